Source: an optimization exercise on an open RTL-to-GDS flow (aim: small area, a short achievable clock period and few clock cycles per item). Production flows keep margins and buffers that such runs may drop.
At most, simulation tests tie the RTL to the original design; equivalence was not proved.
Order is by start time. A run may have started before the one above it ended, and the first run may already hold edits.
Not every run is shown, and edits may drop behaviour that the tests do not exercise.
Function not checked in runs 3, 4, 10, 14 and 15: the RTL went through the layout flow alone.
The clock port is modelled as an ideal driver; clocking choices that lean on that would not hold on a real chip.
Power and IR drop assume default switching activity.

[flow/design.v]
package kal_pkg;
	typedef enum logic [1:0] {
		KIND_APPEND = 2'd0,
		KIND_SEARCH = 2'd1,
		KIND_REMOVE = 2'd2,
		KIND_INSERT = 2'd3
	} kind_e;
	typedef enum logic [2:0] {
		ST_OK       = 3'd0,
		ST_FULL     = 3'd1,
		ST_BADPOS   = 3'd2,
		ST_NOTFOUND = 3'd3,
		ST_EMPTY    = 3'd4
	} status_e;
	localparam int unsigned KEY_W     = 32;
	localparam int unsigned PAYLOAD_W = 32;
	localparam int unsigned CAP_W     = 5;
	localparam int unsigned POS_W     = 5;
	localparam int unsigned FOUND_W   = 4;
	localparam int unsigned COUNT_W   = 5;
	localparam logic [CAP_W-1:0] CAP_RESET = 5'd10;
	typedef struct packed {
		logic [KEY_W-1:0]     key;
		logic [PAYLOAD_W-1:0] payload;
	} entry_t;
	typedef struct packed {
		status_e              status;
		logic [FOUND_W-1:0]   found;
		logic [COUNT_W-1:0]   count;
		logic                 empty;
		logic                 full;
		logic [PAYLOAD_W-1:0] payload;
	} res_t;
endpackage
module kal_store #(
	parameter int DEPTH = 16
) (
	input  logic                     clk,
	input  logic                     we,
	input  logic [$clog2(DEPTH)-1:0] waddr,
	input  kal_pkg::entry_t                   wdata,
	input  logic [$clog2(DEPTH)-1:0] raddr,
	output kal_pkg::entry_t                   rdata
);
	logic [kal_pkg::KEY_W+kal_pkg::PAYLOAD_W-1:0] mem [0:DEPTH-1];
	always_ff @(posedge clk) begin
		if (we) begin
			mem[waddr] <= wdata;
		end
	end
	always_ff @(posedge clk) begin
		rdata <= mem[raddr];
	end
endmodule
module kal_ctrl #(
	parameter int MAX_ENTRIES = 16
) (
	input  logic                           clk,
	input  logic                           arst_n,
	input  logic                           in_valid,
	input  logic [1:0]                     kind,
	input  logic [kal_pkg::KEY_W-1:0]               key,
	input  logic [kal_pkg::PAYLOAD_W-1:0]           payload,
	input  logic [kal_pkg::POS_W-1:0]               position,
	input  logic [kal_pkg::CAP_W-1:0]               cap,
	output logic                           idle,
	input  logic                           out_free,
	output logic                           res_valid,
	output kal_pkg::res_t                           res,
	output logic                           mem_we,
	output logic [$clog2(MAX_ENTRIES)-1:0] mem_waddr,
	output kal_pkg::entry_t                         mem_wdata,
	output logic [$clog2(MAX_ENTRIES)-1:0] mem_raddr,
	input  kal_pkg::entry_t                         mem_rdata
);
	localparam int IW   = $clog2(MAX_ENTRIES);
	localparam int CW   = $clog2(MAX_ENTRIES + 1);
	localparam int CMPW = (CW > kal_pkg::POS_W) ? CW : kal_pkg::POS_W;
	typedef enum logic [4:0] {
		S_IDLE = 5'b00001,
		S_SCAN = 5'b00010,
		S_SHDN = 5'b00100,
		S_SHUP = 5'b01000,
		S_FIN  = 5'b10000
	} state_t;
	state_t             state_q, state_n;
	logic [CW-1:0]      cnt_q, cnt_n;
	logic [CW-1:0]      idx_q, idx_n;
	logic [IW-1:0]      found_q, found_n;
	kal_pkg::status_e            status_q, status_n;
	logic [kal_pkg::PAYLOAD_W-1:0] fpay_q, fpay_n;
	logic [1:0]         kind_q;
	logic [IW-1:0]      pos_q;
	kal_pkg::entry_t             item_q;
	logic [CMPW-1:0]    cap_x, max_x, eff_cap, cnt_x;
	logic               full;
	logic [CW-1:0]      idx_p1, idx_p2, idx_m1, idx_m2, cnt_m1;
	logic [CW:0]        idx_p1_wide;
	logic               accept;
	always_comb begin
		cap_x = CMPW'(cap);
		max_x = CMPW'(MAX_ENTRIES);
		cnt_x = CMPW'(cnt_q);
		if (cap == '0) begin
			eff_cap = CMPW'(1);
		end else if (cap_x > max_x) begin
			eff_cap = max_x;
		end else begin
			eff_cap = cap_x;
		end
		full = (cnt_x >= eff_cap);
	end
	assign idx_p1      = idx_q + 1'b1;
	assign idx_p2      = idx_q + 2'd2;
	assign idx_m1      = idx_q - 1'b1;
	assign idx_m2      = idx_q - 2'd2;
	assign cnt_m1      = cnt_q - 1'b1;
	assign idx_p1_wide = {1'b0, idx_q} + 1'b1;
	assign idle   = (state_q == S_IDLE);
	assign accept = idle && in_valid;
	always_comb begin
		state_n   = state_q;
		cnt_n     = cnt_q;
		idx_n     = idx_q;
		found_n   = found_q;
		status_n  = status_q;
		fpay_n    = fpay_q;
		mem_we    = 1'b0;
		mem_waddr = idx_q[IW-1:0];
		mem_wdata = mem_rdata;
		mem_raddr = idx_p1[IW-1:0];
		res_valid = 1'b0;
		case (state_q)
			S_IDLE: begin
				mem_raddr = (kind == kal_pkg::KIND_INSERT) ? cnt_m1[IW-1:0] : '0;
				if (in_valid) begin
					status_n = kal_pkg::ST_OK;
					found_n  = '0;
					fpay_n   = '0;
					idx_n    = '0;
					case (kind)
						kal_pkg::KIND_APPEND: begin
							state_n = S_FIN;
							if (full) begin
								status_n = kal_pkg::ST_FULL;
							end else begin
								mem_we    = 1'b1;
								mem_waddr = cnt_q[IW-1:0];
								mem_wdata = {key, payload};
								cnt_n     = cnt_q + 1'b1;
							end
						end
						kal_pkg::KIND_SEARCH, kal_pkg::KIND_REMOVE: begin
							state_n = S_SCAN;
						end
						kal_pkg::KIND_INSERT: begin
							if (full) begin
								status_n = kal_pkg::ST_FULL;
								state_n  = S_FIN;
							end else if (CMPW'(position) > cnt_x) begin
								status_n = kal_pkg::ST_BADPOS;
								state_n  = S_FIN;
							end else begin
								idx_n   = cnt_q;
								state_n = S_SHUP;
							end
						end
						default: begin
							state_n = S_FIN;
						end
					endcase
				end
			end
			S_SCAN: begin
				mem_raddr = idx_p1[IW-1:0];
				if (idx_q >= cnt_q) begin
					status_n = (cnt_q == '0) ? kal_pkg::ST_EMPTY : kal_pkg::ST_NOTFOUND;
					state_n  = S_FIN;
				end else if (mem_rdata.key == item_q.key) begin
					found_n = idx_q[IW-1:0];
					fpay_n  = mem_rdata.payload;
					state_n = (kind_q == kal_pkg::KIND_REMOVE) ? S_SHDN : S_FIN;
				end else begin
					idx_n = idx_p1;
				end
			end
			S_SHDN: begin
				mem_raddr = idx_p2[IW-1:0];
				if (idx_p1_wide < {1'b0, cnt_q}) begin
					mem_we = 1'b1;
					idx_n  = idx_p1;
				end else begin
					cnt_n   = cnt_m1;
					state_n = S_FIN;
				end
			end
			S_SHUP: begin
				mem_raddr = idx_m2[IW-1:0];
				if (CMPW'(idx_q) > CMPW'(pos_q)) begin
					mem_we = 1'b1;
					idx_n  = idx_m1;
				end else begin
					mem_we    = 1'b1;
					mem_waddr = pos_q;
					mem_wdata = item_q;
					cnt_n     = cnt_q + 1'b1;
					state_n   = S_FIN;
				end
			end
			S_FIN: begin
				if (out_free) begin
					res_valid = 1'b1;
					state_n   = S_IDLE;
				end
			end
			default: begin
				state_n = S_IDLE;
			end
		endcase
	end
	always_comb begin
		res.status = status_q;
		res.found  = found_q;
		res.count  = cnt_q;
		res.empty  = (cnt_q == '0);
		res.full   = full;
		res.payload = fpay_q;
	end
	always_ff @(posedge clk or negedge arst_n) begin
		if (!arst_n) begin
			state_q  <= S_IDLE;
			cnt_q    <= '0;
			idx_q    <= '0;
			found_q  <= '0;
			status_q <= kal_pkg::ST_OK;
			fpay_q   <= '0;
		end else begin
			state_q  <= state_n;
			cnt_q    <= cnt_n;
			idx_q    <= idx_n;
			found_q  <= found_n;
			status_q <= status_n;
			fpay_q   <= fpay_n;
		end
	end
	always_ff @(posedge clk) begin
		if (accept) begin
			kind_q         <= kind;
			pos_q          <= IW'(position);
			item_q.key     <= key;
			item_q.payload <= payload;
		end
	end
endmodule
module keyed_array_list #(
	parameter int MAX_ENTRIES = 16
) (
	input  logic                  clk,
	input  logic                  arst_n,
	input  logic                  cfg_we,
	input  logic [kal_pkg::CAP_W-1:0]      cfg_data,
	input  logic                  in_valid,
	output logic                  in_stall,
	input  logic [1:0]            kind,
	input  logic [kal_pkg::KEY_W-1:0]      key,
	input  logic [kal_pkg::PAYLOAD_W-1:0]  payload,
	input  logic [kal_pkg::POS_W-1:0]      position,
	output logic                  out_valid,
	input  logic                  out_stall,
	output logic [2:0]            status,
	output logic [kal_pkg::FOUND_W-1:0]    found_position,
	output logic [kal_pkg::COUNT_W-1:0]    entry_count_out,
	output logic                  is_empty,
	output logic                  is_full,
	output logic [kal_pkg::PAYLOAD_W-1:0] found_payload
);
	localparam int IW = $clog2(MAX_ENTRIES);
	logic [kal_pkg::CAP_W-1:0] cap_q;
	logic             idle;
	logic             out_free;
	logic             res_valid;
	kal_pkg::res_t             res;
	kal_pkg::res_t             res_q;
	logic             out_valid_q;
	logic             mem_we;
	logic [IW-1:0]    mem_waddr;
	logic [IW-1:0]    mem_raddr;
	kal_pkg::entry_t           mem_wdata;
	kal_pkg::entry_t           mem_rdata;
	always_ff @(posedge clk or negedge arst_n) begin
		if (!arst_n) begin
			cap_q <= kal_pkg::CAP_RESET;
		end else if (cfg_we) begin
			cap_q <= cfg_data;
		end
	end
	kal_ctrl #(
		.MAX_ENTRIES(MAX_ENTRIES)
	) u_ctrl (
		.clk      (clk),
		.arst_n   (arst_n),
		.in_valid (in_valid),
		.kind     (kind),
		.key      (key),
		.payload  (payload),
		.position (position),
		.cap      (cap_q),
		.idle     (idle),
		.out_free (out_free),
		.res_valid(res_valid),
		.res      (res),
		.mem_we   (mem_we),
		.mem_waddr(mem_waddr),
		.mem_wdata(mem_wdata),
		.mem_raddr(mem_raddr),
		.mem_rdata(mem_rdata)
	);
	kal_store #(
		.DEPTH(MAX_ENTRIES)
	) u_store (
		.clk  (clk),
		.we   (mem_we),
		.waddr(mem_waddr),
		.wdata(mem_wdata),
		.raddr(mem_raddr),
		.rdata(mem_rdata)
	);
	assign in_stall = !idle;
	assign out_free = !out_valid_q || !out_stall;
	always_ff @(posedge clk or negedge arst_n) begin
		if (!arst_n) begin
			out_valid_q <= 1'b0;
		end else if (res_valid) begin
			out_valid_q <= 1'b1;
		end else if (!out_stall) begin
			out_valid_q <= 1'b0;
		end
	end
	always_ff @(posedge clk) begin
		if (res_valid) begin
			res_q <= res;
		end
	end
	assign out_valid       = out_valid_q;
	assign status          = res_q.status;
	assign found_position  = res_q.found;
	assign entry_count_out = res_q.count;
	assign is_empty        = res_q.empty;
	assign is_full         = res_q.full;
	assign found_payload   = res_q.payload;
endmodule
[flow/run.sh]
#!/bin/bash
# synth_recipe.tcl (not shown) runs the flow's synth.tcl, then flattens the netlist and writes it again
# the make line also repeats each setting of config.mk as NAME=value (left out here)
make -C /OpenROAD-flow-scripts/flow DESIGN_CONFIG=/design/flow/config.mk WORK_HOME=/design/flow/orfs CLKGATE_MAP_FILE= SYNTH_SCRIPT=/design/flow/synth_recipe.tcl finish
[flow/config.mk]
export PLATFORM = sky130hd
export DESIGN_NAME = keyed_array_list
export DESIGN_NICKNAME = keyed_array_list
export VERILOG_FILES = /design/flow/design.v
export SDC_FILE = /design/flow/constraint.sdc
export NUM_CORES = 4
export LEC_CHECK = 0
export CAP_MARGIN = 20
export CORE_MARGIN = 6
export CORE_UTILIZATION = 40
export PLACE_DENSITY = 0.6
export SLEW_MARGIN = 20
[flow/constraint.sdc]
create_clock -name core_clock -period 6.0 [get_ports {clk}]
set_input_delay 1.2000 -clock core_clock [delete_from_list [all_inputs] [get_ports {clk}]]
set_output_delay 1.2000 -clock core_clock [all_outputs]
set_load 0.01 [all_outputs]
==> impl_metrics.yaml, run 1 <==
placed_design:
  place.gp.congestion: 0.804
  dpl_cell_area_um2: 53300
  dp_hpwl_um: 68300
  preCtsSetupSlack_ns: 0.869
  io_buffers: 128
  dp.cells: 4915
global_routing:
  use_met2_pct: 27.7
  top_usage_layer: "met2"
  grt_pass1_vias: 28100
  grt_first_pass_wirelength_um: 184000
  grt_use_met1_pct: 26.7
  antenna_found_initial: 3
  use_met3_pct: 3.71
  grt_max_degree: 113
  overflow: 0
  grt_usage_pct: 18.1
synthesis:
  synth_area_leaders: "edfxtp_1 (69%), mux2i_1 (6.5%), nand2_1 (3.6%), dfrtp_1 (2.9%), dfxtp_1 (2.6%)"
  yosysTopAreaCell: "edfxtp_1"
  syn_area_per_cell_um2: 15.2
  dominantRegCellSynth: "edfxtp_1"
  ys_async_sr_fraction_pct: 4.75
  synth_nets: 3395
  syn_inst: 3283
  ys_ff_latch: 1264
  synth_edf_count: 1140
  yosysUniqueCellTypes: 70
  ys_warn_count: 3
  synth_seq_area_share_pct: 74.1
  syn_area_um2: 49900
  synth_top_cell_area_share_pct: 68.6
drt:
  drc_errors: 0
  drtIter0Drc: 2455
  vias_per_cell: 5.55
  wirelength_um: 123000
  vias: 28600
  antenna_left: 0
  dr.pass1.iters: 5
  wire_per_inst_um: 23.9
die:
  io_pins: 129
  die_h_um: 365
  dieArea_um2: 133000
  die_w_um: 365
  core_area_um2: 124000
  start_util_pct: 40.3
  rows: 129
layout:
  seq_area_um2: 37000
  area_growth_pct: 15.5
  final_cells: 5154
  drive_gt1_share_pct: 8.96
  fin_util_pct: 46.6
  layout.nets: 3524
  final_cell_area_um2: 57700
  multi_input_area_um2: 11900
  fill_cells: 10600
cts:
  cts_buffer_depth: 3
  post-cts-setup-buffer-count: 0
  root_buffer: "clkbuf_16"
  clkTransAtPathRegs_ns: 0.06
  cts_sinks: 1264
  tritoncts: "done"
  cts_resized: 0
  insertion_delay_ns: 0.73
  postCtsHoldBufs: 0
  h-tree-depth: 4
  numCtsBuffers: 132
timing:
  min_period_ns: 4.84
  holdWs_ns: 0.448
  tightest_slew_ns: 1.15
  setup_slack_ns: 1.16
  slew_headroom_pct: 22.7
  setup_viol: 0
  fmax_ghz: 0.206
  hold_viol_final: 0
  slew_violations: 0
  rsz0062_at_grt: "false"
  final.setup.tns_ns: 0
  min_period_over_period_pct: 80.7
  clock-skew-final_ns: 0.0229
critical_path:
  crit_arrival_ns: 5.24
  worst_ep_required_time_ns: 6.39
  cp_max_fo: 41
  cp-start-kind: "register"
  path_class: "register to register"
  end_kind: "register"
power:
  p_total_mw: 32.5
  leakage_nw: 20.5
  power.density_nw_per_um2: 563
  irDropWorstVdd_mv: 0.624
run:
  maxCapViolations: 0
hold_path:
  min_path_type: "register to register"
status:
  outcome: "no timing/DRC/antenna violations"
==> layer usage <==
metal,vias to the layer above,wire length [µm]
met1,14600,56200
met2,925,55800
met3,179,8580
met5,-,0
li1,12900,-
met4,0,2400
==> kinds of logic (layout without fill, tap and decap cells) <==
logic type / Yosys count / after routing / share of synthesized area (%)
AO/OA/AOI/OAI: 564 / 564 / 8.39
XOR/XNOR: 47 / 47 / 0.824
adder cells (fa/ha/maj): 31 / 31 / 0.792
buffers and inverters: 265 / 498 / 2.52
flip-flops: 1264 / 1264 / 74.1
multiplexers: 326 / 326 / 6.55
other: 0 / 1 / 0
AND/OR/NAND/NOR: 786 / 786 / 6.78
==> final timing paths <==
kind                       slack [ns]                 end  depth (start not counted)               from
min reg2reg                      0.45           res_q[14]                          0  u_ctrl.fpay_q[14]
min in group asynchronous        0.65    u_ctrl.fpay_q[8]                          2             arst_n
max                              1.16  u_store.mem[3][40]                          9    u_ctrl.idx_q[3]
max reg2reg                      1.16  u_store.mem[3][40]                          9    u_ctrl.idx_q[3]
max in group asynchronous        4.79   u_ctrl.fpay_q[26]                          2             arst_n
min                              0.45           res_q[14]                          0  u_ctrl.fpay_q[14]
==> where the power goes <==
part / internal [mW] / total, mW / switching [mW]
Clock: 4.79 / 8.14 / 3.35
Combinational: 4.30 / 12.5 / 8.22
Sequential: 11.4 / 11.8 / 0.372
==> critical path, stage by stage, from the launching register on <==
cell     delay, ns
dfrtp_1       0.64
ha_1          0.36
a21oi_1       0.16
nor4b_1       0.50
o31a_2        0.88
a22oi_1       0.24
a21oi_1       0.27
nand2_1       0.29
nor2_4        0.73
buf_4         0.42
==> state kept, by name, summed over array words and instances, names as in the netlist <==
signal           count
u_store.mem       1024
u_ctrl.item_q       64
u_store.rdata       64
res_q               46
u_ctrl.fpay_q       32
cap_q                5
u_ctrl.cnt_q         5
u_ctrl.idx_q         5
u_ctrl.state_q       5
u_ctrl.found_q       4
u_ctrl.pos_q         4
u_ctrl.status_q      3
u_ctrl.kind_q        2
out_valid_q          1
==> synth_stat cells, types with 4 or more instances <==
| cell type | instances |
|---|---|
| xor2_1 | 34 |
| buf_6 | 7 |
| nand2_1 | 476 |
| inv_1 | 57 |
| a21oi_1 | 154 |
| dfrtp_1 | 57 |
| a22oi_1 | 33 |
| buf_2 | 56 |
| o21a_1 | 4 |
| o21ai_0 | 43 |
| nand2b_1 | 4 |
| mux2_2 | 4 |
| buf_1 | 13 |
| buf_8 | 10 |
| nand4_1 | 7 |
| nand3b_1 | 4 |
| a221oi_1 | 4 |
| o22ai_1 | 5 |
| nand3_1 | 176 |
| dfxtp_1 | 64 |
| o221ai_1 | 65 |
| edfxtp_1 | 1140 |
| ha_1 | 30 |
| clkbuf_1 | 114 |
| a32oi_1 | 64 |
| xnor2_1 | 13 |
| mux2i_1 | 322 |
| buf_4 | 7 |
| nor4_1 | 8 |
| nor2_1 | 46 |
| a22o_1 | 128 |
| nor3_1 | 43 |
| a221o_1 | 33 |
| nor2b_1 | 7 |
==> final cells by class <==
type,count,share of cell area (%)
Inverter,57,0.375
Timing Repair Buffer,203,3.80
Clock inverter,62,1.19
Multi-Input combinational cell,1754,20.6
Sequential cell,1264,64.2
Antenna cell,1,0.00434
Clock buffer,176,6.30
Tap cell,1637,3.55
==> placed cells by master, fill, tap and decap left out, drive strengths merged, types with 12 or more instances in the layout <==
cell type,instances
mux2i,322
a32oi,64
o221ai,66
dfrtp,57
edfxtp,1140
a22o,128
ha,30
nor3,44
a22oi,33
clkinv,45
nand2,476
a21oi,154
xnor2,13
nand3,176
nor2,47
inv,60
xor2,34
buf,76
a221o,33
dfxtp,64
clkbuf,176
bufinv,12
clkdlybuf4s50,127
o21ai,44
Testbench counts, summed over its fixed seeds: cycles 26,274, items 2,560.
==> inputs of run 2 (changes only) <==
==> flow/design.v (replaced) <==
package kal_pkg;
	localparam int KEY_W     = 32;
	localparam int PAYLOAD_W = 32;
	localparam int CAP_W     = 5;
	localparam int POS_W     = 5;
	localparam int FOUND_W   = 4;
	localparam int COUNT_W   = 5;
	localparam logic [4:0] CAP_RESET = 5'd10;
endpackage
module kal_store (
	input  logic              clk,
	input  logic [15:0]       we,
	input  logic [31:0]       wkey,
	input  logic [31:0]       wpay,
	output logic [16*32-1:0]  keys,
	output logic [16*32-1:0]  pays
);
	logic [31:0] mk [0:15];
	logic [31:0] mp [0:15];
	always_ff @(posedge clk) begin
		for (int s = 0; s < 16; s++) begin
			if (we[s]) begin
				mk[s] <= wkey;
				mp[s] <= wpay;
			end
		end
	end
	always_comb begin
		for (int s = 0; s < 16; s++) begin
			keys[s*32 +: 32] = mk[s];
			pays[s*32 +: 32] = mp[s];
		end
	end
endmodule
module keyed_array_list #(
	parameter int MAX_ENTRIES = 16
) (
	input  logic                  clk,
	input  logic                  arst_n,
	input  logic                  cfg_we,
	input  logic [kal_pkg::CAP_W-1:0]      cfg_data,
	input  logic                  in_valid,
	output logic                  in_stall,
	input  logic [1:0]            kind,
	input  logic [kal_pkg::KEY_W-1:0]      key,
	input  logic [kal_pkg::PAYLOAD_W-1:0]  payload,
	input  logic [kal_pkg::POS_W-1:0]      position,
	output logic                  out_valid,
	input  logic                  out_stall,
	output logic [2:0]            status,
	output logic [kal_pkg::FOUND_W-1:0]    found_position,
	output logic [kal_pkg::COUNT_W-1:0]    entry_count_out,
	output logic                  is_empty,
	output logic                  is_full,
	output logic [kal_pkg::PAYLOAD_W-1:0] found_payload
);
	logic [4:0] cap_q;
	logic [4:0] ecap;
	always_ff @(posedge clk or negedge arst_n) begin
		if (!arst_n) begin
			cap_q <= kal_pkg::CAP_RESET;
		end else if (cfg_we) begin
			cap_q <= cfg_data;
		end
	end
	always_comb begin
		if (cap_q == 5'd0) begin
			ecap = 5'd1;
		end else if (cap_q > 5'd16) begin
			ecap = 5'd16;
		end else begin
			ecap = cap_q;
		end
	end
	logic run_q;
	assign in_stall = !run_q;
	logic        a_v;
	logic [1:0]  a_kind;
	logic [31:0] a_key, a_pay;
	logic [4:0]  a_pos;
	always_ff @(posedge clk or negedge arst_n) begin
		if (!arst_n) begin
			a_v <= 1'b0;
		end else if (run_q) begin
			a_v <= in_valid;
		end
	end
	always_ff @(posedge clk) begin
		if (run_q) begin
			a_kind <= kind;
			a_key  <= key;
			a_pay  <= payload;
			a_pos  <= position;
		end
	end
	logic [15:0]      mem_we;
	logic [16*32-1:0] keys, pays;
	logic        b_v;
	logic [1:0]  b_kind;
	logic [31:0] b_key, b_pay;
	logic [4:0]  b_pos;
	logic [15:0] b_pmo;
	logic        b_eqp;
	kal_store u_store (
		.clk (clk),
		.we  (mem_we),
		.wkey(b_key),
		.wpay(b_pay),
		.keys(keys),
		.pays(pays)
	);
	logic [3:0]  ord [0:15];
	logic [15:0] raw;
	logic [15:0] pmo;
	logic        eqp;
	always_comb begin
		for (int s = 0; s < 16; s++) begin
			raw[s] = (keys[s*32 +: 32] == a_key);
		end
		for (int p = 0; p < 16; p++) begin
			pmo[p] = raw[ord[p]];
		end
		eqp = (a_key == b_key);
	end
	always_ff @(posedge clk or negedge arst_n) begin
		if (!arst_n) begin
			b_v <= 1'b0;
		end else if (run_q) begin
			b_v <= a_v;
		end
	end
	always_ff @(posedge clk) begin
		if (run_q) begin
			b_kind <= a_kind;
			b_key  <= a_key;
			b_pay  <= a_pay;
			b_pos  <= a_pos;
			b_pmo  <= pmo;
			b_eqp  <= eqp;
		end
	end
	logic [4:0]  n_q;
	logic [15:0] vmask;             
	logic [15:0] fs_oh;             
	logic [3:0]  fs_bin;
	logic [15:0] m_up, m_dn, m_new;  
	logic [15:0] pm, lower, ge, first_oh, le_n, qdec, gtq;
	logic        found, is_sr, is_ins, full, badpos, ins_ok, rem_ok, exec;
	logic [4:0]  q;
	logic [3:0]  fpos, fslot;
	logic [2:0]  st;
	logic [4:0]  n_nx;
	logic [15:0] vmask_nx, fs_nx;
	logic [3:0]  fs_bin_nx;
	logic [3:0]  ord_nx [0:15];
	logic [3:0]  ord_n1;
	always_comb begin
		for (int p = 0; p < 16; p++) begin
			if (m_up[p]) begin
				pm[p] = (p > 0) ? b_pmo[(p > 0) ? p - 1 : 0] : 1'b0;
			end else if (m_dn[p]) begin
				pm[p] = (p < 15) ? b_pmo[(p < 15) ? p + 1 : 15] : 1'b0;
			end else if (m_new[p]) begin
				pm[p] = b_eqp;
			end else begin
				pm[p] = b_pmo[p];
			end
			pm[p] = pm[p] & vmask[p];
		end
		lower[0] = 1'b0;
		for (int p = 1; p < 16; p++) begin
			lower[p] = lower[p-1] | pm[p-1];
		end
		ge       = lower | pm;
		first_oh = pm & ~lower;
		found    = ge[15];
		fpos  = '0;
		fslot = '0;
		for (int p = 0; p < 16; p++) begin
			fpos  = fpos  | ({4{first_oh[p]}} & 4'(p));
			fslot = fslot | ({4{first_oh[p]}} & ord[p]);
		end
		exec   = run_q & b_v;
		is_sr  = b_kind[0] ^ b_kind[1];
		is_ins = !is_sr;
		full   = (n_q >= ecap);
		q      = b_kind[0] ? b_pos : n_q;
		badpos = b_kind[0] & (b_pos > n_q);
		ins_ok = exec & is_ins & !full & !badpos;
		rem_ok = exec & (b_kind == 2'd2) & found;
		if (is_ins) begin
			st = full ? 3'd1 : badpos ? 3'd2 : 3'd0;
		end else begin
			st = found ? 3'd0 : (n_q == 5'd0) ? 3'd4 : 3'd3;
		end
		for (int p = 0; p < 16; p++) begin
			qdec[p] = (q == 5'(p));
			gtq[p]  = (5'(p) > q);
			le_n[p] = (p == 0) ? 1'b1 : vmask[(p > 0) ? p - 1 : 0];
		end
		ord_n1 = ord[4'(n_q + 5'd1)];
		if (ins_ok) begin
			n_nx      = n_q + 5'd1;
			vmask_nx  = le_n;
			fs_bin_nx = ord_n1;
		end else if (rem_ok) begin
			n_nx      = n_q - 5'd1;
			vmask_nx  = {1'b0, vmask[15:1]};
			fs_bin_nx = n_q[4] ? fslot : fs_bin;
		end else begin
			n_nx      = n_q;
			vmask_nx  = vmask;
			fs_bin_nx = fs_bin;
		end
		for (int s = 0; s < 16; s++) begin
			fs_nx[s] = (fs_bin_nx == 4'(s));
		end
		for (int p = 0; p < 16; p++) begin
			if (ins_ok && qdec[p]) begin
				ord_nx[p] = fs_bin;
			end else if (ins_ok && gtq[p] && le_n[p]) begin
				ord_nx[p] = ord[(p > 0) ? p - 1 : 0];
			end else if (rem_ok && ge[p]) begin
				ord_nx[p] = (p == 15) ? fslot : ord[(p < 15) ? p + 1 : 15];
			end else begin
				ord_nx[p] = ord[p];
			end
		end
		for (int s = 0; s < 16; s++) begin
			mem_we[s] = ins_ok & fs_oh[s];
		end
	end
	always_ff @(posedge clk or negedge arst_n) begin
		if (!arst_n) begin
			n_q    <= '0;
			vmask  <= '0;
			fs_oh  <= 16'h0001;
			fs_bin <= '0;
			m_up   <= '0;
			m_dn   <= '0;
			m_new  <= '0;
			for (int p = 0; p < 16; p++) begin
				ord[p] <= 4'(p);
			end
		end else if (run_q) begin
			n_q    <= n_nx;
			vmask  <= vmask_nx;
			fs_oh  <= fs_nx;
			fs_bin <= fs_bin_nx;
			m_up   <= ins_ok ? (gtq & le_n) : '0;
			m_dn   <= rem_ok ? ge : '0;
			m_new  <= ins_ok ? qdec : '0;
			for (int p = 0; p < 16; p++) begin
				ord[p] <= ord_nx[p];
			end
		end
	end
	logic        c_v;
	logic [2:0]  c_st;
	logic [3:0]  c_fpos, c_fslot;
	logic [4:0]  c_cnt;
	logic        c_em, c_fu, c_found;
	always_ff @(posedge clk or negedge arst_n) begin
		if (!arst_n) begin
			c_v <= 1'b0;
		end else if (run_q) begin
			c_v <= b_v;
		end
	end
	always_ff @(posedge clk) begin
		if (run_q) begin
			c_st    <= st;
			c_fpos  <= (is_sr & found) ? fpos : 4'd0;
			c_fslot <= fslot;
			c_found <= is_sr & found;
			c_cnt   <= n_nx;
			c_em    <= (n_nx == 5'd0);
			c_fu    <= (n_nx >= ecap);
		end
	end
	logic [31:0] pay_d;
	logic [45:0] res_d;
	logic        produce, o_v, o2_v, take;
	logic [45:0] o_q, o2_q;
	always_comb begin
		pay_d = '0;
		for (int s = 0; s < 16; s++) begin
			if (c_fslot == 4'(s)) begin
				pay_d = pays[s*32 +: 32];
			end
		end
		if (!c_found) begin
			pay_d = '0;
		end
		res_d   = {c_st, c_fpos, c_cnt, c_em, c_fu, pay_d};
		produce = run_q & c_v;
		take    = o_v & !out_stall;
	end
	logic o_v_nx, o2_v_nx;
	always_comb begin
		if (!o_v || take) begin
			o_v_nx  = o2_v | produce;
			o2_v_nx = o2_v & produce;
		end else begin
			o_v_nx  = 1'b1;
			o2_v_nx = o2_v | produce;
		end
	end
	always_ff @(posedge clk or negedge arst_n) begin
		if (!arst_n) begin
			o_v   <= 1'b0;
			o2_v  <= 1'b0;
			run_q <= 1'b1;
		end else begin
			o_v   <= o_v_nx;
			o2_v  <= o2_v_nx;
			run_q <= !(o_v_nx & o2_v_nx);
		end
	end
	always_ff @(posedge clk) begin
		if (!o_v || take) begin
			o_q <= o2_v ? o2_q : res_d;
		end
		if (produce && (o2_v || (o_v && !take))) begin
			o2_q <= res_d;
		end
	end
	assign out_valid       = o_v;
	assign status          = o_q[45:43];
	assign found_position  = o_q[42:39];
	assign entry_count_out = o_q[38:34];
	assign is_empty        = o_q[33];
	assign is_full         = o_q[32];
	assign found_payload   = o_q[31:0];
endmodule
==> run 2 against run 1 <==
  * Via count is 31% higher
  * Critical path type unchanged
  * Fmax up 8.6%
  * Register-to-register slack gained 0.38 ns
  * Core utilization is essentially flat
  * Still clean
  * Wire length grew 51%
  * Synthesized cell count increased by 21%
  * Sequential cell count is 194 higher
==> impl_metrics.yaml, run 2 <==
cts:
  tritoncts: "done"
  clkTransAtPathRegs_ns: 0.06
  cts_buffer_depth: 3
  cts_resized: 0
  postCtsHoldBufs: 0
  root_buffer: "clkbuf_16"
  h-tree-depth: 4
  insertion_delay_ns: 0.79
  cts_sinks: 1458
  post-cts-setup-buffer-count: 0
  numCtsBuffers: 154
synthesis:
  ys_async_sr_fraction_pct: 11.2
  yosysTopAreaCell: "edfxtp_1"
  synth_edf_count: 1294
  yosysMostFrequentCell: "edfxtp_1"
  ys_warn_count: 6
  dominantRegCellSynth: "edfxtp_1"
  syn_inst: 3958
  synth_area_leaders: "edfxtp_1 (63%), xor2_1 (7.8%), dfrtp_1 (5.2%), mux4_2 (2.9%), dfstp_2 (1.5%)"
  synth_top_cell_area_share_pct: 63.4
  synth_common_cells: "edfxtp_1 (1,294), xor2_1 (545), clkbuf_1 (171)"
  synth_seq_area_share_pct: 70.1
  syn_area_um2: 61300
  synth_nets: 4061
  yosysUniqueCellTypes: 92
  ys_ff_latch: 1458
  syn_area_per_cell_um2: 15.5
drt:
  drc_errors: 0
  vias_per_cell: 5.94
  vias: 37500
  wl_met1_um: 77500
  wl_met3_um: 16100
  antenna_left: 0
  dr.pass1.iters: 6
  dr.max_layer_used: "met4"
  wirelength_um: 185000
  wl_met2_um: 86900
  wire_per_inst_um: 29.4
  drtIter0Drc: 4442
die:
  io_pins: 129
  rows: 143
  dieArea_um2: 163000
  start_util_pct: 40.3
  die_h_um: 404
  die_w_um: 404
  core_area_um2: 152000
layout:
  fill_cells: 13100
  final_cell_area_um2: 70800
  largest_registers: "u_store.mk: 512 flops, u_store.mp: 512 flops, ord: 64 flops"
  final_common_cell: "edfxtp_1"
  layout.nets: 4249
  area_growth_pct: 15.5
  drive_gt1_share_pct: 15.2
  layout_common_cells: "edfxtp_1 (1,294), xor2_1 (545), nand2_1 (167), clkbuf_16 (156), nor4_1 (140)"
  fin_util_pct: 46.6
  final_cells: 6302
critical_path:
  crit_slowest_cell: "nor2_4"
  worst_path_most_repeated_cell: "buf_4"
  crit_arrival_ns: 4.94
  cp-start-kind: "register"
  path_class: "register to register"
  end_kind: "register"
  worst_ep_required_time_ns: 6.48
  path_buf_inv: 3
  crit_family: "simple AND/OR/NAND/NOR gates"
  cp_max_fo: 39
  slowest_delay_ns: 0.82
  crit_chain: "inv_1 -> ha_1 -> nand2b_1 -> a21o_1 -> a21oi_1 -> o211ai_1 -> or3_2 -> buf_4 -> nor2_4 -> buf_4"
  r2r_setup_slack_ns: 1.54
timing:
  min_period_ns: 4.46
  setup_slack_ns: 1.54
  slew_headroom_pct: 25.0
  hold_viol_final: 0
  min_period_over_period_pct: 74.3
  rsz0062_at_grt: "false"
  slew_violations: 0
  setup_viol: 0
  final.setup.tns_ns: 0
  holdWs_ns: 0.414
  fmax_ghz: 0.224
  clock-skew-final_ns: 0.0492
  tightest_slew_ns: 1.11
global_routing:
  grt_usage_pct: 22.2
  grt_pass1_vias: 36700
  overflow: 0
  antenna_found_initial: 3
  grt_max_degree: 90
  grt_first_pass_wirelength_um: 266000
placed_design:
  preCtsSetupSlack_ns: 1.63
  place.gp.congestion: 0.926
  dpl_cell_area_um2: 65600
  dp.cells: 6020
  dp_hpwl_um: 111000
  io_buffers: 128
power:
  p_total_mw: 34.4
  irDropWorstVdd_mv: 0.338
  leakage_nw: 24.2
  power.density_nw_per_um2: 486
run:
  maxCapViolations: 0
hold_path:
  min_path_type: "register to register"
status:
  outcome: "no timing/DRC/antenna violations"
[run 2: cell types whose count changed after synthesis, moves of 71 or more]
cell	before	now
a22oi_1	33	125
dfrtp_1	57	128
edfxtp_1	1140	1294
mux2_2	4	84
mux2i_1	322	37
mux4_2	0	80
nand2_1	476	168
nand3_1	176	76
nor2_1	46	135
nor4_1	8	143
xor2_1	34	545
[run 2: final cells by class]
class	count	area [µm²]	share of cell area (%)
inverters	75	282	0.397
clock inverters	88	1070	1.51
diodes	2	5.00	0.00707
clock buffers	192	4120	5.82
flip-flops and latches	1458	43000	60.7
well taps	2030	2540	3.59
repair buffers	270	2450	3.46
multi-input cells	2187	17400	24.5
[run 2: logic make-up after synthesis]
family          share of synthesized area (%)
simple gates                             6.01
flops                                    70.1
xor+xnor                                 7.94
mux                                      5.14
compound gates                           8.33
buf+inv                                  2.01
fa+ha+maj                               0.449
[run 2: final timing paths]
check                         start                end  depth (start not counted)
setup / recovery             n_q[0]  u_store.mk[1][25]                         10
hold / removal             a_pos[4]           b_pos[4]                          0
setup reg to reg             n_q[0]  u_store.mk[1][25]                         10
hold reg to reg            a_pos[4]           b_pos[4]                          0
max in group asynchronous    arst_n         ord[10][1]                          2
min in group asynchronous    arst_n               o2_v                          1
[run 2: per-layer routing]
metal	GRT usage, %	up-vias
li1	-	15800
met5	0	-
met3	3.90	328
met4	5.96	0
met2	35.5	1898
met1	31.7	19500
[run 2: power breakdown]
group | leakage (nW) | switching, mW | total [mW] | internal (mW)
registers | 14.0 | 2.12 | 15.7 | 13.6
clock network | 2.52 | 4.18 | 9.73 | 5.55
logic | 7.71 | 5.94 | 9.01 | 3.07
total | 24.2 | 12.2 | 34.4 | 22.2
Testbench counts for the RTL of run 2, summed over its fixed seeds: cycles 2,592, items 2,560.
==> inputs of run 3 (changes only) <==
--- a/flow/design.v
+++ b/flow/design.v
@@ -56,18 +56,18 @@
 );
-	logic [4:0] cap_q;
-	logic [4:0] ecap;
+	logic [4:0] ecap_q;
+	logic [4:0] cfg_ecap;
+	always_comb begin
+		if (cfg_data == 5'd0) begin
+			cfg_ecap = 5'd1;
+		end else if (cfg_data > 5'd16) begin
+			cfg_ecap = 5'd16;
+		end else begin
+			cfg_ecap = cfg_data;
+		end
+	end
 	always_ff @(posedge clk or negedge arst_n) begin
 		if (!arst_n) begin
-			cap_q <= kal_pkg::CAP_RESET;
+			ecap_q <= kal_pkg::CAP_RESET;
 		end else if (cfg_we) begin
-			cap_q <= cfg_data;
-		end
-	end
-	always_comb begin
-		if (cap_q == 5'd0) begin
-			ecap = 5'd1;
-		end else if (cap_q > 5'd16) begin
-			ecap = 5'd16;
-		end else begin
-			ecap = cap_q;
+			ecap_q <= cfg_ecap;
 		end
@@ -75,3 +75,4 @@
 	logic run_q;
-	assign in_stall = !run_q;
+	logic in_stall_q;
+	assign in_stall = in_stall_q;
 	logic        a_v;
@@ -103,2 +104,3 @@
 	logic        b_eqp;
+	logic        b_bp_m1, b_bp_0, b_bp_p1;
 	kal_store u_store (
@@ -112,2 +114,3 @@
 	logic [3:0]  ord [0:15];
+	logic [4:0]  n_q;
 	logic [15:0] raw;
@@ -133,17 +136,20 @@
 		if (run_q) begin
-			b_kind <= a_kind;
-			b_key  <= a_key;
-			b_pay  <= a_pay;
-			b_pos  <= a_pos;
-			b_pmo  <= pmo;
-			b_eqp  <= eqp;
+			b_kind  <= a_kind;
+			b_key   <= a_key;
+			b_pay   <= a_pay;
+			b_pos   <= a_pos;
+			b_pmo   <= pmo;
+			b_eqp   <= eqp;
+			b_bp_m1 <= ({1'b0, a_pos} > {1'b0, n_q} - 6'd1);
+			b_bp_0  <= (a_pos > n_q);
+			b_bp_p1 <= ({1'b0, a_pos} > {1'b0, n_q} + 6'd1);
 		end
 	end
-	logic [4:0]  n_q;
 	logic [15:0] vmask;             
-	logic [15:0] fs_oh;             
-	logic [3:0]  fs_bin;
+	logic [3:0]  fs_bin;            
+	logic        full_q;            
 	logic [15:0] m_up, m_dn, m_new;  
-	logic [15:0] pm, lower, ge, first_oh, le_n, qdec, gtq;
-	logic        found, is_sr, is_ins, full, badpos, ins_ok, rem_ok, exec;
+	logic        l_ins, l_rem;      
+	logic [15:0] pm, lower, ge, first_oh, le_n, qdec, gtq, fs_dec;
+	logic        found, is_sr, is_ins, badpos, ins_ok, rem_ok, exec;
 	logic [4:0]  q;
@@ -151,4 +157,5 @@
 	logic [2:0]  st;
-	logic [4:0]  n_nx;
-	logic [15:0] vmask_nx, fs_nx;
+	logic [4:0]  n_p1, n_m1, n_nx;
+	logic        fu_p1, fu_m1, full_nx, em_nx;
+	logic [15:0] vmask_nx;
 	logic [3:0]  fs_bin_nx;
@@ -175,3 +182,3 @@
 		first_oh = pm & ~lower;
-		found    = ge[15];
+		found    = |pm;
 		fpos  = '0;
@@ -185,9 +192,8 @@
 		is_ins = !is_sr;
-		full   = (n_q >= ecap);
 		q      = b_kind[0] ? b_pos : n_q;
-		badpos = b_kind[0] & (b_pos > n_q);
-		ins_ok = exec & is_ins & !full & !badpos;
+		badpos = b_kind[0] & (l_ins ? b_bp_p1 : l_rem ? b_bp_m1 : b_bp_0);
+		ins_ok = exec & is_ins & !full_q & !badpos;
 		rem_ok = exec & (b_kind == 2'd2) & found;
 		if (is_ins) begin
-			st = full ? 3'd1 : badpos ? 3'd2 : 3'd0;
+			st = full_q ? 3'd1 : badpos ? 3'd2 : 3'd0;
 		end else begin
@@ -196,9 +202,16 @@
 		for (int p = 0; p < 16; p++) begin
-			qdec[p] = (q == 5'(p));
-			gtq[p]  = (5'(p) > q);
-			le_n[p] = (p == 0) ? 1'b1 : vmask[(p > 0) ? p - 1 : 0];
-		end
-		ord_n1 = ord[4'(n_q + 5'd1)];
+			qdec[p]   = (q == 5'(p));
+			gtq[p]    = (5'(p) > q);
+			le_n[p]   = (p == 0) ? 1'b1 : vmask[(p > 0) ? p - 1 : 0];
+			fs_dec[p] = (fs_bin == 4'(p));
+		end
+		n_p1   = n_q + 5'd1;
+		n_m1   = n_q - 5'd1;
+		fu_p1  = (n_p1 >= ecap_q);
+		fu_m1  = (n_m1 >= ecap_q) && (n_q != 5'd0);
+		ord_n1 = ord[n_p1[3:0]];
 		if (ins_ok) begin
-			n_nx      = n_q + 5'd1;
+			n_nx      = n_p1;
+			full_nx   = fu_p1;
+			em_nx     = 1'b0;
 			vmask_nx  = le_n;
@@ -206,3 +219,5 @@
 		end else if (rem_ok) begin
-			n_nx      = n_q - 5'd1;
+			n_nx      = n_m1;
+			full_nx   = fu_m1;
+			em_nx     = (n_q == 5'd1);
 			vmask_nx  = {1'b0, vmask[15:1]};
@@ -211,2 +226,4 @@
 			n_nx      = n_q;
+			full_nx   = full_q;
+			em_nx     = (n_q == 5'd0);
 			vmask_nx  = vmask;
@@ -214,5 +231,2 @@
 		end
-		for (int s = 0; s < 16; s++) begin
-			fs_nx[s] = (fs_bin_nx == 4'(s));
-		end
 		for (int p = 0; p < 16; p++) begin
@@ -229,3 +243,3 @@
 		for (int s = 0; s < 16; s++) begin
-			mem_we[s] = ins_ok & fs_oh[s];
+			mem_we[s] = ins_ok & fs_dec[s];
 		end
@@ -236,4 +250,4 @@
 			vmask  <= '0;
-			fs_oh  <= 16'h0001;
 			fs_bin <= '0;
+			full_q <= 1'b0;
 			m_up   <= '0;
@@ -241,2 +255,4 @@
 			m_new  <= '0;
+			l_ins  <= 1'b0;
+			l_rem  <= 1'b0;
 			for (int p = 0; p < 16; p++) begin
@@ -244,12 +260,20 @@
 			end
-		end else if (run_q) begin
-			n_q    <= n_nx;
-			vmask  <= vmask_nx;
-			fs_oh  <= fs_nx;
-			fs_bin <= fs_bin_nx;
-			m_up   <= ins_ok ? (gtq & le_n) : '0;
-			m_dn   <= rem_ok ? ge : '0;
-			m_new  <= ins_ok ? qdec : '0;
-			for (int p = 0; p < 16; p++) begin
-				ord[p] <= ord_nx[p];
+		end else begin
+			if (cfg_we) begin
+				full_q <= (n_q >= cfg_ecap);
+			end else if (run_q) begin
+				full_q <= full_nx;
+			end
+			if (run_q) begin
+				n_q    <= n_nx;
+				vmask  <= vmask_nx;
+				fs_bin <= fs_bin_nx;
+				m_up   <= ins_ok ? (gtq & le_n) : '0;
+				m_dn   <= rem_ok ? ge : '0;
+				m_new  <= ins_ok ? qdec : '0;
+				l_ins  <= ins_ok;
+				l_rem  <= rem_ok;
+				for (int p = 0; p < 16; p++) begin
+					ord[p] <= ord_nx[p];
+				end
 			end
@@ -276,4 +300,4 @@
 			c_cnt   <= n_nx;
-			c_em    <= (n_nx == 5'd0);
-			c_fu    <= (n_nx >= ecap);
+			c_em    <= em_nx;
+			c_fu    <= full_nx;
 		end
@@ -310,9 +334,11 @@
 		if (!arst_n) begin
-			o_v   <= 1'b0;
-			o2_v  <= 1'b0;
-			run_q <= 1'b1;
+			o_v        <= 1'b0;
+			o2_v       <= 1'b0;
+			run_q      <= 1'b1;
+			in_stall_q <= 1'b0;
 		end else begin
-			o_v   <= o_v_nx;
-			o2_v  <= o2_v_nx;
-			run_q <= !(o_v_nx & o2_v_nx);
+			o_v        <= o_v_nx;
+			o2_v       <= o2_v_nx;
+			run_q      <= !(o_v_nx & o2_v_nx);
+			in_stall_q <= o_v_nx & o2_v_nx;
 		end
--- a/flow/config.mk
+++ b/flow/config.mk
@@ -7,2 +7,3 @@
 export LEC_CHECK = 0
+export ABC_CLOCK_PERIOD_IN_PS = 2800
 export CAP_MARGIN = 20
@@ -11,2 +12,3 @@
 export PLACE_DENSITY = 0.6
+export SETUP_SLACK_MARGIN = 3.2
 export SLEW_MARGIN = 20
==> run 3 against run 2 <==
  * Critical endpoint is now c_fpos[1]
  * Setup slack better by 1.3 ns
  * First-iteration DRC count increased by 11%
  * Sequential share of layout area down 3.9 points
  * Count of clock-buffer cells in the layout up 5
  * Core utilization rose by 2.8 points
  * Via count up 4.1%
  * Still clean on timing, DRC and antenna
  * Power is 3.2% higher
  * Worst hold slack got worse by 0.060 ns
  * Highest routed layer is now met5
  * Cell count is 5.5% higher
  * Combinational power increased by 28%
  * Register-to-register slack better by 1.3 ns
==> impl_metrics.yaml, run 3 <==
status:
  outcome: "no timing/DRC/antenna violations"
die:
  start_util_pct: 40.6
  core_area_um2: 153000
  dieArea_um2: 165000
  io_pins: 129
  rows: 143
  die_h_um: 406
  die_w_um: 406
critical_path:
  cp-start-kind: "register"
  worst_path_most_repeated_cell: "buf_6"
  crit_chain: "buf_6 -> buf_6 -> mux2i_1 -> o311a_1 -> o22ai_4 -> buf_6 -> buf_12 -> buf_4 -> nor4_4 -> buf_4 -> a222oi_1 -> o31ai_1 -> o21a_1"
  crit_slowest_cell: "a222oi_1"
  r2r-start: "b_eqp"
  r2r_setup_slack_ns: 2.82
  end_kind: "register"
  crit_arrival_ns: 3.69
  slowest_delay_ns: 0.54
  path_class: "register to register"
  worst_ep_required_time_ns: 6.51
  cp_max_fo: 4
  crit_start: "b_eqp"
global_routing:
  grt_pass1_vias: 38100
  antenna_found_initial: 7
  grt_usage_pct: 22.8
  overflow: 0
  grt_first_pass_wirelength_um: 275000
  grt_max_degree: 65
drt:
  drc_errors: 0
  wirelength_um: 193000
  wl_met2_um: 90200
  vias: 39000
  dr.max_layer_used: "met5"
  dr.pass1.iters: 6
  antenna_left: 0
  wire_per_inst_um: 29.0
  wl_met3_um: 18200
  drtIter0Drc: 4919
  wl_met1_um: 79200
  vias_per_cell: 5.86
synthesis:
  synth_common_cells: "edfxtp_1 (1,297), xor2_1 (546), nand2_1 (201)"
  ys_ff_latch: 1449
  ys_async_sr_fraction_pct: 10.5
  synth_seq_area_share_pct: 69.0
  yosysUniqueCellTypes: 92
  syn_area_um2: 62000
  dominantRegCellSynth: "edfxtp_1"
  synth_area_leaders: "edfxtp_1 (63%), xor2_1 (7.7%), dfrtp_1 (4.7%), mux4_2 (4.0%), mux2_2 (1.7%)"
  yosysTopAreaCell: "edfxtp_1"
  synth_top_cell_area_share_pct: 62.8
  yosysMostFrequentCell: "edfxtp_1"
  syn_inst: 4046
  synth_edf_count: 1297
  ys_warn_count: 6
  synth_nets: 4163
  syn_area_per_cell_um2: 15.3
timing:
  final.setup.tns_ns: 0
  min_period_over_period_pct: 53.0
  hold_viol_final: 0
  holdWs_ns: 0.354
  min_period_ns: 3.18
  tightest_slew_ns: 0.929
  setup_slack_ns: 2.82
  fmax_ghz: 0.315
  clock-skew-final_ns: 0.0529
  slew_violations: 0
  rsz0062_at_grt: "true"
  setup_viol: 0
  slew_headroom_pct: 38.1
power:
  p_total_mw: 35.5
  leakage_nw: 26.3
  irDropWorstVdd_mv: 0.316
  power.density_nw_per_um2: 471
cts:
  tritoncts: "done"
  insertion_delay_ns: 0.80
  h-tree-depth: 4
  postCtsHoldBufs: 0
  cts_sinks: 1449
  clkTransAtPathRegs_ns: 0.06
  cts_buffer_depth: 3
  root_buffer: "clkbuf_16"
  numCtsBuffers: 156
layout:
  drive_gt1_share_pct: 23.8
  fill_cells: 12900
  largest_registers: "u_store.mk: 512 flops, u_store.mp: 512 flops, ord: 64 flops"
  layout.nets: 4616
  layout_common_cells: "edfxtp_1 (1,297), xor2_1 (546), buf_4 (245), nand2_1 (176), clkbuf_16 (161)"
  final_cells: 6650
  area_growth_pct: 21.6
  final_common_cell: "edfxtp_1"
hold_path:
  min_path_type: "input pin to asynchronous set/reset pin"
placed_design:
  place.gp.congestion: 0.917
  preCtsSetupSlack_ns: 1.77
  dp_hpwl_um: 111000
  dp.cells: 6114
  io_buffers: 128
run:
  maxCapViolations: 0
[run 3: cell count changes in the layout (fill, tap and decap cells not counted), moves of 26 or more]
cell,delta
a221oi_1,-50
a22o_1,-43
a22oi_1,-26
buf_12,+36
buf_4,+111
buf_6,+69
clkdlybuf4s50_1,-48
dlygate4sd2_1,+48
mux2_4,+26
mux2i_1,+30
mux4_2,+30
nor2_4,+29
o21ai_0,+30
[run 3: per-layer routing]
metal / vias up / GRT usage (%)
met2: 2123 / 35.9
met1: 19900 / 32.1
li1: 16500 / -
met3: 384 / 4.83
met4: 2 / 6.93
met5: - / 0
[run 3: logic make-up after synthesis]
logic type / share of synthesized area (%)
buf+inv: 1.87
fa+ha+maj: 0.726
compound gates: 7.42
simple gates: 6.20
mux: 6.92
xor+xnor: 7.85
flops: 69.0
[run 3: report_power, final]
group	internal (mW)	switching [mW]
clock network	5.20	4.06
logic	4.42	7.03
registers	13.3	1.53
[run 3: area by class of cell]
class	instances	area, µm²	share of cell area, %
well taps	2030	2540	3.37
repair inverters	1	5.00	0.00664
clock inverters	80	781	1.04
multi-input cells	2311	19600	26.0
flip-flops and latches	1449	42800	56.8
repair buffers	513	5300	7.02
diodes	2	5.00	0.00664
clock buffers	197	4110	5.45
inverters	67	265	0.352
[run 3: what timing repair did]
item	CTS	global route
setup endpoints to repair	1406	596
gates cloned	15	7
resized for setup	297	177
setup buffers	165	70
pin swaps	69	81
[run 3: critical path, delay by kind of cell (launching register included)]
| kind | cells | cell delay, ns |
|---|---|---|
| muxes | 1 | 0.07 |
| and+or+nand+nor | 1 | 0.04 |
| AOI/OAI and AO/OA | 5 | 1.60 |
| DFF | 1 | 0.39 |
| buffers and inverters | 6 | 0.78 |
[run 3: final timing paths]
kind	to	cells past startpoint
max	c_fpos[1]	13
min	n_q[4]	1
min in group core_clock	b_pay[13]	0
max in group asynchronous	ord[2][2]	2
max reg2reg	c_fpos[1]	13
min reg2reg	b_pay[13]	0
[run 3: per-stage QoR]
stage               utilization (%)  instance area, µm²
floorplan                         -               62200
global placement               43.4               66300
finish                         49.3               75400
CTS                            48.4               74000
global route                   49.3               75400
detailed placement             43.4               66300
==> inputs of run 4 (changes only) <==
--- a/flow/design.v
+++ b/flow/design.v
@@ -34,2 +34,28 @@
 endmodule
+module kal_prefix (
+	input  logic [15:0] x,
+	output logic [15:0] any,
+	output logic [15:0] two
+);
+	logic [15:0] a [0:4];
+	logic [15:0] t [0:4];
+	always_comb begin
+		a[0] = x;
+		t[0] = '0;
+		for (int l = 0; l < 4; l++) begin
+			for (int p = 0; p < 16; p++) begin
+				if (((p >> l) & 1) == 1) begin
+					a[l+1][p] = a[l][p] | a[l][((p >> l) << l) - 1];
+					t[l+1][p] = t[l][p] | t[l][((p >> l) << l) - 1] |
+						(a[l][p] & a[l][((p >> l) << l) - 1]);
+				end else begin
+					a[l+1][p] = a[l][p];
+					t[l+1][p] = t[l][p];
+				end
+			end
+		end
+		any = a[4];
+		two = t[4];
+	end
+endmodule
 module keyed_array_list #(
@@ -77,6 +103,49 @@
 	assign in_stall = in_stall_q;
-	logic        a_v;
-	logic [1:0]  a_kind;
-	logic [31:0] a_key, a_pay;
-	logic [4:0]  a_pos;
+	logic [3:0]  ord_q [0:15];
+	logic [3:0]  ord [0:15];        
+	logic [4:0]  n_q;
+	logic [15:0] vmask;             
+	logic [3:0]  fs_q;              
+	logic [3:0]  fs;
+	logic        full_q;            
+	logic [15:0] m_up, m_dn, m_new;  
+	logic        l_ins, l_rem;      
+	logic        l_fsfix;           
+	logic [3:0]  w_slot;            
+	logic [15:0]      mem_we;
+	logic [16*32-1:0] keys, pays;
+	logic        a_v, b_v, c_v;
+	logic [1:0]  a_kind, b_kind;
+	logic [31:0] a_key, a_pay, b_key, b_pay;
+	logic [4:0]  a_pos, b_pos;
+	logic [15:0] a_raw;
+	logic        a_eq1, a_eq2;
+	logic [15:0] b_g, b_g2;
+	logic        b_eq;
+	logic        b_bp_m1, b_bp_0, b_bp_p1;
+	logic [2:0]  c_st;
+	logic [3:0]  c_fpos, c_fslot;
+	logic [4:0]  c_cnt;
+	logic        c_em, c_fu, c_found;
+	kal_store u_store (
+		.clk (clk),
+		.we  (mem_we),
+		.wkey(b_key),
+		.wpay(b_pay),
+		.keys(keys),
+		.pays(pays)
+	);
+	always_comb begin
+		for (int p = 0; p < 15; p++) begin
+			ord[p] = ord_q[p];
+		end
+		ord[15] = l_rem ? c_fslot : ord_q[15];
+		fs      = l_fsfix ? c_fslot : fs_q;
+	end
+	logic [15:0] raw;
+	always_comb begin
+		for (int s = 0; s < 16; s++) begin
+			raw[s] = (keys[s*32 +: 32] == key);
+		end
+	end
 	always_ff @(posedge clk or negedge arst_n) begin
@@ -94,35 +163,23 @@
 			a_pos  <= position;
+			a_raw  <= raw;
+			a_eq1  <= (key == a_key);
+			a_eq2  <= (key == b_key);
 		end
 	end
-	logic [15:0]      mem_we;
-	logic [16*32-1:0] keys, pays;
-	logic        b_v;
-	logic [1:0]  b_kind;
-	logic [31:0] b_key, b_pay;
-	logic [4:0]  b_pos;
-	logic [15:0] b_pmo;
-	logic        b_eqp;
-	logic        b_bp_m1, b_bp_0, b_bp_p1;
-	kal_store u_store (
-		.clk (clk),
-		.we  (mem_we),
-		.wkey(b_key),
-		.wpay(b_pay),
-		.keys(keys),
-		.pays(pays)
-	);
-	logic [3:0]  ord [0:15];
-	logic [4:0]  n_q;
-	logic [15:0] raw;
+	logic [15:0] rawx;
 	logic [15:0] pmo;
-	logic        eqp;
+	logic [15:0] g, g2;
 	always_comb begin
 		for (int s = 0; s < 16; s++) begin
-			raw[s] = (keys[s*32 +: 32] == a_key);
+			rawx[s] = (l_ins && w_slot == 4'(s)) ? a_eq2 : a_raw[s];
 		end
 		for (int p = 0; p < 16; p++) begin
-			pmo[p] = raw[ord[p]];
+			pmo[p] = rawx[ord[p]] & vmask[p];
 		end
-		eqp = (a_key == b_key);
 	end
+	kal_prefix u_prefix (
+		.x  (pmo),
+		.any(g),
+		.two(g2)
+	);
 	always_ff @(posedge clk or negedge arst_n) begin
@@ -140,4 +197,5 @@
 			b_pos   <= a_pos;
-			b_pmo   <= pmo;
-			b_eqp   <= eqp;
+			b_g     <= g;
+			b_g2    <= g2;
+			b_eq    <= a_eq1;
 			b_bp_m1 <= ({1'b0, a_pos} > {1'b0, n_q} - 6'd1);
@@ -147,9 +205,4 @@
 	end
-	logic [15:0] vmask;             
-	logic [3:0]  fs_bin;            
-	logic        full_q;            
-	logic [15:0] m_up, m_dn, m_new;  
-	logic        l_ins, l_rem;      
-	logic [15:0] pm, lower, ge, first_oh, le_n, qdec, gtq, fs_dec;
-	logic        found, is_sr, is_ins, badpos, ins_ok, rem_ok, exec;
+	logic [15:0] lower, ge, first_oh, le_n, qdec, gtq;
+	logic        found, is_sr, is_ins, is_rem, badpos, ins_ok, rem_ok, exec;
 	logic [4:0]  q;
@@ -160,3 +213,3 @@
 	logic [15:0] vmask_nx;
-	logic [3:0]  fs_bin_nx;
+	logic [3:0]  fs_nx;
 	logic [3:0]  ord_nx [0:15];
@@ -165,20 +218,13 @@
 		for (int p = 0; p < 16; p++) begin
-			if (m_up[p]) begin
-				pm[p] = (p > 0) ? b_pmo[(p > 0) ? p - 1 : 0] : 1'b0;
+			if (m_up[p] || m_new[p]) begin
+				ge[p] = ((p > 0) ? b_g[(p > 0) ? p - 1 : 0] : 1'b0) | b_eq;
 			end else if (m_dn[p]) begin
-				pm[p] = (p < 15) ? b_pmo[(p < 15) ? p + 1 : 15] : 1'b0;
-			end else if (m_new[p]) begin
-				pm[p] = b_eqp;
+				ge[p] = b_eq ? b_g2[(p < 15) ? p + 1 : 15] : b_g[(p < 15) ? p + 1 : 15];
 			end else begin
-				pm[p] = b_pmo[p];
+				ge[p] = b_g[p];
 			end
-			pm[p] = pm[p] & vmask[p];
 		end
-		lower[0] = 1'b0;
-		for (int p = 1; p < 16; p++) begin
-			lower[p] = lower[p-1] | pm[p-1];
-		end
-		ge       = lower | pm;
-		first_oh = pm & ~lower;
-		found    = |pm;
+		lower    = {ge[14:0], 1'b0};
+		first_oh = ge & ~lower;
+		found    = ge[15];
 		fpos  = '0;
@@ -192,2 +238,3 @@
 		is_ins = !is_sr;
+		is_rem = (b_kind == 2'd2);
 		q      = b_kind[0] ? b_pos : n_q;
@@ -195,3 +242,3 @@
 		ins_ok = exec & is_ins & !full_q & !badpos;
-		rem_ok = exec & (b_kind == 2'd2) & found;
+		rem_ok = exec & is_rem & found;
 		if (is_ins) begin
@@ -202,6 +249,5 @@
 		for (int p = 0; p < 16; p++) begin
-			qdec[p]   = (q == 5'(p));
-			gtq[p]    = (5'(p) > q);
-			le_n[p]   = (p == 0) ? 1'b1 : vmask[(p > 0) ? p - 1 : 0];
-			fs_dec[p] = (fs_bin == 4'(p));
+			qdec[p] = (q == 5'(p));
+			gtq[p]  = (5'(p) > q);
+			le_n[p] = (p == 0) ? 1'b1 : vmask[(p > 0) ? p - 1 : 0];
 		end
@@ -213,19 +259,19 @@
 		if (ins_ok) begin
-			n_nx      = n_p1;
-			full_nx   = fu_p1;
-			em_nx     = 1'b0;
-			vmask_nx  = le_n;
-			fs_bin_nx = ord_n1;
+			n_nx     = n_p1;
+			full_nx  = fu_p1;
+			em_nx    = 1'b0;
+			vmask_nx = le_n;
+			fs_nx    = ord_n1;
 		end else if (rem_ok) begin
-			n_nx      = n_m1;
-			full_nx   = fu_m1;
-			em_nx     = (n_q == 5'd1);
-			vmask_nx  = {1'b0, vmask[15:1]};
-			fs_bin_nx = n_q[4] ? fslot : fs_bin;
+			n_nx     = n_m1;
+			full_nx  = fu_m1;
+			em_nx    = (n_q == 5'd1);
+			vmask_nx = {1'b0, vmask[15:1]};
+			fs_nx    = fs;
 		end else begin
-			n_nx      = n_q;
-			full_nx   = full_q;
-			em_nx     = (n_q == 5'd0);
-			vmask_nx  = vmask;
-			fs_bin_nx = fs_bin;
+			n_nx     = n_q;
+			full_nx  = full_q;
+			em_nx    = (n_q == 5'd0);
+			vmask_nx = vmask;
+			fs_nx    = fs;
 		end
@@ -233,7 +279,7 @@
 			if (ins_ok && qdec[p]) begin
-				ord_nx[p] = fs_bin;
+				ord_nx[p] = fs;
 			end else if (ins_ok && gtq[p] && le_n[p]) begin
 				ord_nx[p] = ord[(p > 0) ? p - 1 : 0];
-			end else if (rem_ok && ge[p]) begin
-				ord_nx[p] = (p == 15) ? fslot : ord[(p < 15) ? p + 1 : 15];
+			end else if (exec && is_rem && ge[p] && p < 15) begin
+				ord_nx[p] = ord[(p < 15) ? p + 1 : 15];
 			end else begin
@@ -243,3 +289,3 @@
 		for (int s = 0; s < 16; s++) begin
-			mem_we[s] = ins_ok & fs_dec[s];
+			mem_we[s] = ins_ok & (fs == 4'(s));
 		end
@@ -248,13 +294,11 @@
 		if (!arst_n) begin
-			n_q    <= '0;
-			vmask  <= '0;
-			fs_bin <= '0;
+			n_q   <= '0;
+			vmask <= '0;
+			fs_q  <= '0;
 			full_q <= 1'b0;
-			m_up   <= '0;
-			m_dn   <= '0;
-			m_new  <= '0;
 			l_ins  <= 1'b0;
 			l_rem  <= 1'b0;
+			l_fsfix <= 1'b0;
 			for (int p = 0; p < 16; p++) begin
-				ord[p] <= 4'(p);
+				ord_q[p] <= 4'(p);
 			end
@@ -267,12 +311,10 @@
 			if (run_q) begin
-				n_q    <= n_nx;
-				vmask  <= vmask_nx;
-				fs_bin <= fs_bin_nx;
-				m_up   <= ins_ok ? (gtq & le_n) : '0;
-				m_dn   <= rem_ok ? ge : '0;
-				m_new  <= ins_ok ? qdec : '0;
-				l_ins  <= ins_ok;
-				l_rem  <= rem_ok;
+				n_q     <= n_nx;
+				vmask   <= vmask_nx;
+				fs_q    <= fs_nx;
+				l_ins   <= ins_ok;
+				l_rem   <= rem_ok;
+				l_fsfix <= rem_ok & n_q[4];
 				for (int p = 0; p < 16; p++) begin
-					ord[p] <= ord_nx[p];
+					ord_q[p] <= ord_nx[p];
 				end
@@ -281,7 +323,10 @@
 	end
-	logic        c_v;
-	logic [2:0]  c_st;
-	logic [3:0]  c_fpos, c_fslot;
-	logic [4:0]  c_cnt;
-	logic        c_em, c_fu, c_found;
+	always_ff @(posedge clk) begin
+		if (run_q) begin
+			m_up   <= ins_ok ? gtq : '0;
+			m_dn   <= rem_ok ? ge : '0;
+			m_new  <= ins_ok ? qdec : '0;
+			w_slot <= fs;
+		end
+	end
 	always_ff @(posedge clk or negedge arst_n) begin
@@ -311,8 +356,3 @@
 		for (int s = 0; s < 16; s++) begin
-			if (c_fslot == 4'(s)) begin
-				pay_d = pays[s*32 +: 32];
-			end
-		end
-		if (!c_found) begin
-			pay_d = '0;
+			pay_d = pay_d | ({32{c_found && c_fslot == 4'(s)}} & pays[s*32 +: 32]);
 		end
--- a/flow/config.mk
+++ b/flow/config.mk
@@ -7,3 +7,3 @@
 export LEC_CHECK = 0
-export ABC_CLOCK_PERIOD_IN_PS = 2800
+export ABC_CLOCK_PERIOD_IN_PS = 2600
 export CAP_MARGIN = 20
@@ -12,3 +12,3 @@
 export PLACE_DENSITY = 0.6
-export SETUP_SLACK_MARGIN = 3.2
+export SETUP_SLACK_MARGIN = 3.4
 export SLEW_MARGIN = 20
==> run 4 against run 3 <==
  * Now fails the layout checks on capacitance limit, slew limit
  * Synthesized cell count is 11% higher
  * Cell count up 12%
  * Area after synthesis up 3.7%
  * Worst hold slack improved by 0.065 ns
  * Count of clock-buffer cells in the layout is 5 higher
==> impl_metrics.yaml, run 4 <==
synthesis:
  synth_edf_count: 1382
  yosysTopAreaCell: "edfxtp_1"
  synth-xor-area-share_pct: 8.06
  syn_area_per_cell_um2: 14.3
  yosysMostFrequentCell: "edfxtp_1"
  syn_inst: 4492
  synth_nets: 4608
  ys_async_sr_fraction_pct: 7.06
  ys_ff_latch: 1487
  synth_seq_area_share_pct: 68.7
  synth_compound_area_share_pct: 9.08
  syn_area_um2: 64300
  synth_area_leaders: "edfxtp_1 (65%), xor2_1 (7.9%), dfrtp_1 (2.7%), a221oi_1 (2.1%), a22o_1 (2.0%)"
  synthSimpleGateAreaFrac_pct: 8.69
  ys_warn_count: 10
  yosysUniqueCellTypes: 104
  yosys.area_share.adder_pct: 0.778
  dominantRegCellSynth: "edfxtp_1"
  synth_common_cells: "edfxtp_1 (1,382), xor2_1 (578), nand2_1 (277)"
  yosys-mux-area-fraction_pct: 2.69
  synth_comb_area_leader: "compound AO/OA/AOI/OAI gates"
  synth_top_cell_area_share_pct: 64.5
critical_path:
  end_kind: "register"
  r2r_setup_slack_ns: 2.44
  path_class: "register to register"
  rr_endpoint: "b_g2[13]"
  crit_end: "b_g2[13]"
  crit_start: "l_ins"
  cp_max_fo: 5
  worst_ep_required_time_ns: 6.52
  r2r-start: "l_ins"
  crit_arrival_ns: 4.09
  r2r_cells: 10
  cp-start-kind: "register"
cts:
  cts_buffer_depth: 3
  insertion_delay_ns: 0.81
  postCtsHoldBufs: 0
  cts_sinks: 1487
  clkTransAtPathRegs_ns: 0.06
  root_buffer: "clkbuf_16"
  h-tree-depth: 4
  numCtsBuffers: 156
  tritoncts: "done"
layout:
  layout_common_cells: "edfxtp_1 (1,382), xor2_1 (576), buf_4 (268), nand2_1 (222), clkbuf_16 (191)"
  multi_input_area_um2: 21900
  seq_area_um2: 44200
  area_growth_pct: 33.0
  layout.nets: 5371
  fill_cells: 12400
  largest_registers: "u_store.mk: 512 flops, u_store.mp: 512 flops, ord_q: 64 flops"
  drive_gt1_share_pct: 30.1
  final_common_cell: "edfxtp_1"
die:
  start_util_pct: 40.5
  die_w_um: 413
  rows: 146
  dieArea_um2: 171000
  core_area_um2: 159000
  die_h_um: 413
  io_pins: 129
power:
  p_total_mw: 40.9
  leakage_nw: 30.3
  power.density_nw_per_um2: 478
  irDropWorstVdd_mv: 0.310
timing:
  slew_headroom_pct: -11.6
  fmax_ghz: 0.281
  tightest_slew_ns: 1.67
  final.setup.tns_ns: 0
  rsz0062_at_grt: "true"
  clock-skew-final_ns: 0.0566
  min_period_over_period_pct: 59.4
  setup_viol: 0
  slew_violations: 6
  min_period_ns: 3.56
  holdWs_ns: 0.419
  hold_viol_final: 0
drt:
  drtIter0Drc: 6773
  wirelength_um: 251000
  vias_per_cell: 6.23
  vias: 46500
  wire_per_inst_um: 33.7
  antenna_left: 0
  drc_errors: 0
  dr.pass1.iters: 9
hold_path:
  min_path_type: "register to register"
global_routing:
  grt_usage_pct: 27.5
  grt_first_pass_wirelength_um: 335000
  grt_pass1_vias: 43500
  overflow: 0
  antenna_found_initial: 7
  grt_max_degree: 134
run:
  maxCapViolations: 1
placed_design:
  place.gp.congestion: 0.943
  io_buffers: 128
  dp_hpwl_um: 129000
status:
  outcome: "finished with violations"
  so.violations: "capacitance limit, slew limit"
[run 4: kinds of logic after synthesis]
group | count (synthesis)
adder cells (fa/ha/maj) | 41
other | 1
buffers and inverters | 334
AND/OR/NAND/NOR | 1080
flip-flops | 1487
multiplexers | 159
AO/OA/AOI/OAI | 798
XOR/XNOR | 592
[run 4: worst min path at each step]
stage | depth (start not counted) | to | slack [ns] | startpoint
global route | 0 | b_pay[5] | 0.42 | a_pay[5]
CTS | 0 | b_pay[8] | 0.42 | a_pay[8]
detailed placement | 0 | b_pay[12] | 0.40 | a_pay[12]
finish | 0 | b_pay[22] | 0.42 | a_pay[22]
floorplan | 0 | b_eq | 0.40 | a_eq1
global placement | 0 | b_pay[9] | 0.40 | a_pay[9]
[run 4: repair_timing]
| item | in CTS | in global routing |
|---|---|---|
| setup endpoints to repair | 1496 | 1235 |
| resized for setup | 974 | 421 |
| setup buffers | 314 | 129 |
| gates cloned | 96 | 39 |
| pin swaps | 134 | 163 |
[run 4: worst max-delay path: stages, from the launching register on]
cell and delay, ns:
dfrtp_4 0.45, buf_8 0.15, or3b_4 0.46, o21a_4 0.27, or4_1 0.46, a311o_1 0.40, and4_4 0.18, nor3_4 0.23
a21boi_2 0.32, o21a_1 0.28, nand3_1 0.10
[run 4: metrics by stage]
step                      setup WS, ns  area [µm²]  utilization (%)  instances
after global routing              2.37       85500             53.8       7455
after global placement            1.29       68800             43.3       6590
final                             2.44       85500             53.8       7458
after detailed placement          1.19       68800             43.3       6591
after floorplan                   1.49       64500                -       4492
after CTS                         2.48       81900             51.5       7287
[run 4: where the power goes]
group	switching [mW]	leakage, nW	internal, mW
clock	4.25	2.42	5.24
sequential	2.12	14.1	14.3
combinational	9.09	13.7	5.83
total	15.5	30.3	25.4
[run 4: final cells by class]
cell class | instances | share of cell area [%]
inverters | 74 | 0.394
clock buffers | 202 | 4.89
well taps | 2072 | 3.03
repair buffers | 858 | 13.5
diodes | 3 | 0.00878
clock inverters | 84 | 0.944
multi-input cells | 2678 | 25.6
flip-flops and latches | 1487 | 51.7
[run 4: per-layer routing]
layer	vias to the layer above	routed length, µm	track usage (%)
met3	703	26700	5.86
met5	-	13	0
met1	23600	95500	37.0
met4	2	13000	10.6
met2	3217	116000	43.9
li1	19000	-	-
==> inputs of run 5 (changes only) <==
--- a/flow/design.v
+++ b/flow/design.v
@@ -110,6 +110,5 @@
 	logic        full_q;            
-	logic [15:0] m_up, m_dn, m_new;  
+	logic [15:0] m_sh;              
 	logic        l_ins, l_rem;      
 	logic        l_fsfix;           
-	logic [3:0]  w_slot;            
 	logic [15:0]      mem_we;
@@ -124,3 +123,3 @@
 	logic        b_eq;
-	logic        b_bp_m1, b_bp_0, b_bp_p1;
+	logic        b_ok_m1, b_ok_0, b_ok_p1;
 	logic [2:0]  c_st;
@@ -168,3 +167,3 @@
 	end
-	logic [15:0] rawx;
+	logic [15:0] newp;
 	logic [15:0] pmo;
@@ -172,7 +171,5 @@
 	always_comb begin
-		for (int s = 0; s < 16; s++) begin
-			rawx[s] = (l_ins && w_slot == 4'(s)) ? a_eq2 : a_raw[s];
-		end
 		for (int p = 0; p < 16; p++) begin
-			pmo[p] = rawx[ord[p]] & vmask[p];
+			newp[p] = l_ins & m_sh[p] & ((p == 0) ? 1'b1 : !m_sh[(p > 0) ? p - 1 : 0]);
+			pmo[p]  = newp[p] ? a_eq2 : (a_raw[ord[p]] & vmask[p]);
 		end
@@ -200,5 +197,5 @@
 			b_eq    <= a_eq1;
-			b_bp_m1 <= ({1'b0, a_pos} > {1'b0, n_q} - 6'd1);
-			b_bp_0  <= (a_pos > n_q);
-			b_bp_p1 <= ({1'b0, a_pos} > {1'b0, n_q} + 6'd1);
+			b_ok_m1 <= !a_kind[0] || !({1'b0, a_pos} > {1'b0, n_q} - 6'd1);
+			b_ok_0  <= !a_kind[0] || !(a_pos > n_q);
+			b_ok_p1 <= !a_kind[0] || !({1'b0, a_pos} > {1'b0, n_q} + 6'd1);
 		end
@@ -218,8 +215,8 @@
 		for (int p = 0; p < 16; p++) begin
-			if (m_up[p] || m_new[p]) begin
+			if (!m_sh[p]) begin
+				ge[p] = b_g[p];
+			end else if (l_ins) begin
 				ge[p] = ((p > 0) ? b_g[(p > 0) ? p - 1 : 0] : 1'b0) | b_eq;
-			end else if (m_dn[p]) begin
-				ge[p] = b_eq ? b_g2[(p < 15) ? p + 1 : 15] : b_g[(p < 15) ? p + 1 : 15];
 			end else begin
-				ge[p] = b_g[p];
+				ge[p] = b_eq ? b_g2[(p < 15) ? p + 1 : 15] : b_g[(p < 15) ? p + 1 : 15];
 			end
@@ -240,3 +237,3 @@
 		q      = b_kind[0] ? b_pos : n_q;
-		badpos = b_kind[0] & (l_ins ? b_bp_p1 : l_rem ? b_bp_m1 : b_bp_0);
+		badpos = !((l_ins & b_ok_p1) | (l_rem & b_ok_m1) | (!l_ins & !l_rem & b_ok_0));
 		ins_ok = exec & is_ins & !full_q & !badpos;
@@ -325,6 +322,3 @@
 		if (run_q) begin
-			m_up   <= ins_ok ? gtq : '0;
-			m_dn   <= rem_ok ? ge : '0;
-			m_new  <= ins_ok ? qdec : '0;
-			w_slot <= fs;
+			m_sh   <= ins_ok ? (gtq | qdec) : rem_ok ? ge : '0;
 		end
--- a/flow/config.mk
+++ b/flow/config.mk
@@ -7,8 +7,10 @@
 export LEC_CHECK = 0
-export ABC_CLOCK_PERIOD_IN_PS = 2600
+export ABC_CLOCK_PERIOD_IN_PS = 2800
 export CAP_MARGIN = 20
 export CORE_MARGIN = 6
-export CORE_UTILIZATION = 40
-export PLACE_DENSITY = 0.6
-export SETUP_SLACK_MARGIN = 3.4
+export CORE_UTILIZATION = 50
+export CTS_CLUSTER_SIZE = 20
+export PLACE_DENSITY = 0.65
+export SETUP_SLACK_MARGIN = 3.0
 export SLEW_MARGIN = 20
+export TNS_END_PERCENT = 20
==> run 5 against run 4 <==
  * The run now finishes clean
  * Largest cell class unchanged
  * Synthesized cell count is 10% lower
  * Sequential power is 4% lower
  * Via count decreased by 17%
  * Fmax is 10% higher
  * Global-route usage up 0.40 points
  * Clock power shrank 5.0%
  * Worst hold slack worse by 0.00073 ns
  * Sequential cell count is 36 lower
  * First-iteration DRC count down 36%
  * Wire length is 25% lower
  * Critical endpoint is now b_g2[10]
  * Critical path depth stayed put
  * Setup slack improved by 0.32 ns
==> impl_metrics.yaml, run 5 <==
timing:
  slew_violations: 0
  final.setup.tns_ns: 0
  min_period_over_period_pct: 54.0
  min_period_ns: 3.24
  slew_headroom_pct: 24.9
  clock-skew-final_ns: 0.0509
  rsz0062_at_grt: "true"
  tightest_slew_ns: 1.12
  hold_viol_final: 0
  fmax_ghz: 0.309
  setup_viol: 0
power:
  irDropWorstVdd_mv: 0.441
  p_total_mw: 34.6
  power.density_nw_per_um2: 484
  leakage_nw: 24.6
synthesis:
  synth_edf_count: 1346
  ys_ff_latch: 1451
  synth_seq_area_share_pct: 69.6
  dominantRegCellSynth: "edfxtp_1"
  syn_area_per_cell_um2: 15.4
  yosysUniqueCellTypes: 76
  ys_warn_count: 10
  ys_async_sr_fraction_pct: 7.24
  synth_nets: 4140
  synth_common_cells: "edfxtp_1 (1,346), xor2_1 (578), clkbuf_1 (203)"
  syn_inst: 4023
  syn_area_um2: 61900
  yosysMostFrequentCell: "edfxtp_1"
  yosysTopAreaCell: "edfxtp_1"
  synth_top_cell_area_share_pct: 65.3
  synth_area_leaders: "edfxtp_1 (65%), xor2_1 (8.2%), dfrtp_1 (2.8%), a221oi_1 (2.2%), a22o_1 (2.0%)"
cts:
  insertion_delay_ns: 0.79
  postCtsHoldBufs: 0
  tritoncts: "done"
  h-tree-depth: 4
  numCtsBuffers: 152
  cts_sinks: 1451
  cts_buffer_depth: 3
  clkTransAtPathRegs_ns: 0.06
  root_buffer: "clkbuf_16"
die:
  die_w_um: 364
  rows: 128
  io_pins: 129
  core_area_um2: 122000
  die_h_um: 364
  dieArea_um2: 132000
  start_util_pct: 50.6
critical_path:
  slowest_delay_ns: 0.56
  path_class: "register to register"
  r2r-start: "a_raw[9]"
  end_kind: "register"
  worst_ep_required_time_ns: 6.52
  crit_end: "b_g2[10]"
  r2r_setup_slack_ns: 2.76
  path_buf_inv: 2
  crit_family: "multiplexers"
  cp-start-kind: "register"
  rr_endpoint: "b_g2[10]"
  crit_arrival_ns: 3.76
  crit_start: "a_raw[9]"
  cp_max_fo: 8
  r2r_cells: 10
  worst-path-stages: 10
  crit_chain: "buf_12 -> mux4_2 -> mux4_2 -> a31o_4 -> nor3_4 -> nand3_4 -> nor2_4 -> buf_12 -> a22o_1 -> nand2_1"
  crit_slowest_cell: "mux4_2"
status:
  outcome: "no timing/DRC/antenna violations"
layout:
  final_cells: 6032
  layout_common_cells: "edfxtp_1 (1,346), xor2_1 (578), buf_4 (182), nand2_1 (174), clkbuf_16 (158)"
  fin_util_pct: 58.3
  area_growth_pct: 15.3
  layout.nets: 4401
  final_common_cell: "edfxtp_1"
  drive_gt1_share_pct: 16.7
  largest_registers: "u_store.mk: 512 flops, u_store.mp: 512 flops, ord_q: 64 flops"
placed_design:
  dp_hpwl_um: 113000
  place.gp.congestion: 0.975
  io_buffers: 128
  dp.cells: 5663
global_routing:
  antenna_found_initial: 6
  grt_pass1_vias: 37700
  grt_first_pass_wirelength_um: 270000
  grt_usage_pct: 27.9
  grt_max_degree: 77
  overflow: 0
run:
  maxCapViolations: 0
drt:
  antenna_left: 0
  wirelength_um: 189000
  wire_per_inst_um: 31.4
  vias: 38600
  drtIter0Drc: 4342
  dr.pass1.iters: 6
  vias_per_cell: 6.40
  drc_errors: 0
hold_path:
  min_path_type: "register to register"
==> run 5: cell types whose count changed after synthesis, sizes merged, moves of 19 or more <==
cell,previous run,this run
nand2,281,179
nand3,109,48
nor2,213,162
a21oi,99,49
mux4,2,52
mux2i,67,106
edfxtp,1382,1346
o21ai,152,120
nand4,110,79
o211ai,37,14
a21o,7,26
==> run 5: where the power goes <==
group	leakage [nW]	internal (mW)	switching [mW]
clock network	2.32	5.10	3.92
logic	8.57	3.64	6.27
registers	13.7	13.8	1.82
total	24.6	22.6	12.0
==> run 5: cell families after synthesis <==
| group | Yosys count | synth area share, % |
|---|---|---|
| AO/OA/AOI/OAI | 659 | 7.98 |
| buffers and inverters | 286 | 1.76 |
| adder cells (fa/ha/maj) | 41 | 0.808 |
| flip-flops | 1451 | 69.6 |
| XOR/XNOR | 588 | 8.32 |
| multiplexers | 260 | 5.46 |
| AND/OR/NAND/NOR | 738 | 6.07 |
==> run 5: what timing repair did <==
action                                   CTS  global route
endpoints found under the setup margin  1162           567
setup buffers                             43            42
pin swaps                                  8            20
cloned                                     3             4
gates resized for setup                   30            43
==> run 5: how the worst min path moves through the flow <==
stage / from / end / depth (start not counted)
6_report: a_pay[7] / b_pay[7] / 0
5_1_grt: a_pay[30] / b_pay[30] / 0
3_3_place_gp: a_pay[24] / b_pay[24] / 0
2_1_floorplan: a_eq1 / b_eq / 0
3_5_place_dp: a_pay[13] / b_pay[13] / 0
4_1_cts: a_pay[10] / b_pay[10] / 0
==> run 5: stage by stage <==
stage               area [µm²]  setup WS [ns]  hold WS (ns)
global placement         65600           2.02         0.401
global route             71400           2.65         0.426
floorplan                62100           1.61         0.400
detailed placement       65600           2.01         0.405
finish                   71400           2.76         0.418
CTS                      70800           2.77         0.419
==> run 5: area by class of cell <==
| type | instances | area, µm² |
|---|---|---|
| diodes | 4 | 10.0 |
| clock buffers | 203 | 4160 |
| clock inverters | 70 | 586 |
| fillers | 9378 | 51000 |
| inverters | 51 | 191 |
| multi-input cells | 2291 | 18300 |
| flip-flops and latches | 1451 | 43100 |
| well taps | 1625 | 2030 |
| repair buffers | 337 | 2990 |
==> run 5: metal layers <==
metal	wire [µm]	up-vias	track usage, %
li1	-	16200	-
met1	77000	19900	39.9
met2	87600	2128	43.8
met3	17600	383	5.16
met4	6950	0	9.01
met5	0	-	0
Testbench counts for the RTL of run 5, summed over its fixed seeds: cycles 2,592, items 2,560.
==> inputs of run 6 (changes only) <==
--- a/flow/design.v
+++ b/flow/design.v
@@ -34,28 +34,2 @@
 endmodule
-module kal_prefix (
-	input  logic [15:0] x,
-	output logic [15:0] any,
-	output logic [15:0] two
-);
-	logic [15:0] a [0:4];
-	logic [15:0] t [0:4];
-	always_comb begin
-		a[0] = x;
-		t[0] = '0;
-		for (int l = 0; l < 4; l++) begin
-			for (int p = 0; p < 16; p++) begin
-				if (((p >> l) & 1) == 1) begin
-					a[l+1][p] = a[l][p] | a[l][((p >> l) << l) - 1];
-					t[l+1][p] = t[l][p] | t[l][((p >> l) << l) - 1] |
-						(a[l][p] & a[l][((p >> l) << l) - 1]);
-				end else begin
-					a[l+1][p] = a[l][p];
-					t[l+1][p] = t[l][p];
-				end
-			end
-		end
-		any = a[4];
-		two = t[4];
-	end
-endmodule
 module keyed_array_list #(
@@ -110,3 +84,3 @@
 	logic        full_q;            
-	logic [15:0] m_sh;              
+	logic [15:0] m_up, m_dn, m_new;  
 	logic        l_ins, l_rem;      
@@ -115,11 +89,9 @@
 	logic [16*32-1:0] keys, pays;
-	logic        a_v, b_v, c_v;
-	logic [1:0]  a_kind, b_kind;
-	logic [31:0] a_key, a_pay, b_key, b_pay;
-	logic [4:0]  a_pos, b_pos;
-	logic [15:0] a_raw;
-	logic        a_eq1, a_eq2;
-	logic [15:0] b_g, b_g2;
+	logic        b_v, c_v;
+	logic [1:0]  b_kind;
+	logic [31:0] b_key, b_pay;
+	logic [4:0]  b_pos;
+	logic [15:0] b_pmo;
 	logic        b_eq;
-	logic        b_ok_m1, b_ok_0, b_ok_p1;
+	logic        b_bp_m1, b_bp_0, b_bp_p1;
 	logic [2:0]  c_st;
@@ -144,2 +116,3 @@
 	logic [15:0] raw;
+	logic [15:0] pmo;
 	always_comb begin
@@ -148,35 +121,6 @@
 		end
-	end
-	always_ff @(posedge clk or negedge arst_n) begin
-		if (!arst_n) begin
-			a_v <= 1'b0;
-		end else if (run_q) begin
-			a_v <= in_valid;
-		end
-	end
-	always_ff @(posedge clk) begin
-		if (run_q) begin
-			a_kind <= kind;
-			a_key  <= key;
-			a_pay  <= payload;
-			a_pos  <= position;
-			a_raw  <= raw;
-			a_eq1  <= (key == a_key);
-			a_eq2  <= (key == b_key);
-		end
-	end
-	logic [15:0] newp;
-	logic [15:0] pmo;
-	logic [15:0] g, g2;
-	always_comb begin
 		for (int p = 0; p < 16; p++) begin
-			newp[p] = l_ins & m_sh[p] & ((p == 0) ? 1'b1 : !m_sh[(p > 0) ? p - 1 : 0]);
-			pmo[p]  = newp[p] ? a_eq2 : (a_raw[ord[p]] & vmask[p]);
+			pmo[p] = raw[ord[p]];
 		end
 	end
-	kal_prefix u_prefix (
-		.x  (pmo),
-		.any(g),
-		.two(g2)
-	);
 	always_ff @(posedge clk or negedge arst_n) begin
@@ -185,3 +129,3 @@
 		end else if (run_q) begin
-			b_v <= a_v;
+			b_v <= in_valid;
 		end
@@ -190,15 +134,14 @@
 		if (run_q) begin
-			b_kind  <= a_kind;
-			b_key   <= a_key;
-			b_pay   <= a_pay;
-			b_pos   <= a_pos;
-			b_g     <= g;
-			b_g2    <= g2;
-			b_eq    <= a_eq1;
-			b_ok_m1 <= !a_kind[0] || !({1'b0, a_pos} > {1'b0, n_q} - 6'd1);
-			b_ok_0  <= !a_kind[0] || !(a_pos > n_q);
-			b_ok_p1 <= !a_kind[0] || !({1'b0, a_pos} > {1'b0, n_q} + 6'd1);
+			b_kind  <= kind;
+			b_key   <= key;
+			b_pay   <= payload;
+			b_pos   <= position;
+			b_pmo   <= pmo;
+			b_eq    <= (key == b_key);
+			b_bp_m1 <= ({1'b0, position} > {1'b0, n_q} - 6'd1);
+			b_bp_0  <= (position > n_q);
+			b_bp_p1 <= ({1'b0, position} > {1'b0, n_q} + 6'd1);
 		end
 	end
-	logic [15:0] lower, ge, first_oh, le_n, qdec, gtq;
+	logic [15:0] pm, lower, ge, first_oh, le_n, qdec, gtq;
 	logic        found, is_sr, is_ins, is_rem, badpos, ins_ok, rem_ok, exec;
@@ -215,13 +158,20 @@
 		for (int p = 0; p < 16; p++) begin
-			if (!m_sh[p]) begin
-				ge[p] = b_g[p];
-			end else if (l_ins) begin
-				ge[p] = ((p > 0) ? b_g[(p > 0) ? p - 1 : 0] : 1'b0) | b_eq;
+			if (m_up[p]) begin
+				pm[p] = (p > 0) ? b_pmo[(p > 0) ? p - 1 : 0] : 1'b0;
+			end else if (m_dn[p]) begin
+				pm[p] = (p < 15) ? b_pmo[(p < 15) ? p + 1 : 15] : 1'b0;
+			end else if (m_new[p]) begin
+				pm[p] = b_eq;
 			end else begin
-				ge[p] = b_eq ? b_g2[(p < 15) ? p + 1 : 15] : b_g[(p < 15) ? p + 1 : 15];
+				pm[p] = b_pmo[p];
 			end
+			pm[p] = pm[p] & vmask[p];
+		end
+		lower[0] = 1'b0;
+		for (int p = 1; p < 16; p++) begin
+			lower[p] = lower[p-1] | pm[p-1];
 		end
-		lower    = {ge[14:0], 1'b0};
-		first_oh = ge & ~lower;
-		found    = ge[15];
+		ge       = lower | pm;
+		first_oh = pm & ~lower;
+		found    = |pm;
 		fpos  = '0;
@@ -237,3 +187,3 @@
 		q      = b_kind[0] ? b_pos : n_q;
-		badpos = !((l_ins & b_ok_p1) | (l_rem & b_ok_m1) | (!l_ins & !l_rem & b_ok_0));
+		badpos = b_kind[0] & (l_ins ? b_bp_p1 : l_rem ? b_bp_m1 : b_bp_0);
 		ins_ok = exec & is_ins & !full_q & !badpos;
@@ -322,3 +272,5 @@
 		if (run_q) begin
-			m_sh   <= ins_ok ? (gtq | qdec) : rem_ok ? ge : '0;
+			m_up   <= ins_ok ? (gtq & le_n) : '0;
+			m_dn   <= rem_ok ? ge : '0;
+			m_new  <= ins_ok ? qdec : '0;
 		end
--- a/flow/config.mk
+++ b/flow/config.mk
@@ -10,7 +10,5 @@
 export CORE_MARGIN = 6
-export CORE_UTILIZATION = 50
-export CTS_CLUSTER_SIZE = 20
-export PLACE_DENSITY = 0.65
-export SETUP_SLACK_MARGIN = 3.0
+export CORE_UTILIZATION = 40
+export PLACE_DENSITY = 0.6
+export SETUP_SLACK_MARGIN = 3.2
 export SLEW_MARGIN = 20
-export TNS_END_PERCENT = 20
==> run 6 against run 5 <==
  * Clock power grew 2%
  * Via count shrank 2.5%
  * Sequential share of layout area is 5.2 points lower
  * Non-clock buffer count is 234 higher
  * Cell count increased by 4.8%
  * Synthesized cell count decreased by 5.9%
  * Power decreased by 13%
  * First-iteration DRC count is 7.5% lower
  * Clock skew shrank 0.015 ns
  * Sequential power shrank 13%
  * Fmax rose by 0.46%
==> impl_metrics.yaml, run 6 <==
status:
  outcome: "no timing/DRC/antenna violations"
die:
  die_h_um: 395
  die_w_um: 395
  rows: 140
  io_pins: 129
  start_util_pct: 40.3
  core_area_um2: 146000
  dieArea_um2: 156000
synthesis:
  syn_area_um2: 58700
  yosysTopAreaCell: "edfxtp_1"
  syn_inst: 3784
  dominantRegCellSynth: "edfxtp_1"
  synth_area_leaders: "edfxtp_1 (65%), xnor2_1 (5.9%), dfrtp_1 (2.9%), xor2_1 (2.4%), mux4_2 (2.3%)"
  yosysMostFrequentCell: "edfxtp_1"
  yosysUniqueCellTypes: 84
  synth_common_cells: "edfxtp_1 (1,274), xnor2_1 (394), clkbuf_1 (166)"
  syn_area_per_cell_um2: 15.5
  synth_edf_count: 1274
  ys_async_sr_fraction_pct: 7.55
  synth_top_cell_area_share_pct: 65.1
  synth_nets: 3901
  ys_warn_count: 7
  ys_ff_latch: 1378
  synth_seq_area_share_pct: 69.6
drt:
  dr.pass1.iters: 6
  vias: 37600
  vias_per_cell: 5.95
  wirelength_um: 193000
  drc_errors: 0
  antenna_left: 0
  drtIter0Drc: 4016
  wire_per_inst_um: 30.5
cts:
  clkTransAtPathRegs_ns: 0.06
  tritoncts: "done"
  cts_sinks: 1378
  postCtsHoldBufs: 0
  numCtsBuffers: 149
  insertion_delay_ns: 0.79
  root_buffer: "clkbuf_16"
  cts_buffer_depth: 3
  h-tree-depth: 4
power:
  cellInternalPower_mw: 20.6
  power.density_nw_per_um2: 407
  p_sw_mw: 9.50
  leakage_nw: 25.2
  power_frac_comb_pct: 24.2
  seqPwrFrac_pct: 45.4
  p_sw_share_pct: 31.5
  irDropWorstVdd_mv: 0.235
  clockPowerShare_pct: 30.4
hold_path:
  min_path_type: "register to register"
  holdPathStages: 0
global_routing:
  grt_max_degree: 76
  use_met3_pct: 5.13
  grt_usage_pct: 23.7
  grt_pass1_vias: 36300
  grt_use_met1_pct: 33.1
  grt_first_pass_wirelength_um: 270000
  overflow: 0
  use_met2_pct: 37.5
  antenna_found_initial: 3
  top_usage_layer: "met2"
critical_path:
  worst-path-stages: 9
  path_class: "register to register"
  crit_slowest_cell: "or4b_4"
  crit_chain: "nor2b_1 -> a211oi_1 -> o41ai_2 -> or4b_4 -> buf_4 -> or3_4 -> nor2_4 -> o21a_4 -> mux2_4"
  end_kind: "register"
  crit_family: "simple AND/OR/NAND/NOR gates"
  path_buf_inv: 1
  worst_ep_required_time_ns: 6.66
  cp-start-kind: "register"
  slowest_delay_ns: 0.64
  r2r_cells: 9
  cp_max_fo: 5
  crit_arrival_ns: 3.88
placed_design:
  dp_hpwl_um: 111000
  place.gp.congestion: 0.878
  io_buffers: 128
layout:
  fill_cells: 11900
  layout.nets: 4400
  layout_common_cells: "edfxtp_1 (1,274), xnor2_1 (322), buf_4 (265), clkbuf_16 (160), xor2_1 (158)"
  largest_registers: "u_store.mk: 512 flops, u_store.mp: 512 flops, ord_q: 64 flops"
  drive_gt1_share_pct: 27.6
  area_growth_pct: 26.1
  fin_util_pct: 50.8
  final_common_cell: "edfxtp_1"
timing:
  final.setup.tns_ns: 0
  setup_viol: 0
  slew_violations: 0
  slew_headroom_pct: 40.6
  hold_viol_final: 0
  fmax_ghz: 0.310
  holdWs_ns: 0.448
  tightest_slew_ns: 0.890
  rsz0062_at_grt: "true"
  min_period_ns: 3.22
  min_period_over_period_pct: 53.7
  clock-skew-final_ns: 0.0358
run:
  maxCapViolations: 0
[run 6: final cells by class]
| class | count | area, µm² | share of cell area (%) |
|---|---|---|---|
| repair buffers | 571 | 6380 | 8.62 |
| clock inverters | 79 | 812 | 1.10 |
| clock buffers | 191 | 4010 | 5.41 |
| flip-flops and latches | 1378 | 40900 | 55.2 |
| diodes | 1 | 2.50 | 0.00338 |
| multi-input cells | 2124 | 19300 | 26.1 |
| well taps | 1917 | 2400 | 3.24 |
| inverters | 59 | 230 | 0.311 |
[run 6: what timing repair did]
action,CTS,global route
cloned,16,9
setup buffers,169,75
resized for setup,711,242
setup endpoints to repair,1304,1150
pin swaps,116,92
[run 6: routing by layer]
metal | share of wire (%) | vias up
li1 | - | 15800
met1 | 41 | 19500
met2 | 47 | 1960
met3 | 8.9 | 367
met4 | 3.4 | 4
met5 | 0.014 | -
[run 6: cell families (layout without fill, tap and decap cells)]
kind of cell / Yosys count / count (layout) / synth area share, %
muxes: 253 / 253 / 5.79
other: 1 / 2 / 0.00638
DFF: 1378 / 1378 / 69.6
and+or+nand+nor: 676 / 679 / 5.92
adders and majority gates: 36 / 36 / 0.767
xor gates and xnor gates: 556 / 556 / 8.29
buffers and inverters: 285 / 900 / 1.90
AOI/OAI and AO/OA: 599 / 599 / 7.70
[run 6: path summary, 6_finish.rpt]
| path | start | end | slack (ns) |
|---|---|---|---|
| max | b_pmo[3] | ord_q[10][2] | 2.78 |
| min | c_cnt[3] | o2_q[37] | 0.45 |
| max reg2reg | b_pmo[3] | ord_q[10][2] | 2.78 |
| min reg2reg | c_cnt[3] | o2_q[37] | 0.45 |
| max in group asynchronous | arst_n | ord_q[6][0] | 4.24 |
| min in group asynchronous | arst_n | vmask[2] | 0.54 |
[run 6: power by group through the flow]
stage | registers, mW | clock network [mW] | logic [mW]
after global placement | 13.8 | 0 | 5.52
after detailed placement | 13.9 | 0 | 5.57
after CTS | 13.6 | 9.28 | 6.49
final | 13.7 | 9.17 | 7.28
after global routing | 13.8 | 9.68 | 7.66
after floorplan | 13.2 | 0 | 3.40
[run 6: per-stage QoR]
stage          std cells  power, mW  worst slack (ns)  area, µm²
2_1_floorplan       3784       16.6              2.09      59000
3_3_place_gp        5779       19.4             0.675      63300
3_5_place_dp        5780       19.4             0.634      63300
4_1_cts             6235       29.4              2.86      72200
5_1_grt             6319       31.1              2.67      74100
6_report            6320       30.1              2.78      74100
Testbench counts for the RTL of run 6, summed over its fixed seeds: cycles 2,584, items 2,560.
==> inputs of run 7 (changes only) <==
==> flow/design.v: back to that of run 5 <==
--- a/flow/config.mk
+++ b/flow/config.mk
@@ -10,5 +10,8 @@
 export CORE_MARGIN = 6
-export CORE_UTILIZATION = 40
-export PLACE_DENSITY = 0.6
-export SETUP_SLACK_MARGIN = 3.2
+export CORE_UTILIZATION = 50
+export CTS_CLUSTER_DIAMETER = 45
+export CTS_CLUSTER_SIZE = 26
+export PLACE_DENSITY = 0.65
+export SETUP_SLACK_MARGIN = 3.0
 export SLEW_MARGIN = 20
+export TNS_END_PERCENT = 20
==> run 7 against run 6 <==
  * Sequential cell count is 73 higher
  * Setup slack worse by 0.046 ns
  * Die area is 15% lower
  * Combinational power is 37% higher
  * Global-route usage is 4.3 points higher
  * Fmax is 1.4% lower
  * Design area is 2.6% lower
  * Cell count is 4.1% lower
  * First-iteration DRC count is 16% higher
  * Count of clock-buffer cells in the layout is 27 lower
  * Critical endpoint is now b_g2[13]
==> impl_metrics.yaml, run 7 <==
die:
  start_util_pct: 50.6
  io_pins: 129
  core_area_um2: 122000
  die_w_um: 364
  rows: 128
  die_h_um: 364
  dieArea_um2: 132000
power:
  p_total_mw: 35.6
  power.density_nw_per_um2: 494
  leakage_nw: 25.0
  seqPwrFrac_pct: 43.9
  p_sw_mw: 12.6
  power_frac_comb_pct: 28.2
  cellInternalPower_mw: 23.0
  irDropWorstVdd_mv: 0.432
  clockPowerShare_pct: 27.9
  p_sw_share_pct: 35.4
synthesis:
  yosysUniqueCellTypes: 76
  ys_ff_latch: 1451
  synth_top_cell_area_share_pct: 65.3
  yosys-mux-area-fraction_pct: 5.46
  yosysMostFrequentCell: "edfxtp_1"
  yosys.area_share.adder_pct: 0.808
  ys_warn_count: 10
  syn_area_per_cell_um2: 15.4
  synth_nets: 4140
  syn_inst: 4023
  synth_area_leaders: "edfxtp_1 (65%), xor2_1 (8.2%), dfrtp_1 (2.8%), a221oi_1 (2.2%), a22o_1 (2.0%)"
  synth-xor-area-share_pct: 8.32
  ys_async_sr_fraction_pct: 7.24
  synth_compound_area_share_pct: 7.98
  synth_seq_area_share_pct: 69.6
  syn_area_um2: 61900
  synth_edf_count: 1346
  synth_comb_area_leader: "XOR/XNOR gates"
  yosysTopAreaCell: "edfxtp_1"
  dominantRegCellSynth: "edfxtp_1"
  synthSimpleGateAreaFrac_pct: 6.07
  synth_common_cells: "edfxtp_1 (1,346), xor2_1 (578), clkbuf_1 (203)"
global_routing:
  grt_use_met1_pct: 40.0
  use_met3_pct: 5.07
  use_met2_pct: 44.2
  top_usage_layer: "met2"
  grt_max_degree: 77
  overflow: 0
  antenna_found_initial: 4
  grt_first_pass_wirelength_um: 272000
  grt_usage_pct: 28.0
  grt_pass1_vias: 37900
cts:
  clkTransAtPathRegs_ns: 0.07
  root_buffer: "clkbuf_16"
  insertion_delay_ns: 0.80
  cts_sinks: 1451
  cts_buffer_depth: 3
  tritoncts: "done"
  numCtsBuffers: 156
  h-tree-depth: 4
drt:
  vias_per_cell: 6.37
  wire_per_inst_um: 31.4
  drc_errors: 0
  drtIter0Drc: 4642
  antenna_left: 0
  vias: 38600
  wirelength_um: 190000
  dr.pass1.iters: 6
placed_design:
  place.gp.congestion: 0.975
  dp.cells: 5663
  dpl_cell_area_um2: 65600
  dp_hpwl_um: 113000
  preCtsSetupSlack_ns: 2.01
  io_buffers: 128
layout:
  largest_registers: "u_store.mk: 512 flops, u_store.mp: 512 flops, ord_q: 64 flops"
  drive_gt1_share_pct: 18.8
  final_common_cell: "edfxtp_1"
  layout.nets: 4421
  final_cells: 6064
  fill_cells: 9286
  layout_common_cells: "edfxtp_1 (1,346), xor2_1 (578), buf_4 (197), nand2_1 (173), clkbuf_16 (159)"
  final_cell_area_um2: 72200
  area_growth_pct: 16.6
  multi_input_area_um2: 18300
  seq_area_um2: 43100
status:
  outcome: "no timing/DRC/antenna violations"
run:
  maxCapViolations: 0
timing:
  final.setup.tns_ns: 0
  hold_viol_final: 0
  rsz0062_at_grt: "true"
  tightest_slew_ns: 1.12
  fmax_ghz: 0.306
  clock-skew-final_ns: 0.0365
  slew_violations: 0
  min_period_over_period_pct: 54.5
  slew_headroom_pct: 25.0
  setup_slack_ns: 2.73
  setup_viol: 0
  min_period_ns: 3.27
hold_path:
  holdPathStages: 0
  min_path_type: "register to register"
  hp-start: "a_pay[22]"
critical_path:
  r2r_cells: 9
  crit_arrival_ns: 3.79
  crit_start: "a_raw[10]"
  r2r-start: "a_raw[10]"
  cp-start-kind: "register"
  worst_ep_required_time_ns: 6.53
  end_kind: "register"
  cp_max_fo: 6
  path_class: "register to register"
-- run 7: changes by cell type after synthesis, sizes merged, moves of 30 or more --
cell	before	now
xor2	162	578
nor2	132	162
xnor2	394	10
edfxtp	1274	1346
nand4	139	79
nor4	71	149
clkbuf	167	203
-- run 7: layout make-up --
cell class / count / area share (%)
antenna: 2 / 0.00693
clock buffer: 164 / 5.51
clock inverter: 127 / 1.92
inverter: 51 / 0.265
multi-input combinational: 2292 / 25.4
sequential: 1451 / 59.7
tap: 1625 / 2.82
timing repair buffer: 352 / 4.36
-- run 7: metrics by stage --
step                      hold WS [ns]  util [%]
after global routing             0.428      59.0
after detailed placement         0.405      53.6
after CTS                        0.416      58.4
after floorplan                  0.400         -
final                            0.415      59.0
after global placement           0.401      53.6
-- run 7: worst paths after layout --
| path | end | slack, ns |
|---|---|---|
| worst max-delay path | b_g2[13] | 2.73 |
| worst min-delay path | b_pay[22] | 0.41 |
| worst max register to register | b_g2[13] | 2.73 |
| worst min register to register | b_pay[22] | 0.41 |
| max in group asynchronous | ord_q[10][0] | 4.12 |
| min in group asynchronous | vmask[6] | 0.45 |
-- run 7: power by group through the flow --
stage,clock network (mW),registers [mW],logic [mW]
finish,9.96,15.7,10.0
global route,10.5,15.8,10.6
CTS,10.1,15.6,9.34
global placement,0,15.9,8.80
floorplan,0,15.2,5.42
detailed placement,0,16.0,8.86
-- run 7: kinds of logic (layout without fill, tap and decap cells) --
group / Yosys count / count (layout)
AO/OA/AOI/OAI: 659 / 660
XOR/XNOR: 588 / 588
adder cells (fa/ha/maj): 41 / 41
buffers and inverters: 286 / 694
flip-flops: 1451 / 1451
multiplexers: 260 / 260
other: 0 / 2
AND/OR/NAND/NOR: 738 / 743
-- run 7: critical path, cell delays in order (launching register included) --
cell and delay (ns):
edfxtp_1 0.57, buf_4 0.22, mux4_2 0.45, o22ai_1 0.25
a311oi_1 0.15, a211oi_4 0.44, nand2_1 0.19, o21ai_2 0.36
o21a_2 0.27, nand3_1 0.08
-- run 7: repair_timing --
action,in CTS,in global routing
cloned,4,3
hold buffers,0,0
resized for setup,29,59
setup buffers,42,59
pin swaps,7,18
setup endpoints to repair,1163,666
-- run 7: layer usage --
| layer | vias up | routed length [µm] |
|---|---|---|
| li1 | 16300 | - |
| met1 | 19800 | 76600 |
| met2 | 2194 | 88400 |
| met3 | 391 | 18300 |
| met4 | 0 | 6850 |
| met5 | - | 0 |
Testbench counts for the RTL of run 7, summed over its fixed seeds: cycles 2,592, items 2,560.
==> inputs of run 8 (changes only) <==
--- a/flow/config.mk
+++ b/flow/config.mk
@@ -7,3 +7,3 @@
 export LEC_CHECK = 0
-export ABC_CLOCK_PERIOD_IN_PS = 2800
+export ABC_CLOCK_PERIOD_IN_PS = 2000
 export CAP_MARGIN = 20
@@ -11,4 +11,3 @@
 export CORE_UTILIZATION = 50
-export CTS_CLUSTER_DIAMETER = 45
-export CTS_CLUSTER_SIZE = 26
+export CTS_CLUSTER_SIZE = 20
 export PLACE_DENSITY = 0.65
==> run 8 against run 7 <==
  * Critical path type unchanged
  * Still clean
  * Setup slack improved by 0.032 ns
  * Area after synthesis is the same
  * Global-route usage decreased by 0.16 points
  * Combinational power is essentially flat
  * Non-clock buffer count down 15
  * Clock skew rose by 0.014 ns
==> impl_metrics.yaml, run 8 <==
status:
  outcome: "no timing/DRC/antenna violations"
power:
  power.density_nw_per_um2: 484
  irDropWorstVdd_mv: 0.441
  leakage_nw: 24.6
  p_total_mw: 34.6
timing:
  setup_slack_ns: 2.76
  clock-skew-final_ns: 0.0509
  setup_viol: 0
  min_period_ns: 3.24
  fmax_ghz: 0.309
  hold_viol_final: 0
  final.setup.tns_ns: 0
  tightest_slew_ns: 1.12
  min_period_over_period_pct: 54.0
  slew_violations: 0
  slew_headroom_pct: 24.9
  rsz0062_at_grt: "true"
layout:
  layout_common_cells: "edfxtp_1 (1,346), xor2_1 (578), buf_4 (182), nand2_1 (174), clkbuf_16 (158)"
  area_growth_pct: 15.3
  fill_cells: 9378
  multi_input_area_um2: 18300
  largest_registers: "u_store.mk: 512 flops, u_store.mp: 512 flops, ord_q: 64 flops"
  final_cells: 6032
  final_common_cell: "edfxtp_1"
  layout.nets: 4401
  drive_gt1_share_pct: 16.7
  seq_area_um2: 43100
  fin_util_pct: 58.3
global_routing:
  overflow: 0
  grt_usage_pct: 27.9
  antenna_found_initial: 6
  grt_first_pass_wirelength_um: 270000
  grt_pass1_vias: 37700
  grt_max_degree: 77
synthesis:
  ys_async_sr_fraction_pct: 7.24
  syn_area_per_cell_um2: 15.4
  synth_edf_count: 1346
  synth_area_leaders: "edfxtp_1 (65%), xor2_1 (8.2%), dfrtp_1 (2.8%), a221oi_1 (2.2%), a22o_1 (2.0%)"
  synth_nets: 4140
  synth_common_cells: "edfxtp_1 (1,346), xor2_1 (578), clkbuf_1 (203)"
  syn_area_um2: 61900
  yosysMostFrequentCell: "edfxtp_1"
  yosysTopAreaCell: "edfxtp_1"
  ys_ff_latch: 1451
  ys_warn_count: 10
  yosysUniqueCellTypes: 76
  synth_top_cell_area_share_pct: 65.3
  syn_inst: 4023
  synth_seq_area_share_pct: 69.6
  dominantRegCellSynth: "edfxtp_1"
drt:
  drc_errors: 0
  vias_per_cell: 6.40
  drtIter0Drc: 4342
  wirelength_um: 189000
  wire_per_inst_um: 31.4
  vias: 38600
  dr.pass1.iters: 6
  antenna_left: 0
die:
  die_w_um: 364
  start_util_pct: 50.6
  core_area_um2: 122000
  die_h_um: 364
  dieArea_um2: 132000
  io_pins: 129
  rows: 128
critical_path:
  cp_max_fo: 8
  path_class: "register to register"
  crit_slowest_cell: "mux4_2"
  slowest_delay_ns: 0.56
  crit_chain: "buf_12 -> mux4_2 -> mux4_2 -> a31o_4 -> nor3_4 -> nand3_4 -> nor2_4 -> buf_12 -> a22o_1 -> nand2_1"
  crit_arrival_ns: 3.76
  path_buf_inv: 2
  end_kind: "register"
  cp-start-kind: "register"
  crit_family: "multiplexers"
  worst_ep_required_time_ns: 6.52
placed_design:
  dp.cells: 5663
  dp_hpwl_um: 113000
  preCtsSetupSlack_ns: 2.01
  io_buffers: 128
  place.gp.congestion: 0.975
hold_path:
  min_path_type: "register to register"
cts:
  clkTransAtPathRegs_ns: 0.06
  h-tree-depth: 4
  numCtsBuffers: 152
  insertion_delay_ns: 0.79
  postCtsHoldBufs: 0
  root_buffer: "clkbuf_16"
  cts_sinks: 1451
  tritoncts: "done"
  cts_buffer_depth: 3
run:
  maxCapViolations: 0
[run 8: cell count changes in the layout (fill, tap and decap cells not counted), sizes merged]
cell and delta:
clkbuf +41, bufinv -5, clkdlybuf4s50 +3, o21a -1
clkinv +13, inv -55, dlymetal6s2s -3, buf -17
clkinvlp -10, diode +2
[run 8: report_power, final]
group	total, mW	switching, mW	internal [mW]
logic	9.90	6.27	3.64
clock network	9.02	3.92	5.10
registers	15.7	1.82	13.8
[run 8: path summary, 6_finish.rpt]
check | cells after the start | from | slack, ns | endpoint
setup reg to reg | 10 | a_raw[9] | 2.76 | b_g2[10]
min in group asynchronous | 1 | arst_n | 0.48 | vmask[0]
hold / removal | 0 | a_pay[7] | 0.42 | b_pay[7]
setup / recovery | 10 | a_raw[9] | 2.76 | b_g2[10]
hold reg to reg | 0 | a_pay[7] | 0.42 | b_pay[7]
max in group asynchronous | 2 | arst_n | 4.09 | ord_q[10][0]
[run 8: worst register-to-register path: cells and delay by family (launching register included)]
family	cells	cell delay, ns
DFF	1	0.48
buffers and inverters	2	0.34
and+or+nand+nor	4	0.72
muxes	2	1.01
AOI/OAI and AO/OA	2	0.41
[run 8: layout make-up]
cell class / instances / area share [%]
Sequential cell: 1451 / 60.4
Multi-Input combinational cell: 2291 / 25.6
Clock buffer: 203 / 5.82
Timing Repair Buffer: 337 / 4.19
Tap cell: 1625 / 2.85
Clock inverter: 70 / 0.820
Inverter: 51 / 0.268
Antenna cell: 4 / 0.0140
[run 8: timing repair]
item / in CTS / in global routing
setup buffers: 43 / 42
gates cloned: 3 / 4
gates resized for setup: 30 / 43
setup endpoints to repair: 1162 / 567
hold endpoints to repair: 0 / 0
pin swaps: 8 / 20
[run 8: through the flow]
step / hold WS, ns / area [µm²]
after floorplan: 0.400 / 62100
after global placement: 0.401 / 65600
after detailed placement: 0.405 / 65600
after CTS: 0.419 / 70800
after global routing: 0.426 / 71400
final: 0.418 / 71400
[run 8: kinds of logic (layout without fill, tap and decap cells)]
family	after synthesis	count (layout)	share of synthesized area, %
simple gates	738	743	6.07
mux	260	260	5.46
flops	1451	1451	69.6
fa+ha+maj	41	41	0.808
compound gates	659	659	7.98
buf+inv	286	661	1.76
other cells	0	4	0
xor+xnor	588	588	8.32
[run 8: routing by layer]
metal	share of wire, %	global-route usage (%)	vias to the layer above
met1	41	39.9	19900
met5	0	0	-
met3	9.3	5.16	383
met4	3.7	9.01	0
li1	-	-	16200
met2	46	43.8	2128
==> inputs of run 9 (changes only) <==
==> flow/flow/run.sh (new file) <==
#!/bin/bash
# Own layout flow: the standard flow (standard.sh, unchanged synthesis and
# steps) with two placement/CTS choices the flow settings cannot make:
#  - port buffers are plain buf_2 cells (resizable later) instead of the
#    delay cells buffer_ports picks by default;
#  - clock tree sinks are clustered without dummy loads.
# Each tool's output is in the ORFS logs under orfs/logs; the make run's own
# output goes to flow_make.log here.
set -uo pipefail
export BUFFER_PORTS_ARGS="-buffer_cell sky130_fd_sc_hd__buf_2"
export CTS_ARGS="-sink_clustering_enable -repair_clock_nets -sink_clustering_size 24 -sink_clustering_max_diameter 80 -dont_use_dummy_load"
bash standard.sh > flow_make.log 2>&1
rc=$?
# keep a copy of every ORFS step log beside the make log
mkdir -p logs_orfs
cp -r orfs/logs/*/keyed_array_list/base/. logs_orfs/ 2>/dev/null || true
exit $rc
==> flow/standard.sh (new file) <==
#!/bin/bash
# synth_recipe.tcl (not shown) runs the flow's synth.tcl, then flattens the netlist and writes it again
# the make line also repeats each setting of config.mk as NAME=value (left out here)
make -C /OpenROAD-flow-scripts/flow DESIGN_CONFIG=/design/flow/config.mk WORK_HOME=/design/flow/orfs CLKGATE_MAP_FILE= SYNTH_SCRIPT=/design/flow/synth_recipe.tcl "${@:-finish}"
--- a/flow/config.mk
+++ b/flow/config.mk
@@ -7,3 +7,3 @@
 export LEC_CHECK = 0
-export ABC_CLOCK_PERIOD_IN_PS = 2000
+export ABC_CLOCK_PERIOD_IN_PS = 2800
 export CAP_MARGIN = 20
removed: flow/run.sh
==> run 9 against run 8 <==
  * Worst hold slack got worse by 0.0085 ns
  * Area after synthesis unchanged
  * Wire length decreased by 2.5%
  * Power decreased by 11%
  * Via count decreased by 2.9%
  * Critical path depth decreased by 2
  * Die area unchanged
  * Non-clock buffer count decreased by 14
  * Clock skew increased by 0.045 ns
  * Combinational power decreased by 0.5%
  * Core utilization decreased by 2.8 points
  * Largest cell class unchanged
  * Largest power group unchanged
==> impl_metrics.yaml, run 9 <==
status:
  outcome: "no timing/DRC/antenna violations"
power:
  p_sw_share_pct: 36.4
  power_frac_comb_pct: 31.9
  p_sw_mw: 11.2
  seqPwrFrac_pct: 50.9
  power.density_nw_per_um2: 455
  clockPowerShare_pct: 17.2
  cellInternalPower_mw: 19.7
  leakage_nw: 23.2
  irDropWorstVdd_mv: 0.342
timing:
  hold_viol_final: 0
  setup_viol: 0
  min_period_over_period_pct: 53.2
  tightest_slew_ns: 1.23
  fmax_ghz: 0.313
  clock-skew-final_ns: 0.0961
  min_period_ns: 3.19
  rsz0062_at_grt: "true"
  final.setup.tns_ns: 0
  slew_violations: 0
  setup_slack_ns: 2.81
  slew_headroom_pct: 17.2
global_routing:
  antenna_found_initial: 9
  grt_pass1_vias: 35900
  grt_usage_pct: 26.8
  grt_first_pass_wirelength_um: 260000
  grt_max_degree: 141
  overflow: 0
drt:
  dr.pass1.iters: 6
  wire_per_inst_um: 31.7
  antenna_left: 0
  vias_per_cell: 6.43
  drc_errors: 0
  drtIter0Drc: 4681
  vias: 37500
  wirelength_um: 185000
synthesis:
  synth_area_leaders: "edfxtp_1 (65%), xor2_1 (8.2%), dfrtp_1 (2.8%), a221oi_1 (2.2%), a22o_1 (2.0%)"
  syn_area_per_cell_um2: 15.4
  synth_nets: 4140
  synth_seq_area_share_pct: 69.6
  syn_inst: 4023
  ys_ff_latch: 1451
  yosysMostFrequentCell: "edfxtp_1"
  synth_edf_count: 1346
  syn_area_um2: 61900
  yosysUniqueCellTypes: 76
  ys_async_sr_fraction_pct: 7.24
  ys_warn_count: 10
  synth_top_cell_area_share_pct: 65.3
  dominantRegCellSynth: "edfxtp_1"
  synth_common_cells: "edfxtp_1 (1,346), xor2_1 (578), clkbuf_1 (203)"
  yosysTopAreaCell: "edfxtp_1"
placed_design:
  place.gp.congestion: 0.976
  preCtsSetupSlack_ns: 1.91
  io_buffers: 128
  dpl_cell_area_um2: 64800
  dp_hpwl_um: 107000
run:
  maxCapViolations: 0
critical_path:
  cp_max_fo: 8
  crit_slowest_cell: "edfxtp_1"
  crit_family: "multiplexers"
  worst_ep_required_time_ns: 6.33
  path_class: "register to register"
  end_kind: "register"
  path_buf_inv: 0
  worst_path_most_repeated_cell: "mux4_2"
  crit_chain: "mux4_2 -> mux4_2 -> a31o_4 -> nor3_4 -> nand3_4 -> and3b_2 -> o21a_4 -> o211ai_1"
  crit_arrival_ns: 3.52
  r2r_setup_slack_ns: 2.81
  cp-start-kind: "register"
  slowest_delay_ns: 0.56
die:
  start_util_pct: 50.6
  io_pins: 129
  core_area_um2: 122000
  dieArea_um2: 132000
  die_h_um: 364
  die_w_um: 364
  rows: 128
hold_path:
  min_path_type: "register to register"
layout:
  fin_util_pct: 55.5
  final_common_cell: "edfxtp_1"
  layout.nets: 4318
  drive_gt1_share_pct: 17.2
  final_cell_area_um2: 68000
  area_growth_pct: 9.78
  largest_registers: "u_store.mk: 512 flops, u_store.mp: 512 flops, ord_q: 64 flops"
  layout_common_cells: "edfxtp_1 (1,346), xor2_1 (577), buf_4 (178), nand2_1 (172), a221oi_1 (156)"
cts:
  h-tree-depth: 3
  postCtsHoldBufs: 0
  tritoncts: "done"
  root_buffer: "clkbuf_16"
  numCtsBuffers: 77
  insertion_delay_ns: 0.69
  cts_sinks: 1451
  clkTransAtPathRegs_ns: 0.10
  cts_buffer_depth: 3
run 9: worst paths after layout:
kind | startpoint | endpoint | cells after the start
max reg2reg | a_raw[1] | b_g2[11] | 8
min in group asynchronous | arst_n | ord_q[10][2] | 1
min reg2reg | a_pay[27] | b_pay[27] | 0
max in group asynchronous | arst_n | ord_q[4][0] | 2
min | a_pay[27] | b_pay[27] | 0
max | a_raw[1] | b_g2[11] | 8
run 9: timing repair:
item	4_1_cts	5_1_grt
setup buffers	25	73
setup endpoints to repair	1157	468
pin swaps	7	24
cloned	6	5
gates resized for setup	15	68
run 9: power by group through the flow:
stage | logic (mW) | clock network (mW) | registers (mW)
floorplan | 5.42 | 0 | 15.2
global placement | 8.50 | 0 | 16.1
detailed placement | 8.57 | 0 | 16.1
CTS | 8.84 | 5.40 | 15.8
global route | 10.4 | 5.73 | 15.9
finish | 9.85 | 5.31 | 15.7
run 9: metrics by stage:
stage	hold slack, ns	power, mW	std cells
finish	0.409	30.9	5826
global route	0.414	32.0	5824
CTS	0.412	30.0	5746
detailed placement	0.405	24.7	5638
global placement	0.401	24.6	5638
floorplan	0.400	20.6	4023
run 9: kinds of logic (layout without fill, tap and decap cells):
logic type	Yosys count	count (layout)	synth area share (%)
adder cells (fa/ha/maj)	41	41	0.808
multiplexers	260	260	5.46
AO/OA/AOI/OAI	659	660	7.98
buffers and inverters	286	451	1.76
AND/OR/NAND/NOR	738	748	6.07
XOR/XNOR	588	588	8.32
flip-flops	1451	1451	69.6
other	0	2	0
run 9: cell type report:
type	instances	area (µm²)
Tap cell	1625	2030
Multi-Input combinational cell	2297	18400
Sequential cell	1451	43100
Inverter	51	198
Timing Repair Buffer	323	2300
Clock buffer	77	1930
Fill cell	9667	54400
Antenna cell	2	5.00
run 9: layer usage:
layer,up-vias,global-route usage [%],routed length (µm)
li1,15900,-,-
met4,2,9.93,8250
met1,19200,38.0,74500
met2,1966,42.7,86000
met5,-,0,13
met3,408,3.76,15700
run 9: worst register-to-register path, delay by kind of cell, from the launching register on:
family,cells,cell delay (ns)
DFF,1,0.56
muxes,2,1.03
AOI/OAI and AO/OA,3,0.56
and+or+nand+nor,3,0.68
==> inputs of run 10 (changes only) <==
--- a/flow/design.v
+++ b/flow/design.v
@@ -101,4 +101,5 @@
 	logic run_q;
-	logic in_stall_q;
-	assign in_stall = in_stall_q;
+	logic o_v_w;
+	assign run_q    = !(o_v_w && out_stall);
+	assign in_stall = !run_q;
 	logic [3:0]  ord_q [0:15];
@@ -345,4 +346,4 @@
 	logic [45:0] res_d;
-	logic        produce, o_v, o2_v, take;
-	logic [45:0] o_q, o2_q;
+	logic        o_v;
+	logic [45:0] o_q;
 	always_comb begin
@@ -352,15 +353,3 @@
 		end
-		res_d   = {c_st, c_fpos, c_cnt, c_em, c_fu, pay_d};
-		produce = run_q & c_v;
-		take    = o_v & !out_stall;
-	end
-	logic o_v_nx, o2_v_nx;
-	always_comb begin
-		if (!o_v || take) begin
-			o_v_nx  = o2_v | produce;
-			o2_v_nx = o2_v & produce;
-		end else begin
-			o_v_nx  = 1'b1;
-			o2_v_nx = o2_v | produce;
-		end
+		res_d = {c_st, c_fpos, c_cnt, c_em, c_fu, pay_d};
 	end
@@ -368,11 +357,5 @@
 		if (!arst_n) begin
-			o_v        <= 1'b0;
-			o2_v       <= 1'b0;
-			run_q      <= 1'b1;
-			in_stall_q <= 1'b0;
-		end else begin
-			o_v        <= o_v_nx;
-			o2_v       <= o2_v_nx;
-			run_q      <= !(o_v_nx & o2_v_nx);
-			in_stall_q <= o_v_nx & o2_v_nx;
+			o_v <= 1'b0;
+		end else if (run_q) begin
+			o_v <= c_v;
 		end
@@ -380,9 +363,7 @@
 	always_ff @(posedge clk) begin
-		if (!o_v || take) begin
-			o_q <= o2_v ? o2_q : res_d;
-		end
-		if (produce && (o2_v || (o_v && !take))) begin
-			o2_q <= res_d;
+		if (run_q) begin
+			o_q <= res_d;
 		end
 	end
+	assign o_v_w           = o_v;
 	assign out_valid       = o_v;
==> run 10 against run 9 <==
  * Die area down 3.3%
  * Fmax decreased by 7.6%
  * Via count fell by 4.3%
  * Power fell by 19%
  * Register-to-register slack worse by 0.26 ns
  * Highest routed layer unchanged
==> impl_metrics.yaml, run 10 <==
status:
  outcome: "no timing/DRC/antenna violations"
critical_path:
  crit_family: "compound AO/OA/AOI/OAI gates"
  cp_max_fo: 5
  rr_endpoint: "b_g2[14]"
  worst-path-stages: 8
  crit_arrival_ns: 3.88
  cp-start-kind: "register"
  crit_slowest_cell: "dfstp_4"
  end_kind: "register"
  worst_ep_required_time_ns: 6.42
  slowest_delay_ns: 0.69
  crit_end: "b_g2[14]"
  path_buf_inv: 0
  r2r_cells: 8
  r2r-start: "ord_q[3][0]"
  path_class: "register to register"
  crit_chain: "mux4_2 -> mux4_2 -> a21o_1 -> a211oi_1 -> nand4_1 -> a32oi_4 -> a21boi_4 -> o21ai_1"
  crit_start: "ord_q[3][0]"
  r2r_setup_slack_ns: 2.54
  worst_path_most_repeated_cell: "mux4_2"
layout:
  final_cells: 5569
  area_growth_pct: 9.70
  layout.nets: 4151
  final_common_cell: "edfxtp_1"
  drive_gt1_share_pct: 15.9
  layout_common_cells: "edfxtp_1 (1,300), xor2_1 (578), nand2_1 (181), buf_4 (160), a221oi_1 (157)"
  fin_util_pct: 55.5
  fill_cells: 9272
  largest_registers: "u_store.mk: 512 flops, u_store.mp: 512 flops, ord_q: 64 flops"
synthesis:
  synth_nets: 3985
  synth_common_cells: "edfxtp_1 (1,300), xor2_1 (578), clkbuf_1 (192)"
  ys_ff_latch: 1402
  yosysTopAreaCell: "edfxtp_1"
  synth_area_leaders: "edfxtp_1 (65%), xor2_1 (8.5%), dfrtp_1 (2.8%), a221oi_1 (2.4%), a22o_1 (2.1%)"
  yosysMostFrequentCell: "edfxtp_1"
  ys_async_sr_fraction_pct: 7.28
  ys_warn_count: 10
  dominantRegCellSynth: "edfxtp_1"
  synth_top_cell_area_share_pct: 65.3
  syn_inst: 3868
  synth_edf_count: 1300
  synth_seq_area_share_pct: 69.6
  syn_area_um2: 59800
  syn_area_per_cell_um2: 15.5
  yosysUniqueCellTypes: 80
global_routing:
  grt_usage_pct: 26.2
  overflow: 0
  antenna_found_initial: 2
  grt_first_pass_wirelength_um: 246000
  grt_max_degree: 74
  grt_pass1_vias: 34800
die:
  dieArea_um2: 128000
  die_h_um: 358
  core_area_um2: 118000
  die_w_um: 358
  io_pins: 129
  rows: 126
  start_util_pct: 50.6
timing:
  tightest_slew_ns: 1.15
  min_period_over_period_pct: 57.6
  rsz0062_at_grt: "true"
  min_period_ns: 3.46
  hold_viol_final: 0
  slew_headroom_pct: 22.9
  final.setup.tns_ns: 0
  fmax_ghz: 0.289
  slew_violations: 0
  setup_viol: 0
  clock-skew-final_ns: 0.0858
power:
  clockPowerShare_pct: 21.0
  power_frac_comb_pct: 24.8
  power.density_nw_per_um2: 380
  irDropWorstVdd_mv: 0.309
  seqPwrFrac_pct: 54.3
  cellInternalPower_mw: 16.8
  leakage_nw: 22.4
  p_sw_share_pct: 32.8
  p_sw_mw: 8.18
hold_path:
  min_path_type: "register to register"
drt:
  drc_errors: 0
  wire_per_inst_um: 30.6
  antenna_left: 0
  wirelength_um: 171000
  vias: 35800
  vias_per_cell: 6.43
  dr.pass1.iters: 5
  drtIter0Drc: 4250
cts:
  cts_buffer_depth: 3
  postCtsHoldBufs: 0
  root_buffer: "clkbuf_16"
  numCtsBuffers: 76
  tritoncts: "done"
  h-tree-depth: 3
  insertion_delay_ns: 0.67
  clkTransAtPathRegs_ns: 0.09
  cts_sinks: 1402
placed_design:
  dp_hpwl_um: 99900
  place.gp.congestion: 0.951
  dp.cells: 5401
  io_buffers: 128
run:
  maxCapViolations: 0
[run 10: routing by layer]
metal / part of all wire [%] / global-route usage (%) / vias to the layer above
li1: - / - / 15300
met1: 42 / 38.6 / 18400
met2: 46 / 41.2 / 1838
met3: 9.4 / 4.68 / 298
met4: 2.6 / 6.05 / 2
met5: 0.0076 / 0 / -
[run 10: final cells by class]
type / instances / area, µm² / area share, %
multi-input cells: 2208 / 17700 / 26.9
repair buffers: 308 / 2300 / 3.51
clock buffers: 76 / 1900 / 2.90
flip-flops and latches: 1402 / 41600 / 63.5
inverters: 38 / 151 / 0.231
well taps: 1536 / 1920 / 2.93
diodes: 1 / 2.50 / 0.00382
[run 10: per-stage QoR]
stage               setup slack [ns]  hold WS, ns  total power, mW  cell area (µm²)
finish                          2.54        0.386             25.0            65600
global route                    2.52        0.390             25.8            65600
floorplan                       2.21        0.400             16.7            59900
global placement                1.78        0.400             19.3            62500
CTS                             2.59        0.388             24.8            65400
detailed placement              1.75        0.405             19.3            62600
[run 10: worst min-delay path by stage]
stage,startpoint,to,slack (ns),depth (start not counted)
6_report,c_cnt[0],o_q[34],0.39,0
5_1_grt,c_cnt[0],o_q[34],0.39,0
4_1_cts,c_cnt[0],o_q[34],0.39,0
3_5_place_dp,a_pay[14],b_pay[14],0.40,0
3_3_place_gp,a_pay[1],b_pay[1],0.40,0
2_1_floorplan,a_eq1,b_eq,0.40,0
[run 10: logic make-up (layout without fill, tap and decap cells)]
| family | Yosys count | after routing | share of synthesized area [%] |
|---|---|---|---|
| other cells | 0 | 1 | 0 |
| compound gates | 647 | 647 | 8.01 |
| flops | 1402 | 1402 | 69.6 |
| simple gates | 705 | 707 | 6.05 |
| mux | 225 | 225 | 5.19 |
| xor+xnor | 588 | 588 | 8.61 |
| buf+inv | 260 | 422 | 1.67 |
| fa+ha+maj | 41 | 41 | 0.837 |
[run 10: repair_timing]
item                                    in CTS  in global routing
setup buffers                               74                 12
pin swaps                                   15                  8
resized for setup                           44                 22
endpoints found under the setup margin    1140                833
gates cloned                                 5                  0
[run 10: power by group through the flow]
stage / Combinational, mW / Clock [mW] / Sequential [mW]
2_1_floorplan: 3.36 / 0 / 13.3
3_3_place_gp: 5.48 / 0 / 13.8
3_5_place_dp: 5.50 / 0 / 13.8
4_1_cts: 6.00 / 5.30 / 13.5
5_1_grt: 6.52 / 5.64 / 13.7
6_report: 6.18 / 5.23 / 13.5
[run 10: worst reg2reg max path, cell delays in order (launching register included)]
cell      delay [ns]
dfstp_4         0.69
mux4_2          0.52
mux4_2          0.59
a21o_1          0.23
a211oi_1        0.28
nand4_1         0.20
a32oi_4         0.36
a21boi_4        0.27
o21ai_1         0.09
==> inputs of run 11 (changes only) <==
--- a/flow/design.v
+++ b/flow/design.v
@@ -34,28 +34,2 @@
 endmodule
-module kal_prefix (
-	input  logic [15:0] x,
-	output logic [15:0] any,
-	output logic [15:0] two
-);
-	logic [15:0] a [0:4];
-	logic [15:0] t [0:4];
-	always_comb begin
-		a[0] = x;
-		t[0] = '0;
-		for (int l = 0; l < 4; l++) begin
-			for (int p = 0; p < 16; p++) begin
-				if (((p >> l) & 1) == 1) begin
-					a[l+1][p] = a[l][p] | a[l][((p >> l) << l) - 1];
-					t[l+1][p] = t[l][p] | t[l][((p >> l) << l) - 1] |
-						(a[l][p] & a[l][((p >> l) << l) - 1]);
-				end else begin
-					a[l+1][p] = a[l][p];
-					t[l+1][p] = t[l][p];
-				end
-			end
-		end
-		any = a[4];
-		two = t[4];
-	end
-endmodule
 module keyed_array_list #(
@@ -111,3 +85,3 @@
 	logic        full_q;            
-	logic [15:0] m_sh;              
+	logic [15:0] m_up, m_dn, m_new;  
 	logic        l_ins, l_rem;      
@@ -116,11 +90,9 @@
 	logic [16*32-1:0] keys, pays;
-	logic        a_v, b_v, c_v;
-	logic [1:0]  a_kind, b_kind;
-	logic [31:0] a_key, a_pay, b_key, b_pay;
-	logic [4:0]  a_pos, b_pos;
-	logic [15:0] a_raw;
-	logic        a_eq1, a_eq2;
-	logic [15:0] b_g, b_g2;
+	logic        b_v, c_v;
+	logic [1:0]  b_kind;
+	logic [31:0] b_key, b_pay;
+	logic [4:0]  b_pos;
+	logic [15:0] b_pmo;
 	logic        b_eq;
-	logic        b_ok_m1, b_ok_0, b_ok_p1;
+	logic        b_bp_m1, b_bp_0, b_bp_p1;
 	logic [2:0]  c_st;
@@ -145,2 +117,3 @@
 	logic [15:0] raw;
+	logic [15:0] pmo;
 	always_comb begin
@@ -149,35 +122,6 @@
 		end
-	end
-	always_ff @(posedge clk or negedge arst_n) begin
-		if (!arst_n) begin
-			a_v <= 1'b0;
-		end else if (run_q) begin
-			a_v <= in_valid;
-		end
-	end
-	always_ff @(posedge clk) begin
-		if (run_q) begin
-			a_kind <= kind;
-			a_key  <= key;
-			a_pay  <= payload;
-			a_pos  <= position;
-			a_raw  <= raw;
-			a_eq1  <= (key == a_key);
-			a_eq2  <= (key == b_key);
-		end
-	end
-	logic [15:0] newp;
-	logic [15:0] pmo;
-	logic [15:0] g, g2;
-	always_comb begin
 		for (int p = 0; p < 16; p++) begin
-			newp[p] = l_ins & m_sh[p] & ((p == 0) ? 1'b1 : !m_sh[(p > 0) ? p - 1 : 0]);
-			pmo[p]  = newp[p] ? a_eq2 : (a_raw[ord[p]] & vmask[p]);
+			pmo[p] = raw[ord[p]];
 		end
 	end
-	kal_prefix u_prefix (
-		.x  (pmo),
-		.any(g),
-		.two(g2)
-	);
 	always_ff @(posedge clk or negedge arst_n) begin
@@ -186,3 +130,3 @@
 		end else if (run_q) begin
-			b_v <= a_v;
+			b_v <= in_valid;
 		end
@@ -191,15 +135,14 @@
 		if (run_q) begin
-			b_kind  <= a_kind;
-			b_key   <= a_key;
-			b_pay   <= a_pay;
-			b_pos   <= a_pos;
-			b_g     <= g;
-			b_g2    <= g2;
-			b_eq    <= a_eq1;
-			b_ok_m1 <= !a_kind[0] || !({1'b0, a_pos} > {1'b0, n_q} - 6'd1);
-			b_ok_0  <= !a_kind[0] || !(a_pos > n_q);
-			b_ok_p1 <= !a_kind[0] || !({1'b0, a_pos} > {1'b0, n_q} + 6'd1);
+			b_kind  <= kind;
+			b_key   <= key;
+			b_pay   <= payload;
+			b_pos   <= position;
+			b_pmo   <= pmo;
+			b_eq    <= (key == b_key);
+			b_bp_m1 <= ({1'b0, position} > {1'b0, n_q} - 6'd1);
+			b_bp_0  <= (position > n_q);
+			b_bp_p1 <= ({1'b0, position} > {1'b0, n_q} + 6'd1);
 		end
 	end
-	logic [15:0] lower, ge, first_oh, le_n, qdec, gtq;
+	logic [15:0] pm, lower, ge, first_oh, le_n, qdec, gtq;
 	logic        found, is_sr, is_ins, is_rem, badpos, ins_ok, rem_ok, exec;
@@ -216,13 +159,20 @@
 		for (int p = 0; p < 16; p++) begin
-			if (!m_sh[p]) begin
-				ge[p] = b_g[p];
-			end else if (l_ins) begin
-				ge[p] = ((p > 0) ? b_g[(p > 0) ? p - 1 : 0] : 1'b0) | b_eq;
+			if (m_up[p]) begin
+				pm[p] = (p > 0) ? b_pmo[(p > 0) ? p - 1 : 0] : 1'b0;
+			end else if (m_dn[p]) begin
+				pm[p] = (p < 15) ? b_pmo[(p < 15) ? p + 1 : 15] : 1'b0;
+			end else if (m_new[p]) begin
+				pm[p] = b_eq;
 			end else begin
-				ge[p] = b_eq ? b_g2[(p < 15) ? p + 1 : 15] : b_g[(p < 15) ? p + 1 : 15];
+				pm[p] = b_pmo[p];
 			end
+			pm[p] = pm[p] & vmask[p];
+		end
+		lower[0] = 1'b0;
+		for (int p = 1; p < 16; p++) begin
+			lower[p] = lower[p-1] | pm[p-1];
 		end
-		lower    = {ge[14:0], 1'b0};
-		first_oh = ge & ~lower;
-		found    = ge[15];
+		ge       = lower | pm;
+		first_oh = pm & ~lower;
+		found    = |pm;
 		fpos  = '0;
@@ -238,3 +188,3 @@
 		q      = b_kind[0] ? b_pos : n_q;
-		badpos = !((l_ins & b_ok_p1) | (l_rem & b_ok_m1) | (!l_ins & !l_rem & b_ok_0));
+		badpos = b_kind[0] & (l_ins ? b_bp_p1 : l_rem ? b_bp_m1 : b_bp_0);
 		ins_ok = exec & is_ins & !full_q & !badpos;
@@ -323,3 +273,5 @@
 		if (run_q) begin
-			m_sh   <= ins_ok ? (gtq | qdec) : rem_ok ? ge : '0;
+			m_up   <= ins_ok ? (gtq & le_n) : '0;
+			m_dn   <= rem_ok ? ge : '0;
+			m_new  <= ins_ok ? qdec : '0;
 		end
--- a/flow/flow/run.sh
+++ b/flow/flow/run.sh
@@ -10,3 +10,3 @@
 export BUFFER_PORTS_ARGS="-buffer_cell sky130_fd_sc_hd__buf_2"
-export CTS_ARGS="-sink_clustering_enable -repair_clock_nets -sink_clustering_size 24 -sink_clustering_max_diameter 80 -dont_use_dummy_load"
+export CTS_ARGS="-sink_clustering_enable -repair_clock_nets -sink_clustering_size 30 -sink_clustering_max_diameter 80 -dont_use_dummy_load"
 bash standard.sh > flow_make.log 2>&1
--- a/flow/config.mk
+++ b/flow/config.mk
@@ -10,7 +10,6 @@
 export CORE_MARGIN = 6
-export CORE_UTILIZATION = 50
-export CTS_CLUSTER_SIZE = 20
-export PLACE_DENSITY = 0.65
-export SETUP_SLACK_MARGIN = 3.0
+export CORE_UTILIZATION = 62
+export PLACE_DENSITY = 0.72
+export SETUP_SLACK_MARGIN = 3.2
 export SLEW_MARGIN = 20
-export TNS_END_PERCENT = 20
+export TNS_END_PERCENT = 30
==> run 11 against run 10 <==
  * Setup slack improved by 0.29 ns
  * Register-to-register slack improved by 0.45 ns
  * Synthesized cell count decreased by 3.4%
  * First-iteration DRC count increased by 32%
  * Worst hold slack improved by 0.035 ns
  * Fmax increased by 9.3%
  * Count of clock-buffer cells in the layout decreased by 21
  * Die area decreased by 21%
  * Clock power decreased by 17%
  * Sequential share of layout area decreased by 3.8 points
  * Critical endpoint is now b_pmo[7]
  * Largest power group unchanged
  * Highest routed layer is now met4
==> impl_metrics.yaml, run 11 <==
critical_path:
  crit_start: "key[11]"
  rr_endpoint: "ord_q[12][1]"
  end_kind: "register"
  r2r_cells: 11
  cp-start-kind: "input pin"
  r2r-start: "b_eq"
  crit_arrival_ns: 3.61
  path_class: "input pin to register"
  cp_max_fo: 7
  crit_end: "b_pmo[7]"
  worst_ep_required_time_ns: 6.44
  r2r_setup_slack_ns: 2.99
power:
  clockPowerShare_pct: 18.0
  p_sw_mw: 8.20
  leakage_nw: 22.5
  power_frac_comb_pct: 29.2
  p_sw_share_pct: 34.1
  irDropWorstVdd_mv: 0.261
  power.density_nw_per_um2: 364
  cellInternalPower_mw: 15.8
  seqPwrFrac_pct: 52.9
timing:
  clock-skew-final_ns: 0.105
  holdWs_ns: 0.421
  min_period_over_period_pct: 52.7
  setup_viol: 0
  fmax_ghz: 0.316
  rsz0062_at_grt: "true"
  tightest_slew_ns: 1.12
  final.setup.tns_ns: 0
  slew_headroom_pct: 25.6
  slew_violations: 0
  min_period_ns: 3.16
  hold_viol_final: 0
cts:
  cts_buffer_depth: 3
  postCtsHoldBufs: 0
  insertion_delay_ns: 0.74
  root_buffer: "clkbuf_16"
  clkTransAtPathRegs_ns: 0.08
  cts_sinks: 1329
  tritoncts: "done"
  h-tree-depth: 2
  numCtsBuffers: 55
status:
  outcome: "no timing/DRC/antenna violations"
synthesis:
  syn_inst: 3736
  synth_area_leaders: "edfxtp_1 (64%), xor2_1 (4.4%), xnor2_1 (4.0%), dfrtp_1 (2.9%), mux4_2 (2.3%)"
  syn_area_um2: 57900
  yosys.area_share.adder_pct: 0.778
  ys_warn_count: 7
  synth_compound_area_share_pct: 8.30
  synth_common_cells: "edfxtp_1 (1,228), xor2_1 (290), xnor2_1 (265)"
  synth_nets: 3853
  synth_seq_area_share_pct: 68.1
  synth_top_cell_area_share_pct: 63.7
  synth_comb_area_leader: "XOR/XNOR gates"
  yosysMostFrequentCell: "edfxtp_1"
  dominantRegCellSynth: "edfxtp_1"
  ys_ff_latch: 1329
  synth_edf_count: 1228
  synth-xor-area-share_pct: 8.39
  synthSimpleGateAreaFrac_pct: 6.85
  syn_area_per_cell_um2: 15.5
  yosys-mux-area-fraction_pct: 4.79
  yosysUniqueCellTypes: 101
  yosysTopAreaCell: "edfxtp_1"
  ys_async_sr_fraction_pct: 7.60
drt:
  drtIter0Drc: 5609
  drc_errors: 0
  vias_per_cell: 7.02
  antenna_left: 0
  wirelength_um: 181000
  wire_per_inst_um: 34.4
  vias: 37000
  dr.pass1.iters: 6
layout:
  final_cell_area_um2: 66100
  layout_common_cells: "edfxtp_1 (1,228), xor2_1 (286), xnor2_1 (242), buf_4 (241), a22o_1 (147)"
  area_growth_pct: 14.1
  final_common_cell: "edfxtp_1"
  largest_registers: "u_store.mk: 512 flops, u_store.mp: 512 flops, ord_q: 64 flops"
  drive_gt1_share_pct: 24.6
  layout.nets: 4139
die:
  die_w_um: 318
  rows: 111
  start_util_pct: 62.9
  die_h_um: 318
  io_pins: 129
  dieArea_um2: 101000
  core_area_um2: 92100
global_routing:
  overflow: 0
  grt_pass1_vias: 35500
  grt_usage_pct: 34.1
  grt_first_pass_wirelength_um: 254000
  antenna_found_initial: 2
  grt_max_degree: 66
hold_path:
  min_path_type: "register to register"
placed_design:
  place.gp.congestion: 0.962
  dp_hpwl_um: 108000
  dpl_cell_area_um2: 60100
  io_buffers: 128
run:
  maxCapViolations: 0
==> run 11: per-stage QoR <==
step	std cells	utilization, %	power, mW	setup slack [ns]
after floorplan	3736	-	15.8	2.63
after global placement	4998	65.3	18.1	1.48
after detailed placement	4998	65.3	18.2	1.45
after CTS	5143	69.1	22.9	2.98
after global routing	5263	71.7	24.7	2.86
final	5265	71.7	24.0	2.84
==> run 11: cell families after synthesis <==
family,Yosys count
other cells,1
fa+ha+maj,36
flops,1329
mux,195
buf+inv,303
compound gates,588
xor+xnor,555
simple gates,729
==> run 11: power by group through the flow <==
stage                     clock network, mW  logic [mW]  registers [mW]
after floorplan                           0        3.73            12.1
after global placement                    0        5.29            12.8
after detailed placement                  0        5.38            12.8
after CTS                              4.32        5.91            12.6
after global routing                   4.63        7.28            12.8
final                                  4.33        7.01            12.7
==> run 11: worst min path at each step <==
stage | startpoint | to | cells after the start
finish | c_em | o_q[33] | 0
global route | c_cnt[2] | o_q[36] | 0
CTS | c_em | o_q[33] | 0
detailed placement | c_em | o_q[33] | 0
global placement | c_st[2] | o_q[45] | 0
floorplan | c_fu | o_q[32] | 0
==> run 11: critical path, stage by stage <==
cell,delay [ns]
buf_16,0.14
buf_8,0.13
xor2_1,0.16
nor4_1,0.29
nand4_1,0.50
nor2_2,0.27
buf_6,0.13
buf_8,0.13
mux4_2,0.25
nor3b_2,0.05
nor4_2,0.34
==> run 11: metal layers <==
metal  routed length (µm)  GRT usage, %
met1                65400          47.0
met2                84900          54.5
met3                21100          6.41
met5                    0             0
met4                 9910          13.7
==> run 11: layout make-up <==
class,count,area [µm²]
multi-input combinational,2110,19100
sequential,1329,39500
inverter,68,293
timing repair buffer,457,4250
fill,5884,26000
timing repair inverter,1,8.76
antenna,2,5.00
tap,1243,1560
clock buffer,55,1380
==> run 11: timing repair <==
item                                    4_1_cts  5_1_grt
gates resized for setup                     283      279
gates cloned                                  6        6
endpoints found under the setup margin     1256      504
setup buffers                                84      114
pin swaps                                    60      121
Testbench counts for the RTL of run 11, summed over its fixed seeds: cycles 2,584, items 2,560.
==> inputs of run 12 (changes only) <==
--- a/flow/flow/run.sh
+++ b/flow/flow/run.sh
@@ -10,3 +10,3 @@
 export BUFFER_PORTS_ARGS="-buffer_cell sky130_fd_sc_hd__buf_2"
-export CTS_ARGS="-sink_clustering_enable -repair_clock_nets -sink_clustering_size 30 -sink_clustering_max_diameter 80 -dont_use_dummy_load"
+export CTS_ARGS="-sink_clustering_enable -repair_clock_nets -sink_clustering_size 24 -sink_clustering_max_diameter 80 -dont_use_dummy_load"
 bash standard.sh > flow_make.log 2>&1
--- a/flow/config.mk
+++ b/flow/config.mk
@@ -10,6 +10,7 @@
 export CORE_MARGIN = 6
-export CORE_UTILIZATION = 62
-export PLACE_DENSITY = 0.72
-export SETUP_SLACK_MARGIN = 3.2
+export CORE_UTILIZATION = 50
+export CTS_CLUSTER_SIZE = 20
+export PLACE_DENSITY = 0.65
+export SETUP_SLACK_MARGIN = 3.0
 export SLEW_MARGIN = 20
-export TNS_END_PERCENT = 30
+export TNS_END_PERCENT = 20
==> run 12 against run 11 <==
  * Sequential cell count is the same
  * Setup slack gained 0.045 ns
  * Clock power grew 16%
  * Register-to-register slack lost 0.11 ns
  * Cell count grew 3.4%
  * Clock skew shrank 0.028 ns
  * Die area grew 23%
  * Global-route usage shrank 7.2 points
  * Sequential power is essentially flat
  * Design area shrank 1.8%
  * Synthesized cell count is the same
  * Critical endpoint is now c_cnt[4]
  * Largest cell class unchanged
  * Largest power group unchanged
  * Highest routed layer unchanged
==> impl_metrics.yaml, run 12 <==
cts:
  cts_sinks: 1329
  cts_buffer_depth: 3
  tritoncts: "done"
  numCtsBuffers: 72
  clkTransAtPathRegs_ns: 0.07
  insertion_delay_ns: 0.70
  postCtsHoldBufs: 0
  root_buffer: "clkbuf_16"
  h-tree-depth: 3
critical_path:
  r2r_setup_slack_ns: 2.88
  crit_slowest_cell: "a2111oi_2"
  cp_max_fo: 26
  worst_ep_required_time_ns: 6.38
  crit_end: "c_cnt[4]"
  slowest_delay_ns: 0.74
  crit_family: "simple AND/OR/NAND/NOR gates"
  crit_arrival_ns: 3.50
  r2r-start: "b_pmo[10]"
  worst-path-stages: 10
  end_kind: "register"
  crit_start: "b_pmo[10]"
  r2r_cells: 10
  crit_chain: "nor3b_2 -> a2111oi_2 -> nor4b_4 -> nand4_1 -> buf_4 -> o31ai_4 -> buf_8 -> inv_4 -> nor3_1 -> or3_1"
  cp-start-kind: "register"
  rr_endpoint: "c_cnt[4]"
  path_class: "register to register"
  path_buf_inv: 3
timing:
  setup_slack_ns: 2.88
  slew_violations: 0
  min_period_over_period_pct: 52.0
  clock-skew-final_ns: 0.0773
  tightest_slew_ns: 1.11
  final.setup.tns_ns: 0
  min_period_ns: 3.12
  fmax_ghz: 0.321
  rsz0062_at_grt: "true"
  holdWs_ns: 0.421
  slew_headroom_pct: 26.1
  hold_viol_final: 0
  setup_viol: 0
placed_design:
  io_buffers: 128
  place.gp.congestion: 0.940
  preCtsSetupSlack_ns: 1.25
  dp.cells: 5271
  dpl_cell_area_um2: 60500
  dp_hpwl_um: 105000
synthesis:
  syn_area_per_cell_um2: 15.5
  synth-xor-area-share_pct: 8.39
  synth_nets: 3853
  synth_area_leaders: "edfxtp_1 (64%), xor2_1 (4.4%), xnor2_1 (4.0%), dfrtp_1 (2.9%), mux4_2 (2.3%)"
  synthSimpleGateAreaFrac_pct: 6.85
  yosysTopAreaCell: "edfxtp_1"
  synth_compound_area_share_pct: 8.30
  synth_top_cell_area_share_pct: 63.7
  yosysMostFrequentCell: "edfxtp_1"
  dominantRegCellSynth: "edfxtp_1"
  syn_area_um2: 57900
  yosysUniqueCellTypes: 101
  syn_inst: 3736
  synth_comb_area_leader: "XOR/XNOR gates"
  synth_edf_count: 1228
  synth_seq_area_share_pct: 68.1
  yosys-mux-area-fraction_pct: 4.79
  ys_warn_count: 7
  yosys.area_share.adder_pct: 0.778
  synth_common_cells: "edfxtp_1 (1,228), xor2_1 (290), xnor2_1 (265)"
  ys_ff_latch: 1329
  ys_async_sr_fraction_pct: 7.60
run:
  maxCapViolations: 0
layout:
  largest_registers: "u_store.mk: 512 flops, u_store.mp: 512 flops, ord_q: 64 flops"
  area_growth_pct: 12.0
  final_cell_area_um2: 64900
  layout.nets: 4052
  final_common_cell: "edfxtp_1"
  drive_gt1_share_pct: 20.3
  final_cells: 5445
  fin_util_pct: 56.6
  layout_common_cells: "edfxtp_1 (1,228), xor2_1 (285), xnor2_1 (253), buf_4 (183), a22o_1 (147)"
  num_antenna_cells: 0
die:
  start_util_pct: 50.6
  rows: 124
  die_w_um: 352
  core_area_um2: 115000
  io_pins: 129
  die_h_um: 352
  dieArea_um2: 124000
global_routing:
  grt_pass1_vias: 34100
  antenna_found_initial: 2
  grt_first_pass_wirelength_um: 247000
  grt_max_degree: 82
  grt_usage_pct: 26.9
  overflow: 0
drt:
  antenna_left: 0
  vias: 35800
  vias_per_cell: 6.57
  drtIter0Drc: 4374
  wirelength_um: 175000
  wire_per_inst_um: 32.1
  drc_errors: 0
  dr.pass1.iters: 7
power:
  power.density_nw_per_um2: 363
  irDropWorstVdd_mv: 0.245
  p_total_mw: 23.5
  leakage_nw: 21.8
status:
  outcome: "no timing/DRC/antenna violations"
hold_path:
  min_path_type: "register to register"
==> run 12: power by group <==
group | switching, mW | internal (mW) | leakage (nW) | total (mW)
logic | 3.72 | 2.15 | 8.33 | 5.87
registers | 1.26 | 11.4 | 12.6 | 12.6
clock network | 2.86 | 2.15 | 0.887 | 5.01
==> run 12: worst register-to-register path, cell delays in order (launching register included) <==
cell and delay, ns:
edfxtp_1 0.57, nor3b_2 0.10, a2111oi_2 0.74, nor4b_4 0.13, nand4_1 0.18, buf_4 0.15, o31ai_4 0.07, buf_8 0.22
inv_4 0.25, nor3_1 0.10, or3_1 0.35
==> run 12: cell families after synthesis <==
kind of cell,after synthesis
AND/OR/NAND/NOR,729
XOR/XNOR,555
flip-flops,1329
AO/OA/AOI/OAI,588
multiplexers,195
buffers and inverters,303
adder cells (fa/ha/maj),36
other,1
==> run 12: area by class of cell <==
class,instances,area [µm²]
multi-input cells,2108,18300
fillers,8886,49600
repair buffers,356,3130
inverters,68,273
well taps,1512,1890
flip-flops and latches,1329,39500
clock buffers,72,1800
==> run 12: worst min path at each step <==
stage / from / endpoint / slack [ns] / cells past startpoint
global placement: c_cnt[4] / o_q[38] / 0.40 / 0
detailed placement: c_cnt[3] / o_q[37] / 0.41 / 0
CTS: c_cnt[4] / o_q[38] / 0.42 / 0
global route: c_fpos[3] / o_q[42] / 0.43 / 0
floorplan: c_fu / o_q[32] / 0.40 / 0
finish: c_cnt[4] / o_q[38] / 0.42 / 0
==> run 12: timing repair <==
item                       in CTS  in global routing
gates cloned                    0                  7
setup buffers                  42                 53
gates resized for setup       208                138
setup endpoints to repair    1245                260
pin swaps                      42                 49
==> run 12: per-layer routing <==
metal	vias up	track usage [%]	wire, µm
li1	14900	-	-
met1	18500	38.1	69800
met2	2090	43.2	82000
met3	328	5.24	17400
met4	0	7.12	5650
met5	-	0	0
==> inputs of run 13 (changes only) <==
--- a/flow/flow/run.sh
+++ b/flow/flow/run.sh
@@ -5,3 +5,5 @@
 #    delay cells buffer_ports picks by default;
-#  - clock tree sinks are clustered without dummy loads.
+#  - clock tree sinks are clustered without dummy loads;
+#  - after CTS, one more setup repair pass that may change drive strengths
+#    (flow/extra_repair.tcl).
 # Each tool's output is in the ORFS logs under orfs/logs; the make run's own
@@ -10,2 +12,4 @@
 export BUFFER_PORTS_ARGS="-buffer_cell sky130_fd_sc_hd__buf_2"
+export POST_CTS_TCL="$(pwd)/flow/extra_repair.tcl"
+export EXTRA_SETUP_MARGIN=3.4
 export CTS_ARGS="-sink_clustering_enable -repair_clock_nets -sink_clustering_size 24 -sink_clustering_max_diameter 80 -dont_use_dummy_load"
==> flow/flow/extra_repair.tcl (new file) <==
# Sourced by ORFS after clock tree synthesis (POST_CTS_TCL): one more setup
# repair pass, with placement parasitics and the propagated clock, allowing
# any drive strength (the CTS pass keeps each cell's footprint), then
# re-legalize the placement.
puts "extra setup repair after CTS"
estimate_parasitics -placement
repair_timing -setup -setup_margin $::env(EXTRA_SETUP_MARGIN) -repair_tns 100 -verbose
detailed_placement
check_placement -verbose
report_worst_slack -max
==> run 13 against run 12 <==
  * Wire length up 2.1%
  * Count of clock-buffer cells in the layout unchanged
  * Power up 3.0%
  * Still clean on timing, DRC and antenna
  * Critical path depth down 1
  * Cell count up 1.9%
  * First-iteration DRC count up 2.6%
  * Sequential share of layout area down 1.9 points
  * Highest routed layer unchanged
  * Setup slack better by 0.097 ns
  * Area after synthesis unchanged
  * Largest cell class unchanged
  * Synthesized cell count unchanged
  * Clock power about the same
==> impl_metrics.yaml, run 13 <==
drt:
  dr.pass1.iters: 6
  vias: 36200
  wirelength_um: 179000
  drc_errors: 0
  wire_per_inst_um: 32.2
  antenna_left: 0
  drtIter0Drc: 4487
  vias_per_cell: 6.53
critical_path:
  worst_ep_required_time_ns: 6.44
  r2r-start: "b_eq"
  crit_slowest_cell: "nand4_1"
  cp-start-kind: "input pin"
  crit_chain: "buf_6 -> xor2_1 -> nor4_1 -> nand4_1 -> nor2_4 -> buf_6 -> mux4_2 -> nor3b_1 -> nor4_1"
  crit_family: "simple AND/OR/NAND/NOR gates"
  slowest_delay_ns: 0.40
  path_class: "input pin to register"
  crit_arrival_ns: 3.46
  end_kind: "register"
  crit_start: "key[24]"
  cp_max_fo: 14
  path_buf_inv: 2
cts:
  clkTransAtPathRegs_ns: 0.07
  insertion_delay_ns: 0.70
  cts_sinks: 1329
  tritoncts: "done"
timing:
  slew_violations: 0
  slew_headroom_pct: 24.6
  tightest_slew_ns: 1.13
  rsz0062_at_grt: "true"
  min_period_ns: 3.02
  final.setup.tns_ns: 0
  min_period_over_period_pct: 50.4
  hold_viol_final: 0
  fmax_ghz: 0.331
  clock-skew-final_ns: 0.0773
  holdWs_ns: 0.421
  setup_viol: 0
  setup_slack_ns: 2.98
layout:
  largest_registers: "u_store.mk: 512 flops, u_store.mp: 512 flops, ord_q: 64 flops"
  layout_common_cells: "edfxtp_1 (1,228), xor2_1 (274), xnor2_1 (245), buf_4 (235), a22o_1 (147)"
  fin_util_pct: 58.5
  final_cell_area_um2: 66900
  seq_area_um2: 39500
  drive_gt1_share_pct: 24.5
  multi_input_area_um2: 19100
  final_cells: 5550
  area_growth_pct: 15.6
  fill_cells: 8678
  final_common_cell: "edfxtp_1"
  layout.nets: 4156
die:
  core_area_um2: 115000
  die_h_um: 352
  rows: 124
  io_pins: 129
  die_w_um: 352
  start_util_pct: 50.6
  dieArea_um2: 124000
placed_design:
  io_buffers: 128
  dp_hpwl_um: 105000
  place.gp.congestion: 0.940
  dpl_cell_area_um2: 60500
  dp.cells: 5271
  preCtsSetupSlack_ns: 1.25
global_routing:
  grt_max_degree: 82
  overflow: 0
  grt_first_pass_wirelength_um: 256000
  antenna_found_initial: 3
  grt_usage_pct: 27.8
  grt_pass1_vias: 35100
power:
  power.density_nw_per_um2: 362
  irDropWorstVdd_mv: 0.244
  leakage_nw: 22.7
  p_total_mw: 24.2
synthesis:
  syn_inst: 3736
  synth_nets: 3853
  dominantRegCellSynth: "edfxtp_1"
  ys_ff_latch: 1329
  synth_top_cell_area_share_pct: 63.7
  synth_area_leaders: "edfxtp_1 (64%), xor2_1 (4.4%), xnor2_1 (4.0%), dfrtp_1 (2.9%), mux4_2 (2.3%)"
  ys_warn_count: 7
  synth_seq_area_share_pct: 68.1
  yosysMostFrequentCell: "edfxtp_1"
  yosysUniqueCellTypes: 101
  yosysTopAreaCell: "edfxtp_1"
  syn_area_per_cell_um2: 15.5
  syn_area_um2: 57900
  ys_async_sr_fraction_pct: 7.60
  synth_edf_count: 1228
  synth_common_cells: "edfxtp_1 (1,228), xor2_1 (290), xnor2_1 (265)"
status:
  outcome: "no timing/DRC/antenna violations"
hold_path:
  hp-start: "c_cnt[4]"
  min_path_type: "register to register"
run:
  maxCapViolations: 0
[run 13: cell counts after synthesis]
No cell type changed its count.
[run 13: kinds of logic after synthesis]
kind of cell	after synthesis	share of synthesized area [%]
buf+inv	303	2.77
xor+xnor	555	8.39
simple gates	729	6.85
mux	195	4.79
fa+ha+maj	36	0.778
compound gates	588	8.30
other cells	1	0.00648
flops	1329	68.1
[run 13: layer usage]
metal | routed length, µm | track usage [%] | part of all wire (%)
met1 | 70400 | 39.3 | 39
met2 | 83900 | 44.8 | 47
met3 | 18000 | 5.12 | 10
met4 | 6230 | 7.88 | 3.5
met5 | 0 | 0 | 0
[run 13: final timing paths]
check	cells after the start	endpoint	slack (ns)
worst max-delay path	9	b_pmo[14]	2.98
worst min-delay path	0	o_q[38]	0.42
worst max register to register	11	c_cnt[4]	3.01
worst min register to register	0	o_q[38]	0.42
max in group asynchronous	2	o_v	4.22
min in group asynchronous	1	vmask[3]	0.64
[run 13: area by class of cell]
class / instances / area share, %
Timing Repair Buffer: 457 / 6.60
Clock buffer: 72 / 2.69
Sequential cell: 1329 / 58.9
Multi-Input combinational cell: 2109 / 28.5
Tap cell: 1512 / 2.83
Inverter: 68 / 0.423
Antenna cell: 1 / 0.00374
Timing Repair inverter: 2 / 0.0411
[run 13: worst reg2reg max path, delay by kind of cell, from the launching register on]
family	cells	cell delay, ns
buffers and inverters	4	0.70
AO/OA/AOI/OAI	2	0.35
multiplexers	1	0.17
AND/OR/NAND/NOR	4	1.05
flip-flops	1	0.45
[run 13: power by group]
group	internal [mW]	total (mW)	switching [mW]
registers	11.4	12.6	1.26
logic	2.57	6.57	4.00
clock network	2.15	5.00	2.86
==> inputs of run 14 (changes only) <==
--- a/flow/design.v
+++ b/flow/design.v
@@ -85,3 +85,3 @@
 	logic        full_q;            
-	logic [15:0] m_up, m_dn, m_new;  
+	logic [15:0] m_sh;              
 	logic        l_ins, l_rem;      
@@ -159,10 +159,10 @@
 		for (int p = 0; p < 16; p++) begin
-			if (m_up[p]) begin
-				pm[p] = (p > 0) ? b_pmo[(p > 0) ? p - 1 : 0] : 1'b0;
-			end else if (m_dn[p]) begin
+			if (!m_sh[p]) begin
+				pm[p] = b_pmo[p];
+			end else if (!l_ins) begin
 				pm[p] = (p < 15) ? b_pmo[(p < 15) ? p + 1 : 15] : 1'b0;
-			end else if (m_new[p]) begin
+			end else if ((p == 0) ? 1'b1 : !m_sh[(p > 0) ? p - 1 : 0]) begin
 				pm[p] = b_eq;
 			end else begin
-				pm[p] = b_pmo[p];
+				pm[p] = (p > 0) ? b_pmo[(p > 0) ? p - 1 : 0] : 1'b0;
 			end
@@ -273,5 +273,3 @@
 		if (run_q) begin
-			m_up   <= ins_ok ? (gtq & le_n) : '0;
-			m_dn   <= rem_ok ? ge : '0;
-			m_new  <= ins_ok ? qdec : '0;
+			m_sh   <= ins_ok ? ((gtq & le_n) | qdec) : rem_ok ? ge : '0;
 		end
--- a/flow/flow/run.sh
+++ b/flow/flow/run.sh
@@ -5,5 +5,3 @@
 #    delay cells buffer_ports picks by default;
-#  - clock tree sinks are clustered without dummy loads;
-#  - after CTS, one more setup repair pass that may change drive strengths
-#    (flow/extra_repair.tcl).
+#  - clock tree sinks are clustered without dummy loads.
 # Each tool's output is in the ORFS logs under orfs/logs; the make run's own
@@ -12,4 +10,2 @@
 export BUFFER_PORTS_ARGS="-buffer_cell sky130_fd_sc_hd__buf_2"
-export POST_CTS_TCL="$(pwd)/flow/extra_repair.tcl"
-export EXTRA_SETUP_MARGIN=3.4
 export CTS_ARGS="-sink_clustering_enable -repair_clock_nets -sink_clustering_size 24 -sink_clustering_max_diameter 80 -dont_use_dummy_load"
removed: flow/flow/extra_repair.tcl
==> run 14 against run 13 <==
  * Worst hold slack better by 0.0021 ns
  * Die area is 2.9% lower
  * Critical path depth is 2 lower
  * Power is 3.9% lower
  * Cell count is 2.7% lower
  * Setup slack worse by 0.17 ns
  * Highest routed layer unchanged
==> impl_metrics.yaml, run 14 <==
critical_path:
  end_kind: "register"
  crit_chain: "inv_1 -> ha_1 -> nor2b_4 -> and3_4 -> nand3_4 -> nor2_4 -> buf_12"
  cp_max_fo: 48
  path_class: "register to register"
  r2r_setup_slack_ns: 2.81
  worst_ep_required_time_ns: 6.31
  cp-start-kind: "register"
  crit_slowest_cell: "nor2_4"
  r2r-start: "b_kind[0]"
  slowest_delay_ns: 0.62
  crit_arrival_ns: 3.50
  r2r_cells: 7
  crit_start: "b_kind[0]"
layout:
  largest_registers: "u_store.mk: 512 flops, u_store.mp: 512 flops, ord_q: 64 flops"
  area_growth_pct: 14.1
  drive_gt1_share_pct: 21.5
  final_cell_area_um2: 64100
  fin_util_pct: 57.8
  layout.nets: 4028
  final_common_cell: "edfxtp_1"
  layout_common_cells: "edfxtp_1 (1,196), xor2_1 (403), buf_4 (188), a221oi_1 (148), a22o_1 (142)"
  fill_cells: 8505
cts:
  tritoncts: "done"
  numCtsBuffers: 68
  cts_buffer_depth: 3
  h-tree-depth: 3
  root_buffer: "clkbuf_16"
  clkTransAtPathRegs_ns: 0.09
  cts_sinks: 1297
  insertion_delay_ns: 0.69
die:
  dieArea_um2: 121000
  die_w_um: 347
  die_h_um: 347
  core_area_um2: 111000
  rows: 122
  start_util_pct: 50.6
  io_pins: 129
placed_design:
  preCtsSetupSlack_ns: 1.46
  dp_hpwl_um: 103000
  place.gp.congestion: 0.933
  dpl_cell_area_um2: 59100
  io_buffers: 128
timing:
  min_period_ns: 3.19
  fmax_ghz: 0.313
  setup_viol: 0
  min_period_over_period_pct: 53.2
  final.setup.tns_ns: 0
  hold_viol_final: 0
  setup_slack_ns: 2.81
  tightest_slew_ns: 0.989
  slew_violations: 0
  slew_headroom_pct: 32.2
  clock-skew-final_ns: 0.0933
  rsz0062_at_grt: "true"
global_routing:
  grt_first_pass_wirelength_um: 245000
  antenna_found_initial: 1
  grt_max_degree: 65
  grt_pass1_vias: 33700
  grt_usage_pct: 27.6
  overflow: 0
synthesis:
  dominantRegCellSynth: "edfxtp_1"
  syn_area_um2: 56200
  yosysMostFrequentCell: "edfxtp_1"
  yosysTopAreaCell: "edfxtp_1"
  syn_inst: 3682
  yosysUniqueCellTypes: 74
  synth_top_cell_area_share_pct: 63.9
  synth_nets: 3799
  ys_async_sr_fraction_pct: 7.79
  ys_warn_count: 7
  synth_area_leaders: "edfxtp_1 (64%), xor2_1 (6.5%), dfrtp_1 (3.0%), mux4_2 (2.4%), a221oi_1 (2.3%)"
  synth_seq_area_share_pct: 68.5
  synth_common_cells: "edfxtp_1 (1,196), xor2_1 (418), clkbuf_1 (151)"
  syn_area_per_cell_um2: 15.3
  ys_ff_latch: 1297
  synth_edf_count: 1196
hold_path:
  hp-start: "c_fpos[2]"
  holdPathStages: 0
  min_path_type: "register to register"
drt:
  drtIter0Drc: 5074
  antenna_left: 0
  vias_per_cell: 6.59
  wire_per_inst_um: 32.3
  wirelength_um: 175000
  drc_errors: 0
  vias: 35600
  dr.pass1.iters: 7
status:
  outcome: "no timing/DRC/antenna violations"
power:
  p_total_mw: 23.3
  leakage_nw: 21.5
  power.density_nw_per_um2: 363
  irDropWorstVdd_mv: 0.264
run:
  maxCapViolations: 0
[run 14: cell count changes in the layout (fill, tap and decap cells not counted), moves of 18 or more]
cell,change
o21ai_0,+27
buf_4,-47
nor4_1,+27
xor2_1,+129
xnor2_1,-130
inv_1,-18
and3_1,+19
edfxtp_1,-32
mux2_2,+21
nand4_1,-18
[run 14: stage by stage]
stage | hold WS (ns) | cells
finish | 0.423 | 5398
global route | 0.430 | 5397
CTS | 0.425 | 5284
detailed placement | 0.405 | 5189
global placement | 0.402 | 5189
floorplan | 0.400 | 3682
[run 14: final cells by class]
cell class | instances | area, µm² | area share, %
antenna | 1 | 2.50 | 0.00390
clock buffer | 68 | 1700 | 2.65
inverter | 46 | 200 | 0.312
multi-input combinational | 2109 | 18200 | 28.4
sequential | 1297 | 38500 | 60.0
tap | 1488 | 1860 | 2.90
timing repair buffer | 389 | 3640 | 5.67
[run 14: metal layers]
metal / wire [µm] / vias to the layer above / GRT usage, %
li1: - / 14800 / -
met2: 81500 / 2155 / 44.2
met4: 7020 / 0 / 8.87
met5: 0 / - / 0
met3: 16900 / 337 / 3.87
met1: 69100 / 18300 / 39.5
[run 14: cell families (layout without fill, tap and decap cells)]
kind of cell,count (synthesis),count (layout),share of synthesized area [%]
DFF,1297,1297,68.5
buffers and inverters,284,503,2.08
AOI/OAI and AO/OA,604,604,8.30
adders and majority gates,36,36,0.801
and+or+nand+nor,713,721,6.81
xor gates and xnor gates,555,555,8.65
other,0,1,0
muxes,193,193,4.88
[run 14: report_power, final]
| part | switching, mW | leakage (nW) | internal (mW) |
|---|---|---|---|
| clock network | 2.77 | 0.838 | 2.03 |
| registers | 1.25 | 12.2 | 11.1 |
| logic | 3.80 | 8.44 | 2.32 |
[run 14: what timing repair did]
item / 4_1_cts / 5_1_grt
setup buffers: 21 / 107
pin swaps: 13 / 85
gates cloned: 6 / 6
resized for setup: 102 / 339
hold buffers: 0 / 0
setup endpoints to repair: 1169 / 349
[run 14: worst max-delay path: cells and delay by family, from the launching register on]
kind,cells,cell delay (ns)
fa+ha+maj,1,0.43
buf+inv,2,0.46
simple gates,4,1.44
flops,1,0.38
[run 14: path summary, 6_finish.rpt]
path | to
min reg2reg | o_q[41]
min | o_q[41]
max in group asynchronous | ord_q[8][0]
max reg2reg | u_store.mk[10][7]
max | u_store.mk[10][7]
min in group asynchronous | vmask[1]
==> inputs of run 15 (changes only) <==
--- a/flow/design.v
+++ b/flow/design.v
@@ -153,3 +153,2 @@
 	logic        fu_p1, fu_m1, full_nx, em_nx;
-	logic [15:0] vmask_nx;
 	logic [3:0]  fs_nx;
@@ -159,2 +158,5 @@
 		for (int p = 0; p < 16; p++) begin
+			vmask[p] = (n_q > 5'(p));
+		end
+		for (int p = 0; p < 16; p++) begin
 			if (!m_sh[p]) begin
@@ -210,3 +212,2 @@
 			em_nx    = 1'b0;
-			vmask_nx = le_n;
 			fs_nx    = ord_n1;
@@ -216,3 +217,2 @@
 			em_nx    = (n_q == 5'd1);
-			vmask_nx = {1'b0, vmask[15:1]};
 			fs_nx    = fs;
@@ -222,3 +222,2 @@
 			em_nx    = (n_q == 5'd0);
-			vmask_nx = vmask;
 			fs_nx    = fs;
@@ -243,3 +242,2 @@
 			n_q   <= '0;
-			vmask <= '0;
 			fs_q  <= '0;
@@ -260,3 +258,2 @@
 				n_q     <= n_nx;
-				vmask   <= vmask_nx;
 				fs_q    <= fs_nx;
==> run 15 against run 14 <==
  * Largest power group unchanged
  * Count of clock-buffer cells in the layout rose by 1
  * Sequential cell count fell by 16
  * First-iteration DRC count fell by 5.2%
  * Sequential share of layout area fell by 0.12 points
  * Register-to-register slack improved by 0.09 ns
  * Largest cell class unchanged
  * Critical path depth rose by 4
==> impl_metrics.yaml, run 15 <==
global_routing:
  grt_pass1_vias: 33800
  grt_max_degree: 65
  grt_usage_pct: 28.3
  antenna_found_initial: 3
  grt_first_pass_wirelength_um: 249000
  overflow: 0
drt:
  wire_per_inst_um: 33.3
  dr.pass1.iters: 10
  wirelength_um: 178000
  dr.max_layer_used: "met5"
  antenna_left: 0
  wl_met3_um: 18500
  wl_met1_um: 68900
  drc_errors: 0
  vias: 35400
  drtIter0Drc: 4812
  vias_per_cell: 6.63
  wl_met2_um: 81500
synthesis:
  synthSimpleGateAreaFrac_pct: 6.93
  yosysUniqueCellTypes: 99
  synth_area_leaders: "edfxtp_1 (64%), xor2_1 (4.5%), xnor2_1 (4.1%), mux4_2 (2.7%), dfrtp_1 (2.3%)"
  ys_warn_count: 7
  yosys-mux-area-fraction_pct: 5.41
  synth_compound_area_share_pct: 7.97
  syn_area_per_cell_um2: 15.5
  yosysMostFrequentCell: "edfxtp_1"
  dominantRegCellSynth: "edfxtp_1"
  synth-xor-area-share_pct: 8.68
  synth_edf_count: 1196
  synth_top_cell_area_share_pct: 64.1
  synth_comb_area_leader: "XOR/XNOR gates"
  yosysTopAreaCell: "edfxtp_1"
  synth_seq_area_share_pct: 68.0
  yosys.area_share.adder_pct: 0.804
  synth_nets: 3731
  ys_async_sr_fraction_pct: 6.64
  synth_common_cells: "edfxtp_1 (1,196), xor2_1 (290), xnor2_1 (265)"
  syn_area_um2: 56000
  ys_ff_latch: 1281
  syn_inst: 3614
cts:
  tritoncts: "done"
  h-tree-depth: 3
  numCtsBuffers: 69
  clkTransAtPathRegs_ns: 0.09
  cts_sinks: 1281
  root_buffer: "clkbuf_16"
  postCtsHoldBufs: 0
  insertion_delay_ns: 0.69
  cts_buffer_depth: 3
timing:
  final.setup.tns_ns: 0
  hold_viol_final: 0
  fmax_ghz: 0.310
  tightest_slew_ns: 1.15
  slew_headroom_pct: 23.6
  min_period_ns: 3.23
  slew_violations: 0
  setup_viol: 0
  rsz0062_at_grt: "true"
  min_period_over_period_pct: 53.8
  clock-skew-final_ns: 0.0954
layout:
  drive_gt1_share_pct: 22.2
  num_antenna_cells: 0
  fin_util_pct: 57.4
  layout_common_cells: "edfxtp_1 (1,196), xor2_1 (288), xnor2_1 (252), buf_4 (190), a221oi_1 (137)"
  final_common_cell: "edfxtp_1"
  layout.nets: 3970
  largest_registers: "u_store.mk: 512 flops, u_store.mp: 512 flops, ord_q: 64 flops"
  area_growth_pct: 13.5
critical_path:
  end_kind: "register"
  cp_max_fo: 8
  cp-start-kind: "input pin"
  r2r-start: "b_kind[0]"
  crit_start: "key[20]"
  path_class: "input pin to register"
  crit_arrival_ns: 3.66
  worst_ep_required_time_ns: 6.43
  r2r_cells: 9
power:
  power_frac_comb_pct: 27.0
  cellInternalPower_mw: 15.5
  seqPwrFrac_pct: 52.5
  clockPowerShare_pct: 20.5
  p_sw_mw: 7.88
  irDropWorstVdd_mv: 0.272
  p_sw_share_pct: 33.7
  power.density_nw_per_um2: 368
  leakage_nw: 21.1
die:
  die_w_um: 347
  die_h_um: 347
  core_area_um2: 111000
  io_pins: 129
  dieArea_um2: 120000
  rows: 122
  start_util_pct: 50.5
status:
  outcome: "no timing/DRC/antenna violations"
hold_path:
  holdPathStages: 0
  hp-start: "c_fpos[2]"
  min_path_type: "register to register"
run:
  maxCapViolations: 0
placed_design:
  dp_hpwl_um: 107000
  io_buffers: 128
  place.gp.congestion: 0.967
## run 15: routing by layer
metal	vias up	global-route usage [%]
met4	2	10.1
met5	-	0
met3	438	4.90
met2	2366	44.7
li1	14600	-
met1	18000	40.1
## run 15: critical path, stage by stage
cell     delay (ns)
buf_12         0.11
buf_12         0.14
buf_8          0.12
xor2_2         0.17
nor4_2         0.30
nand4_1        0.44
nor2_2         0.34
buf_6          0.19
mux4_2         0.25
nor3b_2        0.05
nor4_2         0.33
## run 15: per-stage QoR
step / instances / cell area (µm²) / hold slack [ns] / setup slack, ns / power [mW]
2_1_floorplan: 3614 / 56300 / 0.400 / 2.60 / 15.4
3_3_place_gp: 5150 / 58900 / 0.401 / 1.47 / 17.8
3_5_place_dp: 5150 / 58900 / 0.406 / 1.45 / 17.8
4_1_cts: 5290 / 62500 / 0.428 / 2.75 / 23.0
5_1_grt: 5339 / 63600 / 0.434 / 2.76 / 24.2
6_report: 5339 / 63600 / 0.428 / 2.77 / 23.4
## run 15: layout make-up
| type | count | area (µm²) |
|---|---|---|
| repair buffers | 389 | 3540 |
| multi-input cells | 2076 | 18200 |
| inverters | 36 | 161 |
| clock buffers | 69 | 1730 |
| flip-flops and latches | 1281 | 38100 |
| well taps | 1488 | 1860 |
| fillers | 8586 | 47200 |
## run 15: cells by family (layout without fill, tap and decap cells)
group / Yosys count / count (layout)
AOI/OAI and AO/OA: 570 / 570
xor gates and xnor gates: 555 / 555
adders and majority gates: 36 / 36
buffers and inverters: 264 / 494
DFF: 1281 / 1281
muxes: 209 / 209
and+or+nand+nor: 699 / 706
## run 15: power by group through the flow
stage          clock network (mW)  registers [mW]  logic [mW]
2_1_floorplan                   0            11.6        3.81
3_3_place_gp                    0            12.4        5.36
3_5_place_dp                    0            12.4        5.38
4_1_cts                      4.85            12.2        5.90
5_1_grt                      5.17            12.4        6.63
6_report                     4.79            12.3        6.33
## run 15: what timing repair did
action / 4_1_cts / 5_1_grt
resized for setup: 251 / 155
setup buffers: 66 / 43
gates cloned: 5 / 6
setup endpoints to repair: 1136 / 697
pin swaps: 62 / 51
## run 15: worst paths after layout
path                                endpoint  slack (ns)
worst min register to register       o_q[41]        0.43
worst max register to register   ord_q[9][1]        2.90
worst min-delay path                 o_q[41]        0.43
worst max-delay path                b_pmo[1]        2.77
max in group asynchronous       ord_q[10][2]        4.29
min in group asynchronous             n_q[3]        0.47
==> inputs of run 16 (changes only) <==
--- a/flow/design.v
+++ b/flow/design.v
@@ -97,2 +97,4 @@
 	logic        b_bp_m1, b_bp_0, b_bp_p1;
+	logic        b_is_sr, b_is_rem;
+	logic        b_ok_m1, b_ok_0, b_ok_p1;  
 	logic [2:0]  c_st;
@@ -141,5 +143,12 @@
 			b_eq    <= (key == b_key);
-			b_bp_m1 <= ({1'b0, position} > {1'b0, n_q} - 6'd1);
-			b_bp_0  <= (position > n_q);
-			b_bp_p1 <= ({1'b0, position} > {1'b0, n_q} + 6'd1);
+			b_bp_m1 <= kind[0] && ({1'b0, position} > {1'b0, n_q} - 6'd1);
+			b_bp_0  <= kind[0] && (position > n_q);
+			b_bp_p1 <= kind[0] && ({1'b0, position} > {1'b0, n_q} + 6'd1);
+			b_is_sr  <= kind[0] ^ kind[1];
+			b_is_rem <= (kind == 2'd2);
+			b_ok_m1 <= !(kind[0] ^ kind[1]) &&
+				!(kind[0] && ({1'b0, position} > {1'b0, n_q} - 6'd1));
+			b_ok_0  <= !(kind[0] ^ kind[1]) && !(kind[0] && (position > n_q));
+			b_ok_p1 <= !(kind[0] ^ kind[1]) &&
+				!(kind[0] && ({1'b0, position} > {1'b0, n_q} + 6'd1));
 		end
@@ -153,2 +162,3 @@
 	logic        fu_p1, fu_m1, full_nx, em_nx;
+	logic [15:0] vmask_nx;
 	logic [3:0]  fs_nx;
@@ -158,5 +168,2 @@
 		for (int p = 0; p < 16; p++) begin
-			vmask[p] = (n_q > 5'(p));
-		end
-		for (int p = 0; p < 16; p++) begin
 			if (!m_sh[p]) begin
@@ -186,8 +193,9 @@
 		exec   = run_q & b_v;
-		is_sr  = b_kind[0] ^ b_kind[1];
-		is_ins = !is_sr;
-		is_rem = (b_kind == 2'd2);
+		is_sr  = b_is_sr;
+		is_ins = !b_is_sr;
+		is_rem = b_is_rem;
 		q      = b_kind[0] ? b_pos : n_q;
-		badpos = b_kind[0] & (l_ins ? b_bp_p1 : l_rem ? b_bp_m1 : b_bp_0);
-		ins_ok = exec & is_ins & !full_q & !badpos;
+		badpos = l_ins ? b_bp_p1 : l_rem ? b_bp_m1 : b_bp_0;
+		ins_ok = exec & !full_q &
+			((l_ins & b_ok_p1) | (l_rem & b_ok_m1) | (!l_ins & !l_rem & b_ok_0));
 		rem_ok = exec & is_rem & found;
@@ -212,2 +220,3 @@
 			em_nx    = 1'b0;
+			vmask_nx = le_n;
 			fs_nx    = ord_n1;
@@ -217,2 +226,3 @@
 			em_nx    = (n_q == 5'd1);
+			vmask_nx = {1'b0, vmask[15:1]};
 			fs_nx    = fs;
@@ -222,2 +232,3 @@
 			em_nx    = (n_q == 5'd0);
+			vmask_nx = vmask;
 			fs_nx    = fs;
@@ -242,2 +253,3 @@
 			n_q   <= '0;
+			vmask <= '0;
 			fs_q  <= '0;
@@ -258,2 +270,3 @@
 				n_q     <= n_nx;
+				vmask   <= vmask_nx;
 				fs_q    <= fs_nx;
==> run 16 against run 15 <==
  * Sequential cell count increased by 20
  * Cell count grew 3.5%
  * Sequential share of layout area up 0.22 points
  * Core utilization is 0.24 points higher
  * Critical path type is now input pin to primary output
  * Largest cell class unchanged
==> impl_metrics.yaml, run 16 <==
layout:
  final_common_cell: "edfxtp_1"
  seq_area_um2: 38600
  layout_common_cells: "edfxtp_1 (1,200), xor2_1 (348), buf_4 (205), xnor2_1 (198), nand2_1 (148)"
  fill_cells: 8634
  drive_gt1_share_pct: 20.4
  final_cell_area_um2: 64200
  layout.nets: 4158
  largest_registers: "u_store.mk: 512 flops, u_store.mp: 512 flops, ord_q: 64 flops"
  area_growth_pct: 13.4
  multi_input_area_um2: 17900
placed_design:
  place.gp.congestion: 0.917
  dp_hpwl_um: 106000
  io_buffers: 128
  dpl_cell_area_um2: 59700
  preCtsSetupSlack_ns: 1.46
drt:
  dr.pass1.iters: 9
  drtIter0Drc: 4972
  wirelength_um: 178000
  drc_errors: 0
  vias_per_cell: 6.60
  wire_per_inst_um: 32.2
  antenna_left: 0
  vias: 36500
synthesis:
  yosysTopAreaCell: "edfxtp_1"
  ys_warn_count: 7
  dominantRegCellSynth: "edfxtp_1"
  ys_ff_latch: 1301
  synth_seq_area_share_pct: 68.2
  syn_inst: 3784
  syn_area_um2: 56600
  syn_area_per_cell_um2: 15.0
  synth_nets: 3901
  synth_top_cell_area_share_pct: 63.6
  yosysMostFrequentCell: "edfxtp_1"
  synth_common_cells: "edfxtp_1 (1,200), xor2_1 (354), xnor2_1 (200)"
  yosysUniqueCellTypes: 95
  synth_edf_count: 1200
  ys_async_sr_fraction_pct: 7.76
  synth_area_leaders: "edfxtp_1 (64%), xor2_1 (5.5%), xnor2_1 (3.1%), dfrtp_1 (3.0%), a221oi_1 (2.2%)"
critical_path:
  cp-start-kind: "input pin"
  end_kind: "primary output"
  worst_ep_required_time_ns: 4.80
  cp_max_fo: 37
  path_class: "input pin to primary output"
  crit_arrival_ns: 1.94
timing:
  min_period_over_period_pct: 52.3
  rsz0062_at_grt: "true"
  slew_violations: 0
  final.setup.tns_ns: 0
  setup_viol: 0
  slew_headroom_pct: 33.9
  tightest_slew_ns: 0.991
  fmax_ghz: 0.319
  setup_slack_ns: 2.86
  hold_viol_final: 0
  min_period_ns: 3.14
  clock-skew-final_ns: 0.0785
die:
  rows: 122
  io_pins: 129
  start_util_pct: 50.8
  dieArea_um2: 121000
  die_w_um: 349
  die_h_um: 349
  core_area_um2: 111000
power:
  irDropWorstVdd_mv: 0.243
  power.density_nw_per_um2: 370
  p_total_mw: 23.8
  leakage_nw: 21.5
cts:
  cts_sinks: 1301
  postCtsHoldBufs: 0
  root_buffer: "clkbuf_16"
  clkTransAtPathRegs_ns: 0.09
  cts_buffer_depth: 3
  numCtsBuffers: 70
  h-tree-depth: 3
  tritoncts: "done"
  insertion_delay_ns: 0.67
global_routing:
  overflow: 0
  grt_first_pass_wirelength_um: 250000
  antenna_found_initial: 3
  grt_usage_pct: 27.9
  grt_pass1_vias: 34400
  grt_max_degree: 63
status:
  outcome: "no timing/DRC/antenna violations"
run:
  maxCapViolations: 0
hold_path:
  min_path_type: "register to register"
==> run 16: changes by cell type after synthesis, moves of 26 or more <==
cell      change
a21oi_1      -26
clkbuf_1     +34
mux4_2       -31
nand2_1      +44
nand3_1      +44
xnor2_1      -65
xor2_1       +64
==> run 16: worst paths after layout <==
kind	startpoint	endpoint	cells after the start	slack (ns)
min	c_cnt[4]	o_q[38]	0	0.39
min reg2reg	c_cnt[4]	o_q[38]	0	0.39
min in group asynchronous	arst_n	vmask[7]	1	0.58
max in group asynchronous	arst_n	ord_q[4][3]	2	4.17
max reg2reg	l_ins	c_cnt[3]	9	2.89
max	out_stall	in_stall	4	2.86
==> run 16: where the power goes <==
| part | internal, mW | switching (mW) | total [mW] |
|---|---|---|---|
| clock network | 2.09 | 2.80 | 4.89 |
| registers | 11.2 | 1.41 | 12.6 |
| logic | 2.37 | 3.92 | 6.29 |
| total | 15.6 | 8.13 | 23.8 |
==> run 16: cell type report <==
| cell class | instances | share of cell area [%] |
|---|---|---|
| diodes | 1 | 0.00390 |
| clock buffers | 70 | 2.73 |
| inverters | 53 | 0.321 |
| multi-input cells | 2191 | 27.9 |
| flip-flops and latches | 1301 | 60.1 |
| well taps | 1488 | 2.90 |
| repair buffers | 423 | 6.01 |
| repair inverters | 1 | 0.00779 |
==> run 16: logic make-up (layout without fill, tap and decap cells) <==
kind of cell / Yosys count / in the layout / synth area share, %
flops: 1301 / 1301 / 68.2
simple gates: 791 / 792 / 7.49
compound gates: 630 / 631 / 8.68
xor+xnor: 555 / 555 / 8.60
buf+inv: 294 / 547 / 2.18
mux: 177 / 177 / 4.10
fa+ha+maj: 36 / 36 / 0.795
other cells: 0 / 1 / 0
==> run 16: what timing repair did <==
action	CTS	global route
gates cloned	2	5
endpoints found under the setup margin	1262	394
gates resized for setup	218	116
pin swaps	45	61
setup buffers	54	91
==> run 16: through the flow <==
step                      utilization, %  hold WS, ns  instances
final                               57.6        0.388       5528
after global routing                57.6        0.395       5527
after CTS                           56.4        0.397       5431
after detailed placement            53.6        0.406       5305
after global placement              53.6        0.401       5304
after floorplan                        -        0.400       3784
==> run 16: critical path, cell delays in order <==
cell	delay, ns
buf_2	0.14
nand2_8	0.23
clkinvlp_4	0.19
buf_2	0.16
==> run 16: routing by layer <==
| metal | vias to the layer above | track usage (%) | part of all wire, % | wire [µm] |
|---|---|---|---|---|
| li1 | 15200 | - | - | - |
| met1 | 18800 | 39.7 | 40 | 70700 |
| met2 | 2204 | 44.7 | 47 | 83100 |
| met3 | 339 | 4.82 | 10 | 17900 |
| met4 | 0 | 8.26 | 3.7 | 6560 |
| met5 | - | 0 | 0 | 0 |
Testbench counts for the RTL of run 16, summed over its fixed seeds: cycles 2,584, items 2,560.
==> inputs of run 17 (changes only) <==
--- a/flow/flow/run.sh
+++ b/flow/flow/run.sh
@@ -10,3 +10,3 @@
 export BUFFER_PORTS_ARGS="-buffer_cell sky130_fd_sc_hd__buf_2"
-export CTS_ARGS="-sink_clustering_enable -repair_clock_nets -sink_clustering_size 24 -sink_clustering_max_diameter 80 -dont_use_dummy_load"
+export CTS_ARGS="-sink_clustering_enable -repair_clock_nets -sink_clustering_size 28 -sink_clustering_max_diameter 80 -dont_use_dummy_load"
 bash standard.sh > flow_make.log 2>&1
--- a/flow/config.mk
+++ b/flow/config.mk
@@ -10,5 +10,4 @@
 export CORE_MARGIN = 6
-export CORE_UTILIZATION = 50
-export CTS_CLUSTER_SIZE = 20
-export PLACE_DENSITY = 0.65
+export CORE_UTILIZATION = 55
+export PLACE_DENSITY = 0.68
 export SETUP_SLACK_MARGIN = 3.0
==> run 17 against run 16 <==
  * Critical path depth increased by 7
  * Power decreased by 3.0%
  * Highest routed layer is now met5
  * Critical endpoint is now b_pmo[15]
  * Design area decreased by 2.6%
  * Sequential cell count unchanged
==> impl_metrics.yaml, run 17 <==
drt:
  wire_per_inst_um: 32.1
  wirelength_um: 171000
  vias_per_cell: 6.74
  dr.pass1.iters: 8
  drtIter0Drc: 5209
  antenna_left: 0
  drc_errors: 0
  vias: 35800
layout:
  final_common_cell: "edfxtp_1"
  layout_common_cells: "edfxtp_1 (1,200), xor2_1 (349), xnor2_1 (200), buf_4 (165), nand2_1 (148)"
  fill_cells: 7566
  seq_area_um2: 38600
  drive_gt1_share_pct: 17.6
  layout.nets: 4059
  multi_input_area_um2: 17700
  area_growth_pct: 10.4
  largest_registers: "u_store.mk: 512 flops, u_store.mp: 512 flops, ord_q: 64 flops"
timing:
  setup_viol: 0
  fmax_ghz: 0.318
  slew_headroom_pct: 31.2
  hold_viol_final: 0
  tightest_slew_ns: 1.03
  final.setup.tns_ns: 0
  min_period_ns: 3.14
  rsz0062_at_grt: "true"
  setup_slack_ns: 2.86
  slew_violations: 0
  clock-skew-final_ns: 0.0940
  min_period_over_period_pct: 52.4
die:
  core_area_um2: 102000
  die_h_um: 333
  io_pins: 129
  rows: 117
  start_util_pct: 55.6
  dieArea_um2: 111000
  die_w_um: 333
critical_path:
  worst_path_most_repeated_cell: "buf_4"
  cp-start-kind: "input pin"
  crit_arrival_ns: 3.55
  path_class: "input pin to register"
  cp_max_fo: 11
  crit_chain: "buf_16 -> buf_4 -> xor2_1 -> nor4_2 -> nand4_1 -> nor2_2 -> buf_4 -> buf_8 -> mux4_2 -> o32ai_1 -> a211oi_1"
  crit_slowest_cell: "mux4_2"
  worst_ep_required_time_ns: 6.41
  end_kind: "register"
  slowest_delay_ns: 0.45
placed_design:
  place.gp.congestion: 0.933
  io_buffers: 128
  preCtsSetupSlack_ns: 1.67
  dp_hpwl_um: 102000
global_routing:
  grt_first_pass_wirelength_um: 245000
  grt_max_degree: 65
  overflow: 0
  grt_pass1_vias: 34400
  antenna_found_initial: 5
  grt_usage_pct: 29.8
cts:
  root_buffer: "clkbuf_16"
  postCtsHoldBufs: 0
  cts_sinks: 1301
  numCtsBuffers: 59
  clkTransAtPathRegs_ns: 0.08
  h-tree-depth: 2
  insertion_delay_ns: 0.74
  cts_buffer_depth: 3
  tritoncts: "done"
synthesis:
  synth_area_leaders: "edfxtp_1 (64%), xor2_1 (5.5%), xnor2_1 (3.1%), dfrtp_1 (3.0%), a221oi_1 (2.2%)"
  syn_area_um2: 56600
  ys_warn_count: 7
  synth_common_cells: "edfxtp_1 (1,200), xor2_1 (354), xnor2_1 (200)"
  ys_async_sr_fraction_pct: 7.76
  yosysMostFrequentCell: "edfxtp_1"
  ys_ff_latch: 1301
  synth_nets: 3901
  dominantRegCellSynth: "edfxtp_1"
  synth_seq_area_share_pct: 68.2
  synth_edf_count: 1200
  yosysTopAreaCell: "edfxtp_1"
  syn_inst: 3784
  syn_area_per_cell_um2: 15.0
  synth_top_cell_area_share_pct: 63.6
  yosysUniqueCellTypes: 95
run:
  maxCapViolations: 0
status:
  outcome: "no timing/DRC/antenna violations"
hold_path:
  min_path_type: "register to register"
power:
  irDropWorstVdd_mv: 0.261
  power.density_nw_per_um2: 369
  leakage_nw: 20.8
==> run 17: cell counts after synthesis <==
Identical to the previous run, type by type.
==> run 17: final timing paths <==
kind	start	to	slack, ns	cells past startpoint
setup / recovery	key[10]	b_pmo[15]	2.86	11
hold / removal	c_fpos[3]	o_q[42]	0.42	0
setup reg to reg	c_fslot[1]	u_store.mk[15][29]	2.89	4
hold reg to reg	c_fpos[3]	o_q[42]	0.42	0
max in group asynchronous	arst_n	ord_q[4][3]	4.18	2
min in group asynchronous	arst_n	ord_q[0][3]	0.59	1
==> run 17: cell families after synthesis <==
family                   count (synthesis)  share of synthesized area (%)
AND/OR/NAND/NOR                        791                           7.49
XOR/XNOR                               555                           8.60
AO/OA/AOI/OAI                          630                           8.68
multiplexers                           177                           4.10
flip-flops                            1301                           68.2
adder cells (fa/ha/maj)                 36                          0.795
buffers and inverters                  294                           2.18
==> run 17: what timing repair did <==
| action | in CTS | in global routing |
|---|---|---|
| setup buffers | 35 | 29 |
| pin swaps | 27 | 38 |
| gates resized for setup | 145 | 91 |
| cloned | 6 | 1 |
| endpoints found under the setup margin | 1000 | 288 |
| hold endpoints to repair | 0 | 0 |
==> run 17: where the power goes <==
part	internal, mW	total, mW	switching, mW
clock	1.75	4.44	2.68
combinational	2.21	6.05	3.84
sequential	11.2	12.6	1.39
==> run 17: layer usage <==
layer | routed length (µm) | part of all wire (%) | track usage (%)
met1 | 66100 | 39 | 42.5
met2 | 80500 | 47 | 48.1
met3 | 18300 | 11 | 4.91
met4 | 5710 | 3.3 | 8.31
met5 | 27 | 0.016 | 0
==> run 17: cell type report <==
class	instances	share of cell area [%]
clock buffers	59	2.36
repair buffers	335	4.46
diodes	1	0.00400
inverters	53	0.330
repair inverters	1	0.00800
well taps	1368	2.74
flip-flops and latches	1301	61.7
multi-input cells	2191	28.3
==> run 17: worst max-delay path, delay by kind of cell <==
kind	cells	cell delay, ns
multiplexers	1	0.45
buffers and inverters	4	0.64
XOR/XNOR	1	0.42
AND/OR/NAND/NOR	3	0.48
AO/OA/AOI/OAI	2	0.33
==> run 17: through the flow <==
step / total power [mW] / util [%] / cell area (µm²) / hold WS [ns] / cells
floorplan: 15.8 / - / 56800 / 0.400 / 3784
global placement: 18.2 / 58.4 / 59500 / 0.402 / 5178
detailed placement: 18.2 / 58.4 / 59500 / 0.405 / 5178
CTS: 22.8 / 60.7 / 61900 / 0.425 / 5278
global route: 23.9 / 61.4 / 62500 / 0.438 / 5308
finish: 23.1 / 61.4 / 62500 / 0.424 / 5309
==> inputs of run 18 (changes only) <==
--- a/flow/flow/run.sh
+++ b/flow/flow/run.sh
@@ -10,3 +10,3 @@
 export BUFFER_PORTS_ARGS="-buffer_cell sky130_fd_sc_hd__buf_2"
-export CTS_ARGS="-sink_clustering_enable -repair_clock_nets -sink_clustering_size 28 -sink_clustering_max_diameter 80 -dont_use_dummy_load"
+export CTS_ARGS="-sink_clustering_enable -repair_clock_nets -sink_clustering_size 30 -sink_clustering_max_diameter 80 -dont_use_dummy_load"
 bash standard.sh > flow_make.log 2>&1
--- a/flow/config.mk
+++ b/flow/config.mk
@@ -10,4 +10,4 @@
 export CORE_MARGIN = 6
-export CORE_UTILIZATION = 55
-export PLACE_DENSITY = 0.68
+export CORE_UTILIZATION = 58
+export PLACE_DENSITY = 0.7
 export SETUP_SLACK_MARGIN = 3.0
==> run 18 against run 17 <==
  * Wire length up 0.33%
  * Worst hold slack better by 0.0016 ns
  * Largest power group unchanged
  * Clock power down 2%
  * Largest cell class unchanged
==> impl_metrics.yaml, run 18 <==
synthesis:
  yosysTopAreaCell: "edfxtp_1"
  synth_nets: 3901
  syn_area_um2: 56600
  dominantRegCellSynth: "edfxtp_1"
  yosysMostFrequentCell: "edfxtp_1"
  ys_warn_count: 7
  synth_top_cell_area_share_pct: 63.6
  yosysUniqueCellTypes: 95
  syn_inst: 3784
  ys_async_sr_fraction_pct: 7.76
  synth_common_cells: "edfxtp_1 (1,200), xor2_1 (354), xnor2_1 (200)"
  syn_area_per_cell_um2: 15.0
  synth_seq_area_share_pct: 68.2
  synth_area_leaders: "edfxtp_1 (64%), xor2_1 (5.5%), xnor2_1 (3.1%), dfrtp_1 (3.0%), a221oi_1 (2.2%)"
  synth_edf_count: 1200
  ys_ff_latch: 1301
cts:
  numCtsBuffers: 57
  h-tree-depth: 2
  cts_buffer_depth: 3
  clkTransAtPathRegs_ns: 0.09
  insertion_delay_ns: 0.71
  tritoncts: "done"
  root_buffer: "clkbuf_16"
  cts_sinks: 1301
global_routing:
  grt_usage_pct: 31.1
  grt_first_pass_wirelength_um: 244000
  grt_max_degree: 71
  overflow: 0
  antenna_found_initial: 1
  grt_pass1_vias: 34200
layout:
  fin_util_pct: 64.6
  layout.nets: 4055
  multi_input_area_um2: 17900
  fill_cells: 6855
  largest_registers: "u_store.mk: 512 flops, u_store.mp: 512 flops, ord_q: 64 flops"
  drive_gt1_share_pct: 17.8
  area_growth_pct: 10.4
  seq_area_um2: 38600
  layout_common_cells: "edfxtp_1 (1,200), xor2_1 (349), xnor2_1 (199), buf_4 (164), nand2_1 (148)"
  final_cells: 5213
  final_common_cell: "edfxtp_1"
drt:
  dr.max_layer_used: "met5"
  dr.pass1.iters: 8
  wl_met3_um: 18200
  wire_per_inst_um: 32.8
  vias: 36000
  antenna_left: 0
  wl_met2_um: 80800
  wirelength_um: 171000
  drc_errors: 0
  wl_met1_um: 65400
  vias_per_cell: 6.90
  drtIter0Drc: 5435
placed_design:
  io_buffers: 128
  place.gp.congestion: 0.958
  dp.cells: 5074
  dp_hpwl_um: 102000
power:
  leakage_nw: 20.7
  irDropWorstVdd_mv: 0.263
  power.density_nw_per_um2: 369
critical_path:
  end_kind: "register"
  r2r-start: "c_fslot[1]"
  cp_max_fo: 51
  path_class: "register to register"
  crit_start: "c_fslot[1]"
  worst_ep_required_time_ns: 6.33
  cp-start-kind: "register"
  crit_arrival_ns: 3.51
hold_path:
  hp-start: "c_fpos[0]"
  min_path_type: "register to register"
timing:
  clock-skew-final_ns: 0.0817
  tightest_slew_ns: 1.13
  min_period_over_period_pct: 52.9
  final.setup.tns_ns: 0
  hold_viol_final: 0
  fmax_ghz: 0.315
  slew_violations: 0
  setup_viol: 0
  holdWs_ns: 0.426
  rsz0062_at_grt: "true"
  slew_headroom_pct: 25.0
  min_period_ns: 3.18
run:
  maxCapViolations: 0
die:
  rows: 114
  start_util_pct: 58.6
  io_pins: 129
  die_h_um: 324
  dieArea_um2: 105000
  core_area_um2: 96700
  die_w_um: 324
status:
  outcome: "no timing/DRC/antenna violations"
run 18: cell counts after synthesis:
No cell type changed its count.
run 18: final timing paths:
kind	end	slack [ns]	cells past startpoint
setup / recovery	u_store.mk[10][14]	2.82	4
hold / removal	o_q[39]	0.43	0
max in group asynchronous	l_rem	4.21	2
min in group asynchronous	b_v	0.63	1
hold reg to reg	o_q[39]	0.43	0
setup reg to reg	u_store.mk[10][14]	2.82	4
run 18: worst max-delay path: stages (launching register included):
cell and delay (ns):
edfxtp_1 0.66, mux2_2 0.56, nand2_1 0.46, nor2_4 0.69, buf_12 0.43
run 18: logic make-up after synthesis:
family                     synth area share (%)
and+or+nand+nor                            7.49
buffers and inverters                      2.18
DFF                                        68.2
adders and majority gates                 0.795
AOI/OAI and AO/OA                          8.68
muxes                                      4.10
xor gates and xnor gates                   8.60
run 18: layout make-up:
cell class,count,share of cell area [%]
diodes,1,0.00400
clock buffers,57,2.28
inverters,53,0.330
multi-input cells,2192,28.6
flip-flops and latches,1301,61.8
well taps,1276,2.55
repair buffers,332,4.44
repair inverters,1,0.00801
run 18: through the flow:
stage	total power [mW]	worst slack, ns	cell area, µm²
after floorplan	15.8	2.46	56800
after global placement	18.1	1.57	59300
after detailed placement	18.2	1.53	59300
after CTS	22.8	2.82	61700
after global routing	23.8	2.78	62500
final	23.0	2.82	62500
run 18: timing repair:
| item | CTS | global route |
|---|---|---|
| setup endpoints to repair | 1123 | 395 |
| cloned | 3 | 2 |
| pin swaps | 16 | 35 |
| hold buffers | 0 | 0 |
| setup buffers | 34 | 42 |
| gates resized for setup | 151 | 103 |
run 18: routing by layer:
layer | track usage, % | vias up
li1 | - | 15000
met1 | 44.5 | 18200
met2 | 49.7 | 2364
met3 | 5.00 | 393
met4 | 10.0 | 2
met5 | 0 | -
run 18: power breakdown:
| part | leakage, nW | switching, mW | total (mW) | internal (mW) |
|---|---|---|---|---|
| Clock | 0.702 | 2.65 | 4.35 | 1.70 |
| Combinational | 7.81 | 3.85 | 6.08 | 2.23 |
| Sequential | 12.2 | 1.42 | 12.6 | 11.2 |
==> inputs of run 19 (changes only) <==
--- a/flow/flow/run.sh
+++ b/flow/flow/run.sh
@@ -10,3 +10,3 @@
 export BUFFER_PORTS_ARGS="-buffer_cell sky130_fd_sc_hd__buf_2"
-export CTS_ARGS="-sink_clustering_enable -repair_clock_nets -sink_clustering_size 30 -sink_clustering_max_diameter 80 -dont_use_dummy_load"
+export CTS_ARGS="-sink_clustering_enable -repair_clock_nets -sink_clustering_size 28 -sink_clustering_max_diameter 80 -dont_use_dummy_load"
 bash standard.sh > flow_make.log 2>&1
--- a/flow/config.mk
+++ b/flow/config.mk
@@ -7,2 +7,3 @@
 export LEC_CHECK = 0
+export ABC_AREA = 1
 export ABC_CLOCK_PERIOD_IN_PS = 2800
@@ -10,4 +11,4 @@
 export CORE_MARGIN = 6
-export CORE_UTILIZATION = 58
-export PLACE_DENSITY = 0.7
+export CORE_UTILIZATION = 55
+export PLACE_DENSITY = 0.68
 export SETUP_SLACK_MARGIN = 3.0
==> run 19 against run 18 <==
  * Still clean
  * Synthesized cell count increased by 33%
  * Clock power is 0.9% higher
  * Via count up 12%
  * Critical path depth up 3
  * Non-clock buffer count shrank 76
  * Wire length shrank 3.4%
  * Core utilization down 3.8 points
  * Register-to-register slack hardly changed
  * Critical path type unchanged
  * Largest cell class unchanged
==> impl_metrics.yaml, run 19 <==
synthesis:
  yosysTopAreaCell: "edfxtp_1"
  yosysMostFrequentCell: "edfxtp_1"
  syn_area_per_cell_um2: 11.6
  ys_ff_latch: 1301
  synth_edf_count: 1200
  dominantRegCellSynth: "edfxtp_1"
  synth_top_cell_area_share_pct: 61.8
  syn_area_um2: 58300
  synth_common_cells: "edfxtp_1 (1,200), nand2_1 (854), inv_1 (415)"
  synth_seq_area_share_pct: 66.2
  synth_area_leaders: "edfxtp_1 (62%), nand2_1 (5.5%), nand3_1 (3.3%), xor2_1 (3.1%), dfrtp_1 (2.9%)"
  ys_async_sr_fraction_pct: 7.76
  yosysUniqueCellTypes: 64
  synth_nets: 5150
  ys_warn_count: 7
  syn_inst: 5033
global_routing:
  grt_first_pass_wirelength_um: 242000
  grt_usage_pct: 28.1
  grt_max_degree: 66
  overflow: 0
  antenna_found_initial: 4
  grt_pass1_vias: 37600
layout:
  num_antenna_cells: 0
  largest_registers: "u_store.mk: 512 flops, u_store.mp: 512 flops, ord_q: 64 flops"
  multi_input_area_um2: 17700
  final_cells: 6542
  layout_common_cells: "edfxtp_1 (1,200), nand2_1 (839), inv_1 (398), nand3_1 (379), nor2_1 (270)"
  area_growth_pct: 8.68
  seq_area_um2: 38600
  drive_gt1_share_pct: 13.6
  layout.nets: 5281
  final_common_cell: "edfxtp_1"
  fill_cells: 8232
  fin_util_pct: 60.8
drt:
  wire_per_inst_um: 25.3
  antenna_left: 0
  vias: 40200
  dr.pass1.iters: 9
  drtIter0Drc: 5145
  drc_errors: 0
  wirelength_um: 165000
  vias_per_cell: 6.14
timing:
  fmax_ghz: 0.316
  slew_headroom_pct: 31.0
  hold_viol_final: 0
  min_period_ns: 3.17
  setup_viol: 0
  holdWs_ns: 0.430
  min_period_over_period_pct: 52.8
  final.setup.tns_ns: 0
  slew_violations: 0
  rsz0062_at_grt: "true"
  clock-skew-final_ns: 0.103
  tightest_slew_ns: 1.03
die:
  io_pins: 129
  die_h_um: 338
  die_w_um: 338
  dieArea_um2: 114000
  rows: 118
  core_area_um2: 104000
  start_util_pct: 56.0
critical_path:
  crit_start: "l_fsfix"
  path_class: "register to register"
  cp-start-kind: "register"
  end_kind: "register"
  cp_max_fo: 50
  crit_arrival_ns: 3.50
  r2r-start: "l_fsfix"
  worst_ep_required_time_ns: 6.33
cts:
  numCtsBuffers: 58
  root_buffer: "clkbuf_16"
  clkTransAtPathRegs_ns: 0.10
  tritoncts: "done"
  cts_buffer_depth: 3
  h-tree-depth: 2
  cts_sinks: 1301
  postCtsHoldBufs: 0
  insertion_delay_ns: 0.73
power:
  leakage_nw: 23.1
  power.density_nw_per_um2: 373
  irDropWorstVdd_mv: 0.307
run:
  maxCapViolations: 0
placed_design:
  io_buffers: 128
  dp.cells: 6402
  place.gp.congestion: 0.978
  dp_hpwl_um: 103000
hold_path:
  hp-start: "c_cnt[2]"
  min_path_type: "register to register"
status:
  outcome: "no timing/DRC/antenna violations"
==> run 19: cell count changes after synthesis, sizes merged, moves of 79 or more <==
cell	delta
a22o	-87
inv	+379
a21oi	+112
nand2	+714
or2	+173
a221oi	-79
o21ai	+182
xor2	-145
nor2	+184
nand3	+292
==> run 19: cell type report <==
type / count / area share (%)
flip-flops and latches: 1301 / 60.9
clock buffers: 58 / 2.29
well taps: 1380 / 2.72
repair buffers: 256 / 3.19
multi-input cells: 3091 / 28.0
inverters: 443 / 2.75
repair inverters: 13 / 0.150
==> run 19: final timing paths <==
| path | endpoint | slack [ns] | cells after the start |
|---|---|---|---|
| max in group asynchronous | o_v | 4.14 | 2 |
| min in group asynchronous | ord_q[2][3] | 0.51 | 1 |
| worst min register to register | o_q[36] | 0.43 | 0 |
| worst max-delay path | u_store.mk[7][15] | 2.83 | 7 |
| worst min-delay path | o_q[36] | 0.43 | 0 |
| worst max register to register | u_store.mk[7][15] | 2.83 | 7 |
==> run 19: power by group <==
| group | total, mW | internal (mW) | switching [mW] |
|---|---|---|---|
| Sequential | 12.5 | 11.3 | 1.20 |
| Combinational | 6.74 | 2.11 | 4.63 |
| Clock | 4.39 | 1.72 | 2.67 |
==> run 19: logic make-up after synthesis <==
family / share of synthesized area [%]
AOI/OAI and AO/OA: 8.01
DFF: 66.2
adders and majority gates: 0.772
xor gates and xnor gates: 5.13
and+or+nand+nor: 15.4
buffers and inverters: 4.51
==> run 19: worst max-delay path, stage by stage, from the launching register on <==
cell and delay [ns]:
dfrtp_1 0.51, nand2_1 0.12, o21ai_1 0.06, buf_4 0.25, inv_1 0.67, nand2_4 0.20, nor2_4 0.58, buf_12 0.41
==> run 19: per-stage QoR <==
stage	area (µm²)	power (mW)	setup WS [ns]
CTS	62700	23.3	2.75
global placement	60600	18.9	1.24
floorplan	58500	16.5	2.49
finish	63400	23.6	2.83
global route	63400	24.6	2.86
detailed placement	60700	19.0	1.23
==> run 19: timing repair <==
action / in CTS / in global routing
pin swaps: 10 / 9
setup endpoints to repair: 816 / 540
gates cloned: 11 / 5
resized for setup: 66 / 79
setup buffers: 31 / 34
==> run 19: per-layer routing <==
layer | GRT usage, % | up-vias | part of all wire, %
li1 | - | 18000 | -
met1 | 40.8 | 19800 | 41
met2 | 44.5 | 2119 | 46
met3 | 3.95 | 307 | 9.2
met4 | 9.15 | 4 | 3.6
met5 | 0 | - | 0.016

## port drivers added, routing unchanged
Ports are ideal in the flow. The routed layouts listed here were re-timed in OpenROAD. Step 1 sets driving cells, clkbuf_16 on the clock port and buf_2 on the other inputs (assumed; they add their load-dependent delay and slew). Step 2 times the ports against the registers' clock, not the clock port: input delays grow and output delays shrink by t, the midpoint of the rising clock arrivals with the driver on. a / b / c = ideal / step 1 / step 2; a / b = the first two.
run | t, ns | slack for setup (ns) | worst setup path after step 2 | pins driven straight from the clock port
run 1 | 0.786 | 1.157 / 1.157 / 0.855 | input to register | 1
run 2 | 0.857 | 1.541 / 1.541 / 1.541 | register to register | 1
run 3 | 0.861 | 2.822 / 2.822 / 2.625 | input to register | 1
run 4 | 0.871 | 2.438 / 2.438 / 2.438 | register to register | 1
run 5 | 0.843 | 2.762 / 2.760 / 1.917 | input to register | 1
run 6 | 0.853 | 2.777 / 2.777 / 2.089 | input to register | 1
run 7 | 0.861 | 2.731 / 2.731 / 2.221 | input to register | 1
run 8 | 0.843 | 2.762 / 2.760 / 1.917 | input to register | 1
run 9 | 0.726 | 2.806 / 2.806 / 2.359 | input to register | 1
run 10 | 0.708 | 2.542 / 2.542 / 2.024 | input to register | 1
run 11 | 0.758 | 2.836 / 2.760 / 2.003 | input to register | 1
run 12 | 0.748 | 2.881 / 2.881 / 2.161 | input to register | 1
run 13 | 0.744 | 2.978 / 2.941 / 2.197 | input to register | 1
run 14 | 0.719 | 2.809 / 2.801 / 2.082 | input to register | 1
run 15 | 0.718 | 2.769 / 2.789 / 2.071 | input to register | 1
run 16 | 0.714 | 2.863 / 2.843 / 2.205 | input to register | 1
run 17 | 0.763 | 2.855 / 2.830 / 2.067 | input to register | 1
run 18 | 0.750 | 2.824 / 2.824 / 2.252 | input to register | 1
run 19 | 0.748 | 2.832 / 2.832 / 2.206 | input to register | 1
